What follows belongs to an exercise in optimizing a design on an open flow for small area, a short achievable clock period and few clock cycles per item; a production flow would make more cautious choices. At most, simulation tests tie the RTL to the original design; equivalence was not proved. Runs are listed by start time; runs that overlapped did not see each other's results, and the first one shown may already differ from the original design. Not every run is shown, and edits may drop behaviour that the tests do not exercise. No functional check of the RTL was part of run 2.

`design/flow/run.sh`:
```
#!/bin/bash
# synth_recipe.tcl (not shown) runs the flow's synth.tcl, then flattens the netlist and writes it again
# the make line also repeats each setting of config.mk as NAME=value (left out here)
make -C /OpenROAD-flow-scripts/flow DESIGN_CONFIG=/design/flow/config.mk WORK_HOME=/design/flow/orfs CLKGATE_MAP_FILE= SYNTH_SCRIPT=/design/flow/synth_recipe.tcl finish
```
`design/flow/constraint.sdc`:
```
create_clock -name core_clock -period 14.0 [get_ports {clk}]
set_input_delay 2.8000 -clock core_clock [delete_from_list [all_inputs] [get_ports {clk}]]
set_output_delay 2.8000 -clock core_clock [all_outputs]
set_load 0.01 [all_outputs]
```
`design/flow/config.mk`:
```
export PLATFORM = sky130hd
export DESIGN_NAME = q_update_engine
export DESIGN_NICKNAME = q_update_engine
export VERILOG_FILES = /design/flow/design.v
export SDC_FILE = /design/flow/constraint.sdc
export NUM_CORES = 8
export LEC_CHECK = 0
export CAP_MARGIN = 20
export CORE_MARGIN = 2
export CORE_UTILIZATION = 25
export PLACE_DENSITY = 0.45
export SLEW_MARGIN = 20
```
`design/flow/design.v`:
```
module q_update_engine #(
  parameter int DATA_WIDTH  = 16,
  parameter int FRAC_BITS   = 8,
  parameter int NUM_STATES  = 16,
  parameter int NUM_ACTIONS = 4,
  localparam int SW = $clog2(NUM_STATES),
  localparam int AW = $clog2(NUM_ACTIONS)
) (
  input  logic                  clk,
  input  logic                  rst_n,
  input  logic                  clear,
  input  logic                  in_valid,
  output logic                  in_ready,
  input  logic [SW-1:0]         in_state,
  input  logic [AW-1:0]         in_action,
  input  logic [SW-1:0]         in_next_state,
  input  logic [DATA_WIDTH-1:0] in_reward,
  input  logic                  in_terminal,
  input  logic [DATA_WIDTH-1:0] alpha,
  input  logic [DATA_WIDTH-1:0] gamma,
  output logic                  out_valid,
  input  logic                  out_ready,
  output logic [DATA_WIDTH-1:0] out_q_new,
  output logic [AW-1:0]         out_best_action,
  output logic                  busy
);
  localparam int DW = DATA_WIDTH;
  localparam logic [AW-1:0] LAST = AW'(NUM_ACTIONS - 1);
  localparam logic signed [DW-1:0] QMAX = {1'b0, {(DW-1){1'b1}}};
  localparam logic signed [DW-1:0] QMIN = {1'b1, {(DW-1){1'b0}}};
  typedef enum logic [2:0] {
    S_IDLE, S_SCAN, S_MUL_G, S_MUL_A, S_WRITE, S_RESP
  } state_t;
  state_t state, state_n;
  logic signed [DW-1:0] qtab [NUM_STATES][NUM_ACTIONS];
  logic [SW-1:0]        s_r, ns_r;
  logic [AW-1:0]        a_r, cnt, best_r, best_out_r;
  logic signed [DW-1:0] r_r, alpha_r, gamma_r, max_r, q_sa, target_r, q_new_r;
  logic                 term_r;
  logic                 accept;
  logic signed [DW-1:0] rd_q;
  function automatic logic signed [DW-1:0] sat_sum(input logic [DW:0] v);
    if (v[DW] != v[DW-1]) sat_sum = v[DW] ? QMIN : QMAX;
    else                  sat_sum = v[DW-1:0];
  endfunction
  function automatic logic signed [DW-1:0] sat_prod(input logic signed [2*DW-1:0] v);
    if (!((&v[2*DW-1:DW-1]) || !(|v[2*DW-1:DW-1]))) sat_prod = v[2*DW-1] ? QMIN : QMAX;
    else                                             sat_prod = v[DW-1:0];
  endfunction
  assign in_ready  = (state == S_IDLE) && !clear;
  assign accept    = in_valid && in_ready;
  assign out_valid = (state == S_RESP);
  assign busy      = (state != S_IDLE);
  assign out_q_new = q_new_r;
  assign out_best_action = best_out_r;
  assign rd_q      = qtab[ns_r][cnt];
  logic signed [2*DW-1:0] prod_g, shp_g, prod_a, shp_a;
  logic signed [DW-1:0]   gp, td, ap, target_n, q_new_n;
  logic [DW:0]            sum_g, diff_td, sum_q;
  always_comb begin
    prod_g   = gamma_r * max_r;
    shp_g    = prod_g >>> FRAC_BITS;
    gp       = sat_prod(shp_g);
    sum_g    = {r_r[DW-1], r_r} + {gp[DW-1], gp};
    target_n = term_r ? r_r : sat_sum(sum_g);
    diff_td  = {target_r[DW-1], target_r} - {q_sa[DW-1], q_sa};
    td       = sat_sum(diff_td);
    prod_a   = alpha_r * td;
    shp_a    = prod_a >>> FRAC_BITS;
    ap       = sat_prod(shp_a);
    sum_q    = {q_sa[DW-1], q_sa} + {ap[DW-1], ap};
    q_new_n  = sat_sum(sum_q);
  end
  always_ff @(posedge clk or negedge rst_n) begin
    if (!rst_n) state <= S_IDLE;
    else        state <= state_n;
  end
  always_comb begin
    state_n = state;
    case (state)
      S_IDLE:  if (accept) state_n = S_SCAN;
      S_SCAN:  if (cnt == LAST) state_n = S_MUL_G;
      S_MUL_G: state_n = S_MUL_A;
      S_MUL_A: state_n = S_WRITE;
      S_WRITE: state_n = S_RESP;
      S_RESP:  if (out_ready) state_n = S_IDLE;
      default: state_n = S_IDLE;
    endcase
  end
  always_ff @(posedge clk or negedge rst_n) begin
    if (!rst_n) begin
      s_r <= '0; ns_r <= '0; a_r <= '0; r_r <= '0; term_r <= 1'b0;
      alpha_r <= '0; gamma_r <= '0; cnt <= '0; max_r <= '0; best_r <= '0;
      q_sa <= '0; target_r <= '0; q_new_r <= '0; best_out_r <= '0;
    end else begin
      case (state)
        S_IDLE: if (accept) begin
          s_r     <= in_state;
          a_r     <= in_action;
          ns_r    <= in_next_state;
          r_r     <= in_reward;
          term_r  <= in_terminal;
          alpha_r <= alpha;
          gamma_r <= gamma;
          cnt     <= '0;
        end
        S_SCAN: begin
          if (cnt == '0) begin
            max_r  <= rd_q;
            best_r <= '0;
            q_sa   <= qtab[s_r][a_r];
          end else if (rd_q > max_r) begin
            max_r  <= rd_q;
            best_r <= cnt;
          end
          cnt <= cnt + 1'b1;
        end
        S_MUL_G: target_r <= target_n;
        S_MUL_A: begin
          q_new_r    <= q_new_n;
          best_out_r <= term_r ? '0 : best_r;
        end
        default: ;
      endcase
    end
  end
  always_ff @(posedge clk or negedge rst_n) begin
    if (!rst_n) begin
      for (int i = 0; i < NUM_STATES; i++)
        for (int j = 0; j < NUM_ACTIONS; j++) qtab[i][j] <= '0;
    end else if (state == S_IDLE && clear) begin
      for (int i = 0; i < NUM_STATES; i++)
        for (int j = 0; j < NUM_ACTIONS; j++) qtab[i][j] <= '0;
    end else if (state == S_WRITE) begin
      qtab[s_r][a_r] <= q_new_r;
    end
  end
endmodule
```
==> flow_metrics.tcl, run 1 <==
set metrics [dict create \
    status "complete, no violations" \
    dp.cells 13600 \
    cts_tree "built" \
    route.final.wire_length_um 616000 \
    relSlewSlack_pct 5.39 \
    syn_avg_cell_area_um2 8.54 \
    syn_area_um2 80300 \
    syn_to_final_growth_pct 17.8 \
    drv_slew 0 \
    dp_slack_ns 0.832 \
    cts.path.max_buffers 4 \
    tightest_slew_ns 1.42 \
    finalHoldViolations 0 \
    num_vias 89200 \
    first_pass_iters 10 \
    core_um2 320000 \
    grt_max_degree 171 \
    syn_nets 10200 \
    final_common_cell "nand2_1" \
    grt_pass1_wl_um 805000 \
    rsz0062_at_grt "no" \
    insertion_delay_ns 0.93 \
    cp-start-kind "register" \
    setup-tns-final_ns 0 \
    synth-edff-count 0 \
    synth_area_leader_cell "dfrtp_1" \
    ys_ff_latch 1156 \
    synth.distinct_cells 97 \
    grt.busiest_layer "met2" \
    ios 85 \
    critical_path_class "reg -> reg" \
    vias_per_cell 6.35 \
    gr-usage-met3_pct 18.7 \
    grt_use_total_pct 37.1 \
    crit_top_cell "fa_1" \
    cts_buffers 154 \
    synthTopCellsByArea "dfrtp_1 36%, fa_1 13%, nand2_1 12%, a21oi_1 7.1%, a22oi_1 6.1%" \
    async_flop_share_pct 100 \
    yosys_warnings 2 \
    drtIter0Drc 15500 \
    drc 0 \
    setup_violations 0 \
    layout_common_cells "2470 x nand2_1, 1142 x a21oi_1, 1140 x dfrtp_1, 654 x a22oi_1, 625 x inv_1" \
    min_period_ns 12.90 \
    grt.overflow.total 0 \
    crit_buf_inv 7 \
    finalCritPeriodShare_pct 92.2 \
    die_height_um 571 \
    synth.top_cell.area_share_pct 36.0 \
    ant_nets 0 \
    max_cap_viol_count 0 \
    skew_ns 0.113 \
    seq_area_frac_synth_pct 36.0 \
    cts.sinks 1156 \
    use_met1_pct 43.0 \
    arrival_ns 13.65 \
    fmax_ghz 0.0775 \
    critPathMaxStageDelay_ns 0.65 \
    cts_root_buf "clkbuf_16" \
    path_clk_slew_ns 0.06 \
    netlist_instances 9395 \
    use_met2_pct 50.7 \
    layout-drive-gt1-share_pct 12.1 \
    fill_cells 33900 \
    drt-wirelength-per-cell_um 43.8 \
    initial_core_util_pct 25.1 \
    critPathMaxFanout 18 \
    worst_slack_ns 1.10 \
    fp.dieW_um 571 \
    grt_pass1_vias 80600 \
    cp.required_ns 14.75 \
    critPathTopFamily "compound AO/OA/AOI/OAI gates" \
    fin_cells 14000 \
    htreeDepth 4 \
    gp_congestion 1.09 \
    ys_dominant_reg_cell "dfrtp_1" \
    grt_antenna_before_repair 115 \
    fin_nets 10300 \
    portBuffers 84 \
    rows 208 \
    dp_hpwl_um 416000 \
    cpMaxStageDelayCell "fa_1" \
    die-area_um2 326000 \
    cp-end-kind "register" \
    hp-class "reg -> reg" \
]
## state kept, by name (all words and copies together) (netlist names)
register / count
qtab: 1024
alpha_r: 16
gamma_r: 16
max_r: 16
q_new_r: 16
q_sa: 16
r_r: 16
target_r: 16
ns_r: 4
s_r: 4
state: 3
a_r: 2
best_out_r: 2
best_r: 2
cnt: 2
term_r: 1
## worst min-delay path, cell delays in order (launching register included)
cell and delay, ns:
dfrtp_1 0.38, nand2_1 0.06, a21oi_1 0.05
## routing by layer
layer  wire length, um  vias to the layer above
met5              1330                        -
met4             61000                       62
met3             84400                     3028
met2            246000                     8776
met1            223000                    44800
li1                  -                    32500
## layout make-up
type / count / area, um^2 / share of cell area, %
inverters: 625 / 2350 / 2.48
flip-flops and latches: 1156 / 28900 / 30.6
clock inverters: 57 / 751 / 0.794
clock buffers: 218 / 4420 / 4.67
well taps: 4305 / 5390 / 5.70
repair buffers: 575 / 4790 / 5.07
diodes: 144 / 360 / 0.381
multi-input cells: 6963 / 47600 / 50.3
## timing repair
action,in CTS,in global routing
hold buffers,0,0
setup buffers,0,0
gates resized for setup,0,2
setup endpoints to repair,0,13
endpoints found under the hold margin,0,0
## logic make-up (layout without fill, tap and decap cells)
logic type                 count (synthesis)  in the layout  share of synthesized area [%]
muxes                                     92             92                           1.29
AOI/OAI and AO/OA                       2462           2462                           19.9
xor gates and xnor gates                  96             96                           1.06
DFF                                     1156           1156                           36.0
other                                      0            144                              0
adders and majority gates                762            762                           16.8
buffers and inverters                   1276           1475                           6.08
and+or+nand+nor                         3551           3551                           18.9
## synth_stat cells, types with 42 or more instances
cell and number:
a21o_1 42, a21oi_1 1142, a221oi_1 169, a22o_1 169, a22oi_1 654, and2_1 204, clkbuf_1 620, dfrtp_1 1156
fa_1 526, ha_1 227, inv_1 625, mux2_2 88, nand2_1 2535, nand3_1 83, nand4_1 197, nor2_1 221
nor2b_1 57, nor3_1 109, nor4_1 42, o21ai_0 114, xnor2_1 67
## through the flow
step                utilization, %  instance area [um^2]  hold slack, ns
floorplan                        -                 80300           0.454
global placement              27.7                 88700           0.512
detailed placement            27.7                 88900           0.524
CTS                           29.4                 94100           0.537
global route                  29.4                 94300           0.556
finish                        29.5                 94600           0.534
## worst paths after layout
path	from	to	slack, ns	cells past startpoint
setup reg to reg	q_sa[1]	q_new_r[2]	1.10	49
hold reg to reg	qtab[0][2]	qtab[0][2]	0.53	2
min in group asynchronous	rst_n	qtab[61][9]	1.96	1
setup / recovery	q_sa[1]	q_new_r[2]	1.10	49
hold / removal	qtab[0][2]	qtab[0][2]	0.53	2
max in group asynchronous	rst_n	qtab[32][1]	8.84	4
Testbench counts, summed over its fixed seeds: cycles 21,600, items 2,400.
Power of run 1 is not shown: default switching activity piles up to over one toggle a cycle in this logic, so the estimate is an artifact.
==> run 2, diff against run 1 <==
==> design/flow/design.v (replaced) <==
module q_update_engine #(
  parameter int DATA_WIDTH  = 16,
  parameter int FRAC_BITS   = 8,
  parameter int NUM_STATES  = 16,
  parameter int NUM_ACTIONS = 4,
  localparam int SW = $clog2(NUM_STATES),
  localparam int AW = $clog2(NUM_ACTIONS)
) (
  input  logic                  clk,
  input  logic                  rst_n,
  input  logic                  clear,
  input  logic                  in_valid,
  output logic                  in_ready,
  input  logic [SW-1:0]         in_state,
  input  logic [AW-1:0]         in_action,
  input  logic [SW-1:0]         in_next_state,
  input  logic [DATA_WIDTH-1:0] in_reward,
  input  logic                  in_terminal,
  input  logic [DATA_WIDTH-1:0] alpha,
  input  logic [DATA_WIDTH-1:0] gamma,
  output logic                  out_valid,
  input  logic                  out_ready,
  output logic [DATA_WIDTH-1:0] out_q_new,
  output logic [AW-1:0]         out_best_action,
  output logic                  busy
);
  localparam int NS = NUM_STATES;
  localparam int NA = NUM_ACTIONS;
  localparam logic [17:0] K_HI = 18'h2ab00;
  function automatic logic [15:0] sat18(input logic [17:0] v);
    if (v[17:15] == 3'b000 || v[17:15] == 3'b111) sat18 = v[15:0];
    else sat18 = v[17] ? 16'h8000 : 16'h7fff;
  endfunction
  function automatic logic small8(input logic [15:0] v);
    small8 = (v[15:8] == 8'h00) || (v[15:8] == 8'hff && v[7:0] != 8'h00);
  endfunction
  function automatic logic [14:0] booth(input logic [9:0] y);
    logic [10:0] yx;
    logic [4:0] one, two, neg;
    yx = {y, 1'b0};
    for (int i = 0; i < 5; i++) begin
      one[i] = yx[2*i] ^ yx[2*i+1];
      two[i] = (yx[2*i+2] & !yx[2*i+1] & !yx[2*i]) | (!yx[2*i+2] & yx[2*i+1] & yx[2*i]);
      neg[i] = yx[2*i+2] & !(yx[2*i+1] & yx[2*i]);
    end
    booth = {neg, two, one};
  endfunction
  function automatic logic [17:0] ehi(input logic [17:0] ra, input logic [17:0] rb,
                                      input logic [9:0] y);
    logic [14:0] d;
    d = booth(y);
    ehi = ra - rb + {17'd0, d[14]} + K_HI;
  endfunction
  function automatic logic [7:0] elo(input logic [14:0] d);
    elo = {1'b0, d[13], 1'b0, d[12], 1'b0, d[11], 1'b0, d[10]};
  endfunction
  function automatic logic [17:0] sx(input logic [15:0] v);
    sx = {{2{v[15]}}, v};
  endfunction
  logic [15:0] tq [NS*NA];
  logic [NS-1:0] rv;               
  logic          clr_q;            
  logic         b1_v, b1_shadow, b2_v, c_v, w_v;
  logic [3:0]   b1_s, b1_ns, b2_s, c_s, w_s;
  logic [1:0]   b1_a, b2_a, c_a, w_a, b2_best, c_best;
  logic         b1_term, b1_gsmall, b1_asmall;
  logic [15:0]  b1_r, b1_alpha, b1_gamma, b1_q;
  logic [15:0]  b1_row [NA];
  logic [15:0]  b2_x, c_x, w_q;
  logic [14:0]  b2_d, c_d;         
  logic [9:0]   b2_ay;
  logic [17:0]  b2_e, b2_ce, c_e;
  logic         b2_fast, b2_asmall, b2_gsmall;
  logic [3:0]   b2_ph;
  logic [25:0]  acc;               
  logic         acc_big;           
  logic [17:0]  e0, e1, e2;        
  logic [1:0]   cnt;
  logic [15:0]  q_new;
  localparam logic [3:0] P_FIRST = 4'd0, P_G1 = 4'd1, P_GH = 4'd2, P_GLP = 4'd3,
                         P_GL = 4'd4, P_T = 4'd5, P_D = 4'd6, P_AH = 4'd7,
                         P_ALP = 4'd8, P_AL = 4'd9, P_F = 4'd10;
  logic haz, b1_fast, b2_done, b2_go, b1_adv, b1_rel, b1_load, accept, pop;
  logic [2:0] occ;
  assign occ     = {2'b0, c_v} + {1'b0, cnt};
  assign b2_done = (b2_ph == P_FIRST && b2_fast && b2_asmall) ||
                   (b2_ph == P_D && b2_asmall) || b2_ph == P_F;
  assign b2_go   = b2_v && b2_done && (occ <= 3'd2);
  assign haz     = (!b1_term && ((b2_v && b2_s == b1_ns) || (c_v && c_s == b1_ns))) ||
                   (b2_v && b2_s == b1_s && b2_a == b1_a) ||
                   (c_v && c_s == b1_s && c_a == b1_a);
  assign b1_adv  = b1_v && !b1_shadow && !haz && (!b2_v || b2_go);
  assign b1_rel  = b1_shadow ? b2_go : (b1_adv && b1_fast && b1_asmall);
  assign b1_load = !b1_v || b1_rel;
  assign in_ready = b1_load && !clear;
  assign accept  = in_valid && in_ready;
  assign pop     = out_valid && out_ready;
  logic [15:0] row_rd [NA];
  logic [15:0] q_rd;
  always_comb begin
    for (int j = 0; j < NA; j++)
      row_rd[j] = (rv[in_next_state] && !clr_q) ? tq[{in_next_state, 2'(j)}] : '0;
    q_rd = (rv[in_state] && !clr_q) ? tq[{in_state, in_action}] : '0;
  end
  always_ff @(posedge clk) begin
    if (b1_load) begin
      b1_s      <= in_state;
      b1_a      <= in_action;
      b1_ns     <= in_next_state;
      b1_r      <= in_reward;
      b1_term   <= in_terminal;
      b1_alpha  <= alpha;
      b1_gamma  <= gamma;
      b1_gsmall <= small8(gamma);
      b1_asmall <= small8(alpha);
      for (int j = 0; j < NA; j++)
        b1_row[j] <= (c_v && c_s == in_next_state && c_a == 2'(j)) ? q_new :
                     (w_v && w_s == in_next_state && w_a == 2'(j)) ? w_q : row_rd[j];
      b1_q <= (c_v && c_s == in_state && c_a == in_action) ? q_new :
              (w_v && w_s == in_state && w_a == in_action) ? w_q : q_rd;
    end else begin
      for (int j = 0; j < NA; j++)
        if (c_v && c_s == b1_ns && c_a == 2'(j)) b1_row[j] <= q_new;
      if (c_v && c_s == b1_s && c_a == b1_a) b1_q <= q_new;
    end
  end
  logic [15:0] bo [NA];            
  logic c01, c02, c03, c12, c13, c23;
  logic [3:0] w;
  logic [15:0] mx;
  logic [1:0] best;
  for (genvar j = 0; j < NA; j++) begin : g_bo
    assign bo[j] = {!b1_row[j][15], b1_row[j][14:0]};
  end
  assign c01 = bo[1] > bo[0];
  assign c02 = bo[2] > bo[0];
  assign c03 = bo[3] > bo[0];
  assign c12 = bo[2] > bo[1];
  assign c13 = bo[3] > bo[1];
  assign c23 = bo[3] > bo[2];
  assign w[0] = !c01 && !c02 && !c03;
  assign w[1] =  c01 && !c12 && !c13;
  assign w[2] =  c02 &&  c12 && !c23;
  assign w[3] =  c03 &&  c13 &&  c23;
  assign mx   = ({16{w[0]}} & b1_row[0]) | ({16{w[1]}} & b1_row[1]) |
                ({16{w[2]}} & b1_row[2]) | ({16{w[3]}} & b1_row[3]);
  assign best = {w[2] | w[3], w[1] | w[3]};
  assign b1_fast = b1_term || (b1_gsmall && (b1_r[15] == b1_r[14]) &&
                   (b1_row[0][15] == b1_row[0][14]) && (b1_row[1][15] == b1_row[1][14]) &&
                   (b1_row[2][15] == b1_row[2][14]) && (b1_row[3][15] == b1_row[3][14]));
  logic [9:0] g_eff;
  assign g_eff = b1_term ? 10'd0 : b1_gamma[9:0];
  logic [9:0]  ny;
  logic [17:0] nra, nrb;
  always_comb begin
    ny = g_eff; nra = sx(b1_r); nrb = sx(b1_q);
    if (b1_shadow) begin
      nra = '0; nrb = '0;
      case (b2_ph)
        P_FIRST: ny = (!b2_fast && (b2_gsmall || b1_term)) ? g_eff :
                      (!b2_fast ? {{2{b1_gamma[15]}}, b1_gamma[15:8]} :
                                  {{2{b1_alpha[15]}}, b1_alpha[15:8]});
        P_GH:    ny = {2'b0, b1_gamma[7:0]};
        P_GLP:   begin ny = {2'b0, b1_gamma[7:0]}; nra = acc[17:0]; end
        P_G1, P_GL: begin ny = 10'd256; nra = sx(b1_r); end
        P_T:     begin ny = 10'd256; nrb = sx(b1_q); end
        P_D:     ny = {{2{b1_alpha[15]}}, b1_alpha[15:8]};
        P_AH:    ny = {2'b0, b1_alpha[7:0]};
        P_ALP:   begin ny = {2'b0, b1_alpha[7:0]}; nra = acc[17:0]; end
        default: ny = 10'd256;                               
      endcase
    end
  end
  logic [17:0] e_n, ce_n;
  assign e_n  = ehi(nra, nrb, ny);
  assign ce_n = ehi(sx(b1_q), 18'd0, (b1_shadow && b2_ph == P_AL) ? 10'd256 : b1_alpha[9:0]);
  logic [25:0] b2_ps, b2_pc, b2_p;
  logic [15:0] b2_out;
  qe_btree u_b2 (.x(b2_x), .one(b2_d[4:0]), .two(b2_d[9:5]), .neg(b2_d[14:10]),
                 .e({b2_e, elo(b2_d)}), .s(b2_ps), .c(b2_pc));
  assign b2_p   = b2_ps + b2_pc;
  assign b2_out = sat18(b2_p[25:8]);
  logic [15:0] acc_sat;
  assign acc_sat = acc[25] ? 16'h8000 : 16'h7fff;
  always_ff @(posedge clk) begin
    if (b1_adv) begin
      b2_x      <= mx;
      b2_d      <= booth(g_eff);
      b2_e      <= e_n;
      b2_ce     <= ce_n;
      b2_ay     <= b1_alpha[9:0];
      b2_s      <= b1_s;
      b2_a      <= b1_a;
      b2_best   <= b1_term ? 2'd0 : best;
      b2_fast   <= b1_fast;
      b2_asmall <= b1_asmall;
      b2_gsmall <= b1_gsmall;
      b2_ph     <= P_FIRST;
    end else if (b2_v && !b2_done) begin
      b2_d <= booth(ny);
      b2_e <= e_n;
      case (b2_ph)
        P_FIRST: begin
          if (b2_fast) b2_x <= b2_out;                       
          b2_ph <= b2_fast ? P_AH : ((b2_gsmall || b1_term) ? P_G1 : P_GH);
        end
        P_G1: begin b2_x <= b2_p[23:8]; b2_ph <= P_T; end
        P_GH, P_AH: begin
          acc   <= b2_p;
          b2_ph <= b2_ph + 4'd1;
        end
        P_GLP, P_ALP: begin
          acc_big <= !((&acc[25:16]) || !(|acc[25:16]));
          b2_ph   <= b2_ph + 4'd1;
        end
        P_GL: begin b2_x <= acc_big ? acc_sat : b2_out; b2_ph <= P_T; end
        P_T:  begin b2_x <= b2_out; b2_ph <= P_D; end
        P_D:  begin b2_x <= b2_out; b2_ph <= P_AH; end
        P_AL: begin b2_x <= acc_big ? acc_sat : b2_out; b2_ce <= ce_n; b2_ph <= P_F; end
        default: ;
      endcase
    end
  end
  logic [25:0] c_ps, c_pc, c_p;
  qe_btree u_c (.x(c_x), .one(c_d[4:0]), .two(c_d[9:5]), .neg(c_d[14:10]),
                .e({c_e, elo(c_d)}), .s(c_ps), .c(c_pc));
  assign c_p   = c_ps + c_pc;
  assign q_new = sat18(c_p[25:8]);
  always_ff @(posedge clk) begin
    c_x    <= b2_out;
    c_d    <= booth((b2_ph == P_F) ? 10'd256 : b2_ay);
    c_e    <= b2_ce;
    c_s    <= b2_s;
    c_a    <= b2_a;
    c_best <= b2_best;
    w_q    <= q_new;
    w_s    <= c_s;
    w_a    <= c_a;
  end
  always_ff @(posedge clk) begin
    for (int i = 0; i < NS; i++)
      for (int j = 0; j < NA; j++)
        if (w_v && w_s == 4'(i) && (w_a == 2'(j) || !rv[i]))
          tq[i*NA+j] <= (w_a == 2'(j)) ? w_q : '0;
  end
  logic [1:0]  cnt_n, idx;
  logic [17:0] e0_n, e1_n, e2_n;
  logic        b1_v_n, b2_v_n;
  always_comb begin
    e0_n = pop ? e1 : e0;
    e1_n = pop ? e2 : e1;
    e2_n = e2;
    idx  = cnt - {1'b0, pop};
    if (c_v) begin
      case (idx)
        2'd0: e0_n = {c_best, q_new};
        2'd1: e1_n = {c_best, q_new};
        default: e2_n = {c_best, q_new};
      endcase
    end
    cnt_n  = cnt - {1'b0, pop} + {1'b0, c_v};
    b1_v_n = accept || (b1_v && !b1_rel);
    b2_v_n = b1_adv || (b2_v && !b2_go);
  end
  always_ff @(posedge clk) begin
    e0 <= e0_n;
    e1 <= e1_n;
    e2 <= e2_n;
  end
  always_ff @(posedge clk or negedge rst_n) begin
    if (!rst_n) begin
      b1_v <= 1'b0; b1_shadow <= 1'b0; b2_v <= 1'b0; c_v <= 1'b0; w_v <= 1'b0;
      cnt <= 2'd0; out_valid <= 1'b0; busy <= 1'b0;
      rv <= '0; clr_q <= 1'b0;
    end else begin
      clr_q     <= clear;
      b1_v      <= b1_v_n;
      b1_shadow <= b1_load ? 1'b0 : (b1_shadow || b1_adv);
      b2_v      <= b2_v_n;
      c_v       <= b2_go;
      w_v       <= c_v;
      cnt       <= cnt_n;
      out_valid <= (cnt_n != 2'd0);
      busy      <= b1_v_n || b2_v_n || b2_go || (cnt_n != 2'd0);
      if (clr_q) rv <= '0;
      else if (w_v) rv[w_s] <= 1'b1;
    end
  end
  assign out_q_new = e0[15:0];
  assign out_best_action = e0[17:16];
endmodule
module qe_btree (
  input  logic [15:0] x,
  input  logic [4:0] one, two, neg,
  input  logic [25:0] e,
  output logic [25:0] s, c
);
  wire pp0_0 = (one[0] & x[0]) ^ neg[0];
  wire pp0_1 = ((one[0] & x[1]) | (two[0] & x[0])) ^ neg[0];
  wire pp0_2 = ((one[0] & x[2]) | (two[0] & x[1])) ^ neg[0];
  wire pp0_3 = ((one[0] & x[3]) | (two[0] & x[2])) ^ neg[0];
  wire pp0_4 = ((one[0] & x[4]) | (two[0] & x[3])) ^ neg[0];
  wire pp0_5 = ((one[0] & x[5]) | (two[0] & x[4])) ^ neg[0];
  wire pp0_6 = ((one[0] & x[6]) | (two[0] & x[5])) ^ neg[0];
  wire pp0_7 = ((one[0] & x[7]) | (two[0] & x[6])) ^ neg[0];
  wire pp0_8 = ((one[0] & x[8]) | (two[0] & x[7])) ^ neg[0];
  wire pp0_9 = ((one[0] & x[9]) | (two[0] & x[8])) ^ neg[0];
  wire pp0_10 = ((one[0] & x[10]) | (two[0] & x[9])) ^ neg[0];
  wire pp0_11 = ((one[0] & x[11]) | (two[0] & x[10])) ^ neg[0];
  wire pp0_12 = ((one[0] & x[12]) | (two[0] & x[11])) ^ neg[0];
  wire pp0_13 = ((one[0] & x[13]) | (two[0] & x[12])) ^ neg[0];
  wire pp0_14 = ((one[0] & x[14]) | (two[0] & x[13])) ^ neg[0];
  wire pp0_15 = ((one[0] & x[15]) | (two[0] & x[14])) ^ neg[0];
  wire pp0_16 = ((one[0] & x[15]) | (two[0] & x[15])) ^ neg[0];
  wire pp1_0 = (one[1] & x[0]) ^ neg[1];
  wire pp1_1 = ((one[1] & x[1]) | (two[1] & x[0])) ^ neg[1];
  wire pp1_2 = ((one[1] & x[2]) | (two[1] & x[1])) ^ neg[1];
  wire pp1_3 = ((one[1] & x[3]) | (two[1] & x[2])) ^ neg[1];
  wire pp1_4 = ((one[1] & x[4]) | (two[1] & x[3])) ^ neg[1];
  wire pp1_5 = ((one[1] & x[5]) | (two[1] & x[4])) ^ neg[1];
  wire pp1_6 = ((one[1] & x[6]) | (two[1] & x[5])) ^ neg[1];
  wire pp1_7 = ((one[1] & x[7]) | (two[1] & x[6])) ^ neg[1];
  wire pp1_8 = ((one[1] & x[8]) | (two[1] & x[7])) ^ neg[1];
  wire pp1_9 = ((one[1] & x[9]) | (two[1] & x[8])) ^ neg[1];
  wire pp1_10 = ((one[1] & x[10]) | (two[1] & x[9])) ^ neg[1];
  wire pp1_11 = ((one[1] & x[11]) | (two[1] & x[10])) ^ neg[1];
  wire pp1_12 = ((one[1] & x[12]) | (two[1] & x[11])) ^ neg[1];
  wire pp1_13 = ((one[1] & x[13]) | (two[1] & x[12])) ^ neg[1];
  wire pp1_14 = ((one[1] & x[14]) | (two[1] & x[13])) ^ neg[1];
  wire pp1_15 = ((one[1] & x[15]) | (two[1] & x[14])) ^ neg[1];
  wire pp1_16 = ((one[1] & x[15]) | (two[1] & x[15])) ^ neg[1];
  wire pp2_0 = (one[2] & x[0]) ^ neg[2];
  wire pp2_1 = ((one[2] & x[1]) | (two[2] & x[0])) ^ neg[2];
  wire pp2_2 = ((one[2] & x[2]) | (two[2] & x[1])) ^ neg[2];
  wire pp2_3 = ((one[2] & x[3]) | (two[2] & x[2])) ^ neg[2];
  wire pp2_4 = ((one[2] & x[4]) | (two[2] & x[3])) ^ neg[2];
  wire pp2_5 = ((one[2] & x[5]) | (two[2] & x[4])) ^ neg[2];
  wire pp2_6 = ((one[2] & x[6]) | (two[2] & x[5])) ^ neg[2];
  wire pp2_7 = ((one[2] & x[7]) | (two[2] & x[6])) ^ neg[2];
  wire pp2_8 = ((one[2] & x[8]) | (two[2] & x[7])) ^ neg[2];
  wire pp2_9 = ((one[2] & x[9]) | (two[2] & x[8])) ^ neg[2];
  wire pp2_10 = ((one[2] & x[10]) | (two[2] & x[9])) ^ neg[2];
  wire pp2_11 = ((one[2] & x[11]) | (two[2] & x[10])) ^ neg[2];
  wire pp2_12 = ((one[2] & x[12]) | (two[2] & x[11])) ^ neg[2];
  wire pp2_13 = ((one[2] & x[13]) | (two[2] & x[12])) ^ neg[2];
  wire pp2_14 = ((one[2] & x[14]) | (two[2] & x[13])) ^ neg[2];
  wire pp2_15 = ((one[2] & x[15]) | (two[2] & x[14])) ^ neg[2];
  wire pp2_16 = ((one[2] & x[15]) | (two[2] & x[15])) ^ neg[2];
  wire pp3_0 = (one[3] & x[0]) ^ neg[3];
  wire pp3_1 = ((one[3] & x[1]) | (two[3] & x[0])) ^ neg[3];
  wire pp3_2 = ((one[3] & x[2]) | (two[3] & x[1])) ^ neg[3];
  wire pp3_3 = ((one[3] & x[3]) | (two[3] & x[2])) ^ neg[3];
  wire pp3_4 = ((one[3] & x[4]) | (two[3] & x[3])) ^ neg[3];
  wire pp3_5 = ((one[3] & x[5]) | (two[3] & x[4])) ^ neg[3];
  wire pp3_6 = ((one[3] & x[6]) | (two[3] & x[5])) ^ neg[3];
  wire pp3_7 = ((one[3] & x[7]) | (two[3] & x[6])) ^ neg[3];
  wire pp3_8 = ((one[3] & x[8]) | (two[3] & x[7])) ^ neg[3];
  wire pp3_9 = ((one[3] & x[9]) | (two[3] & x[8])) ^ neg[3];
  wire pp3_10 = ((one[3] & x[10]) | (two[3] & x[9])) ^ neg[3];
  wire pp3_11 = ((one[3] & x[11]) | (two[3] & x[10])) ^ neg[3];
  wire pp3_12 = ((one[3] & x[12]) | (two[3] & x[11])) ^ neg[3];
  wire pp3_13 = ((one[3] & x[13]) | (two[3] & x[12])) ^ neg[3];
  wire pp3_14 = ((one[3] & x[14]) | (two[3] & x[13])) ^ neg[3];
  wire pp3_15 = ((one[3] & x[15]) | (two[3] & x[14])) ^ neg[3];
  wire pp3_16 = ((one[3] & x[15]) | (two[3] & x[15])) ^ neg[3];
  wire pp4_0 = (one[4] & x[0]) ^ neg[4];
  wire pp4_1 = ((one[4] & x[1]) | (two[4] & x[0])) ^ neg[4];
  wire pp4_2 = ((one[4] & x[2]) | (two[4] & x[1])) ^ neg[4];
  wire pp4_3 = ((one[4] & x[3]) | (two[4] & x[2])) ^ neg[4];
  wire pp4_4 = ((one[4] & x[4]) | (two[4] & x[3])) ^ neg[4];
  wire pp4_5 = ((one[4] & x[5]) | (two[4] & x[4])) ^ neg[4];
  wire pp4_6 = ((one[4] & x[6]) | (two[4] & x[5])) ^ neg[4];
  wire pp4_7 = ((one[4] & x[7]) | (two[4] & x[6])) ^ neg[4];
  wire pp4_8 = ((one[4] & x[8]) | (two[4] & x[7])) ^ neg[4];
  wire pp4_9 = ((one[4] & x[9]) | (two[4] & x[8])) ^ neg[4];
  wire pp4_10 = ((one[4] & x[10]) | (two[4] & x[9])) ^ neg[4];
  wire pp4_11 = ((one[4] & x[11]) | (two[4] & x[10])) ^ neg[4];
  wire pp4_12 = ((one[4] & x[12]) | (two[4] & x[11])) ^ neg[4];
  wire pp4_13 = ((one[4] & x[13]) | (two[4] & x[12])) ^ neg[4];
  wire pp4_14 = ((one[4] & x[14]) | (two[4] & x[13])) ^ neg[4];
  wire pp4_15 = ((one[4] & x[15]) | (two[4] & x[14])) ^ neg[4];
  wire pp4_16 = ((one[4] & x[15]) | (two[4] & x[15])) ^ neg[4];
  wire w_1 = pp0_6 ^ pp1_4;
  wire w_2 = pp0_6 & pp1_4;
  wire w_3 = pp0_7 ^ pp1_5 ^ pp2_3;
  wire w_4 = (pp0_7 & pp1_5) | (pp0_7 & pp2_3) | (pp1_5 & pp2_3);
  wire w_5 = pp0_8 ^ pp1_6 ^ pp2_4;
  wire w_6 = (pp0_8 & pp1_6) | (pp0_8 & pp2_4) | (pp1_6 & pp2_4);
  wire w_7 = pp3_2 ^ pp4_0;
  wire w_8 = pp3_2 & pp4_0;
  wire w_9 = pp0_9 ^ pp1_7 ^ pp2_5;
  wire w_10 = (pp0_9 & pp1_7) | (pp0_9 & pp2_5) | (pp1_7 & pp2_5);
  wire w_11 = pp3_3 ^ pp4_1 ^ e[9];
  wire w_12 = (pp3_3 & pp4_1) | (pp3_3 & e[9]) | (pp4_1 & e[9]);
  wire w_13 = pp0_10 ^ pp1_8 ^ pp2_6;
  wire w_14 = (pp0_10 & pp1_8) | (pp0_10 & pp2_6) | (pp1_8 & pp2_6);
  wire w_15 = pp3_4 ^ pp4_2 ^ e[10];
  wire w_16 = (pp3_4 & pp4_2) | (pp3_4 & e[10]) | (pp4_2 & e[10]);
  wire w_17 = pp0_11 ^ pp1_9 ^ pp2_7;
  wire w_18 = (pp0_11 & pp1_9) | (pp0_11 & pp2_7) | (pp1_9 & pp2_7);
  wire w_19 = pp3_5 ^ pp4_3 ^ e[11];
  wire w_20 = (pp3_5 & pp4_3) | (pp3_5 & e[11]) | (pp4_3 & e[11]);
  wire w_21 = pp0_12 ^ pp1_10 ^ pp2_8;
  wire w_22 = (pp0_12 & pp1_10) | (pp0_12 & pp2_8) | (pp1_10 & pp2_8);
  wire w_23 = pp3_6 ^ pp4_4 ^ e[12];
  wire w_24 = (pp3_6 & pp4_4) | (pp3_6 & e[12]) | (pp4_4 & e[12]);
  wire w_25 = pp0_13 ^ pp1_11 ^ pp2_9;
  wire w_26 = (pp0_13 & pp1_11) | (pp0_13 & pp2_9) | (pp1_11 & pp2_9);
  wire w_27 = pp3_7 ^ pp4_5 ^ e[13];
  wire w_28 = (pp3_7 & pp4_5) | (pp3_7 & e[13]) | (pp4_5 & e[13]);
  wire w_29 = pp0_14 ^ pp1_12 ^ pp2_10;
  wire w_30 = (pp0_14 & pp1_12) | (pp0_14 & pp2_10) | (pp1_12 & pp2_10);
  wire w_31 = pp3_8 ^ pp4_6 ^ e[14];
  wire w_32 = (pp3_8 & pp4_6) | (pp3_8 & e[14]) | (pp4_6 & e[14]);
  wire w_33 = pp0_15 ^ pp1_13 ^ pp2_11;
  wire w_34 = (pp0_15 & pp1_13) | (pp0_15 & pp2_11) | (pp1_13 & pp2_11);
  wire w_35 = pp3_9 ^ pp4_7 ^ e[15];
  wire w_36 = (pp3_9 & pp4_7) | (pp3_9 & e[15]) | (pp4_7 & e[15]);
  wire w_37 = ~pp0_16 ^ pp1_14 ^ pp2_12;
  wire w_38 = (~pp0_16 & pp1_14) | (~pp0_16 & pp2_12) | (pp1_14 & pp2_12);
  wire w_39 = pp3_10 ^ pp4_8 ^ e[16];
  wire w_40 = (pp3_10 & pp4_8) | (pp3_10 & e[16]) | (pp4_8 & e[16]);
  wire w_41 = pp1_15 ^ pp2_13 ^ pp3_11;
  wire w_42 = (pp1_15 & pp2_13) | (pp1_15 & pp3_11) | (pp2_13 & pp3_11);
  wire w_43 = pp4_9 ^ e[17];
  wire w_44 = pp4_9 & e[17];
  wire w_45 = ~pp1_16 ^ pp2_14 ^ pp3_12;
  wire w_46 = (~pp1_16 & pp2_14) | (~pp1_16 & pp3_12) | (pp2_14 & pp3_12);
  wire w_47 = pp4_10 ^ e[18];
  wire w_48 = pp4_10 & e[18];
  wire w_49 = pp2_15 ^ pp3_13 ^ pp4_11;
  wire w_50 = (pp2_15 & pp3_13) | (pp2_15 & pp4_11) | (pp3_13 & pp4_11);
  wire w_51 = ~pp2_16 ^ pp3_14;
  wire w_52 = ~pp2_16 & pp3_14;
  wire w_53 = pp0_4 ^ pp1_2;
  wire w_54 = pp0_4 & pp1_2;
  wire w_55 = pp0_5 ^ pp1_3 ^ pp2_1;
  wire w_56 = (pp0_5 & pp1_3) | (pp0_5 & pp2_1) | (pp1_3 & pp2_1);
  wire w_57 = w_1 ^ pp2_2 ^ pp3_0;
  wire w_58 = (w_1 & pp2_2) | (w_1 & pp3_0) | (pp2_2 & pp3_0);
  wire w_59 = w_2 ^ w_3 ^ pp3_1;
  wire w_60 = (w_2 & w_3) | (w_2 & pp3_1) | (w_3 & pp3_1);
  wire w_61 = w_4 ^ w_5 ^ w_7;
  wire w_62 = (w_4 & w_5) | (w_4 & w_7) | (w_5 & w_7);
  wire w_63 = w_6 ^ w_8 ^ w_9;
  wire w_64 = (w_6 & w_8) | (w_6 & w_9) | (w_8 & w_9);
  wire w_65 = w_10 ^ w_12 ^ w_13;
  wire w_66 = (w_10 & w_12) | (w_10 & w_13) | (w_12 & w_13);
  wire w_67 = w_14 ^ w_16 ^ w_17;
  wire w_68 = (w_14 & w_16) | (w_14 & w_17) | (w_16 & w_17);
  wire w_69 = w_18 ^ w_20 ^ w_21;
  wire w_70 = (w_18 & w_20) | (w_18 & w_21) | (w_20 & w_21);
  wire w_71 = w_22 ^ w_24 ^ w_25;
  wire w_72 = (w_22 & w_24) | (w_22 & w_25) | (w_24 & w_25);
  wire w_73 = w_26 ^ w_28 ^ w_29;
  wire w_74 = (w_26 & w_28) | (w_26 & w_29) | (w_28 & w_29);
  wire w_75 = w_30 ^ w_32 ^ w_33;
  wire w_76 = (w_30 & w_32) | (w_30 & w_33) | (w_32 & w_33);
  wire w_77 = w_34 ^ w_36 ^ w_37;
  wire w_78 = (w_34 & w_36) | (w_34 & w_37) | (w_36 & w_37);
  wire w_79 = w_38 ^ w_40 ^ w_41;
  wire w_80 = (w_38 & w_40) | (w_38 & w_41) | (w_40 & w_41);
  wire w_81 = w_42 ^ w_44 ^ w_45;
  wire w_82 = (w_42 & w_44) | (w_42 & w_45) | (w_44 & w_45);
  wire w_83 = w_46 ^ w_48 ^ w_49;
  wire w_84 = (w_46 & w_48) | (w_46 & w_49) | (w_48 & w_49);
  wire w_85 = w_50 ^ w_51 ^ pp4_12;
  wire w_86 = (w_50 & w_51) | (w_50 & pp4_12) | (w_51 & pp4_12);
  wire w_87 = w_52 ^ pp3_15 ^ pp4_13;
  wire w_88 = (w_52 & pp3_15) | (w_52 & pp4_13) | (pp3_15 & pp4_13);
  wire w_89 = ~pp3_16 ^ pp4_14;
  wire w_90 = ~pp3_16 & pp4_14;
  wire w_91 = pp0_2 ^ pp1_0;
  wire w_92 = pp0_2 & pp1_0;
  wire w_93 = pp0_3 ^ pp1_1 ^ e[3];
  wire w_94 = (pp0_3 & pp1_1) | (pp0_3 & e[3]) | (pp1_1 & e[3]);
  wire w_95 = w_53 ^ pp2_0 ^ e[4];
  wire w_96 = (w_53 & pp2_0) | (w_53 & e[4]) | (pp2_0 & e[4]);
  wire w_97 = w_54 ^ w_55 ^ e[5];
  wire w_98 = (w_54 & w_55) | (w_54 & e[5]) | (w_55 & e[5]);
  wire w_99 = w_56 ^ w_57 ^ e[6];
  wire w_100 = (w_56 & w_57) | (w_56 & e[6]) | (w_57 & e[6]);
  wire w_101 = w_58 ^ w_59 ^ e[7];
  wire w_102 = (w_58 & w_59) | (w_58 & e[7]) | (w_59 & e[7]);
  wire w_103 = w_60 ^ w_61 ^ e[8];
  wire w_104 = (w_60 & w_61) | (w_60 & e[8]) | (w_61 & e[8]);
  wire w_105 = w_62 ^ w_63 ^ w_11;
  wire w_106 = (w_62 & w_63) | (w_62 & w_11) | (w_63 & w_11);
  wire w_107 = w_64 ^ w_65 ^ w_15;
  wire w_108 = (w_64 & w_65) | (w_64 & w_15) | (w_65 & w_15);
  wire w_109 = w_66 ^ w_67 ^ w_19;
  wire w_110 = (w_66 & w_67) | (w_66 & w_19) | (w_67 & w_19);
  wire w_111 = w_68 ^ w_69 ^ w_23;
  wire w_112 = (w_68 & w_69) | (w_68 & w_23) | (w_69 & w_23);
  wire w_113 = w_70 ^ w_71 ^ w_27;
  wire w_114 = (w_70 & w_71) | (w_70 & w_27) | (w_71 & w_27);
  wire w_115 = w_72 ^ w_73 ^ w_31;
  wire w_116 = (w_72 & w_73) | (w_72 & w_31) | (w_73 & w_31);
  wire w_117 = w_74 ^ w_75 ^ w_35;
  wire w_118 = (w_74 & w_75) | (w_74 & w_35) | (w_75 & w_35);
  wire w_119 = w_76 ^ w_77 ^ w_39;
  wire w_120 = (w_76 & w_77) | (w_76 & w_39) | (w_77 & w_39);
  wire w_121 = w_78 ^ w_79 ^ w_43;
  wire w_122 = (w_78 & w_79) | (w_78 & w_43) | (w_79 & w_43);
  wire w_123 = w_80 ^ w_81 ^ w_47;
  wire w_124 = (w_80 & w_81) | (w_80 & w_47) | (w_81 & w_47);
  wire w_125 = w_82 ^ w_83 ^ e[19];
  wire w_126 = (w_82 & w_83) | (w_82 & e[19]) | (w_83 & e[19]);
  wire w_127 = w_84 ^ w_85 ^ e[20];
  wire w_128 = (w_84 & w_85) | (w_84 & e[20]) | (w_85 & e[20]);
  wire w_129 = w_86 ^ w_87 ^ e[21];
  wire w_130 = (w_86 & w_87) | (w_86 & e[21]) | (w_87 & e[21]);
  wire w_131 = w_88 ^ w_89 ^ e[22];
  wire w_132 = (w_88 & w_89) | (w_88 & e[22]) | (w_89 & e[22]);
  wire w_133 = w_90 ^ pp4_15 ^ e[23];
  wire w_134 = (w_90 & pp4_15) | (w_90 & e[23]) | (pp4_15 & e[23]);
  wire w_135 = ~pp4_16 ^ e[24];
  wire w_136 = ~pp4_16 & e[24];
  assign s = {w_136,w_134,w_132,w_130,w_128,w_126,w_124,w_122,w_120,w_118,w_116,w_114,w_112,w_110,w_108,w_106,w_104,w_102,w_100,w_98,w_96,w_94,w_92,w_91,pp0_1,pp0_0};
  assign c = {e[25],w_135,w_133,w_131,w_129,w_127,w_125,w_123,w_121,w_119,w_117,w_115,w_113,w_111,w_109,w_107,w_105,w_103,w_101,w_99,w_97,w_95,w_93,e[2],e[1],e[0]};
endmodule
==> flow_metrics.tcl, run 2 <==
set metrics [dict create \
    status "complete, no violations" \
    setup_violations 0 \
    cts_hold_buf 0 \
    syn_avg_cell_area_um2 12.4 \
    cts_root_buf "clkbuf_16" \
    critPathMaxFanout 31 \
    dp_slack_ns 6.84 \
    final_common_cell "edfxtp_1" \
    hp-class "reg -> reg" \
    reg2reg_depth 16 \
    multi_input_area_um2 29600 \
    synthTopCellsByArea "edfxtp_1 54%, a22oi_1 8.1%, ha_1 4.0%, dfxtp_1 3.3%, fa_1 3.1%" \
    die_height_um 544 \
    setup-tns-final_ns 0 \
    largest_register_ff_count 1024 \
    num_vias 61700 \
    wl_met2_um 167000 \
    max_cap_viol_count 0 \
    fp.dieW_um 544 \
    initial_core_util_pct 25.1 \
    drtIter0Drc 11700 \
    worst_slack_ns 6.35 \
    grt_max_degree 65 \
    placed_area_um2 79900 \
    ys_dominant_reg_cell "edfxtp_1" \
    cts.path.max_buffers 4 \
    finalHoldViolations 0 \
    top_register "tq" \
    synth.distinct_cells 84 \
    ios 85 \
    htreeDepth 4 \
    cts_buffers 167 \
    path_clk_slew_ns 0.06 \
    skew_ns 0.151 \
    cp-end-kind "output pin" \
    fill_cells 29500 \
    finalCritPeriodShare_pct 54.6 \
    grt_antenna_before_repair 25 \
    met3_length_um 54600 \
    rsz0062_at_grt "no" \
    vias_per_cell 6.19 \
    grt.overflow.total 0 \
    fmax_ghz 0.131 \
    insertion_delay_ns 0.92 \
    arrival_ns 4.85 \
    relSlewSlack_pct 17.1 \
    first_pass_iters 9 \
    cp.required_ns 11.20 \
    layout-drive-gt1-share_pct 11.6 \
    top_layer "met5" \
    async_flop_share_pct 1.80 \
    critical_path_class "reg -> out" \
    core_um2 290000 \
    drt-wirelength-per-cell_um 39.7 \
    grt_pass1_vias 58500 \
    portBuffers 84 \
    cts_setup_buffers 0 \
    syn_to_final_growth_pct 16.9 \
    syn_nets 6281 \
    cp-start-kind "register" \
    yosysMostFrequentCell "edfxtp_1" \
    ant_nets 0 \
    grt_use_total_pct 25.9 \
    netlist_instances 5875 \
    rows 198 \
    synth_area_leader_cell "edfxtp_1" \
    fin_nets 6328 \
    gp_congestion 1.02 \
    tightest_slew_ns 1.24 \
    drc 0 \
    synth-edff-count 1298 \
    seq_area_frac_synth_pct 57.7 \
    ys_ff_latch 1443 \
    route.final.wire_length_um 396000 \
    yosys_warnings 5 \
    cts_resized 0 \
    die-area_um2 296000 \
    dp_hpwl_um 249000 \
    layout_common_cells "1298 x edfxtp_1, 787 x a22oi_1, 339 x a21oi_1, 258 x inv_1, 231 x ha_1" \
    seqCellArea_um2 42000 \
    holdPathStages 0 \
    synthTopCellsByCount "1298 x edfxtp_1, 787 x a22oi_1, 403 x a21oi_1" \
    reg_top3 "tq: 1024 flops, b1_row: 64 flops, acc: 26 flops" \
    drv_slew 0 \
    synth.top_cell.area_share_pct 53.5 \
    grt_pass1_wl_um 523000 \
    syn_area_um2 72800 \
    cts.sinks 1443 \
    final_area_um2 85200 \
    met1_length_um 141000 \
    cts_tree "built" \
    min_period_ns 7.65 \
]
[run 2: per-layer routing]
layer | vias up | global-route usage, %
met2 | 5854 | 38.5
li1 | 23300 | -
met4 | 6 | 17.0
met1 | 30700 | 30.7
met3 | 1835 | 10.6
met5 | - | 0
[run 2: worst paths after layout]
kind	slack, ns	to	from
hold reg to reg	0.33	c_e[7]	b2_ce[7]
setup / recovery	6.35	in_ready	b2_ph[0]
setup reg to reg	6.82	e2[12]	c_d[12]
hold / removal	0.33	c_e[7]	b2_ce[7]
max in group asynchronous	11.53	cnt[1]	rst_n
min in group asynchronous	1.91	rv[8]	rst_n
[run 2: layout make-up]
class,instances,share of cell area (%)
Clock inverter,88,0.952
Inverter,260,1.15
Multi-Input combinational cell,3769,34.7
Timing Repair Buffer,281,2.92
Tap cell,3900,5.73
Antenna cell,27,0.0793
Clock buffer,203,5.11
Sequential cell,1443,49.3
[run 2: stage by stage]
step	std cells	hold WS, ns	utilization [%]
6_report	9971	0.333	29.3
5_1_grt	9944	0.347	29.3
4_1_cts	9942	0.333	29.3
3_5_place_dp	9651	0.327	27.5
3_3_place_gp	9649	0.325	27.5
2_1_floorplan	5875	0.323	-
[run 2: logic make-up (layout without fill, tap and decap cells)]
logic type | after synthesis | after routing | share of synthesized area [%]
buffers and inverters | 663 | 832 | 3.45
adders and majority gates | 342 | 342 | 7.02
other | 1 | 28 | 0.00515
xor gates and xnor gates | 289 | 289 | 3.48
and+or+nand+nor | 1065 | 1065 | 7.57
AOI/OAI and AO/OA | 1973 | 1973 | 19.2
muxes | 99 | 99 | 1.60
DFF | 1443 | 1443 | 57.7
[run 2: critical path: stages, from the launching register on]
cell,delay (ns)
dfxtp_1,0.39
inv_1,0.11
ha_1,0.39
nand3b_1,0.16
a21oi_1,0.26
a21oi_1,0.65
o21ai_0,0.25
nand2b_1,0.11
buf_4,0.39
clkinv_1,0.23
a31oi_4,0.19
buf_4,0.35
nor2_1,0.07
clkdlybuf4s50_1,0.48
Power of run 2 is left out for the same reason.
==> run 3, diff against run 2 <==
--- a/design/flow/design.v
+++ b/design/flow/design.v
@@ -60,37 +60,39 @@
   logic [15:0] tq [NS*NA];
   logic [NS-1:0] rv;               
   logic          clr_q;            
-  logic         b1_v, b1_shadow, b2_v, c_v, w_v;
-  logic [3:0]   b1_s, b1_ns, b2_s, c_s, w_s;
-  logic [1:0]   b1_a, b2_a, c_a, w_a, b2_best, c_best;
+  logic         b1_v, b1_shadow, b2_v, c_v;
+  logic [3:0]   b1_s, b1_ns, b2_s, c_s;
+  logic [1:0]   b1_a, b2_a, c_a, b2_best, c_best;
   logic         b1_term, b1_gsmall, b1_asmall;
   logic [15:0]  b1_r, b1_alpha, b1_gamma, b1_q;
   logic [15:0]  b1_row [NA];
-  logic [15:0]  b2_x, c_x, w_q;
+  logic [15:0]  b2_x, c_x;
   logic [14:0]  b2_d, c_d;         
   logic [9:0]   b2_ay;
-  logic [17:0]  b2_e, b2_ce, c_e;
+  logic [17:0]  b2_e;
+  logic [15:0]  b2_cq, c_q;         
   logic         b2_fast, b2_asmall, b2_gsmall;
-  logic [3:0]   b2_ph;
+  logic [4:0]   b2_ph;
   logic [25:0]  acc;               
-  logic         acc_big;           
+  logic         hb, hs;            
   logic [17:0]  e0, e1, e2;        
   logic [1:0]   cnt;
   logic [15:0]  q_new;
-  localparam logic [3:0] P_FIRST = 4'd0, P_G1 = 4'd1, P_GH = 4'd2, P_GLP = 4'd3,
-                         P_GL = 4'd4, P_T = 4'd5, P_D = 4'd6, P_AH = 4'd7,
-                         P_ALP = 4'd8, P_AL = 4'd9, P_F = 4'd10;
+  localparam logic [4:0] S_FIRST = 5'd0,
+    S_G1X = 5'd1,  S_G1C = 5'd2,  S_GHX = 5'd3,  S_GLP = 5'd4,  S_GLX = 5'd5,
+    S_GLC = 5'd6,  S_TX  = 5'd7,  S_TC  = 5'd8,  S_DX  = 5'd9,  S_DC  = 5'd10,
+    S_APX = 5'd11, S_APC = 5'd12, S_AHX = 5'd13, S_ALP = 5'd14, S_ALX = 5'd15,
+    S_ALC = 5'd16, S_QX  = 5'd17, S_QC  = 5'd18, S_FX  = 5'd19;
   logic haz, b1_fast, b2_done, b2_go, b1_adv, b1_rel, b1_load, accept, pop;
   logic [2:0] occ;
   assign occ     = {2'b0, c_v} + {1'b0, cnt};
-  assign b2_done = (b2_ph == P_FIRST && b2_fast && b2_asmall) ||
-                   (b2_ph == P_D && b2_asmall) || b2_ph == P_F;
+  assign b2_done = (b2_ph == S_FIRST && b2_fast) || b2_ph == S_FX;
   assign b2_go   = b2_v && b2_done && (occ <= 3'd2);
   assign haz     = (!b1_term && ((b2_v && b2_s == b1_ns) || (c_v && c_s == b1_ns))) ||
                    (b2_v && b2_s == b1_s && b2_a == b1_a) ||
                    (c_v && c_s == b1_s && c_a == b1_a);
   assign b1_adv  = b1_v && !b1_shadow && !haz && (!b2_v || b2_go);
-  assign b1_rel  = b1_shadow ? b2_go : (b1_adv && b1_fast && b1_asmall);
+  assign b1_rel  = b1_shadow ? b2_go : (b1_adv && b1_fast);
   assign b1_load = !b1_v || b1_rel;
   assign in_ready = b1_load && !clear;
   assign accept  = in_valid && in_ready;
@@ -112,12 +114,10 @@
       b1_alpha  <= alpha;
       b1_gamma  <= gamma;
       b1_gsmall <= small8(gamma);
-      b1_asmall <= small8(alpha);
+      b1_asmall <= alpha[15:8] == 8'd0;
       for (int j = 0; j < NA; j++)
-        b1_row[j] <= (c_v && c_s == in_next_state && c_a == 2'(j)) ? q_new :
-                     (w_v && w_s == in_next_state && w_a == 2'(j)) ? w_q : row_rd[j];
-      b1_q <= (c_v && c_s == in_state && c_a == in_action) ? q_new :
-              (w_v && w_s == in_state && w_a == in_action) ? w_q : q_rd;
+        b1_row[j] <= (c_v && c_s == in_next_state && c_a == 2'(j)) ? q_new : row_rd[j];
+      b1_q <= (c_v && c_s == in_state && c_a == in_action) ? q_new : q_rd;
     end else begin
       for (int j = 0; j < NA; j++)
         if (c_v && c_s == b1_ns && c_a == 2'(j)) b1_row[j] <= q_new;
@@ -125,69 +125,87 @@
     end
   end
   logic [15:0] bo [NA];            
-  logic c01, c02, c03, c12, c13, c23;
-  logic [3:0] w;
-  logic [15:0] mx;
+  logic c01, c23, cf;
+  logic [15:0] m01, m23, mx;
   logic [1:0] best;
   for (genvar j = 0; j < NA; j++) begin : g_bo
     assign bo[j] = {!b1_row[j][15], b1_row[j][14:0]};
   end
-  assign c01 = bo[1] > bo[0];
-  assign c02 = bo[2] > bo[0];
-  assign c03 = bo[3] > bo[0];
-  assign c12 = bo[2] > bo[1];
-  assign c13 = bo[3] > bo[1];
-  assign c23 = bo[3] > bo[2];
-  assign w[0] = !c01 && !c02 && !c03;
-  assign w[1] =  c01 && !c12 && !c13;
-  assign w[2] =  c02 &&  c12 && !c23;
-  assign w[3] =  c03 &&  c13 &&  c23;
-  assign mx   = ({16{w[0]}} & b1_row[0]) | ({16{w[1]}} & b1_row[1]) |
-                ({16{w[2]}} & b1_row[2]) | ({16{w[3]}} & b1_row[3]);
-  assign best = {w[2] | w[3], w[1] | w[3]};
-  assign b1_fast = b1_term || (b1_gsmall && (b1_r[15] == b1_r[14]) &&
-                   (b1_row[0][15] == b1_row[0][14]) && (b1_row[1][15] == b1_row[1][14]) &&
-                   (b1_row[2][15] == b1_row[2][14]) && (b1_row[3][15] == b1_row[3][14]));
+  assign c01  = bo[1] > bo[0];
+  assign c23  = bo[3] > bo[2];
+  assign m01  = c01 ? b1_row[1] : b1_row[0];
+  assign m23  = c23 ? b1_row[3] : b1_row[2];
+  assign cf   = {!m23[15], m23[14:0]} > {!m01[15], m01[14:0]};
+  assign mx   = cf ? m23 : m01;
+  assign best = cf ? {1'b1, c23} : {1'b0, c01};
+  function automatic logic small12(input logic [15:0] v);
+    small12 = (v[15:11] == 5'h00) || (v[15:11] == 5'h1f);
+  endfunction
+  function automatic logic small13(input logic [15:0] v);
+    small13 = (v[15:12] == 4'h0) || (v[15:12] == 4'hf);
+  endfunction
+  assign b1_fast = b1_asmall && small13(b1_q) && small12(b1_r) &&
+                   (b1_term || (b1_gsmall && small12(b1_row[0]) && small12(b1_row[1]) &&
+                                small12(b1_row[2]) && small12(b1_row[3])));
   logic [9:0] g_eff;
   assign g_eff = b1_term ? 10'd0 : b1_gamma[9:0];
+  logic [4:0]  nx, nst;           
   logic [9:0]  ny;
   logic [17:0] nra, nrb;
   always_comb begin
-    ny = g_eff; nra = sx(b1_r); nrb = sx(b1_q);
-    if (b1_shadow) begin
-      nra = '0; nrb = '0;
-      case (b2_ph)
-        P_FIRST: ny = (!b2_fast && (b2_gsmall || b1_term)) ? g_eff :
-                      (!b2_fast ? {{2{b1_gamma[15]}}, b1_gamma[15:8]} :
-                                  {{2{b1_alpha[15]}}, b1_alpha[15:8]});
-        P_GH:    ny = {2'b0, b1_gamma[7:0]};
-        P_GLP:   begin ny = {2'b0, b1_gamma[7:0]}; nra = acc[17:0]; end
-        P_G1, P_GL: begin ny = 10'd256; nra = sx(b1_r); end
-        P_T:     begin ny = 10'd256; nrb = sx(b1_q); end
-        P_D:     ny = {{2{b1_alpha[15]}}, b1_alpha[15:8]};
-        P_AH:    ny = {2'b0, b1_alpha[7:0]};
-        P_ALP:   begin ny = {2'b0, b1_alpha[7:0]}; nra = acc[17:0]; end
-        default: ny = 10'd256;                               
-      endcase
-    end
+    case (b2_ph)
+      S_FIRST:             nx = (b2_gsmall || b1_term) ? S_G1X : S_GHX;
+      S_GHX, S_GLP:        nx = S_GLX;
+      S_G1X, S_G1C,
+      S_GLX, S_GLC:        nx = S_TX;
+      S_TX, S_TC:          nx = S_DX;
+      S_DX, S_DC:          nx = b2_asmall ? S_APX : S_AHX;
+      S_AHX, S_ALP:        nx = S_ALX;
+      S_APX, S_APC,
+      S_ALX, S_ALC:        nx = S_QX;
+      default:             nx = S_FX;
+    endcase
+    case (b2_ph)
+      S_FIRST: nst = nx;
+      S_GLC, S_G1C: nst = S_TX;
+      S_DC:    nst = nx;
+      S_APC, S_ALC: nst = S_QX;
+      S_QC:    nst = S_FX;
+      default: nst = b2_ph + 5'd1;
+    endcase
+    ny = 10'd256; nra = '0; nrb = '0;
+    case (nx)
+        S_G1X: ny = g_eff;
+        S_GHX: ny = {{2{b1_gamma[15]}}, b1_gamma[15:8]};
+        S_GLX: begin ny = {2'b0, b1_gamma[7:0]}; nra = acc[17:0]; end
+        S_TX:  nra = sx(b1_r);
+        S_DX:  nrb = sx(b1_q);
+        S_APX: ny = b1_alpha[9:0];
+        S_AHX: ny = {{2{b1_alpha[15]}}, b1_alpha[15:8]};
+        S_ALX: begin ny = {2'b0, b1_alpha[7:0]}; nra = acc[17:0]; end
+        S_QX:  nra = sx(b1_q);
+        default: ;
+    endcase
   end
-  logic [17:0] e_n, ce_n;
-  assign e_n  = ehi(nra, nrb, ny);
-  assign ce_n = ehi(sx(b1_q), 18'd0, (b1_shadow && b2_ph == P_AL) ? 10'd256 : b1_alpha[9:0]);
+  logic [17:0] e_n;
+  logic [17:0] ra_m, rb_m;
+  logic [9:0]  y_m;
+  assign ra_m = b1_shadow ? nra : sx(b1_r);
+  assign rb_m = b1_shadow ? nrb : sx(b1_q);
+  assign y_m  = b1_shadow ? ny  : g_eff;
+  assign e_n  = ehi(ra_m, rb_m, y_m);
   logic [25:0] b2_ps, b2_pc, b2_p;
-  logic [15:0] b2_out;
+  logic [15:0] acc_out;
   qe_btree u_b2 (.x(b2_x), .one(b2_d[4:0]), .two(b2_d[9:5]), .neg(b2_d[14:10]),
                  .e({b2_e, elo(b2_d)}), .s(b2_ps), .c(b2_pc));
-  assign b2_p   = b2_ps + b2_pc;
-  assign b2_out = sat18(b2_p[25:8]);
-  logic [15:0] acc_sat;
-  assign acc_sat = acc[25] ? 16'h8000 : 16'h7fff;
+  assign b2_p    = b2_ps + b2_pc;
+  assign acc_out = sat18(acc[25:8]);
   always_ff @(posedge clk) begin
     if (b1_adv) begin
       b2_x      <= mx;
       b2_d      <= booth(g_eff);
       b2_e      <= e_n;
-      b2_ce     <= ce_n;
+      b2_cq     <= b1_q;
       b2_ay     <= b1_alpha[9:0];
       b2_s      <= b1_s;
       b2_a      <= b1_a;
@@ -195,53 +213,43 @@
       b2_fast   <= b1_fast;
       b2_asmall <= b1_asmall;
       b2_gsmall <= b1_gsmall;
-      b2_ph     <= P_FIRST;
+      b2_ph     <= S_FIRST;
     end else if (b2_v && !b2_done) begin
-      b2_d <= booth(ny);
-      b2_e <= e_n;
+      b2_d  <= booth(ny);
+      b2_e  <= e_n;
+      b2_ph <= nst;
       case (b2_ph)
-        P_FIRST: begin
-          if (b2_fast) b2_x <= b2_out;                       
-          b2_ph <= b2_fast ? P_AH : ((b2_gsmall || b1_term) ? P_G1 : P_GH);
-        end
-        P_G1: begin b2_x <= b2_p[23:8]; b2_ph <= P_T; end
-        P_GH, P_AH: begin
-          acc   <= b2_p;
-          b2_ph <= b2_ph + 4'd1;
+        S_G1X, S_GHX, S_GLX, S_TX, S_DX, S_APX, S_AHX, S_ALX, S_QX: acc <= b2_p;
+        S_G1C, S_TC, S_DC, S_APC, S_QC: b2_x <= acc_out;
+        S_GLP, S_ALP: begin
+          hb <= !((&acc[25:16]) || !(|acc[25:16]));
+          hs <= acc[25];
         end
-        P_GLP, P_ALP: begin
-          acc_big <= !((&acc[25:16]) || !(|acc[25:16]));
-          b2_ph   <= b2_ph + 4'd1;
-        end
-        P_GL: begin b2_x <= acc_big ? acc_sat : b2_out; b2_ph <= P_T; end
-        P_T:  begin b2_x <= b2_out; b2_ph <= P_D; end
-        P_D:  begin b2_x <= b2_out; b2_ph <= P_AH; end
-        P_AL: begin b2_x <= acc_big ? acc_sat : b2_out; b2_ce <= ce_n; b2_ph <= P_F; end
+        S_GLC, S_ALC: b2_x <= hb ? (hs ? 16'h8000 : 16'h7fff) : acc_out;
         default: ;
       endcase
+      if (b2_ph == S_FIRST) b2_cq <= '0;
+      if (b2_ph == S_FIRST) b2_ay <= 10'd256;
     end
   end
-  logic [25:0] c_ps, c_pc, c_p;
-  qe_btree u_c (.x(c_x), .one(c_d[4:0]), .two(c_d[9:5]), .neg(c_d[14:10]),
-                .e({c_e, elo(c_d)}), .s(c_ps), .c(c_pc));
+  logic [23:0] c_ps, c_pc, c_p;
+  qe_btreek u_c (.x(c_x), .one(c_d[4:0]), .two(c_d[9:5]), .neg(c_d[14:10]),
+                 .e({c_q, elo(c_d)}), .s(c_ps), .c(c_pc));
   assign c_p   = c_ps + c_pc;
-  assign q_new = sat18(c_p[25:8]);
+  assign q_new = c_p[23:8];
   always_ff @(posedge clk) begin
-    c_x    <= b2_out;
-    c_d    <= booth((b2_ph == P_F) ? 10'd256 : b2_ay);
-    c_e    <= b2_ce;
+    c_x    <= b2_p[23:8];
+    c_d    <= booth(b2_ay);
+    c_q    <= b2_cq;
     c_s    <= b2_s;
     c_a    <= b2_a;
     c_best <= b2_best;
-    w_q    <= q_new;
-    w_s    <= c_s;
-    w_a    <= c_a;
   end
   always_ff @(posedge clk) begin
     for (int i = 0; i < NS; i++)
       for (int j = 0; j < NA; j++)
-        if (w_v && w_s == 4'(i) && (w_a == 2'(j) || !rv[i]))
-          tq[i*NA+j] <= (w_a == 2'(j)) ? w_q : '0;
+        if (c_v && c_s == 4'(i) && (c_a == 2'(j) || !rv[i]))
+          tq[i*NA+j] <= (c_a == 2'(j)) ? q_new : '0;
   end
   logic [1:0]  cnt_n, idx;
   logic [17:0] e0_n, e1_n, e2_n;
@@ -269,7 +277,7 @@
   end
   always_ff @(posedge clk or negedge rst_n) begin
     if (!rst_n) begin
-      b1_v <= 1'b0; b1_shadow <= 1'b0; b2_v <= 1'b0; c_v <= 1'b0; w_v <= 1'b0;
+      b1_v <= 1'b0; b1_shadow <= 1'b0; b2_v <= 1'b0; c_v <= 1'b0;
       cnt <= 2'd0; out_valid <= 1'b0; busy <= 1'b0;
       rv <= '0; clr_q <= 1'b0;
     end else begin
@@ -278,12 +286,11 @@
       b1_shadow <= b1_load ? 1'b0 : (b1_shadow || b1_adv);
       b2_v      <= b2_v_n;
       c_v       <= b2_go;
-      w_v       <= c_v;
       cnt       <= cnt_n;
       out_valid <= (cnt_n != 2'd0);
       busy      <= b1_v_n || b2_v_n || b2_go || (cnt_n != 2'd0);
       if (clr_q) rv <= '0;
-      else if (w_v) rv[w_s] <= 1'b1;
+      else if (c_v) rv[c_s] <= 1'b1;
     end
   end
   assign out_q_new = e0[15:0];
@@ -519,3 +526,236 @@
   assign s = {w_136,w_134,w_132,w_130,w_128,w_126,w_124,w_122,w_120,w_118,w_116,w_114,w_112,w_110,w_108,w_106,w_104,w_102,w_100,w_98,w_96,w_94,w_92,w_91,pp0_1,pp0_0};
   assign c = {e[25],w_135,w_133,w_131,w_129,w_127,w_125,w_123,w_121,w_119,w_117,w_115,w_113,w_111,w_109,w_107,w_105,w_103,w_101,w_99,w_97,w_95,w_93,e[2],e[1],e[0]};
 endmodule
+module qe_btreek (
+  input  logic [15:0] x,
+  input  logic [4:0] one, two, neg,
+  input  logic [23:0] e,
+  output logic [23:0] s, c
+);
+  wire pp0_0 = (one[0] & x[0]) ^ neg[0];
+  wire pp0_1 = ((one[0] & x[1]) | (two[0] & x[0])) ^ neg[0];
+  wire pp0_2 = ((one[0] & x[2]) | (two[0] & x[1])) ^ neg[0];
+  wire pp0_3 = ((one[0] & x[3]) | (two[0] & x[2])) ^ neg[0];
+  wire pp0_4 = ((one[0] & x[4]) | (two[0] & x[3])) ^ neg[0];
+  wire pp0_5 = ((one[0] & x[5]) | (two[0] & x[4])) ^ neg[0];
+  wire pp0_6 = ((one[0] & x[6]) | (two[0] & x[5])) ^ neg[0];
+  wire pp0_7 = ((one[0] & x[7]) | (two[0] & x[6])) ^ neg[0];
+  wire pp0_8 = ((one[0] & x[8]) | (two[0] & x[7])) ^ neg[0];
+  wire pp0_9 = ((one[0] & x[9]) | (two[0] & x[8])) ^ neg[0];
+  wire pp0_10 = ((one[0] & x[10]) | (two[0] & x[9])) ^ neg[0];
+  wire pp0_11 = ((one[0] & x[11]) | (two[0] & x[10])) ^ neg[0];
+  wire pp0_12 = ((one[0] & x[12]) | (two[0] & x[11])) ^ neg[0];
+  wire pp0_13 = ((one[0] & x[13]) | (two[0] & x[12])) ^ neg[0];
+  wire pp0_14 = ((one[0] & x[14]) | (two[0] & x[13])) ^ neg[0];
+  wire pp0_15 = ((one[0] & x[15]) | (two[0] & x[14])) ^ neg[0];
+  wire pp0_16 = ((one[0] & x[15]) | (two[0] & x[15])) ^ neg[0];
+  wire pp1_0 = (one[1] & x[0]) ^ neg[1];
+  wire pp1_1 = ((one[1] & x[1]) | (two[1] & x[0])) ^ neg[1];
+  wire pp1_2 = ((one[1] & x[2]) | (two[1] & x[1])) ^ neg[1];
+  wire pp1_3 = ((one[1] & x[3]) | (two[1] & x[2])) ^ neg[1];
+  wire pp1_4 = ((one[1] & x[4]) | (two[1] & x[3])) ^ neg[1];
+  wire pp1_5 = ((one[1] & x[5]) | (two[1] & x[4])) ^ neg[1];
+  wire pp1_6 = ((one[1] & x[6]) | (two[1] & x[5])) ^ neg[1];
+  wire pp1_7 = ((one[1] & x[7]) | (two[1] & x[6])) ^ neg[1];
+  wire pp1_8 = ((one[1] & x[8]) | (two[1] & x[7])) ^ neg[1];
+  wire pp1_9 = ((one[1] & x[9]) | (two[1] & x[8])) ^ neg[1];
+  wire pp1_10 = ((one[1] & x[10]) | (two[1] & x[9])) ^ neg[1];
+  wire pp1_11 = ((one[1] & x[11]) | (two[1] & x[10])) ^ neg[1];
+  wire pp1_12 = ((one[1] & x[12]) | (two[1] & x[11])) ^ neg[1];
+  wire pp1_13 = ((one[1] & x[13]) | (two[1] & x[12])) ^ neg[1];
+  wire pp1_14 = ((one[1] & x[14]) | (two[1] & x[13])) ^ neg[1];
+  wire pp1_15 = ((one[1] & x[15]) | (two[1] & x[14])) ^ neg[1];
+  wire pp1_16 = ((one[1] & x[15]) | (two[1] & x[15])) ^ neg[1];
+  wire pp2_0 = (one[2] & x[0]) ^ neg[2];
+  wire pp2_1 = ((one[2] & x[1]) | (two[2] & x[0])) ^ neg[2];
+  wire pp2_2 = ((one[2] & x[2]) | (two[2] & x[1])) ^ neg[2];
+  wire pp2_3 = ((one[2] & x[3]) | (two[2] & x[2])) ^ neg[2];
+  wire pp2_4 = ((one[2] & x[4]) | (two[2] & x[3])) ^ neg[2];
+  wire pp2_5 = ((one[2] & x[5]) | (two[2] & x[4])) ^ neg[2];
+  wire pp2_6 = ((one[2] & x[6]) | (two[2] & x[5])) ^ neg[2];
+  wire pp2_7 = ((one[2] & x[7]) | (two[2] & x[6])) ^ neg[2];
+  wire pp2_8 = ((one[2] & x[8]) | (two[2] & x[7])) ^ neg[2];
+  wire pp2_9 = ((one[2] & x[9]) | (two[2] & x[8])) ^ neg[2];
+  wire pp2_10 = ((one[2] & x[10]) | (two[2] & x[9])) ^ neg[2];
+  wire pp2_11 = ((one[2] & x[11]) | (two[2] & x[10])) ^ neg[2];
+  wire pp2_12 = ((one[2] & x[12]) | (two[2] & x[11])) ^ neg[2];
+  wire pp2_13 = ((one[2] & x[13]) | (two[2] & x[12])) ^ neg[2];
+  wire pp2_14 = ((one[2] & x[14]) | (two[2] & x[13])) ^ neg[2];
+  wire pp2_15 = ((one[2] & x[15]) | (two[2] & x[14])) ^ neg[2];
+  wire pp2_16 = ((one[2] & x[15]) | (two[2] & x[15])) ^ neg[2];
+  wire pp3_0 = (one[3] & x[0]) ^ neg[3];
+  wire pp3_1 = ((one[3] & x[1]) | (two[3] & x[0])) ^ neg[3];
+  wire pp3_2 = ((one[3] & x[2]) | (two[3] & x[1])) ^ neg[3];
+  wire pp3_3 = ((one[3] & x[3]) | (two[3] & x[2])) ^ neg[3];
+  wire pp3_4 = ((one[3] & x[4]) | (two[3] & x[3])) ^ neg[3];
+  wire pp3_5 = ((one[3] & x[5]) | (two[3] & x[4])) ^ neg[3];
+  wire pp3_6 = ((one[3] & x[6]) | (two[3] & x[5])) ^ neg[3];
+  wire pp3_7 = ((one[3] & x[7]) | (two[3] & x[6])) ^ neg[3];
+  wire pp3_8 = ((one[3] & x[8]) | (two[3] & x[7])) ^ neg[3];
+  wire pp3_9 = ((one[3] & x[9]) | (two[3] & x[8])) ^ neg[3];
+  wire pp3_10 = ((one[3] & x[10]) | (two[3] & x[9])) ^ neg[3];
+  wire pp3_11 = ((one[3] & x[11]) | (two[3] & x[10])) ^ neg[3];
+  wire pp3_12 = ((one[3] & x[12]) | (two[3] & x[11])) ^ neg[3];
+  wire pp3_13 = ((one[3] & x[13]) | (two[3] & x[12])) ^ neg[3];
+  wire pp3_14 = ((one[3] & x[14]) | (two[3] & x[13])) ^ neg[3];
+  wire pp3_15 = ((one[3] & x[15]) | (two[3] & x[14])) ^ neg[3];
+  wire pp3_16 = ((one[3] & x[15]) | (two[3] & x[15])) ^ neg[3];
+  wire pp4_0 = (one[4] & x[0]) ^ neg[4];
+  wire pp4_1 = ((one[4] & x[1]) | (two[4] & x[0])) ^ neg[4];
+  wire pp4_2 = ((one[4] & x[2]) | (two[4] & x[1])) ^ neg[4];
+  wire pp4_3 = ((one[4] & x[3]) | (two[4] & x[2])) ^ neg[4];
+  wire pp4_4 = ((one[4] & x[4]) | (two[4] & x[3])) ^ neg[4];
+  wire pp4_5 = ((one[4] & x[5]) | (two[4] & x[4])) ^ neg[4];
+  wire pp4_6 = ((one[4] & x[6]) | (two[4] & x[5])) ^ neg[4];
+  wire pp4_7 = ((one[4] & x[7]) | (two[4] & x[6])) ^ neg[4];
+  wire pp4_8 = ((one[4] & x[8]) | (two[4] & x[7])) ^ neg[4];
+  wire pp4_9 = ((one[4] & x[9]) | (two[4] & x[8])) ^ neg[4];
+  wire pp4_10 = ((one[4] & x[10]) | (two[4] & x[9])) ^ neg[4];
+  wire pp4_11 = ((one[4] & x[11]) | (two[4] & x[10])) ^ neg[4];
+  wire pp4_12 = ((one[4] & x[12]) | (two[4] & x[11])) ^ neg[4];
+  wire pp4_13 = ((one[4] & x[13]) | (two[4] & x[12])) ^ neg[4];
+  wire pp4_14 = ((one[4] & x[14]) | (two[4] & x[13])) ^ neg[4];
+  wire pp4_15 = ((one[4] & x[15]) | (two[4] & x[14])) ^ neg[4];
+  wire w_1 = pp0_6 ^ pp1_4;
+  wire w_2 = pp0_6 & pp1_4;
+  wire w_3 = pp0_7 ^ pp1_5 ^ pp2_3;
+  wire w_4 = (pp0_7 & pp1_5) | (pp0_7 & pp2_3) | (pp1_5 & pp2_3);
+  wire w_5 = pp0_8 ^ pp1_6 ^ pp2_4;
+  wire w_6 = (pp0_8 & pp1_6) | (pp0_8 & pp2_4) | (pp1_6 & pp2_4);
+  wire w_7 = pp3_2 ^ pp4_0;
+  wire w_8 = pp3_2 & pp4_0;
+  wire w_9 = pp0_9 ^ pp1_7 ^ pp2_5;
+  wire w_10 = (pp0_9 & pp1_7) | (pp0_9 & pp2_5) | (pp1_7 & pp2_5);
+  wire w_11 = pp3_3 ^ pp4_1 ^ e[9];
+  wire w_12 = (pp3_3 & pp4_1) | (pp3_3 & e[9]) | (pp4_1 & e[9]);
+  wire w_13 = pp0_10 ^ pp1_8 ^ pp2_6;
+  wire w_14 = (pp0_10 & pp1_8) | (pp0_10 & pp2_6) | (pp1_8 & pp2_6);
+  wire w_15 = pp3_4 ^ pp4_2 ^ e[10];
+  wire w_16 = (pp3_4 & pp4_2) | (pp3_4 & e[10]) | (pp4_2 & e[10]);
+  wire w_17 = pp0_11 ^ pp1_9 ^ pp2_7;
+  wire w_18 = (pp0_11 & pp1_9) | (pp0_11 & pp2_7) | (pp1_9 & pp2_7);
+  wire w_19 = pp3_5 ^ pp4_3 ^ e[11];
+  wire w_20 = (pp3_5 & pp4_3) | (pp3_5 & e[11]) | (pp4_3 & e[11]);
+  wire w_21 = pp0_12 ^ pp1_10 ^ pp2_8;
+  wire w_22 = (pp0_12 & pp1_10) | (pp0_12 & pp2_8) | (pp1_10 & pp2_8);
+  wire w_23 = pp3_6 ^ pp4_4 ^ e[12];
+  wire w_24 = (pp3_6 & pp4_4) | (pp3_6 & e[12]) | (pp4_4 & e[12]);
+  wire w_25 = pp0_13 ^ pp1_11 ^ pp2_9;
+  wire w_26 = (pp0_13 & pp1_11) | (pp0_13 & pp2_9) | (pp1_11 & pp2_9);
+  wire w_27 = pp3_7 ^ pp4_5 ^ e[13];
+  wire w_28 = (pp3_7 & pp4_5) | (pp3_7 & e[13]) | (pp4_5 & e[13]);
+  wire w_29 = pp0_14 ^ pp1_12 ^ pp2_10;
+  wire w_30 = (pp0_14 & pp1_12) | (pp0_14 & pp2_10) | (pp1_12 & pp2_10);
+  wire w_31 = pp3_8 ^ pp4_6 ^ e[14];
+  wire w_32 = (pp3_8 & pp4_6) | (pp3_8 & e[14]) | (pp4_6 & e[14]);
+  wire w_33 = pp0_15 ^ pp1_13 ^ pp2_11;
+  wire w_34 = (pp0_15 & pp1_13) | (pp0_15 & pp2_11) | (pp1_13 & pp2_11);
+  wire w_35 = pp3_9 ^ pp4_7 ^ e[15];
+  wire w_36 = (pp3_9 & pp4_7) | (pp3_9 & e[15]) | (pp4_7 & e[15]);
+  wire w_37 = pp0_16 ^ pp1_14 ^ pp2_12;
+  wire w_38 = (pp0_16 & pp1_14) | (pp0_16 & pp2_12) | (pp1_14 & pp2_12);
+  wire w_39 = pp3_10 ^ pp4_8 ^ e[16];
+  wire w_40 = (pp3_10 & pp4_8) | (pp3_10 & e[16]) | (pp4_8 & e[16]);
+  wire w_41 = pp1_15 ^ pp2_13 ^ pp3_11;
+  wire w_42 = (pp1_15 & pp2_13) | (pp1_15 & pp3_11) | (pp2_13 & pp3_11);
+  wire w_43 = pp4_9 ^ e[17] ^ pp0_16;
+  wire w_44 = (pp4_9 & e[17]) | (pp4_9 & pp0_16) | (e[17] & pp0_16);
+  wire w_45 = ~pp1_16 ^ pp2_14 ^ pp3_12;
+  wire w_46 = (~pp1_16 & pp2_14) | (~pp1_16 & pp3_12) | (pp2_14 & pp3_12);
+  wire w_47 = pp4_10 ^ e[18] ^ ~pp0_16;
+  wire w_48 = (pp4_10 & e[18]) | (pp4_10 & ~pp0_16) | (e[18] & ~pp0_16);
+  wire w_49 = pp2_15 ^ pp3_13 ^ pp4_11;
+  wire w_50 = (pp2_15 & pp3_13) | (pp2_15 & pp4_11) | (pp3_13 & pp4_11);
+  wire w_51 = e[19] ^ 1'b1;
+  wire w_52 = e[19] & 1'b1;
+  wire w_53 = ~pp2_16 ^ pp3_14 ^ pp4_12;
+  wire w_54 = (~pp2_16 & pp3_14) | (~pp2_16 & pp4_12) | (pp3_14 & pp4_12);
+  wire w_55 = pp3_15 ^ pp4_13;
+  wire w_56 = pp3_15 & pp4_13;
+  wire w_57 = pp0_4 ^ pp1_2;
+  wire w_58 = pp0_4 & pp1_2;
+  wire w_59 = pp0_5 ^ pp1_3 ^ pp2_1;
+  wire w_60 = (pp0_5 & pp1_3) | (pp0_5 & pp2_1) | (pp1_3 & pp2_1);
+  wire w_61 = w_1 ^ pp2_2 ^ pp3_0;
+  wire w_62 = (w_1 & pp2_2) | (w_1 & pp3_0) | (pp2_2 & pp3_0);
+  wire w_63 = w_2 ^ w_3 ^ pp3_1;
+  wire w_64 = (w_2 & w_3) | (w_2 & pp3_1) | (w_3 & pp3_1);
+  wire w_65 = w_4 ^ w_5 ^ w_7;
+  wire w_66 = (w_4 & w_5) | (w_4 & w_7) | (w_5 & w_7);
+  wire w_67 = w_6 ^ w_8 ^ w_9;
+  wire w_68 = (w_6 & w_8) | (w_6 & w_9) | (w_8 & w_9);
+  wire w_69 = w_10 ^ w_12 ^ w_13;
+  wire w_70 = (w_10 & w_12) | (w_10 & w_13) | (w_12 & w_13);
+  wire w_71 = w_14 ^ w_16 ^ w_17;
+  wire w_72 = (w_14 & w_16) | (w_14 & w_17) | (w_16 & w_17);
+  wire w_73 = w_18 ^ w_20 ^ w_21;
+  wire w_74 = (w_18 & w_20) | (w_18 & w_21) | (w_20 & w_21);
+  wire w_75 = w_22 ^ w_24 ^ w_25;
+  wire w_76 = (w_22 & w_24) | (w_22 & w_25) | (w_24 & w_25);
+  wire w_77 = w_26 ^ w_28 ^ w_29;
+  wire w_78 = (w_26 & w_28) | (w_26 & w_29) | (w_28 & w_29);
+  wire w_79 = w_30 ^ w_32 ^ w_33;
+  wire w_80 = (w_30 & w_32) | (w_30 & w_33) | (w_32 & w_33);
+  wire w_81 = w_34 ^ w_36 ^ w_37;
+  wire w_82 = (w_34 & w_36) | (w_34 & w_37) | (w_36 & w_37);
+  wire w_83 = w_38 ^ w_40 ^ w_41;
+  wire w_84 = (w_38 & w_40) | (w_38 & w_41) | (w_40 & w_41);
+  wire w_85 = w_42 ^ w_44 ^ w_45;
+  wire w_86 = (w_42 & w_44) | (w_42 & w_45) | (w_44 & w_45);
+  wire w_87 = w_46 ^ w_48 ^ w_49;
+  wire w_88 = (w_46 & w_48) | (w_46 & w_49) | (w_48 & w_49);
+  wire w_89 = w_50 ^ w_52 ^ w_53;
+  wire w_90 = (w_50 & w_52) | (w_50 & w_53) | (w_52 & w_53);
+  wire w_91 = w_54 ^ w_55 ^ e[21];
+  wire w_92 = (w_54 & w_55) | (w_54 & e[21]) | (w_55 & e[21]);
+  wire w_93 = w_56 ^ ~pp3_16 ^ pp4_14;
+  wire w_94 = (w_56 & ~pp3_16) | (w_56 & pp4_14) | (~pp3_16 & pp4_14);
+  wire w_95 = pp4_15 ^ e[23];
+  wire w_96 = pp4_15 & e[23];
+  wire w_97 = pp0_2 ^ pp1_0;
+  wire w_98 = pp0_2 & pp1_0;
+  wire w_99 = pp0_3 ^ pp1_1 ^ e[3];
+  wire w_100 = (pp0_3 & pp1_1) | (pp0_3 & e[3]) | (pp1_1 & e[3]);
+  wire w_101 = w_57 ^ pp2_0 ^ e[4];
+  wire w_102 = (w_57 & pp2_0) | (w_57 & e[4]) | (pp2_0 & e[4]);
+  wire w_103 = w_58 ^ w_59 ^ e[5];
+  wire w_104 = (w_58 & w_59) | (w_58 & e[5]) | (w_59 & e[5]);
+  wire w_105 = w_60 ^ w_61 ^ e[6];
+  wire w_106 = (w_60 & w_61) | (w_60 & e[6]) | (w_61 & e[6]);
+  wire w_107 = w_62 ^ w_63 ^ e[7];
+  wire w_108 = (w_62 & w_63) | (w_62 & e[7]) | (w_63 & e[7]);
+  wire w_109 = w_64 ^ w_65 ^ e[8];
+  wire w_110 = (w_64 & w_65) | (w_64 & e[8]) | (w_65 & e[8]);
+  wire w_111 = w_66 ^ w_67 ^ w_11;
+  wire w_112 = (w_66 & w_67) | (w_66 & w_11) | (w_67 & w_11);
+  wire w_113 = w_68 ^ w_69 ^ w_15;
+  wire w_114 = (w_68 & w_69) | (w_68 & w_15) | (w_69 & w_15);
+  wire w_115 = w_70 ^ w_71 ^ w_19;
+  wire w_116 = (w_70 & w_71) | (w_70 & w_19) | (w_71 & w_19);
+  wire w_117 = w_72 ^ w_73 ^ w_23;
+  wire w_118 = (w_72 & w_73) | (w_72 & w_23) | (w_73 & w_23);
+  wire w_119 = w_74 ^ w_75 ^ w_27;
+  wire w_120 = (w_74 & w_75) | (w_74 & w_27) | (w_75 & w_27);
+  wire w_121 = w_76 ^ w_77 ^ w_31;
+  wire w_122 = (w_76 & w_77) | (w_76 & w_31) | (w_77 & w_31);
+  wire w_123 = w_78 ^ w_79 ^ w_35;
+  wire w_124 = (w_78 & w_79) | (w_78 & w_35) | (w_79 & w_35);
+  wire w_125 = w_80 ^ w_81 ^ w_39;
+  wire w_126 = (w_80 & w_81) | (w_80 & w_39) | (w_81 & w_39);
+  wire w_127 = w_82 ^ w_83 ^ w_43;
+  wire w_128 = (w_82 & w_83) | (w_82 & w_43) | (w_83 & w_43);
+  wire w_129 = w_84 ^ w_85 ^ w_47;
+  wire w_130 = (w_84 & w_85) | (w_84 & w_47) | (w_85 & w_47);
+  wire w_131 = w_86 ^ w_87 ^ w_51;
+  wire w_132 = (w_86 & w_87) | (w_86 & w_51) | (w_87 & w_51);
+  wire w_133 = w_88 ^ w_89 ^ e[20];
+  wire w_134 = (w_88 & w_89) | (w_88 & e[20]) | (w_89 & e[20]);
+  wire w_135 = w_90 ^ w_91 ^ 1'b1;
+  wire w_136 = (w_90 & w_91) | (w_90 & 1'b1) | (w_91 & 1'b1);
+  wire w_137 = w_92 ^ w_93 ^ e[22];
+  wire w_138 = (w_92 & w_93) | (w_92 & e[22]) | (w_93 & e[22]);
+  wire w_139 = w_94 ^ w_95 ^ 1'b1;
+  wire w_140 = (w_94 & w_95) | (w_94 & 1'b1) | (w_95 & 1'b1);
+  assign s = {w_138,w_136,w_134,w_132,w_130,w_128,w_126,w_124,w_122,w_120,w_118,w_116,w_114,w_112,w_110,w_108,w_106,w_104,w_102,w_100,w_98,w_97,pp0_1,pp0_0};
+  assign c = {w_139,w_137,w_135,w_133,w_131,w_129,w_127,w_125,w_123,w_121,w_119,w_117,w_115,w_113,w_111,w_109,w_107,w_105,w_103,w_101,w_99,e[2],e[1],e[0]};
+endmodule
==> design/flow/flow/run.sh (new file) <==
#!/bin/bash
# The standard layout (standard.sh, unchanged synthesis and steps), with
# timing repair aimed at a setup slack of 8.3 ns at the design's 14 ns clock:
# repair_timing then works on every path longer than 5.7 ns instead of only on
# violating ones. All of make's output goes to standard.log; ORFS keeps each
# step's own log under orfs/logs/.
set -euo pipefail
bash standard.sh SETUP_SLACK_MARGIN=8.3 finish > standard.log 2>&1
==> design/flow/standard.sh (new file) <==
#!/bin/bash
# synth_recipe.tcl (not shown) runs the flow's synth.tcl, then flattens the netlist and writes it again
# the make line also repeats each setting of config.mk as NAME=value (left out here)
make -C /OpenROAD-flow-scripts/flow DESIGN_CONFIG=/design/flow/config.mk WORK_HOME=/design/flow/orfs CLKGATE_MAP_FILE= SYNTH_SCRIPT=/design/flow/synth_recipe.tcl "${@:-finish}"
==> design/flow/config.mk (replaced) <==
export PLATFORM = sky130hd
export DESIGN_NAME = q_update_engine
export DESIGN_NICKNAME = q_update_engine
export VERILOG_FILES = /design/flow/design.v
export SDC_FILE = /design/flow/constraint.sdc
export NUM_CORES = 8
export LEC_CHECK = 0
export CAP_MARGIN = 30
export CORE_MARGIN = 2
export CORE_UTILIZATION = 45
export CTS_CLUSTER_DIAMETER = 100
export CTS_CLUSTER_SIZE = 20
export PLACE_DENSITY = 0.55
export SLEW_MARGIN = 25
removed: design/flow/run.sh
==> flow_metrics.tcl, run 3 <==
set metrics [dict create \
    syn_avg_cell_area_um2 12.7 \
    synth_area_leader_cell "edfxtp_1" \
    ios 85 \
    rsz0062_at_grt "yes" \
    arrival_ns 6.43 \
    cts_tree "built" \
    finalCritPeriodShare_pct 42.6 \
    cts.sinks 1418 \
    grt.overflow.total 0 \
    relSlewSlack_pct 20.5 \
    critical_path_class "in -> reg" \
    syn_to_final_growth_pct 12.9 \
    reg2reg_depth 25 \
    hp-class "reg -> reg" \
    finalHoldViolations 0 \
    tightest_slew_ns 1.19 \
    syn_area_um2 70000 \
    cp-start-kind "input port" \
    ys_dominant_reg_cell "edfxtp_1" \
    path_clk_slew_ns 0.09 \
    setup_violations 0 \
    vias_per_cell 7.66 \
    insertion_delay_ns 0.78 \
    grt_use_total_pct 47.2 \
    grt_max_degree 65 \
    portBuffers 84 \
    worstHoldEndpoint "c_q[10]" \
    synthTopCellsByCount "1297 x edfxtp_1, 681 x a22oi_1, 297 x clkbuf_1" \
    layout-drive-gt1-share_pct 13.9 \
    cts_root_buf "clkbuf_16" \
    yosys_warnings 5 \
    critPathMaxStageDelay_ns 1.13 \
    ant_nets 0 \
    rows 144 \
    top_register "tq" \
    status "complete, no violations" \
    final_common_cell "edfxtp_1" \
    fill_cells 13300 \
    die_height_um 398 \
    ys_ff_latch 1418 \
    die-area_um2 159000 \
    cp-end-kind "register" \
    synth.distinct_cells 82 \
    r2r_start "b2_ph[1]" \
    largest_register_ff_count 1024 \
    setup-tns-final_ns 0 \
    fmax_ghz 0.168 \
    rrSetupSlack_ns 8.46 \
    cp_cell_sequence "clkdlybuf4s50_1, buf_4, or4_2, buf_4, o22ai_1, or3_1, o21ai_1" \
    seq_area_frac_synth_pct 59.3 \
    drtIter0Drc 11400 \
    dp_hpwl_um 248000 \
    cp.required_ns 14.47 \
    hold_start "b2_cq[10]" \
    synthTopCellsByArea "edfxtp_1 56%, a22oi_1 7.3%, fa_1 3.2%, ha_1 3.1%, a221oi_1 2.8%" \
    initial_core_util_pct 45.4 \
    synth-edff-count 1297 \
    async_flop_share_pct 1.76 \
    critPathMaxFanout 28 \
    grt_antenna_before_repair 43 \
    min_period_ns 5.96 \
    cts.path.max_buffers 3 \
    num_vias 59100 \
    drt-wirelength-per-cell_um 49.3 \
    route.final.wire_length_um 380000 \
    syn_nets 5862 \
    cpMaxStageDelayCell "or4_2" \
    skew_ns 0.0605 \
    max_cap_viol_count 0 \
    fp.dieW_um 398 \
    grt_pass1_vias 55300 \
    layout_common_cells "1297 x edfxtp_1, 680 x a22oi_1, 269 x inv_1, 246 x buf_4, 227 x a221oi_1" \
    first_pass_iters 9 \
    reg_top3 "tq: 1024 flops, b1_row: 64 flops, acc: 26 flops" \
    gp_congestion 1.04 \
    cts_buffers 82 \
    grt_pass1_wl_um 500000 \
    holdPathStages 0 \
    core_um2 154000 \
    drv_slew 0 \
    crit_top_cell "buf_4" \
    netlist_instances 5509 \
    yosysMostFrequentCell "edfxtp_1" \
    drc 0 \
    r2r_end "b2_e[16]" \
    htreeDepth 3 \
    fin_nets 5963 \
    synth.top_cell.area_share_pct 55.6 \
]
==> run 3: routing by layer <==
metal | GRT usage, % | routed length [um]
met1 | 54.5 | 125000
met2 | 68.0 | 158000
met3 | 20.4 | 56000
met4 | 38.7 | 40300
met5 | 0.666 | 238
==> run 3: how the worst max path moves through the flow <==
stage,from,end,slack (ns)
finish,in_next_state[0],b1_row[2][6],8.04
global route,c_s[0],in_ready,8.06
CTS,clear,in_ready,8.06
detailed placement,in_state[2],b1_q[2],6.66
global placement,in_state[2],b1_q[15],6.66
floorplan,clear,in_ready,8.29
==> run 3: cell families (layout without fill, tap and decap cells) <==
group                    count (synthesis)  in the layout  synth area share (%)
multiplexers                            75             75                  1.30
AND/OR/NAND/NOR                        997            997                  7.32
adder cells (fa/ha/maj)                289            289                  6.37
XOR/XNOR                               257            257                  3.21
AO/OA/AOI/OAI                         1830           1831                  19.0
buffers and inverters                  643            775                  3.58
flip-flops                            1418           1418                  59.3
other                                    0             25                     0
==> run 3: timing repair <==
item | in CTS | in global routing
resized for setup | 170 | 114
pin swaps | 9 | 12
hold buffers | 0 | 0
setup buffers | 27 | 18
setup endpoints to repair | 733 | 556
cloned | 1 | 0
==> run 3: layout make-up <==
cell class                      count  area (um^2)  area share (%)
Tap cell                         2044         2560            3.23
Timing Repair Buffer              386         3470            4.38
Sequential cell                  1418        41600            52.6
Inverter                          273         1040            1.31
Multi-Input combinational cell   3449        28100            35.5
Clock inverter                     12          176           0.223
Antenna cell                       25         62.6          0.0791
Clock buffer                      104         2130            2.70
==> run 3: worst max-delay path: cells and delay by family <==
family                 cells  cell delay (ns)
AND/OR/NAND/NOR            2             1.34
buffers and inverters      3             1.15
AO/OA/AOI/OAI              2             1.04
==> run 3: per-stage QoR <==
stage | worst slack, ns | hold WS, ns | util, % | instance area, um^2 | std cells
finish | 8.04 | 0.347 | 51.3 | 79100 | 7711
global route | 8.06 | 0.354 | 51.2 | 79000 | 7692
CTS | 8.06 | 0.347 | 50.7 | 78200 | 7650
detailed placement | 6.66 | 0.329 | 48.7 | 75100 | 7506
global placement | 6.66 | 0.325 | 48.5 | 74800 | 7486
floorplan | 8.29 | 0.323 | - | 70000 | 5509
Testbench counts for the RTL of run 3, summed over its fixed seeds: cycles 2,922, items 2,400.
Power of run 3 is left out for the same reason.
==> run 4, diff against run 3 <==
--- a/design/flow/design.v
+++ b/design/flow/design.v
@@ -73,6 +73,7 @@
   logic [15:0]  b2_cq, c_q;         
   logic         b2_fast, b2_asmall, b2_gsmall;
   logic [4:0]   b2_ph;
+  logic [9:0]   c_lo;              
   logic [25:0]  acc;               
   logic         hb, hs;            
   logic [17:0]  e0, e1, e2;        
@@ -199,6 +200,7 @@
   qe_btree u_b2 (.x(b2_x), .one(b2_d[4:0]), .two(b2_d[9:5]), .neg(b2_d[14:10]),
                  .e({b2_e, elo(b2_d)}), .s(b2_ps), .c(b2_pc));
   assign b2_p    = b2_ps + b2_pc;
+  assign acc     = {c_lo[9:8], c_x, c_lo[7:0]};
   assign acc_out = sat18(acc[25:8]);
   always_ff @(posedge clk) begin
     if (b1_adv) begin
@@ -219,7 +221,6 @@
       b2_e  <= e_n;
       b2_ph <= nst;
       case (b2_ph)
-        S_G1X, S_GHX, S_GLX, S_TX, S_DX, S_APX, S_AHX, S_ALX, S_QX: acc <= b2_p;
         S_G1C, S_TC, S_DC, S_APC, S_QC: b2_x <= acc_out;
         S_GLP, S_ALP: begin
           hb <= !((&acc[25:16]) || !(|acc[25:16]));
@@ -239,6 +240,7 @@
   assign q_new = c_p[23:8];
   always_ff @(posedge clk) begin
     c_x    <= b2_p[23:8];
+    c_lo   <= {b2_p[25:24], b2_p[7:0]};
     c_d    <= booth(b2_ay);
     c_q    <= b2_cq;
     c_s    <= b2_s;
==> flow_metrics.tcl, run 4 <==
set metrics [dict create \
    grt_max_degree 86 \
    die-area_um2 159000 \
    insertion_delay_ns 0.76 \
    gp_congestion 1.03 \
    dp.cells 7600 \
    cts_root_buf "clkbuf_16" \
    cts_buffers 82 \
    async_flop_share_pct 1.78 \
    cts.sinks 1402 \
    num_vias 60000 \
    synth.top_cell.area_share_pct 54.4 \
    cts_tree "built" \
    grt.overflow.total 0 \
    setup_violations 0 \
    first_pass_iters 9 \
    cts_hold_buf 0 \
    drv_slew 0 \
    cp-end-kind "output pin" \
    ys_ff_latch 1402 \
    yosys_warnings 5 \
    synthTopCellsByCount "1271 x edfxtp_1, 669 x a22oi_1, 404 x nand2_1" \
    synthTopCellsByArea "edfxtp_1 54%, a22oi_1 7.2%, fa_1 3.2%, ha_1 3.1%, a221oi_1 3.1%" \
    dp_hpwl_um 229000 \
    rsz0062_at_grt "yes" \
    syn_nets 5976 \
    portBuffers 84 \
    cp_cell_sequence "buf_8, nor2_4, buf_6" \
    max_cap_viol_count 0 \
    critPathMaxStageDelay_ns 0.10 \
    fmax_ghz 0.170 \
    min_period_ns 5.89 \
    hp-class "reg -> reg" \
    cpMaxStageDelayCell "buf_8" \
    status "complete, no violations" \
    yosysMostFrequentCell "edfxtp_1" \
    route.final.wire_length_um 371000 \
    grt_pass1_wl_um 489000 \
    drc 0 \
    synth.distinct_cells 97 \
    syn_avg_cell_area_um2 12.5 \
    final_common_cell "edfxtp_1" \
    layout_common_cells "1271 x edfxtp_1, 667 x a22oi_1, 399 x nand2_1, 286 x inv_1, 251 x a221oi_1" \
    ys_dominant_reg_cell "edfxtp_1" \
    setup-tns-final_ns 0 \
    fill_cells 13300 \
    fin_nets 6040 \
    critPathMaxFanout 3 \
    skew_ns 0.0461 \
    grt_antenna_before_repair 33 \
    die_height_um 399 \
    finalHoldViolations 0 \
    drtIter0Drc 12200 \
    fp.dieW_um 399 \
    relSlewSlack_pct 20.1 \
    fin_cells 7806 \
    cts.path.max_buffers 3 \
    synth-edff-count 1271 \
    drt-wirelength-per-cell_um 47.6 \
    path_clk_slew_ns 0.10 \
    vias_per_cell 7.68 \
    cp.required_ns 11.20 \
    seq_area_frac_synth_pct 58.3 \
    syn_to_final_growth_pct 12.5 \
    layout-drive-gt1-share_pct 13.2 \
    htreeDepth 3 \
    reg_top3 "tq: 1024 flops, b1_row: 64 flops" \
    worst_slack_ns 8.11 \
    top_register "tq" \
    synth_area_leader_cell "edfxtp_1" \
    syn_area_um2 70200 \
    grt_pass1_vias 55300 \
    core_um2 154000 \
    tightest_slew_ns 1.20 \
    dp_slack_ns 6.82 \
    ant_nets 0 \
    rows 144 \
    initial_core_util_pct 45.5 \
    ios 85 \
    arrival_ns 3.09 \
    netlist_instances 5623 \
    critical_path_class "in -> out" \
    cp-start-kind "input port" \
    finalCritPeriodShare_pct 42.1 \
    grt_use_total_pct 45.8 \
    largest_register_ff_count 1024 \
]
-- run 4: logic make-up (layout without fill, tap and decap cells) --
family	count (synthesis)	after routing	share of synthesized area, %
AO/OA/AOI/OAI	1778	1778	19.0
flip-flops	1402	1402	58.3
AND/OR/NAND/NOR	1124	1125	7.81
buffers and inverters	683	786	3.83
adder cells (fa/ha/maj)	289	289	6.36
XOR/XNOR	252	252	3.14
multiplexers	95	95	1.57
other	0	35	0
-- run 4: what timing repair did --
action                     in CTS  in global routing
pin swaps                       8                 12
gates resized for setup       139                 81
cloned                          3                  0
setup endpoints to repair     731                607
setup buffers                  20                  7
-- run 4: worst paths after layout --
check                      slack [ns]  cells past startpoint   endpoint       from
max reg2reg                      8.48                     18  tq[0][15]     c_x[5]
min                              0.34                      0    c_q[12]  b2_cq[12]
min reg2reg                      0.34                      0    c_q[12]  b2_cq[12]
min in group asynchronous        2.42                      2     rv[14]      rst_n
max in group asynchronous       11.27                      2        c_v      rst_n
max                              8.11                      3   in_ready      clear
-- run 4: per-layer routing --
layer / up-vias / wire length, um / GRT usage [%]
li1: 22300 / - / -
met1: 29500 / 121000 / 51.6
met2: 6219 / 152000 / 64.6
met3: 2001 / 58700 / 22.7
met4: 31 / 39900 / 38.4
met5: - / 664 / 2.33
-- run 4: per-stage QoR --
step	utilization [%]	hold WS [ns]	instance area [um^2]
after floorplan	-	0.323	70200
after global placement	48.6	0.324	75000
after detailed placement	48.8	0.328	75400
after CTS	50.7	0.339	78300
after global routing	51.1	0.357	78900
final	51.1	0.339	79000
-- run 4: cell type report --
type                            instances  area, um^2  area share, %
Sequential cell                      1402       41000           51.9
Clock buffer                          113        2220           2.81
Antenna cell                           35        87.6          0.111
Tap cell                             2044        2560           3.24
Multi-Input combinational cell       3539       28500           36.1
Timing Repair inverter                  2        17.5         0.0222
Clock inverter                         11         129          0.163
Timing Repair Buffer                  369        3370           4.26
Inverter                              291        1110           1.40
-- run 4: critical path: cells and delay by family --
| kind | cells | cell delay (ns) |
|---|---|---|
| buffers and inverters | 2 | 0.20 |
| AND/OR/NAND/NOR | 1 | 0.09 |
Testbench counts for the RTL of run 4, summed over its fixed seeds: cycles 2,922, items 2,400.
Power of run 4 is left out for the same reason.
==> run 5, diff against run 4 <==
--- a/design/flow/design.v
+++ b/design/flow/design.v
@@ -72,6 +72,10 @@
   logic [17:0]  b2_e;
   logic [15:0]  b2_cq, c_q;         
   logic         b2_fast, b2_asmall, b2_gsmall;
+  logic         b2_dual;           
+  logic [1:0]   b2_js;
+  logic [12:0]  b2_xa;             
+  logic         b2_q11, c_q11, c_fast;   
   logic [4:0]   b2_ph;
   logic [9:0]   c_lo;              
   logic [25:0]  acc;               
@@ -89,7 +93,11 @@
   assign occ     = {2'b0, c_v} + {1'b0, cnt};
   assign b2_done = (b2_ph == S_FIRST && b2_fast) || b2_ph == S_FX;
   assign b2_go   = b2_v && b2_done && (occ <= 3'd2);
-  assign haz     = (!b1_term && ((b2_v && b2_s == b1_ns) || (c_v && c_s == b1_ns))) ||
+  logic small_c, haz_cr, dual;
+  assign small_c = c_fast && c_q11 && ((c_x[15:10] == 6'h00) || (c_x[15:10] == 6'h3f));
+  assign haz_cr  = !b1_term && c_v && c_s == b1_ns;
+  assign dual    = haz_cr && small_c;
+  assign haz     = (!b1_term && b2_v && b2_s == b1_ns) || (haz_cr && !small_c) ||
                    (b2_v && b2_s == b1_s && b2_a == b1_a) ||
                    (c_v && c_s == b1_s && c_a == b1_a);
   assign b1_adv  = b1_v && !b1_shadow && !haz && (!b2_v || b2_go);
@@ -126,19 +134,23 @@
     end
   end
   logic [15:0] bo [NA];            
-  logic c01, c23, cf;
+  logic [3:0] m;
+  logic c01, c23, cf, b01, b23;
   logic [15:0] m01, m23, mx;
   logic [1:0] best;
   for (genvar j = 0; j < NA; j++) begin : g_bo
     assign bo[j] = {!b1_row[j][15], b1_row[j][14:0]};
+    assign m[j]  = dual && c_a == 2'(j);
   end
   assign c01  = bo[1] > bo[0];
   assign c23  = bo[3] > bo[2];
-  assign m01  = c01 ? b1_row[1] : b1_row[0];
-  assign m23  = c23 ? b1_row[3] : b1_row[2];
+  assign b01  = m[0] || (!m[1] && c01);
+  assign b23  = m[2] || (!m[3] && c23);
+  assign m01  = b01 ? b1_row[1] : b1_row[0];
+  assign m23  = b23 ? b1_row[3] : b1_row[2];
   assign cf   = {!m23[15], m23[14:0]} > {!m01[15], m01[14:0]};
   assign mx   = cf ? m23 : m01;
-  assign best = cf ? {1'b1, c23} : {1'b0, c01};
+  assign best = cf ? {1'b1, b23} : {1'b0, b01};
   function automatic logic small12(input logic [15:0] v);
     small12 = (v[15:11] == 5'h00) || (v[15:11] == 5'h1f);
   endfunction
@@ -146,8 +158,9 @@
     small13 = (v[15:12] == 4'h0) || (v[15:12] == 4'hf);
   endfunction
   assign b1_fast = b1_asmall && small13(b1_q) && small12(b1_r) &&
-                   (b1_term || (b1_gsmall && small12(b1_row[0]) && small12(b1_row[1]) &&
-                                small12(b1_row[2]) && small12(b1_row[3])));
+                   (b1_term || (b1_gsmall && (small12(b1_row[0]) || m[0]) &&
+                                (small12(b1_row[1]) || m[1]) && (small12(b1_row[2]) || m[2]) &&
+                                (small12(b1_row[3]) || m[3])));
   logic [9:0] g_eff;
   assign g_eff = b1_term ? 10'd0 : b1_gamma[9:0];
   logic [4:0]  nx, nst;           
@@ -202,6 +215,17 @@
   assign b2_p    = b2_ps + b2_pc;
   assign acc     = {c_lo[9:8], c_x, c_lo[7:0]};
   assign acc_out = sat18(acc[25:8]);
+  logic [23:0] b2_qs, b2_qc, b2_q2;
+  logic [15:0] xa16;
+  logic        xwin;
+  logic [25:0] b2_ee;
+  assign b2_ee = {b2_e, elo(b2_d)};
+  assign xa16  = {{3{b2_xa[12]}}, b2_xa};
+  qe_btree13 u_b2a (.x(b2_xa), .one(b2_d[4:0]), .two(b2_d[9:5]), .neg(b2_d[14:10]),
+                    .e(b2_ee[23:0]), .s(b2_qs), .c(b2_qc));
+  assign b2_q2 = b2_qs + b2_qc;
+  assign xwin  = b2_dual && (({!xa16[15], xa16[14:0]} > {!b2_x[15], b2_x[14:0]}) ||
+                             (xa16 == b2_x && b2_js < b2_best));
   always_ff @(posedge clk) begin
     if (b1_adv) begin
       b2_x      <= mx;
@@ -213,6 +237,10 @@
       b2_a      <= b1_a;
       b2_best   <= b1_term ? 2'd0 : best;
       b2_fast   <= b1_fast;
+      b2_dual   <= dual;
+      b2_js     <= c_a;
+      b2_xa     <= q_new[12:0];
+      b2_q11    <= (b1_q[15:11] == 5'h00) || (b1_q[15:11] == 5'h1f);
       b2_asmall <= b1_asmall;
       b2_gsmall <= b1_gsmall;
       b2_ph     <= S_FIRST;
@@ -229,8 +257,15 @@
         S_GLC, S_ALC: b2_x <= hb ? (hs ? 16'h8000 : 16'h7fff) : acc_out;
         default: ;
       endcase
-      if (b2_ph == S_FIRST) b2_cq <= '0;
-      if (b2_ph == S_FIRST) b2_ay <= 10'd256;
+      if (b2_ph == S_FIRST) begin
+        b2_cq   <= '0;
+        b2_ay   <= 10'd256;
+        if (xwin) begin
+          b2_x    <= xa16;
+          b2_best <= b2_js;
+        end
+        b2_dual <= 1'b0;
+      end
     end
   end
   logic [23:0] c_ps, c_pc, c_p;
@@ -239,13 +274,15 @@
   assign c_p   = c_ps + c_pc;
   assign q_new = c_p[23:8];
   always_ff @(posedge clk) begin
-    c_x    <= b2_p[23:8];
+    c_x    <= xwin ? b2_q2[23:8] : b2_p[23:8];
+    c_fast <= b2_fast;
+    c_q11  <= b2_q11;
     c_lo   <= {b2_p[25:24], b2_p[7:0]};
     c_d    <= booth(b2_ay);
     c_q    <= b2_cq;
     c_s    <= b2_s;
     c_a    <= b2_a;
-    c_best <= b2_best;
+    c_best <= xwin ? b2_js : b2_best;
   end
   always_ff @(posedge clk) begin
     for (int i = 0; i < NS; i++)
@@ -761,3 +798,194 @@
   assign s = {w_138,w_136,w_134,w_132,w_130,w_128,w_126,w_124,w_122,w_120,w_118,w_116,w_114,w_112,w_110,w_108,w_106,w_104,w_102,w_100,w_98,w_97,pp0_1,pp0_0};
   assign c = {w_139,w_137,w_135,w_133,w_131,w_129,w_127,w_125,w_123,w_121,w_119,w_117,w_115,w_113,w_111,w_109,w_107,w_105,w_103,w_101,w_99,e[2],e[1],e[0]};
 endmodule
+module qe_btree13 (
+  input  logic [12:0] x,
+  input  logic [4:0] one, two, neg,
+  input  logic [23:0] e,
+  output logic [23:0] s, c
+);
+  wire pp0_0 = (one[0] & x[0]) ^ neg[0];
+  wire pp0_1 = ((one[0] & x[1]) | (two[0] & x[0])) ^ neg[0];
+  wire pp0_2 = ((one[0] & x[2]) | (two[0] & x[1])) ^ neg[0];
+  wire pp0_3 = ((one[0] & x[3]) | (two[0] & x[2])) ^ neg[0];
+  wire pp0_4 = ((one[0] & x[4]) | (two[0] & x[3])) ^ neg[0];
+  wire pp0_5 = ((one[0] & x[5]) | (two[0] & x[4])) ^ neg[0];
+  wire pp0_6 = ((one[0] & x[6]) | (two[0] & x[5])) ^ neg[0];
+  wire pp0_7 = ((one[0] & x[7]) | (two[0] & x[6])) ^ neg[0];
+  wire pp0_8 = ((one[0] & x[8]) | (two[0] & x[7])) ^ neg[0];
+  wire pp0_9 = ((one[0] & x[9]) | (two[0] & x[8])) ^ neg[0];
+  wire pp0_10 = ((one[0] & x[10]) | (two[0] & x[9])) ^ neg[0];
+  wire pp0_11 = ((one[0] & x[11]) | (two[0] & x[10])) ^ neg[0];
+  wire pp0_12 = ((one[0] & x[12]) | (two[0] & x[11])) ^ neg[0];
+  wire pp0_13 = ((one[0] & x[12]) | (two[0] & x[12])) ^ neg[0];
+  wire pp1_0 = (one[1] & x[0]) ^ neg[1];
+  wire pp1_1 = ((one[1] & x[1]) | (two[1] & x[0])) ^ neg[1];
+  wire pp1_2 = ((one[1] & x[2]) | (two[1] & x[1])) ^ neg[1];
+  wire pp1_3 = ((one[1] & x[3]) | (two[1] & x[2])) ^ neg[1];
+  wire pp1_4 = ((one[1] & x[4]) | (two[1] & x[3])) ^ neg[1];
+  wire pp1_5 = ((one[1] & x[5]) | (two[1] & x[4])) ^ neg[1];
+  wire pp1_6 = ((one[1] & x[6]) | (two[1] & x[5])) ^ neg[1];
+  wire pp1_7 = ((one[1] & x[7]) | (two[1] & x[6])) ^ neg[1];
+  wire pp1_8 = ((one[1] & x[8]) | (two[1] & x[7])) ^ neg[1];
+  wire pp1_9 = ((one[1] & x[9]) | (two[1] & x[8])) ^ neg[1];
+  wire pp1_10 = ((one[1] & x[10]) | (two[1] & x[9])) ^ neg[1];
+  wire pp1_11 = ((one[1] & x[11]) | (two[1] & x[10])) ^ neg[1];
+  wire pp1_12 = ((one[1] & x[12]) | (two[1] & x[11])) ^ neg[1];
+  wire pp1_13 = ((one[1] & x[12]) | (two[1] & x[12])) ^ neg[1];
+  wire pp2_0 = (one[2] & x[0]) ^ neg[2];
+  wire pp2_1 = ((one[2] & x[1]) | (two[2] & x[0])) ^ neg[2];
+  wire pp2_2 = ((one[2] & x[2]) | (two[2] & x[1])) ^ neg[2];
+  wire pp2_3 = ((one[2] & x[3]) | (two[2] & x[2])) ^ neg[2];
+  wire pp2_4 = ((one[2] & x[4]) | (two[2] & x[3])) ^ neg[2];
+  wire pp2_5 = ((one[2] & x[5]) | (two[2] & x[4])) ^ neg[2];
+  wire pp2_6 = ((one[2] & x[6]) | (two[2] & x[5])) ^ neg[2];
+  wire pp2_7 = ((one[2] & x[7]) | (two[2] & x[6])) ^ neg[2];
+  wire pp2_8 = ((one[2] & x[8]) | (two[2] & x[7])) ^ neg[2];
+  wire pp2_9 = ((one[2] & x[9]) | (two[2] & x[8])) ^ neg[2];
+  wire pp2_10 = ((one[2] & x[10]) | (two[2] & x[9])) ^ neg[2];
+  wire pp2_11 = ((one[2] & x[11]) | (two[2] & x[10])) ^ neg[2];
+  wire pp2_12 = ((one[2] & x[12]) | (two[2] & x[11])) ^ neg[2];
+  wire pp2_13 = ((one[2] & x[12]) | (two[2] & x[12])) ^ neg[2];
+  wire pp3_0 = (one[3] & x[0]) ^ neg[3];
+  wire pp3_1 = ((one[3] & x[1]) | (two[3] & x[0])) ^ neg[3];
+  wire pp3_2 = ((one[3] & x[2]) | (two[3] & x[1])) ^ neg[3];
+  wire pp3_3 = ((one[3] & x[3]) | (two[3] & x[2])) ^ neg[3];
+  wire pp3_4 = ((one[3] & x[4]) | (two[3] & x[3])) ^ neg[3];
+  wire pp3_5 = ((one[3] & x[5]) | (two[3] & x[4])) ^ neg[3];
+  wire pp3_6 = ((one[3] & x[6]) | (two[3] & x[5])) ^ neg[3];
+  wire pp3_7 = ((one[3] & x[7]) | (two[3] & x[6])) ^ neg[3];
+  wire pp3_8 = ((one[3] & x[8]) | (two[3] & x[7])) ^ neg[3];
+  wire pp3_9 = ((one[3] & x[9]) | (two[3] & x[8])) ^ neg[3];
+  wire pp3_10 = ((one[3] & x[10]) | (two[3] & x[9])) ^ neg[3];
+  wire pp3_11 = ((one[3] & x[11]) | (two[3] & x[10])) ^ neg[3];
+  wire pp3_12 = ((one[3] & x[12]) | (two[3] & x[11])) ^ neg[3];
+  wire pp3_13 = ((one[3] & x[12]) | (two[3] & x[12])) ^ neg[3];
+  wire pp4_0 = (one[4] & x[0]) ^ neg[4];
+  wire pp4_1 = ((one[4] & x[1]) | (two[4] & x[0])) ^ neg[4];
+  wire pp4_2 = ((one[4] & x[2]) | (two[4] & x[1])) ^ neg[4];
+  wire pp4_3 = ((one[4] & x[3]) | (two[4] & x[2])) ^ neg[4];
+  wire pp4_4 = ((one[4] & x[4]) | (two[4] & x[3])) ^ neg[4];
+  wire pp4_5 = ((one[4] & x[5]) | (two[4] & x[4])) ^ neg[4];
+  wire pp4_6 = ((one[4] & x[6]) | (two[4] & x[5])) ^ neg[4];
+  wire pp4_7 = ((one[4] & x[7]) | (two[4] & x[6])) ^ neg[4];
+  wire pp4_8 = ((one[4] & x[8]) | (two[4] & x[7])) ^ neg[4];
+  wire pp4_9 = ((one[4] & x[9]) | (two[4] & x[8])) ^ neg[4];
+  wire pp4_10 = ((one[4] & x[10]) | (two[4] & x[9])) ^ neg[4];
+  wire pp4_11 = ((one[4] & x[11]) | (two[4] & x[10])) ^ neg[4];
+  wire pp4_12 = ((one[4] & x[12]) | (two[4] & x[11])) ^ neg[4];
+  wire pp4_13 = ((one[4] & x[12]) | (two[4] & x[12])) ^ neg[4];
+  wire w_1 = pp0_6 ^ pp1_4;
+  wire w_2 = pp0_6 & pp1_4;
+  wire w_3 = pp0_7 ^ pp1_5 ^ pp2_3;
+  wire w_4 = (pp0_7 & pp1_5) | (pp0_7 & pp2_3) | (pp1_5 & pp2_3);
+  wire w_5 = pp0_8 ^ pp1_6 ^ pp2_4;
+  wire w_6 = (pp0_8 & pp1_6) | (pp0_8 & pp2_4) | (pp1_6 & pp2_4);
+  wire w_7 = pp3_2 ^ pp4_0;
+  wire w_8 = pp3_2 & pp4_0;
+  wire w_9 = pp0_9 ^ pp1_7 ^ pp2_5;
+  wire w_10 = (pp0_9 & pp1_7) | (pp0_9 & pp2_5) | (pp1_7 & pp2_5);
+  wire w_11 = pp3_3 ^ pp4_1 ^ e[9];
+  wire w_12 = (pp3_3 & pp4_1) | (pp3_3 & e[9]) | (pp4_1 & e[9]);
+  wire w_13 = pp0_10 ^ pp1_8 ^ pp2_6;
+  wire w_14 = (pp0_10 & pp1_8) | (pp0_10 & pp2_6) | (pp1_8 & pp2_6);
+  wire w_15 = pp3_4 ^ pp4_2 ^ e[10];
+  wire w_16 = (pp3_4 & pp4_2) | (pp3_4 & e[10]) | (pp4_2 & e[10]);
+  wire w_17 = pp0_11 ^ pp1_9 ^ pp2_7;
+  wire w_18 = (pp0_11 & pp1_9) | (pp0_11 & pp2_7) | (pp1_9 & pp2_7);
+  wire w_19 = pp3_5 ^ pp4_3 ^ e[11];
+  wire w_20 = (pp3_5 & pp4_3) | (pp3_5 & e[11]) | (pp4_3 & e[11]);
+  wire w_21 = pp0_12 ^ pp1_10 ^ pp2_8;
+  wire w_22 = (pp0_12 & pp1_10) | (pp0_12 & pp2_8) | (pp1_10 & pp2_8);
+  wire w_23 = pp3_6 ^ pp4_4 ^ e[12];
+  wire w_24 = (pp3_6 & pp4_4) | (pp3_6 & e[12]) | (pp4_4 & e[12]);
+  wire w_25 = pp0_13 ^ pp1_11 ^ pp2_9;
+  wire w_26 = (pp0_13 & pp1_11) | (pp0_13 & pp2_9) | (pp1_11 & pp2_9);
+  wire w_27 = pp3_7 ^ pp4_5 ^ e[13];
+  wire w_28 = (pp3_7 & pp4_5) | (pp3_7 & e[13]) | (pp4_5 & e[13]);
+  wire w_29 = pp1_12 ^ pp2_10 ^ pp3_8;
+  wire w_30 = (pp1_12 & pp2_10) | (pp1_12 & pp3_8) | (pp2_10 & pp3_8);
+  wire w_31 = pp4_6 ^ e[14] ^ pp0_13;
+  wire w_32 = (pp4_6 & e[14]) | (pp4_6 & pp0_13) | (e[14] & pp0_13);
+  wire w_33 = ~pp1_13 ^ pp2_11 ^ pp3_9;
+  wire w_34 = (~pp1_13 & pp2_11) | (~pp1_13 & pp3_9) | (pp2_11 & pp3_9);
+  wire w_35 = pp4_7 ^ e[15] ^ ~pp0_13;
+  wire w_36 = (pp4_7 & e[15]) | (pp4_7 & ~pp0_13) | (e[15] & ~pp0_13);
+  wire w_37 = pp2_12 ^ pp3_10 ^ pp4_8;
+  wire w_38 = (pp2_12 & pp3_10) | (pp2_12 & pp4_8) | (pp3_10 & pp4_8);
+  wire w_39 = ~pp2_13 ^ pp3_11 ^ pp4_9;
+  wire w_40 = (~pp2_13 & pp3_11) | (~pp2_13 & pp4_9) | (pp3_11 & pp4_9);
+  wire w_41 = pp0_4 ^ pp1_2;
+  wire w_42 = pp0_4 & pp1_2;
+  wire w_43 = pp0_5 ^ pp1_3 ^ pp2_1;
+  wire w_44 = (pp0_5 & pp1_3) | (pp0_5 & pp2_1) | (pp1_3 & pp2_1);
+  wire w_45 = w_1 ^ pp2_2 ^ pp3_0;
+  wire w_46 = (w_1 & pp2_2) | (w_1 & pp3_0) | (pp2_2 & pp3_0);
+  wire w_47 = w_2 ^ w_3 ^ pp3_1;
+  wire w_48 = (w_2 & w_3) | (w_2 & pp3_1) | (w_3 & pp3_1);
+  wire w_49 = w_4 ^ w_5 ^ w_7;
+  wire w_50 = (w_4 & w_5) | (w_4 & w_7) | (w_5 & w_7);
+  wire w_51 = w_6 ^ w_8 ^ w_9;
+  wire w_52 = (w_6 & w_8) | (w_6 & w_9) | (w_8 & w_9);
+  wire w_53 = w_10 ^ w_12 ^ w_13;
+  wire w_54 = (w_10 & w_12) | (w_10 & w_13) | (w_12 & w_13);
+  wire w_55 = w_14 ^ w_16 ^ w_17;
+  wire w_56 = (w_14 & w_16) | (w_14 & w_17) | (w_16 & w_17);
+  wire w_57 = w_18 ^ w_20 ^ w_21;
+  wire w_58 = (w_18 & w_20) | (w_18 & w_21) | (w_20 & w_21);
+  wire w_59 = w_22 ^ w_24 ^ w_25;
+  wire w_60 = (w_22 & w_24) | (w_22 & w_25) | (w_24 & w_25);
+  wire w_61 = w_26 ^ w_28 ^ w_29;
+  wire w_62 = (w_26 & w_28) | (w_26 & w_29) | (w_28 & w_29);
+  wire w_63 = w_30 ^ w_32 ^ w_33;
+  wire w_64 = (w_30 & w_32) | (w_30 & w_33) | (w_32 & w_33);
+  wire w_65 = w_34 ^ w_36 ^ w_37;
+  wire w_66 = (w_34 & w_36) | (w_34 & w_37) | (w_36 & w_37);
+  wire w_67 = w_38 ^ w_39 ^ e[17];
+  wire w_68 = (w_38 & w_39) | (w_38 & e[17]) | (w_39 & e[17]);
+  wire w_69 = w_40 ^ pp3_12 ^ pp4_10;
+  wire w_70 = (w_40 & pp3_12) | (w_40 & pp4_10) | (pp3_12 & pp4_10);
+  wire w_71 = ~pp3_13 ^ pp4_11 ^ e[19];
+  wire w_72 = (~pp3_13 & pp4_11) | (~pp3_13 & e[19]) | (pp4_11 & e[19]);
+  wire w_73 = pp0_2 ^ pp1_0;
+  wire w_74 = pp0_2 & pp1_0;
+  wire w_75 = pp0_3 ^ pp1_1 ^ e[3];
+  wire w_76 = (pp0_3 & pp1_1) | (pp0_3 & e[3]) | (pp1_1 & e[3]);
+  wire w_77 = w_41 ^ pp2_0 ^ e[4];
+  wire w_78 = (w_41 & pp2_0) | (w_41 & e[4]) | (pp2_0 & e[4]);
+  wire w_79 = w_42 ^ w_43 ^ e[5];
+  wire w_80 = (w_42 & w_43) | (w_42 & e[5]) | (w_43 & e[5]);
+  wire w_81 = w_44 ^ w_45 ^ e[6];
+  wire w_82 = (w_44 & w_45) | (w_44 & e[6]) | (w_45 & e[6]);
+  wire w_83 = w_46 ^ w_47 ^ e[7];
+  wire w_84 = (w_46 & w_47) | (w_46 & e[7]) | (w_47 & e[7]);
+  wire w_85 = w_48 ^ w_49 ^ e[8];
+  wire w_86 = (w_48 & w_49) | (w_48 & e[8]) | (w_49 & e[8]);
+  wire w_87 = w_50 ^ w_51 ^ w_11;
+  wire w_88 = (w_50 & w_51) | (w_50 & w_11) | (w_51 & w_11);
+  wire w_89 = w_52 ^ w_53 ^ w_15;
+  wire w_90 = (w_52 & w_53) | (w_52 & w_15) | (w_53 & w_15);
+  wire w_91 = w_54 ^ w_55 ^ w_19;
+  wire w_92 = (w_54 & w_55) | (w_54 & w_19) | (w_55 & w_19);
+  wire w_93 = w_56 ^ w_57 ^ w_23;
+  wire w_94 = (w_56 & w_57) | (w_56 & w_23) | (w_57 & w_23);
+  wire w_95 = w_58 ^ w_59 ^ w_27;
+  wire w_96 = (w_58 & w_59) | (w_58 & w_27) | (w_59 & w_27);
+  wire w_97 = w_60 ^ w_61 ^ w_31;
+  wire w_98 = (w_60 & w_61) | (w_60 & w_31) | (w_61 & w_31);
+  wire w_99 = w_62 ^ w_63 ^ w_35;
+  wire w_100 = (w_62 & w_63) | (w_62 & w_35) | (w_63 & w_35);
+  wire w_101 = w_64 ^ w_65 ^ e[16];
+  wire w_102 = (w_64 & w_65) | (w_64 & e[16]) | (w_65 & e[16]);
+  wire w_103 = w_66 ^ w_67 ^ 1'b1;
+  wire w_104 = (w_66 & w_67) | (w_66 & 1'b1) | (w_67 & 1'b1);
+  wire w_105 = w_68 ^ w_69 ^ e[18];
+  wire w_106 = (w_68 & w_69) | (w_68 & e[18]) | (w_69 & e[18]);
+  wire w_107 = w_70 ^ w_71 ^ 1'b1;
+  wire w_108 = (w_70 & w_71) | (w_70 & 1'b1) | (w_71 & 1'b1);
+  wire w_109 = w_72 ^ pp4_12 ^ e[20];
+  wire w_110 = (w_72 & pp4_12) | (w_72 & e[20]) | (pp4_12 & e[20]);
+  wire w_111 = ~pp4_13 ^ e[21] ^ 1'b1;
+  wire w_112 = (~pp4_13 & e[21]) | (~pp4_13 & 1'b1) | (e[21] & 1'b1);
+  assign s = {e[23],w_112,w_110,w_108,w_106,w_104,w_102,w_100,w_98,w_96,w_94,w_92,w_90,w_88,w_86,w_84,w_82,w_80,w_78,w_76,w_74,w_73,pp0_1,pp0_0};
+  assign c = {1'b0,e[22],w_111,w_109,w_107,w_105,w_103,w_101,w_99,w_97,w_95,w_93,w_91,w_89,w_87,w_85,w_83,w_81,w_79,w_77,w_75,e[2],e[1],e[0]};
+endmodule
==> flow_metrics.tcl, run 5 <==
set metrics [dict create \
    status "complete, no violations" \
    synth_area_leader_cell "edfxtp_1" \
    die_height_um 411 \
    num_vias 63300 \
    critPathTopFamily "buffers and inverters" \
    critPathMaxStageDelay_ns 0.33 \
    die-area_um2 169000 \
    htreeDepth 3 \
    synthTopCellsByArea "edfxtp_1 52%, a22oi_1 8.0%, fa_1 4.2%, ha_1 3.8%, dfxtp_1 2.9%" \
    cp_cell_sequence "dlygate4sd2_1, nor2_4, buf_6" \
    route.final.wire_length_um 388000 \
    drc 0 \
    seq_area_frac_synth_pct 55.7 \
    worst-path-stages 3 \
    layout_common_cells "1288 x edfxtp_1, 793 x a22oi_1, 365 x inv_1, 321 x buf_4, 223 x a22o_1" \
    syn_avg_cell_area_um2 12.4 \
    fin_nets 6617 \
    cpMaxStageDelayCell "dlygate4sd2_1" \
    portBuffers 84 \
    ios 85 \
    syn_to_final_growth_pct 13.4 \
    first_pass_iters 11 \
    grt.overflow.total 0 \
    critPathMaxFanout 3 \
    top_register "tq" \
    drt-wirelength-per-cell_um 46.1 \
    synth.top_cell.area_share_pct 51.9 \
    synth-edff-count 1288 \
    min_period_ns 6.17 \
    rows 149 \
    cp.required_ns 11.20 \
    grt_antenna_before_repair 25 \
    reg_top3 "tq: 1024 flops, b1_row: 64 flops" \
    gp_congestion 1.02 \
    arrival_ns 3.37 \
    largest_register_ff_count 1024 \
    finalCritPeriodShare_pct 44.1 \
    holdPathStages 0 \
    layout-drive-gt1-share_pct 13.9 \
    final_common_cell "edfxtp_1" \
    insertion_delay_ns 0.81 \
    skew_ns 0.0860 \
    setup-tns-final_ns 0 \
    cts_root_buf "clkbuf_16" \
    grt_use_total_pct 45.0 \
    drtIter0Drc 11900 \
    synthTopCellsByCount "1288 x edfxtp_1, 793 x a22oi_1, 370 x inv_1" \
    cts_buffers 86 \
    grt_pass1_vias 59200 \
    syn_nets 6474 \
    initial_core_util_pct 45.3 \
    max_cap_viol_count 0 \
    async_flop_share_pct 1.76 \
    crit_buf_inv 2 \
    vias_per_cell 7.52 \
    rsz0062_at_grt "yes" \
    cp-start-kind "input port" \
    tightest_slew_ns 1.24 \
    ys_dominant_reg_cell "edfxtp_1" \
    critical_path_class "in -> out" \
    cts_tree "built" \
    dp_hpwl_um 245000 \
    setup_violations 0 \
    reg2reg_depth 25 \
    synth.distinct_cells 90 \
    core_um2 165000 \
    cp-end-kind "output pin" \
    cts.sinks 1421 \
    cts_hold_buf 0 \
    grt_max_degree 65 \
    yosys_warnings 5 \
    cts.path.max_buffers 3 \
    ys_ff_latch 1421 \
    drv_slew 0 \
    relSlewSlack_pct 17.3 \
    finalHoldViolations 0 \
    path_clk_slew_ns 0.09 \
    ant_nets 0 \
    hold_slack_ns 0.348 \
    fmax_ghz 0.162 \
    netlist_instances 6028 \
    syn_area_um2 74500 \
    fp.dieW_um 411 \
    grt_pass1_wl_um 514000 \
    yosysMostFrequentCell "edfxtp_1" \
    hp-class "reg -> reg" \
]
==> run 5: cell count changes after synthesis, moves of 48 or more <==
cell	before	now
a21oi_1	185	284
a221oi_1	251	193
a22oi_1	669	793
ha_1	176	224
inv_1	286	370
mux2i_1	46	130
nand2_1	404	175
nand3_1	40	154
nor3_1	104	50
o2111ai_1	80	4
o221ai_1	19	85
xor2_1	109	164
==> run 5: final cells by class <==
class / count / area (um^2)
Fill cell: 14100 / 80100
Sequential cell: 1421 / 41500
Multi-Input combinational cell: 3819 / 32000
Timing Repair Buffer: 471 / 4180
Tap cell: 2189 / 2740
Clock buffer: 112 / 2300
Inverter: 371 / 1430
Clock inverter: 17 / 265
Antenna cell: 25 / 62.6
Timing Repair inverter: 1 / 16.3
==> run 5: cells by family (layout without fill, tap and decap cells) <==
kind of cell    Yosys count  count (layout)  share of synthesized area (%)
other cells               0              25                              0
simple gates           1004            1006                           6.79
fa+ha+maj               382             382                           8.01
mux                     169             169                           2.49
buf+inv                 790             972                           4.05
compound gates         1935            1935                           19.2
flops                  1421            1421                           55.7
xor+xnor                327             327                           3.84
==> run 5: worst reg2reg max path, delay by kind of cell, from the launching register on <==
| family | cells | cell delay, ns |
|---|---|---|
| adder cells (fa/ha/maj) | 4 | 1.18 |
| XOR/XNOR | 1 | 0.08 |
| buffers and inverters | 5 | 0.65 |
| AO/OA/AOI/OAI | 11 | 2.36 |
| AND/OR/NAND/NOR | 4 | 0.64 |
| flip-flops | 1 | 0.36 |
==> run 5: per-layer routing <==
| layer | GRT usage, % | wire, um | vias to the layer above |
|---|---|---|---|
| met5 | 0.198 | 325 | - |
| li1 | - | - | 23900 |
| met2 | 65.7 | 162000 | 6223 |
| met4 | 37.2 | 42900 | 22 |
| met3 | 20.6 | 57800 | 2164 |
| met1 | 50.3 | 125000 | 31100 |
==> run 5: metrics by stage <==
| stage | util (%) | instance area (um^2) | setup WS [ns] | std cells |
|---|---|---|---|---|
| after global routing | 51.3 | 84400 | 7.76 | 8401 |
| after CTS | 50.6 | 83400 | 7.80 | 8321 |
| final | 51.3 | 84500 | 7.83 | 8426 |
| after floorplan | - | 74500 | 8.27 | 6028 |
| after detailed placement | 48.5 | 79800 | 6.17 | 8141 |
| after global placement | 48.3 | 79500 | 6.22 | 8122 |
==> run 5: final timing paths <==
kind                          start       end  slack, ns
max                           clear  in_ready       7.83
max in group asynchronous     rst_n       c_v      11.32
min in group asynchronous     rst_n    rv[15]       2.36
min reg2reg                b2_cq[5]    c_q[5]       0.35
max reg2reg                b2_ph[0]  b2_e[16]       8.47
min                        b2_cq[5]    c_q[5]       0.35
==> run 5: timing repair <==
action | in CTS | in global routing
endpoints found under the setup margin | 594 | 448
resized for setup | 172 | 74
gates cloned | 4 | 0
pin swaps | 23 | 26
setup buffers | 47 | 55
Testbench counts for the RTL of run 5, summed over its fixed seeds: cycles 2,683, items 2,400.
Power of run 5 is left out for the same reason.
==> run 6, diff against run 5 <==
--- a/design/flow/design.v
+++ b/design/flow/design.v
@@ -75,7 +75,8 @@
   logic         b2_dual;           
   logic [1:0]   b2_js;
   logic [12:0]  b2_xa;             
-  logic         b2_q11, c_q11, c_fast;   
+  logic         b2_q11;            
+  logic         c_small;           
   logic [4:0]   b2_ph;
   logic [9:0]   c_lo;              
   logic [25:0]  acc;               
@@ -94,7 +95,7 @@
   assign b2_done = (b2_ph == S_FIRST && b2_fast) || b2_ph == S_FX;
   assign b2_go   = b2_v && b2_done && (occ <= 3'd2);
   logic small_c, haz_cr, dual;
-  assign small_c = c_fast && c_q11 && ((c_x[15:10] == 6'h00) || (c_x[15:10] == 6'h3f));
+  assign small_c = c_small;
   assign haz_cr  = !b1_term && c_v && c_s == b1_ns;
   assign dual    = haz_cr && small_c;
   assign haz     = (!b1_term && b2_v && b2_s == b1_ns) || (haz_cr && !small_c) ||
@@ -275,8 +276,8 @@
   assign q_new = c_p[23:8];
   always_ff @(posedge clk) begin
     c_x    <= xwin ? b2_q2[23:8] : b2_p[23:8];
-    c_fast <= b2_fast;
-    c_q11  <= b2_q11;
+    c_small <= b2_fast && b2_q11 && (xwin ? ((b2_q2[23:18] == 6'h00) || (b2_q2[23:18] == 6'h3f)) :
+                                            ((b2_p[23:18] == 6'h00) || (b2_p[23:18] == 6'h3f)));
     c_lo   <= {b2_p[25:24], b2_p[7:0]};
     c_d    <= booth(b2_ay);
     c_q    <= b2_cq;
==> flow_metrics.tcl, run 6 <==
set metrics [dict create \
    synthSimpleGateAreaFrac_pct 7.46 \
    synthAdderAreaFrac_pct 7.98 \
    synth.distinct_cells 91 \
    finalHoldViolations 0 \
    cts.sinks 1420 \
    ys_dominant_reg_cell "edfxtp_1" \
    critPathMaxFanout 4 \
    crit_buf_inv 2 \
    arrival_ns 3.38 \
    cts.path.max_buffers 3 \
    max_cap_viol_count 0 \
    cp-end-kind "output pin" \
    use_met1_pct 50.6 \
    gr-usage-met3_pct 20.3 \
    die_height_um 412 \
    route.final.wire_length_um 383000 \
    tightest_slew_ns 1.18 \
    status "complete, no violations" \
    synthTopCellsByCount "1288 x edfxtp_1, 756 x a22oi_1, 354 x clkbuf_1" \
    ant_nets 0 \
    drv_slew 0 \
    cts_buffers 84 \
    yosys_warnings 5 \
    cp.required_ns 11.20 \
    finalCritPeriodShare_pct 44.2 \
    setup_violations 0 \
    crit_top_cell "mux2i_1" \
    cts_hold_buf 0 \
    grt_use_total_pct 44.2 \
    grt_pass1_wl_um 510000 \
    grt.overflow.total 0 \
    use_met2_pct 63.9 \
    final_common_cell "edfxtp_1" \
    setup-tns-final_ns 0 \
    die-area_um2 169000 \
    layout-drive-gt1-share_pct 14.3 \
    gp_congestion 1.03 \
    portBuffers 84 \
    cp-start-kind "register" \
    layout_common_cells "1288 x edfxtp_1, 756 x a22oi_1, 294 x buf_4, 286 x inv_1, 247 x nand2_1" \
    grt_pass1_vias 60300 \
    rsz0062_at_grt "yes" \
    synth_area_leader_cell "edfxtp_1" \
    async_flop_share_pct 1.76 \
    initial_core_util_pct 45.3 \
    syn_area_um2 74800 \
    vias_per_cell 7.57 \
    relSlewSlack_pct 21.5 \
    synth.top_cell.area_share_pct 51.7 \
    critPathMaxStageDelay_ns 0.55 \
    netlist_instances 6103 \
    num_vias 64100 \
    fin_nets 6662 \
    synthXorXnorAreaFrac_pct 3.97 \
    drt-wirelength-per-cell_um 45.2 \
    grt_antenna_before_repair 29 \
    dp_hpwl_um 238000 \
    fp.dieW_um 412 \
    core_um2 165000 \
    htreeDepth 3 \
    skew_ns 0.0709 \
    largest_register_ff_count 1024 \
    syn_avg_cell_area_um2 12.3 \
    synth-compound-area-share_pct 19.7 \
    first_pass_iters 14 \
    cp_cell_sequence "or4_1, mux2i_1, mux2i_1, o32a_1, o22ai_2, a31oi_1, o311a_1, buf_12, nor2_4, buf_6" \
    syn_to_final_growth_pct 13.0 \
    ys_ff_latch 1420 \
    seq_area_frac_synth_pct 55.4 \
    cts_tree "built" \
    insertion_delay_ns 0.79 \
    rows 149 \
    fmax_ghz 0.162 \
    path_clk_slew_ns 0.10 \
    critical_path_class "reg -> out" \
    grt.busiest_layer "met2" \
    drc 0 \
    synth.area.mux_share_pct 1.74 \
    ios 85 \
    cts_root_buf "clkbuf_16" \
    drtIter0Drc 13400 \
    yosysMostFrequentCell "edfxtp_1" \
    synth-edff-count 1288 \
    grt_max_degree 65 \
    syn_nets 6549 \
    reg_top3 "tq: 1024 flops, b1_row: 64 flops" \
    top_register "tq" \
    critPathTopFamily "compound AO/OA/AOI/OAI gates" \
    synth_comb_area_leader "compound AO/OA/AOI/OAI gates" \
    min_period_ns 6.18 \
    synthTopCellsByArea "edfxtp_1 52%, a22oi_1 7.6%, fa_1 4.2%, ha_1 3.7%, dfxtp_1 2.9%" \
    hp-class "reg -> reg" \
    cpMaxStageDelayCell "or4_1" \
]
==> run 6: logic make-up (layout without fill, tap and decap cells) <==
group	after synthesis	count (layout)
fa+ha+maj	382	382
simple gates	1137	1138
other cells	0	29
flops	1420	1420
mux	114	114
xor+xnor	339	339
buf+inv	721	870
compound gates	1990	1991
==> run 6: layout make-up <==
cell class / count / area, um^2
well taps: 2189 / 2740
flip-flops and latches: 1420 / 41500
repair buffers: 448 / 4070
multi-input cells: 3964 / 32500
clock inverters: 15 / 251
diodes: 29 / 72.6
fillers: 14300 / 80500
clock buffers: 109 / 2220
inverters: 298 / 1140
==> run 6: path summary, 6_finish.rpt <==
check / startpoint / endpoint / slack (ns) / depth (start not counted)
min reg2reg: b2_cq[8] / c_q[8] / 0.33 / 0
min: b2_cq[8] / c_q[8] / 0.33 / 0
max: b1_row[0][11] / in_ready / 7.82 / 10
max in group asynchronous: rst_n / c_v / 11.28 / 2
max reg2reg: c_x[3] / tq[43][3] / 8.34 / 16
min in group asynchronous: rst_n / rv[11] / 2.40 / 2
==> run 6: repair_timing <==
item / CTS / global route
setup buffers: 70 / 31
endpoints found under the setup margin: 1024 / 810
cloned: 2 / 0
hold endpoints to repair: 0 / 0
gates resized for setup: 160 / 92
pin swaps: 15 / 18
==> run 6: through the flow <==
step	worst slack, ns	std cells	instance area (um^2)	utilization [%]	hold slack [ns]
6_report	7.82	8472	84500	51.2	0.333
4_1_cts	7.77	8397	83600	50.7	0.339
5_1_grt	7.68	8444	84400	51.2	0.342
3_5_place_dp	6.73	8201	80000	48.5	0.327
2_1_floorplan	8.30	6103	74800	-	0.323
3_3_place_gp	6.76	8187	79700	48.3	0.324
==> run 6: layer usage <==
layer  routed length, um  up-vias
met1              126000    31400
met3               57800     2242
li1                    -    24100
met5                 496        -
met4               39800       30
met2              158000     6404
Testbench counts for the RTL of run 6, summed over its fixed seeds: cycles 2,683, items 2,400.
Power of run 6 is left out for the same reason.
==> run 7, diff against run 6 <==
--- a/design/flow/design.v
+++ b/design/flow/design.v
@@ -159,9 +159,8 @@
     small13 = (v[15:12] == 4'h0) || (v[15:12] == 4'hf);
   endfunction
   assign b1_fast = b1_asmall && small13(b1_q) && small12(b1_r) &&
-                   (b1_term || (b1_gsmall && (small12(b1_row[0]) || m[0]) &&
-                                (small12(b1_row[1]) || m[1]) && (small12(b1_row[2]) || m[2]) &&
-                                (small12(b1_row[3]) || m[3])));
+                   (b1_term || (b1_gsmall && small12(b1_row[0]) && small12(b1_row[1]) &&
+                                small12(b1_row[2]) && small12(b1_row[3])));
   logic [9:0] g_eff;
   assign g_eff = b1_term ? 10'd0 : b1_gamma[9:0];
   logic [4:0]  nx, nst;           
==> flow_metrics.tcl, run 7 <==
set metrics [dict create \
    synth.area.mux_share_pct 1.47 \
    fin_nets 6570 \
    syn_avg_cell_area_um2 12.3 \
    gp_congestion 1.02 \
    first_pass_iters 15 \
    worst_slack_ns 8.13 \
    layout_common_cells "1288 x edfxtp_1, 790 x a22oi_1, 287 x inv_1, 278 x buf_4, 215 x ha_1" \
    status "complete, no violations" \
    reg2reg_depth 18 \
    async_flop_share_pct 1.76 \
    path_clk_slew_ns 0.09 \
    crit_top_cell "nand2_1" \
    critical_path_class "in -> reg" \
    yosys_warnings 5 \
    synth-edff-count 1288 \
    setup-tns-final_ns 0 \
    synth_comb_area_leader "compound AO/OA/AOI/OAI gates" \
    drt-wirelength-per-cell_um 47.0 \
    ys_dominant_reg_cell "edfxtp_1" \
    portBuffers 84 \
    rsz0062_at_grt "yes" \
    relSlewSlack_pct 14.6 \
    synthSimpleGateAreaFrac_pct 7.50 \
    setup_violations 0 \
    cp-start-kind "input port" \
    synth.distinct_cells 93 \
    final_common_cell "edfxtp_1" \
    skew_ns 0.0646 \
    reg_top3 "tq: 1024 flops, b1_row: 64 flops" \
    drtIter0Drc 11900 \
    hp-class "reg -> reg" \
    critPathMaxFanout 10 \
    tightest_slew_ns 1.28 \
    syn_nets 6485 \
    ys_ff_latch 1420 \
    grt_use_total_pct 45.7 \
    grt_pass1_vias 59200 \
    grt_antenna_before_repair 31 \
    finalHoldViolations 0 \
    dp_slack_ns 6.83 \
    yosysMostFrequentCell "edfxtp_1" \
    netlist_instances 6039 \
    insertion_delay_ns 0.78 \
    largest_register_ff_count 1024 \
    min_period_ns 5.87 \
    final_util_pct 51.0 \
    endpoint "b1_q[5]" \
    cts_root_buf "clkbuf_16" \
    top_register "tq" \
    route.final.wire_length_um 394000 \
    cts_tree "built" \
    fmax_ghz 0.170 \
    finalCritPeriodShare_pct 41.9 \
    die-area_um2 168000 \
    cts.sinks 1420 \
    synthXorXnorAreaFrac_pct 4.06 \
    synth.top_cell.area_share_pct 52.1 \
    grt_pass1_wl_um 520000 \
    fill_cells 14400 \
    critPathLaunch "in_action[1]" \
    hold_start "b2_cq[15]" \
    hold_slack_ns 0.344 \
    syn_to_final_growth_pct 13.0 \
    grt.overflow.total 0 \
    dp_hpwl_um 249000 \
    num_vias 63400 \
    max_cap_viol_count 0 \
    synthTopCellsByArea "edfxtp_1 52%, a22oi_1 8.1%, fa_1 4.3%, ha_1 3.8%, dfxtp_1 2.9%" \
    layout-drive-gt1-share_pct 14.2 \
    cts.path.max_buffers 3 \
    ios 85 \
    fp.dieW_um 410 \
    synthAdderAreaFrac_pct 8.04 \
    drv_slew 0 \
    cp.required_ns 14.57 \
    vias_per_cell 7.57 \
    seq_area_frac_synth_pct 55.9 \
    synth-compound-area-share_pct 19.4 \
    cpMaxStageDelayCell "nor2_2" \
    grt_max_degree 65 \
    core_um2 164000 \
    critPathMaxStageDelay_ns 0.91 \
    initial_core_util_pct 45.1 \
    cp-end-kind "register" \
    cp_cell_sequence "dlygate4sd2_1, nor2b_1, nand2_1, nor2_2, buf_4, a22o_1, a221oi_1, nand3_1, nor4_1, nand2_1, o2111ai_1, o21ai_0" \
    htreeDepth 3 \
    syn_area_um2 74200 \
    ant_nets 0 \
    synth_area_leader_cell "edfxtp_1" \
    die_height_um 410 \
    cts_buffers 85 \
    synthTopCellsByCount "1288 x edfxtp_1, 796 x a22oi_1, 371 x clkbuf_1" \
    r2r_start "c_x[6]" \
    rows 149 \
    r2r_end "tq[19][10]" \
    arrival_ns 6.44 \
    drc 0 \
    rrSetupSlack_ns 8.40 \
]
## run 7: through the flow
step / cell area [um^2] / cells
after detailed placement: 79500 / 8143
after global placement: 79200 / 8127
after floorplan: 74200 / 6039
final: 83900 / 8375
after CTS: 82800 / 8303
after global routing: 83800 / 8347
## run 7: logic make-up after synthesis
family	count (synthesis)
multiplexers	91
flip-flops	1420
XOR/XNOR	344
AO/OA/AOI/OAI	1989
AND/OR/NAND/NOR	1092
adder cells (fa/ha/maj)	382
buffers and inverters	721
## run 7: timing repair
action,4_1_cts,5_1_grt
pin swaps,11,20
hold endpoints to repair,0,0
setup buffers,39,31
setup endpoints to repair,929,837
hold buffers,0,0
resized for setup,147,141
## run 7: worst min path at each step
stage | endpoint | slack (ns) | depth (start not counted)
floorplan | c_q[0] | 0.32 | 0
global placement | c_q[11] | 0.33 | 0
detailed placement | c_q[9] | 0.33 | 0
CTS | c_q[9] | 0.35 | 0
global route | c_q[9] | 0.35 | 0
finish | c_q[15] | 0.34 | 0
## run 7: per-layer routing
layer | wire length, um | vias up | GRT usage (%)
met5 | 454 | - | 0.402
met3 | 56400 | 1914 | 18.8
met4 | 37800 | 29 | 35.4
met1 | 131000 | 31500 | 52.6
met2 | 168000 | 6152 | 67.6
li1 | - | 23800 | -
## run 7: layout make-up
type,count,area [um^2],share of cell area [%]
tap,2189,2740,3.27
sequential,1420,41500,49.5
multi-input combinational,3898,32000,38.2
antenna,28,70.1,0.0835
clock inverter,15,193,0.230
timing repair buffer,427,3970,4.73
clock buffer,106,2270,2.71
inverter,292,1100,1.31
## run 7: worst max-delay path: cells and delay by family
family / cells / cell delay (ns)
buf+inv: 2 / 1.19
compound gates: 4 / 0.53
simple gates: 6 / 1.87
Testbench counts for the RTL of run 7, summed over its fixed seeds: cycles 2,683, items 2,400.
Power of run 7 is left out for the same reason.
==> run 8, diff against run 7 <==
==> design/flow/design.v: back to that of run 4 <==
==> design/flow/flow/run.sh (replaced) <==
#!/bin/bash
# The standard layout (standard.sh: unchanged synthesis, steps, power grid
# and tap cells) with two changes to how the layout is made:
#  - timing repair aims at a setup slack of 8.3 ns at the design's 14 ns
#    clock, so repair_timing works on every path longer than 5.7 ns instead of
#    only on violating ones (the clock and I/O constraints are unchanged);
#  - every port still gets a buffer, but buf_2 instead of the delay cell
#    buffer_ports picks by default.
# All of make's output goes to standard.log; ORFS keeps each step's own log
# under orfs/logs/.
set -euo pipefail
bash standard.sh SETUP_SLACK_MARGIN=8.3 "BUFFER_PORTS_ARGS=-buffer_cell sky130_fd_sc_hd__buf_2" finish > standard.log 2>&1
==> flow_metrics.tcl, run 8 <==
set metrics [dict create \
    endpoint "in_ready" \
    insertion_delay_ns 0.82 \
    top_register "tq" \
    num_vias 60200 \
    ant_nets 0 \
    cts_tree "built" \
    setup_violations 0 \
    cp-end-kind "output pin" \
    cts.path.max_buffers 3 \
    synthXorXnorAreaFrac_pct 3.14 \
    r2r_start "c_x[5]" \
    synthSimpleGateAreaFrac_pct 7.81 \
    r2r_end "b1_row[2][11]" \
    rrSetupSlack_ns 8.52 \
    fin_nets 6042 \
    cts_hold_buf 0 \
    synth.distinct_cells 97 \
    min_period_ns 5.90 \
    path_clk_slew_ns 0.08 \
    drv_slew 0 \
    finalHoldViolations 0 \
    layout-drive-gt1-share_pct 14.6 \
    cp-start-kind "input port" \
    cts_buffers 83 \
    cp.required_ns 11.20 \
    critPathMaxStageDelay_ns 0.13 \
    grt.overflow.total 0 \
    initial_core_util_pct 45.5 \
    syn_avg_cell_area_um2 12.5 \
    synth.area.mux_share_pct 1.57 \
    rsz0062_at_grt "yes" \
    tightest_slew_ns 1.23 \
    grt_pass1_vias 55300 \
    synth_comb_area_leader "compound AO/OA/AOI/OAI gates" \
    synth.top_cell.area_share_pct 54.4 \
    syn_area_um2 70200 \
    layout_common_cells "1271 x edfxtp_1, 667 x a22oi_1, 401 x nand2_1, 285 x inv_1, 251 x a221oi_1" \
    synthTopCellsByCount "1271 x edfxtp_1, 669 x a22oi_1, 404 x nand2_1" \
    core_um2 154000 \
    reg_top3 "tq: 1024 flops, b1_row: 64 flops" \
    hp-class "reg -> reg" \
    cp_cell_sequence "buf_2, nor2_4, buf_6" \
    fmax_ghz 0.169 \
    arrival_ns 3.10 \
    synth-compound-area-share_pct 19.0 \
    yosysMostFrequentCell "edfxtp_1" \
    grt_pass1_wl_um 480000 \
    ys_dominant_reg_cell "edfxtp_1" \
    synthTopCellsByArea "edfxtp_1 54%, a22oi_1 7.2%, fa_1 3.2%, ha_1 3.1%, a221oi_1 3.1%" \
    relSlewSlack_pct 17.0 \
    setup-tns-final_ns 0 \
    fp.dieW_um 399 \
    syn_nets 5976 \
    skew_ns 0.0935 \
    dp_hpwl_um 221000 \
    synth_area_leader_cell "edfxtp_1" \
    drc 0 \
    largest_register_ff_count 1024 \
    cts.sinks 1402 \
    netlist_instances 5623 \
    grt_max_degree 82 \
    finalCritPeriodShare_pct 42.2 \
    async_flop_share_pct 1.78 \
    critical_path_class "in -> out" \
    rows 144 \
    yosys_warnings 5 \
    gp_congestion 1.02 \
    drt-wirelength-per-cell_um 46.4 \
    route.final.wire_length_um 363000 \
    ios 85 \
    drtIter0Drc 12000 \
    cts_root_buf "clkbuf_16" \
    first_pass_iters 12 \
    max_cap_viol_count 0 \
    die-area_um2 159000 \
    fill_cells 13300 \
    critPathLaunch "clear" \
    syn_to_final_growth_pct 12.0 \
    vias_per_cell 7.71 \
    multi_input_area_um2 28400 \
    grt_use_total_pct 44.8 \
    seq_area_frac_synth_pct 58.3 \
    synth-edff-count 1271 \
    htreeDepth 3 \
    grt_antenna_before_repair 31 \
    final_common_cell "edfxtp_1" \
    seqCellArea_um2 41000 \
    ys_ff_latch 1402 \
    die_height_um 399 \
    synthAdderAreaFrac_pct 6.36 \
    cpMaxStageDelayCell "buf_2" \
    portBuffers 84 \
    reg2reg_depth 18 \
    status "complete, no violations" \
    critPathMaxFanout 3 \
]
## run 8: cell count changes in the layout (fill, tap and decap cells not counted), sizes merged, moves of 45 or more
cell,before,now
nand3,164,41
nand2,172,405
o22ai,109,8
a21oi,266,189
nor2,267,200
a221oi,200,254
a22oi,796,669
ha,224,176
clkdlybuf4s50,74,0
nor3,55,107
fa,158,113
xor2,169,109
o2111ai,19,80
## run 8: cell families after synthesis
family | count (synthesis)
buffers and inverters | 683
AOI/OAI and AO/OA | 1778
and+or+nand+nor | 1124
muxes | 95
DFF | 1402
xor gates and xnor gates | 252
adders and majority gates | 289
## run 8: metrics by stage
step / hold WS, ns / std cells / util [%] / setup WS (ns) / area [um^2]
6_report: 0.348 / 7813 / 50.9 / 8.10 / 78600
5_1_grt: 0.354 / 7785 / 50.8 / 8.08 / 78500
4_1_cts: 0.347 / 7742 / 50.5 / 8.05 / 77900
3_5_place_dp: 0.327 / 7595 / 48.6 / 7.40 / 75000
3_3_place_gp: 0.324 / 7575 / 48.3 / 7.52 / 74600
2_1_floorplan: 0.323 / 5623 / - / 8.32 / 70200
## run 8: critical path: cells and delay by family
kind	cells	cell delay, ns
buffers and inverters	2	0.23
and+or+nand+nor	1	0.08
## run 8: worst min-delay path by stage
stage,from,endpoint,slack [ns],cells past startpoint
after CTS,b2_cq[8],c_q[8],0.35,0
after floorplan,b2_best[0],c_best[0],0.32,0
final,b2_cq[0],c_q[0],0.35,0
after global placement,b2_cq[12],c_q[12],0.32,0
after detailed placement,b2_cq[8],c_q[8],0.33,0
after global routing,b2_cq[3],c_q[3],0.35,0
## run 8: layout make-up
type | count | area share [%]
timing repair buffer | 371 | 3.70
inverter | 291 | 1.41
clock inverter | 13 | 0.307
tap | 2044 | 3.25
sequential | 1402 | 52.1
multi-input combinational | 3538 | 36.2
timing repair inverter | 2 | 0.0223
clock buffer | 113 | 2.87
antenna | 39 | 0.124
## run 8: repair_timing
action                     in CTS  in global routing
setup endpoints to repair     608                599
pin swaps                       5                 14
gates cloned                    2                  0
resized for setup              83                 62
setup buffers                  19                 14
## run 8: routing by layer
| layer | wire length (um) | global-route usage, % | part of all wire, % |
|---|---|---|---|
| met5 | 1060 | 4.24 | 0.29 |
| met1 | 118000 | 50.7 | 32 |
| met4 | 39100 | 36.4 | 11 |
| met2 | 146000 | 62.6 | 40 |
| met3 | 59000 | 23.2 | 16 |
Testbench counts for the RTL of run 8, summed over its fixed seeds: cycles 2,922, items 2,400.
Power of run 8 is left out for the same reason.
==> run 9, diff against run 8 <==
==> design/flow/design.v: back to that of run 7 <==
==> flow_metrics.tcl, run 9 <==
set metrics [dict create \
    critical_path_class "in -> out" \
    hp-class "reg -> reg" \
    num_vias 62800 \
    skew_ns 0.0682 \
    portBuffers 84 \
    dp_hpwl_um 230000 \
    yosysMostFrequentCell "edfxtp_1" \
    ios 85 \
    grt_antenna_before_repair 24 \
    finalCritPeriodShare_pct 41.9 \
    grt.overflow.total 0 \
    max_cap_viol_count 0 \
    vias_per_cell 7.51 \
    cp-end-kind "output pin" \
    initial_core_util_pct 45.1 \
    use_met2_pct 61.7 \
    syn_area_um2 74200 \
    drv_slew 0 \
    ys_dominant_reg_cell "edfxtp_1" \
    htreeDepth 3 \
    finalHoldViolations 0 \
    final_area_um2 82900 \
    placed_area_um2 78900 \
    layout_common_cells "1288 x edfxtp_1, 792 x a22oi_1, 288 x inv_1, 275 x buf_4, 219 x ha_1" \
    grt_pass1_wl_um 495000 \
    hold_start "b2_cq[13]" \
    syn_avg_cell_area_um2 12.3 \
    critPathMaxFanout 2 \
    setup_violations 0 \
    setup-tns-final_ns 0 \
    drtIter0Drc 12100 \
    synth_area_leader_cell "edfxtp_1" \
    synth.top_cell.area_share_pct 52.1 \
    fmax_ghz 0.170 \
    rows 149 \
    fill_cells 14400 \
    gp_congestion 1.01 \
    status "complete, no violations" \
    rrSetupSlack_ns 8.43 \
    layout-drive-gt1-share_pct 14.5 \
    ys_ff_latch 1420 \
    tightest_slew_ns 1.24 \
    dp_slack_ns 7.29 \
    grt_max_degree 96 \
    cts.sinks 1420 \
    grt_pass1_vias 58400 \
    worst_slack_ns 8.13 \
    core_um2 164000 \
    r2r_start "b2_ph[1]" \
    grt.busiest_layer "met2" \
    use_met1_pct 50.2 \
    cts_buffers 84 \
    arrival_ns 3.07 \
    cp-start-kind "input port" \
    cts_tree "built" \
    route.final.wire_length_um 370000 \
    async_flop_share_pct 1.76 \
    critPathLaunch "clear" \
    cts_root_buf "clkbuf_16" \
    cp.required_ns 11.20 \
    ant_nets 0 \
    gr-usage-met3_pct 19.4 \
    drc 0 \
    rsz0062_at_grt "yes" \
    seq_area_frac_synth_pct 55.9 \
    synthTopCellsByArea "edfxtp_1 52%, a22oi_1 8.1%, fa_1 4.3%, ha_1 3.8%, dfxtp_1 2.9%" \
    grt_use_total_pct 43.0 \
    cts.path.max_buffers 3 \
    fin_nets 6560 \
    yosys_warnings 5 \
    path_clk_slew_ns 0.08 \
    relSlewSlack_pct 17.2 \
    first_pass_iters 10 \
    final_util_pct 50.4 \
    top_register "tq" \
    die_height_um 410 \
    reg_top3 "tq: 1024 flops, b1_row: 64 flops" \
    die-area_um2 168000 \
    insertion_delay_ns 0.80 \
    final_common_cell "edfxtp_1" \
    fp.dieW_um 410 \
    min_period_ns 5.87 \
    synthTopCellsByCount "1288 x edfxtp_1, 796 x a22oi_1, 371 x clkbuf_1" \
    synth-edff-count 1288 \
    drt-wirelength-per-cell_um 44.3 \
    syn_to_final_growth_pct 11.8 \
    largest_register_ff_count 1024 \
    synth.distinct_cells 93 \
    syn_nets 6485 \
    netlist_instances 6039 \
]
run 9: cell count changes in the layout (fill, tap and decap cells not counted), sizes merged, moves of 67 or more:
cell   before  now
nor2      200  267
nand2     405  172
nand3      41  164
o22ai       8  109
a22oi     669  796
a21oi     189  266
run 9: timing repair:
item                                   4_1_cts  5_1_grt
setup buffers                               38       35
gates resized for setup                     88       88
endpoints found under the hold margin        0        0
setup endpoints to repair                  874      893
pin swaps                                    6       14
hold buffers                                 0        0
run 9: worst max-delay path: stages:
cell and delay [ns]:
buf_8 0.10, nor2_4 0.07, buf_6 0.10
run 9: final cells by class:
type / instances / area, um^2 / area share (%)
Sequential cell: 1420 / 41500 / 50.0
Clock buffer: 108 / 2230 / 2.69
Inverter: 292 / 1100 / 1.32
Antenna cell: 22 / 55.1 / 0.0664
Multi-Input combinational cell: 3898 / 31700 / 38.2
Clock inverter: 14 / 195 / 0.235
Timing Repair Buffer: 418 / 3450 / 4.16
Tap cell: 2189 / 2740 / 3.30
run 9: path summary, 6_finish.rpt:
kind                            end  cells past startpoint
min                         c_q[13]                      0
min in group asynchronous    rv[13]                      1
max reg2reg                b2_e[16]                     24
max in group asynchronous       c_v                      1
min reg2reg                 c_q[13]                      0
max                        in_ready                      3
run 9: logic make-up after synthesis:
family                   after synthesis  share of synthesized area, %
buffers and inverters                721                          3.68
AO/OA/AOI/OAI                       1989                          19.4
XOR/XNOR                             344                          4.06
multiplexers                          91                          1.47
AND/OR/NAND/NOR                     1092                          7.50
flip-flops                          1420                          55.9
adder cells (fa/ha/maj)              382                          8.04
run 9: stage by stage:
step | instances | hold slack (ns)
after detailed placement | 8132 | 0.328
after global routing | 8340 | 0.351
after global placement | 8121 | 0.325
after CTS | 8292 | 0.347
after floorplan | 6039 | 0.323
final | 8361 | 0.345
run 9: routing by layer:
| layer | wire length, um | vias up |
|---|---|---|
| met2 | 153000 | 5989 |
| met3 | 57300 | 1892 |
| met5 | 684 | - |
| li1 | - | 23800 |
| met1 | 123000 | 31100 |
| met4 | 36400 | 36 |
Testbench counts for the RTL of run 9, summed over its fixed seeds: cycles 2,683, items 2,400.
Power of run 9 is left out for the same reason.
==> run 10, diff against run 9 <==
--- a/design/flow/config.mk
+++ b/design/flow/config.mk
@@ -10,5 +10,5 @@
 export CORE_UTILIZATION = 45
 export CTS_CLUSTER_DIAMETER = 100
 export CTS_CLUSTER_SIZE = 20
-export PLACE_DENSITY = 0.55
+export PLACE_DENSITY = 0.65
 export SLEW_MARGIN = 25
==> flow_metrics.tcl, run 10 <==
set metrics [dict create \
    async_flop_share_pct 1.76 \
    layout-drive-gt1-share_pct 14.2 \
    netlist_instances 6039 \
    syn_avg_cell_area_um2 12.3 \
    reg_top3 "tq: 1024 flops, b1_row: 64 flops" \
    cp.required_ns 11.20 \
    cp-start-kind "input port" \
    portBuffers 84 \
    rows 149 \
    insertion_delay_ns 0.80 \
    final_common_cell "edfxtp_1" \
    synth.distinct_cells 93 \
    relSlewSlack_pct 18.9 \
    ant_nets 0 \
    grt_pass1_vias 59500 \
    tightest_slew_ns 1.22 \
    yosys_warnings 5 \
    skew_ns 0.0642 \
    num_vias 64900 \
    cp-end-kind "output pin" \
    holdPathStages 0 \
    seq_area_frac_synth_pct 55.9 \
    drv_slew 0 \
    gp_congestion 1.03 \
    route.final.wire_length_um 368000 \
    cts.path.max_buffers 3 \
    rsz0062_at_grt "yes" \
    ios 85 \
    core_um2 164000 \
    grt.overflow.total 0 \
    hold_start "b2_cq[7]" \
    cts_buffers 83 \
    path_clk_slew_ns 0.09 \
    initial_core_util_pct 45.1 \
    grt_use_total_pct 42.4 \
    max_cap_viol_count 0 \
    finalHoldViolations 0 \
    r2r_end "b2_e[16]" \
    synthTopCellsByCount "1288 x edfxtp_1, 796 x a22oi_1, 371 x clkbuf_1" \
    critPathMaxFanout 2 \
    syn_to_final_growth_pct 11.5 \
    reg2reg_depth 24 \
    setup-tns-final_ns 0 \
    rrSetupSlack_ns 8.42 \
    htreeDepth 3 \
    synth_area_leader_cell "edfxtp_1" \
    cts_tree "built" \
    die-area_um2 168000 \
    fp.dieW_um 410 \
    critPathLaunch "clear" \
    grt_antenna_before_repair 31 \
    fin_nets 6536 \
    layout_common_cells "1288 x edfxtp_1, 794 x a22oi_1, 289 x inv_1, 256 x buf_4, 220 x ha_1" \
    min_period_ns 5.87 \
    yosysMostFrequentCell "edfxtp_1" \
    ys_ff_latch 1420 \
    cts_hold_buf 0 \
    largest_register_ff_count 1024 \
    ys_dominant_reg_cell "edfxtp_1" \
    dp_hpwl_um 224000 \
    finalCritPeriodShare_pct 41.9 \
    drtIter0Drc 14400 \
    fmax_ghz 0.170 \
    critical_path_class "in -> out" \
    first_pass_iters 17 \
    vias_per_cell 7.76 \
    synthTopCellsByArea "edfxtp_1 52%, a22oi_1 8.1%, fa_1 4.3%, ha_1 3.8%, dfxtp_1 2.9%" \
    cts_root_buf "clkbuf_16" \
    drt-wirelength-per-cell_um 44.1 \
    die_height_um 410 \
    r2r_start "b2_ph[0]" \
    syn_nets 6485 \
    hp-class "reg -> reg" \
    worstHoldEndpoint "c_q[7]" \
    synth-edff-count 1288 \
    cts.sinks 1420 \
    top_register "tq" \
    grt_pass1_wl_um 490000 \
    setup_violations 0 \
    synth.top_cell.area_share_pct 52.1 \
    arrival_ns 3.07 \
    grt_max_degree 96 \
    status "complete, no violations" \
    drc 0 \
    syn_area_um2 74200 \
]
run 10: worst max-delay path by stage:
stage                   endpoint  cells past startpoint
floorplan               in_ready                      1
global placement    b1_row[1][9]                      7
detailed placement      b2_e[16]                     25
CTS                     in_ready                      3
global route            in_ready                      3
finish                  in_ready                      3
run 10: cells by family after synthesis:
kind of cell             Yosys count  share of synthesized area (%)
buffers and inverters            721                           3.68
AND/OR/NAND/NOR                 1092                           7.50
multiplexers                      91                           1.47
XOR/XNOR                         344                           4.06
AO/OA/AOI/OAI                   1989                           19.4
flip-flops                      1420                           55.9
adder cells (fa/ha/maj)          382                           8.04
run 10: final cells by class:
type	instances	area, um^2
well taps	2189	2740
flip-flops and latches	1420	41500
fillers	14300	81700
clock buffers	108	2180
repair buffers	395	3260
diodes	44	110
clock inverters	12	150
multi-input cells	3898	31700
inverters	292	1100
run 10: critical path, cell delays in order:
cell	delay, ns
buf_8	0.10
nor2_4	0.07
buf_6	0.10
run 10: per-layer routing:
metal / track usage (%) / vias up / share of wire, %
li1: - / 23800 / -
met4: 31.4 / 27 / 11
met1: 47.8 / 31500 / 32
met5: 2.64 / - / 0.16
met2: 60.0 / 7049 / 40
met3: 23.0 / 2538 / 17
run 10: what timing repair did:
action	CTS	global route
endpoints found under the setup margin	825	771
pin swaps	5	9
gates resized for setup	92	85
setup buffers	23	30
run 10: metrics by stage:
stage	utilization (%)	setup slack (ns)	instances	area (um^2)	hold slack, ns
global route	50.2	8.12	8315	82600	0.356
CTS	49.7	8.11	8271	81800	0.348
detailed placement	48.0	7.33	8128	78900	0.330
floorplan	-	8.32	6039	74200	0.323
finish	50.3	8.13	8358	82700	0.348
global placement	47.8	6.80	8116	78700	0.328
Power of run 10 is left out for the same reason.
==> run 11, diff against run 10 <==
--- a/design/flow/design.v
+++ b/design/flow/design.v
@@ -74,8 +74,8 @@
   logic         b2_fast, b2_asmall, b2_gsmall;
   logic         b2_dual;           
   logic [1:0]   b2_js;
-  logic [12:0]  b2_xa;             
-  logic         b2_q11;            
+  logic [13:0]  b2_xa;             
+  logic         b2_q12;            
   logic         c_small;           
   logic [4:0]   b2_ph;
   logic [9:0]   c_lo;              
@@ -220,8 +220,8 @@
   logic        xwin;
   logic [25:0] b2_ee;
   assign b2_ee = {b2_e, elo(b2_d)};
-  assign xa16  = {{3{b2_xa[12]}}, b2_xa};
-  qe_btree13 u_b2a (.x(b2_xa), .one(b2_d[4:0]), .two(b2_d[9:5]), .neg(b2_d[14:10]),
+  assign xa16  = {{2{b2_xa[13]}}, b2_xa};
+  qe_btree14 u_b2a (.x(b2_xa), .one(b2_d[4:0]), .two(b2_d[9:5]), .neg(b2_d[14:10]),
                     .e(b2_ee[23:0]), .s(b2_qs), .c(b2_qc));
   assign b2_q2 = b2_qs + b2_qc;
   assign xwin  = b2_dual && (({!xa16[15], xa16[14:0]} > {!b2_x[15], b2_x[14:0]}) ||
@@ -239,8 +239,8 @@
       b2_fast   <= b1_fast;
       b2_dual   <= dual;
       b2_js     <= c_a;
-      b2_xa     <= q_new[12:0];
-      b2_q11    <= (b1_q[15:11] == 5'h00) || (b1_q[15:11] == 5'h1f);
+      b2_xa     <= q_new[13:0];
+      b2_q12    <= (b1_q[15:11] == 5'h00) || (b1_q[15:11] == 5'h1f);
       b2_asmall <= b1_asmall;
       b2_gsmall <= b1_gsmall;
       b2_ph     <= S_FIRST;
@@ -275,8 +275,8 @@
   assign q_new = c_p[23:8];
   always_ff @(posedge clk) begin
     c_x    <= xwin ? b2_q2[23:8] : b2_p[23:8];
-    c_small <= b2_fast && b2_q11 && (xwin ? ((b2_q2[23:18] == 6'h00) || (b2_q2[23:18] == 6'h3f)) :
-                                            ((b2_p[23:18] == 6'h00) || (b2_p[23:18] == 6'h3f)));
+    c_small <= b2_fast && b2_q12 && (xwin ? ((b2_q2[23:19] == 5'h00) || (b2_q2[23:19] == 5'h1f)) :
+                                            ((b2_p[23:19] == 5'h00) || (b2_p[23:19] == 5'h1f)));
     c_lo   <= {b2_p[25:24], b2_p[7:0]};
     c_d    <= booth(b2_ay);
     c_q    <= b2_cq;
@@ -798,8 +798,8 @@
   assign s = {w_138,w_136,w_134,w_132,w_130,w_128,w_126,w_124,w_122,w_120,w_118,w_116,w_114,w_112,w_110,w_108,w_106,w_104,w_102,w_100,w_98,w_97,pp0_1,pp0_0};
   assign c = {w_139,w_137,w_135,w_133,w_131,w_129,w_127,w_125,w_123,w_121,w_119,w_117,w_115,w_113,w_111,w_109,w_107,w_105,w_103,w_101,w_99,e[2],e[1],e[0]};
 endmodule
-module qe_btree13 (
-  input  logic [12:0] x,
+module qe_btree14 (
+  input  logic [13:0] x,
   input  logic [4:0] one, two, neg,
   input  logic [23:0] e,
   output logic [23:0] s, c
@@ -817,7 +817,8 @@
   wire pp0_10 = ((one[0] & x[10]) | (two[0] & x[9])) ^ neg[0];
   wire pp0_11 = ((one[0] & x[11]) | (two[0] & x[10])) ^ neg[0];
   wire pp0_12 = ((one[0] & x[12]) | (two[0] & x[11])) ^ neg[0];
-  wire pp0_13 = ((one[0] & x[12]) | (two[0] & x[12])) ^ neg[0];
+  wire pp0_13 = ((one[0] & x[13]) | (two[0] & x[12])) ^ neg[0];
+  wire pp0_14 = ((one[0] & x[13]) | (two[0] & x[13])) ^ neg[0];
   wire pp1_0 = (one[1] & x[0]) ^ neg[1];
   wire pp1_1 = ((one[1] & x[1]) | (two[1] & x[0])) ^ neg[1];
   wire pp1_2 = ((one[1] & x[2]) | (two[1] & x[1])) ^ neg[1];
@@ -831,7 +832,8 @@
   wire pp1_10 = ((one[1] & x[10]) | (two[1] & x[9])) ^ neg[1];
   wire pp1_11 = ((one[1] & x[11]) | (two[1] & x[10])) ^ neg[1];
   wire pp1_12 = ((one[1] & x[12]) | (two[1] & x[11])) ^ neg[1];
-  wire pp1_13 = ((one[1] & x[12]) | (two[1] & x[12])) ^ neg[1];
+  wire pp1_13 = ((one[1] & x[13]) | (two[1] & x[12])) ^ neg[1];
+  wire pp1_14 = ((one[1] & x[13]) | (two[1] & x[13])) ^ neg[1];
   wire pp2_0 = (one[2] & x[0]) ^ neg[2];
   wire pp2_1 = ((one[2] & x[1]) | (two[2] & x[0])) ^ neg[2];
   wire pp2_2 = ((one[2] & x[2]) | (two[2] & x[1])) ^ neg[2];
@@ -845,7 +847,8 @@
   wire pp2_10 = ((one[2] & x[10]) | (two[2] & x[9])) ^ neg[2];
   wire pp2_11 = ((one[2] & x[11]) | (two[2] & x[10])) ^ neg[2];
   wire pp2_12 = ((one[2] & x[12]) | (two[2] & x[11])) ^ neg[2];
-  wire pp2_13 = ((one[2] & x[12]) | (two[2] & x[12])) ^ neg[2];
+  wire pp2_13 = ((one[2] & x[13]) | (two[2] & x[12])) ^ neg[2];
+  wire pp2_14 = ((one[2] & x[13]) | (two[2] & x[13])) ^ neg[2];
   wire pp3_0 = (one[3] & x[0]) ^ neg[3];
   wire pp3_1 = ((one[3] & x[1]) | (two[3] & x[0])) ^ neg[3];
   wire pp3_2 = ((one[3] & x[2]) | (two[3] & x[1])) ^ neg[3];
@@ -859,7 +862,8 @@
   wire pp3_10 = ((one[3] & x[10]) | (two[3] & x[9])) ^ neg[3];
   wire pp3_11 = ((one[3] & x[11]) | (two[3] & x[10])) ^ neg[3];
   wire pp3_12 = ((one[3] & x[12]) | (two[3] & x[11])) ^ neg[3];
-  wire pp3_13 = ((one[3] & x[12]) | (two[3] & x[12])) ^ neg[3];
+  wire pp3_13 = ((one[3] & x[13]) | (two[3] & x[12])) ^ neg[3];
+  wire pp3_14 = ((one[3] & x[13]) | (two[3] & x[13])) ^ neg[3];
   wire pp4_0 = (one[4] & x[0]) ^ neg[4];
   wire pp4_1 = ((one[4] & x[1]) | (two[4] & x[0])) ^ neg[4];
   wire pp4_2 = ((one[4] & x[2]) | (two[4] & x[1])) ^ neg[4];
@@ -873,7 +877,8 @@
   wire pp4_10 = ((one[4] & x[10]) | (two[4] & x[9])) ^ neg[4];
   wire pp4_11 = ((one[4] & x[11]) | (two[4] & x[10])) ^ neg[4];
   wire pp4_12 = ((one[4] & x[12]) | (two[4] & x[11])) ^ neg[4];
-  wire pp4_13 = ((one[4] & x[12]) | (two[4] & x[12])) ^ neg[4];
+  wire pp4_13 = ((one[4] & x[13]) | (two[4] & x[12])) ^ neg[4];
+  wire pp4_14 = ((one[4] & x[13]) | (two[4] & x[13])) ^ neg[4];
   wire w_1 = pp0_6 ^ pp1_4;
   wire w_2 = pp0_6 & pp1_4;
   wire w_3 = pp0_7 ^ pp1_5 ^ pp2_3;
@@ -902,90 +907,112 @@
   wire w_26 = (pp0_13 & pp1_11) | (pp0_13 & pp2_9) | (pp1_11 & pp2_9);
   wire w_27 = pp3_7 ^ pp4_5 ^ e[13];
   wire w_28 = (pp3_7 & pp4_5) | (pp3_7 & e[13]) | (pp4_5 & e[13]);
-  wire w_29 = pp1_12 ^ pp2_10 ^ pp3_8;
-  wire w_30 = (pp1_12 & pp2_10) | (pp1_12 & pp3_8) | (pp2_10 & pp3_8);
-  wire w_31 = pp4_6 ^ e[14] ^ pp0_13;
-  wire w_32 = (pp4_6 & e[14]) | (pp4_6 & pp0_13) | (e[14] & pp0_13);
-  wire w_33 = ~pp1_13 ^ pp2_11 ^ pp3_9;
-  wire w_34 = (~pp1_13 & pp2_11) | (~pp1_13 & pp3_9) | (pp2_11 & pp3_9);
-  wire w_35 = pp4_7 ^ e[15] ^ ~pp0_13;
-  wire w_36 = (pp4_7 & e[15]) | (pp4_7 & ~pp0_13) | (e[15] & ~pp0_13);
-  wire w_37 = pp2_12 ^ pp3_10 ^ pp4_8;
-  wire w_38 = (pp2_12 & pp3_10) | (pp2_12 & pp4_8) | (pp3_10 & pp4_8);
-  wire w_39 = ~pp2_13 ^ pp3_11 ^ pp4_9;
-  wire w_40 = (~pp2_13 & pp3_11) | (~pp2_13 & pp4_9) | (pp3_11 & pp4_9);
-  wire w_41 = pp0_4 ^ pp1_2;
-  wire w_42 = pp0_4 & pp1_2;
-  wire w_43 = pp0_5 ^ pp1_3 ^ pp2_1;
-  wire w_44 = (pp0_5 & pp1_3) | (pp0_5 & pp2_1) | (pp1_3 & pp2_1);
-  wire w_45 = w_1 ^ pp2_2 ^ pp3_0;
-  wire w_46 = (w_1 & pp2_2) | (w_1 & pp3_0) | (pp2_2 & pp3_0);
-  wire w_47 = w_2 ^ w_3 ^ pp3_1;
-  wire w_48 = (w_2 & w_3) | (w_2 & pp3_1) | (w_3 & pp3_1);
-  wire w_49 = w_4 ^ w_5 ^ w_7;
-  wire w_50 = (w_4 & w_5) | (w_4 & w_7) | (w_5 & w_7);
-  wire w_51 = w_6 ^ w_8 ^ w_9;
-  wire w_52 = (w_6 & w_8) | (w_6 & w_9) | (w_8 & w_9);
-  wire w_53 = w_10 ^ w_12 ^ w_13;
-  wire w_54 = (w_10 & w_12) | (w_10 & w_13) | (w_12 & w_13);
-  wire w_55 = w_14 ^ w_16 ^ w_17;
-  wire w_56 = (w_14 & w_16) | (w_14 & w_17) | (w_16 & w_17);
-  wire w_57 = w_18 ^ w_20 ^ w_21;
-  wire w_58 = (w_18 & w_20) | (w_18 & w_21) | (w_20 & w_21);
-  wire w_59 = w_22 ^ w_24 ^ w_25;
-  wire w_60 = (w_22 & w_24) | (w_22 & w_25) | (w_24 & w_25);
-  wire w_61 = w_26 ^ w_28 ^ w_29;
-  wire w_62 = (w_26 & w_28) | (w_26 & w_29) | (w_28 & w_29);
-  wire w_63 = w_30 ^ w_32 ^ w_33;
-  wire w_64 = (w_30 & w_32) | (w_30 & w_33) | (w_32 & w_33);
-  wire w_65 = w_34 ^ w_36 ^ w_37;
-  wire w_66 = (w_34 & w_36) | (w_34 & w_37) | (w_36 & w_37);
-  wire w_67 = w_38 ^ w_39 ^ e[17];
-  wire w_68 = (w_38 & w_39) | (w_38 & e[17]) | (w_39 & e[17]);
-  wire w_69 = w_40 ^ pp3_12 ^ pp4_10;
-  wire w_70 = (w_40 & pp3_12) | (w_40 & pp4_10) | (pp3_12 & pp4_10);
-  wire w_71 = ~pp3_13 ^ pp4_11 ^ e[19];
-  wire w_72 = (~pp3_13 & pp4_11) | (~pp3_13 & e[19]) | (pp4_11 & e[19]);
-  wire w_73 = pp0_2 ^ pp1_0;
-  wire w_74 = pp0_2 & pp1_0;
-  wire w_75 = pp0_3 ^ pp1_1 ^ e[3];
-  wire w_76 = (pp0_3 & pp1_1) | (pp0_3 & e[3]) | (pp1_1 & e[3]);
-  wire w_77 = w_41 ^ pp2_0 ^ e[4];
-  wire w_78 = (w_41 & pp2_0) | (w_41 & e[4]) | (pp2_0 & e[4]);
-  wire w_79 = w_42 ^ w_43 ^ e[5];
-  wire w_80 = (w_42 & w_43) | (w_42 & e[5]) | (w_43 & e[5]);
-  wire w_81 = w_44 ^ w_45 ^ e[6];
-  wire w_82 = (w_44 & w_45) | (w_44 & e[6]) | (w_45 & e[6]);
-  wire w_83 = w_46 ^ w_47 ^ e[7];
-  wire w_84 = (w_46 & w_47) | (w_46 & e[7]) | (w_47 & e[7]);
-  wire w_85 = w_48 ^ w_49 ^ e[8];
-  wire w_86 = (w_48 & w_49) | (w_48 & e[8]) | (w_49 & e[8]);
-  wire w_87 = w_50 ^ w_51 ^ w_11;
-  wire w_88 = (w_50 & w_51) | (w_50 & w_11) | (w_51 & w_11);
-  wire w_89 = w_52 ^ w_53 ^ w_15;
-  wire w_90 = (w_52 & w_53) | (w_52 & w_15) | (w_53 & w_15);
-  wire w_91 = w_54 ^ w_55 ^ w_19;
-  wire w_92 = (w_54 & w_55) | (w_54 & w_19) | (w_55 & w_19);
-  wire w_93 = w_56 ^ w_57 ^ w_23;
-  wire w_94 = (w_56 & w_57) | (w_56 & w_23) | (w_57 & w_23);
-  wire w_95 = w_58 ^ w_59 ^ w_27;
-  wire w_96 = (w_58 & w_59) | (w_58 & w_27) | (w_59 & w_27);
-  wire w_97 = w_60 ^ w_61 ^ w_31;
-  wire w_98 = (w_60 & w_61) | (w_60 & w_31) | (w_61 & w_31);
-  wire w_99 = w_62 ^ w_63 ^ w_35;
-  wire w_100 = (w_62 & w_63) | (w_62 & w_35) | (w_63 & w_35);
-  wire w_101 = w_64 ^ w_65 ^ e[16];
-  wire w_102 = (w_64 & w_65) | (w_64 & e[16]) | (w_65 & e[16]);
-  wire w_103 = w_66 ^ w_67 ^ 1'b1;
-  wire w_104 = (w_66 & w_67) | (w_66 & 1'b1) | (w_67 & 1'b1);
-  wire w_105 = w_68 ^ w_69 ^ e[18];
-  wire w_106 = (w_68 & w_69) | (w_68 & e[18]) | (w_69 & e[18]);
-  wire w_107 = w_70 ^ w_71 ^ 1'b1;
-  wire w_108 = (w_70 & w_71) | (w_70 & 1'b1) | (w_71 & 1'b1);
-  wire w_109 = w_72 ^ pp4_12 ^ e[20];
-  wire w_110 = (w_72 & pp4_12) | (w_72 & e[20]) | (pp4_12 & e[20]);
-  wire w_111 = ~pp4_13 ^ e[21] ^ 1'b1;
-  wire w_112 = (~pp4_13 & e[21]) | (~pp4_13 & 1'b1) | (e[21] & 1'b1);
-  assign s = {e[23],w_112,w_110,w_108,w_106,w_104,w_102,w_100,w_98,w_96,w_94,w_92,w_90,w_88,w_86,w_84,w_82,w_80,w_78,w_76,w_74,w_73,pp0_1,pp0_0};
-  assign c = {1'b0,e[22],w_111,w_109,w_107,w_105,w_103,w_101,w_99,w_97,w_95,w_93,w_91,w_89,w_87,w_85,w_83,w_81,w_79,w_77,w_75,e[2],e[1],e[0]};
+  wire w_29 = pp0_14 ^ pp1_12 ^ pp2_10;
+  wire w_30 = (pp0_14 & pp1_12) | (pp0_14 & pp2_10) | (pp1_12 & pp2_10);
+  wire w_31 = pp3_8 ^ pp4_6 ^ e[14];
+  wire w_32 = (pp3_8 & pp4_6) | (pp3_8 & e[14]) | (pp4_6 & e[14]);
+  wire w_33 = pp1_13 ^ pp2_11 ^ pp3_9;
+  wire w_34 = (pp1_13 & pp2_11) | (pp1_13 & pp3_9) | (pp2_11 & pp3_9);
+  wire w_35 = pp4_7 ^ e[15] ^ pp0_14;
+  wire w_36 = (pp4_7 & e[15]) | (pp4_7 & pp0_14) | (e[15] & pp0_14);
+  wire w_37 = pp1_14 ^ pp2_12 ^ pp3_10;
+  wire w_38 = (pp1_14 & pp2_12) | (pp1_14 & pp3_10) | (pp2_12 & pp3_10);
+  wire w_39 = pp4_8 ^ e[16] ^ ~pp0_14;
+  wire w_40 = (pp4_8 & e[16]) | (pp4_8 & ~pp0_14) | (e[16] & ~pp0_14);
+  wire w_41 = pp2_13 ^ pp3_11 ^ pp4_9;
+  wire w_42 = (pp2_13 & pp3_11) | (pp2_13 & pp4_9) | (pp3_11 & pp4_9);
+  wire w_43 = e[17] ^ ~pp1_14 ^ 1'b1;
+  wire w_44 = (e[17] & ~pp1_14) | (e[17] & 1'b1) | (~pp1_14 & 1'b1);
+  wire w_45 = ~pp2_14 ^ pp3_12 ^ pp4_10;
+  wire w_46 = (~pp2_14 & pp3_12) | (~pp2_14 & pp4_10) | (pp3_12 & pp4_10);
+  wire w_47 = e[18] ^ 1'b1;
+  wire w_48 = e[18] & 1'b1;
+  wire w_49 = pp3_13 ^ pp4_11 ^ e[19];
+  wire w_50 = (pp3_13 & pp4_11) | (pp3_13 & e[19]) | (pp4_11 & e[19]);
+  wire w_51 = ~pp3_14 ^ pp4_12;
+  wire w_52 = ~pp3_14 & pp4_12;
+  wire w_53 = pp0_4 ^ pp1_2;
+  wire w_54 = pp0_4 & pp1_2;
+  wire w_55 = pp0_5 ^ pp1_3 ^ pp2_1;
+  wire w_56 = (pp0_5 & pp1_3) | (pp0_5 & pp2_1) | (pp1_3 & pp2_1);
+  wire w_57 = w_1 ^ pp2_2 ^ pp3_0;
+  wire w_58 = (w_1 & pp2_2) | (w_1 & pp3_0) | (pp2_2 & pp3_0);
+  wire w_59 = w_2 ^ w_3 ^ pp3_1;
+  wire w_60 = (w_2 & w_3) | (w_2 & pp3_1) | (w_3 & pp3_1);
+  wire w_61 = w_4 ^ w_5 ^ w_7;
+  wire w_62 = (w_4 & w_5) | (w_4 & w_7) | (w_5 & w_7);
+  wire w_63 = w_6 ^ w_8 ^ w_9;
+  wire w_64 = (w_6 & w_8) | (w_6 & w_9) | (w_8 & w_9);
+  wire w_65 = w_10 ^ w_12 ^ w_13;
+  wire w_66 = (w_10 & w_12) | (w_10 & w_13) | (w_12 & w_13);
+  wire w_67 = w_14 ^ w_16 ^ w_17;
+  wire w_68 = (w_14 & w_16) | (w_14 & w_17) | (w_16 & w_17);
+  wire w_69 = w_18 ^ w_20 ^ w_21;
+  wire w_70 = (w_18 & w_20) | (w_18 & w_21) | (w_20 & w_21);
+  wire w_71 = w_22 ^ w_24 ^ w_25;
+  wire w_72 = (w_22 & w_24) | (w_22 & w_25) | (w_24 & w_25);
+  wire w_73 = w_26 ^ w_28 ^ w_29;
+  wire w_74 = (w_26 & w_28) | (w_26 & w_29) | (w_28 & w_29);
+  wire w_75 = w_30 ^ w_32 ^ w_33;
+  wire w_76 = (w_30 & w_32) | (w_30 & w_33) | (w_32 & w_33);
+  wire w_77 = w_34 ^ w_36 ^ w_37;
+  wire w_78 = (w_34 & w_36) | (w_34 & w_37) | (w_36 & w_37);
+  wire w_79 = w_38 ^ w_40 ^ w_41;
+  wire w_80 = (w_38 & w_40) | (w_38 & w_41) | (w_40 & w_41);
+  wire w_81 = w_42 ^ w_44 ^ w_45;
+  wire w_82 = (w_42 & w_44) | (w_42 & w_45) | (w_44 & w_45);
+  wire w_83 = w_46 ^ w_48 ^ w_49;
+  wire w_84 = (w_46 & w_48) | (w_46 & w_49) | (w_48 & w_49);
+  wire w_85 = w_50 ^ w_51 ^ e[20];
+  wire w_86 = (w_50 & w_51) | (w_50 & e[20]) | (w_51 & e[20]);
+  wire w_87 = w_52 ^ pp4_13 ^ e[21];
+  wire w_88 = (w_52 & pp4_13) | (w_52 & e[21]) | (pp4_13 & e[21]);
+  wire w_89 = ~pp4_14 ^ e[22];
+  wire w_90 = ~pp4_14 & e[22];
+  wire w_91 = pp0_2 ^ pp1_0;
+  wire w_92 = pp0_2 & pp1_0;
+  wire w_93 = pp0_3 ^ pp1_1 ^ e[3];
+  wire w_94 = (pp0_3 & pp1_1) | (pp0_3 & e[3]) | (pp1_1 & e[3]);
+  wire w_95 = w_53 ^ pp2_0 ^ e[4];
+  wire w_96 = (w_53 & pp2_0) | (w_53 & e[4]) | (pp2_0 & e[4]);
+  wire w_97 = w_54 ^ w_55 ^ e[5];
+  wire w_98 = (w_54 & w_55) | (w_54 & e[5]) | (w_55 & e[5]);
+  wire w_99 = w_56 ^ w_57 ^ e[6];
+  wire w_100 = (w_56 & w_57) | (w_56 & e[6]) | (w_57 & e[6]);
+  wire w_101 = w_58 ^ w_59 ^ e[7];
+  wire w_102 = (w_58 & w_59) | (w_58 & e[7]) | (w_59 & e[7]);
+  wire w_103 = w_60 ^ w_61 ^ e[8];
+  wire w_104 = (w_60 & w_61) | (w_60 & e[8]) | (w_61 & e[8]);
+  wire w_105 = w_62 ^ w_63 ^ w_11;
+  wire w_106 = (w_62 & w_63) | (w_62 & w_11) | (w_63 & w_11);
+  wire w_107 = w_64 ^ w_65 ^ w_15;
+  wire w_108 = (w_64 & w_65) | (w_64 & w_15) | (w_65 & w_15);
+  wire w_109 = w_66 ^ w_67 ^ w_19;
+  wire w_110 = (w_66 & w_67) | (w_66 & w_19) | (w_67 & w_19);
+  wire w_111 = w_68 ^ w_69 ^ w_23;
+  wire w_112 = (w_68 & w_69) | (w_68 & w_23) | (w_69 & w_23);
+  wire w_113 = w_70 ^ w_71 ^ w_27;
+  wire w_114 = (w_70 & w_71) | (w_70 & w_27) | (w_71 & w_27);
+  wire w_115 = w_72 ^ w_73 ^ w_31;
+  wire w_116 = (w_72 & w_73) | (w_72 & w_31) | (w_73 & w_31);
+  wire w_117 = w_74 ^ w_75 ^ w_35;
+  wire w_118 = (w_74 & w_75) | (w_74 & w_35) | (w_75 & w_35);
+  wire w_119 = w_76 ^ w_77 ^ w_39;
+  wire w_120 = (w_76 & w_77) | (w_76 & w_39) | (w_77 & w_39);
+  wire w_121 = w_78 ^ w_79 ^ w_43;
+  wire w_122 = (w_78 & w_79) | (w_78 & w_43) | (w_79 & w_43);
+  wire w_123 = w_80 ^ w_81 ^ w_47;
+  wire w_124 = (w_80 & w_81) | (w_80 & w_47) | (w_81 & w_47);
+  wire w_125 = w_82 ^ w_83 ^ 1'b1;
+  wire w_126 = (w_82 & w_83) | (w_82 & 1'b1) | (w_83 & 1'b1);
+  wire w_127 = w_84 ^ w_85 ^ 1'b1;
+  wire w_128 = (w_84 & w_85) | (w_84 & 1'b1) | (w_85 & 1'b1);
+  wire w_129 = w_86 ^ w_87 ^ 1'b1;
+  wire w_130 = (w_86 & w_87) | (w_86 & 1'b1) | (w_87 & 1'b1);
+  wire w_131 = w_88 ^ w_89 ^ 1'b1;
+  wire w_132 = (w_88 & w_89) | (w_88 & 1'b1) | (w_89 & 1'b1);
+  wire w_133 = w_90 ^ e[23] ^ 1'b1;
+  wire w_134 = (w_90 & e[23]) | (w_90 & 1'b1) | (e[23] & 1'b1);
+  assign s = {w_132,w_130,w_128,w_126,w_124,w_122,w_120,w_118,w_116,w_114,w_112,w_110,w_108,w_106,w_104,w_102,w_100,w_98,w_96,w_94,w_92,w_91,pp0_1,pp0_0};
+  assign c = {w_133,w_131,w_129,w_127,w_125,w_123,w_121,w_119,w_117,w_115,w_113,w_111,w_109,w_107,w_105,w_103,w_101,w_99,w_97,w_95,w_93,e[2],e[1],e[0]};
 endmodule
--- a/design/flow/config.mk
+++ b/design/flow/config.mk
@@ -10,5 +10,5 @@
 export CORE_UTILIZATION = 45
 export CTS_CLUSTER_DIAMETER = 100
 export CTS_CLUSTER_SIZE = 20
-export PLACE_DENSITY = 0.65
+export PLACE_DENSITY = 0.55
 export SLEW_MARGIN = 25
==> flow_metrics.tcl, run 11 <==
set metrics [dict create \
    cp.required_ns 11.20 \
    portBuffers 84 \
    die_height_um 411 \
    min_period_ns 5.87 \
    endpoint "in_ready" \
    ys_dominant_reg_cell "edfxtp_1" \
    cts_tree "built" \
    setup-tns-final_ns 0 \
    status "complete, no violations" \
    final_area_um2 83500 \
    skew_ns 0.0830 \
    rsz0062_at_grt "yes" \
    layout_common_cells "1289 x edfxtp_1, 848 x a22oi_1, 338 x inv_1, 295 x buf_4, 231 x nand2_1" \
    cp-end-kind "output pin" \
    drtIter0Drc 13400 \
    route.final.wire_length_um 385000 \
    layout-drive-gt1-share_pct 14.0 \
    syn_nets 6624 \
    tightest_slew_ns 1.21 \
    multi_input_area_um2 32000 \
    synth.distinct_cells 82 \
    seqCellArea_um2 41600 \
    die-area_um2 169000 \
    placed_area_um2 79300 \
    worst_slack_ns 8.13 \
    async_flop_share_pct 1.76 \
    cts_root_buf "clkbuf_16" \
    critPathLaunch "clear" \
    htreeDepth 3 \
    dp_slack_ns 6.94 \
    netlist_instances 6169 \
    core_um2 165000 \
    vias_per_cell 7.63 \
    grt_max_degree 65 \
    initial_core_util_pct 45.3 \
    ios 85 \
    first_pass_iters 12 \
    critical_path_class "in -> out" \
    critPathMaxFanout 2 \
    synthTopCellsByArea "edfxtp_1 52%, a22oi_1 8.5%, fa_1 4.4%, ha_1 3.8%, dfxtp_1 2.9%" \
    finalHoldViolations 0 \
    syn_area_um2 74600 \
    grt_antenna_before_repair 34 \
    insertion_delay_ns 0.83 \
    r2r_start "c_x[0]" \
    cp-start-kind "input port" \
    fin_nets 6711 \
    max_cap_viol_count 0 \
    syn_avg_cell_area_um2 12.1 \
    synth-edff-count 1289 \
    reg2reg_depth 19 \
    setup_violations 0 \
    grt_pass1_vias 59900 \
    drc 0 \
    rrSetupSlack_ns 8.49 \
    grt.overflow.total 0 \
    synth_area_leader_cell "edfxtp_1" \
    seq_area_frac_synth_pct 55.6 \
    fill_cells 14400 \
    fmax_ghz 0.170 \
    yosys_warnings 5 \
    arrival_ns 3.07 \
    num_vias 65100 \
    finalCritPeriodShare_pct 41.9 \
    reg_top3 "tq: 1024 flops, b1_row: 64 flops" \
    cts.sinks 1421 \
    rows 149 \
    synth.top_cell.area_share_pct 51.9 \
    yosysMostFrequentCell "edfxtp_1" \
    cts_buffers 84 \
    final_util_pct 50.7 \
    largest_register_ff_count 1024 \
    drv_slew 0 \
    hp-class "reg -> reg" \
    top_register "tq" \
    gp_congestion 1.02 \
    ys_ff_latch 1421 \
    grt_use_total_pct 44.5 \
    grt_pass1_wl_um 511000 \
    relSlewSlack_pct 19.5 \
    syn_to_final_growth_pct 12.0 \
    cts.path.max_buffers 3 \
    synthTopCellsByCount "1289 x edfxtp_1, 848 x a22oi_1, 361 x clkbuf_1" \
    ant_nets 0 \
    dp_hpwl_um 232000 \
    fp.dieW_um 411 \
    drt-wirelength-per-cell_um 45.2 \
    final_common_cell "edfxtp_1" \
    path_clk_slew_ns 0.08 \
    r2r_end "tq[34][15]" \
]
[run 11: worst min path at each step]
stage,start,to,cells past startpoint
4_1_cts,b2_cq[0],c_q[0],0
6_report,b2_cq[0],c_q[0],0
3_3_place_gp,b2_cq[3],c_q[3],0
3_5_place_dp,b2_cq[0],c_q[0],0
2_1_floorplan,b2_cq[0],c_q[0],0
5_1_grt,b2_cq[4],c_q[4],0
[run 11: final cells by class]
class | count | area share (%)
multi-input combinational | 3983 | 38.3
inverter | 342 | 1.54
tap | 2189 | 3.28
antenna | 42 | 0.126
clock inverter | 16 | 0.364
clock buffer | 110 | 2.66
sequential | 1421 | 49.8
timing repair buffer | 424 | 4.02
[run 11: what timing repair did]
action | 4_1_cts | 5_1_grt
endpoints found under the hold margin | 0 | 0
setup endpoints to repair | 774 | 729
resized for setup | 130 | 80
gates cloned | 1 | 0
pin swaps | 10 | 21
hold buffers | 0 | 0
setup buffers | 54 | 26
[run 11: logic make-up (layout without fill, tap and decap cells)]
| group | count (synthesis) | in the layout | share of synthesized area [%] |
|---|---|---|---|
| other | 0 | 42 | 0 |
| muxes | 83 | 83 | 1.31 |
| xor gates and xnor gates | 344 | 344 | 4.05 |
| adders and majority gates | 391 | 391 | 8.20 |
| DFF | 1421 | 1421 | 55.6 |
| and+or+nand+nor | 1174 | 1174 | 7.85 |
| AOI/OAI and AO/OA | 1991 | 1991 | 19.1 |
| buffers and inverters | 765 | 892 | 3.89 |
[run 11: metrics by stage]
step,hold slack (ns),instances
after global placement,0.326,8251
after CTS,0.347,8445
after floorplan,0.323,6169
final,0.346,8527
after detailed placement,0.327,8264
after global routing,0.353,8493
[run 11: per-layer routing]
layer | wire length (um) | up-vias | global-route usage [%]
li1 | - | 24200 | -
met1 | 124000 | 31800 | 49.4
met2 | 158000 | 6671 | 64.6
met3 | 60700 | 2389 | 22.1
met4 | 42200 | 46 | 34.6
met5 | 603 | - | 2.57
[run 11: worst max-delay path, cell delays in order]
cell and delay, ns:
buf_8 0.10, nor2_4 0.07, buf_6 0.10
Testbench counts for the RTL of run 11, summed over its fixed seeds: cycles 2,665, items 2,400.
Power of run 11 is left out for the same reason.
==> run 12, diff against run 11 <==
--- a/design/flow/design.v
+++ b/design/flow/design.v
@@ -71,7 +71,7 @@
   logic [9:0]   b2_ay;
   logic [17:0]  b2_e;
   logic [15:0]  b2_cq, c_q;         
-  logic         b2_fast, b2_asmall, b2_gsmall;
+  logic         b2_fast;
   logic         b2_dual;           
   logic [1:0]   b2_js;
   logic [13:0]  b2_xa;             
@@ -168,12 +168,12 @@
   logic [17:0] nra, nrb;
   always_comb begin
     case (b2_ph)
-      S_FIRST:             nx = (b2_gsmall || b1_term) ? S_G1X : S_GHX;
+      S_FIRST:             nx = (b1_gsmall || b1_term) ? S_G1X : S_GHX;
       S_GHX, S_GLP:        nx = S_GLX;
       S_G1X, S_G1C,
       S_GLX, S_GLC:        nx = S_TX;
       S_TX, S_TC:          nx = S_DX;
-      S_DX, S_DC:          nx = b2_asmall ? S_APX : S_AHX;
+      S_DX, S_DC:          nx = b1_asmall ? S_APX : S_AHX;
       S_AHX, S_ALP:        nx = S_ALX;
       S_APX, S_APC,
       S_ALX, S_ALC:        nx = S_QX;
@@ -241,8 +241,6 @@
       b2_js     <= c_a;
       b2_xa     <= q_new[13:0];
       b2_q12    <= (b1_q[15:11] == 5'h00) || (b1_q[15:11] == 5'h1f);
-      b2_asmall <= b1_asmall;
-      b2_gsmall <= b1_gsmall;
       b2_ph     <= S_FIRST;
     end else if (b2_v && !b2_done) begin
       b2_d  <= booth(ny);
==> flow_metrics.tcl, run 12 <==
set metrics [dict create \
    min_period_ns 5.87 \
    reg_top3 "tq: 1024 flops, b1_row: 64 flops" \
    yosys_warnings 5 \
    ant_nets 0 \
    arrival_ns 3.07 \
    cts_root_buf "clkbuf_16" \
    grt_pass1_wl_um 515000 \
    holdPathStages 0 \
    first_pass_iters 14 \
    grt_pass1_vias 60000 \
    top_register "tq" \
    cp-start-kind "input port" \
    fin_cells 8524 \
    path_clk_slew_ns 0.09 \
    syn_nets 6589 \
    htreeDepth 3 \
    ys_ff_latch 1419 \
    syn_avg_cell_area_um2 12.2 \
    critPathLaunch "clear" \
    vias_per_cell 7.58 \
    ios 85 \
    rows 149 \
    largest_register_ff_count 1024 \
    yosysMostFrequentCell "edfxtp_1" \
    syn_to_final_growth_pct 11.9 \
    cts_buffers 83 \
    grt_antenna_before_repair 28 \
    reg2reg_depth 17 \
    cp_cell_sequence "buf_8, nor2_4, buf_6" \
    die_height_um 412 \
    fmax_ghz 0.170 \
    r2r_end "c_small" \
    cts.sinks 1419 \
    cts_tree "built" \
    relSlewSlack_pct 18.3 \
    grt.overflow.total 0 \
    final_util_pct 50.8 \
    synth.distinct_cells 93 \
    netlist_instances 6134 \
    drt-wirelength-per-cell_um 45.6 \
    worstHoldEndpoint "c_q[4]" \
    synthTopCellsByCount "1287 x edfxtp_1, 747 x a22oi_1, 357 x inv_1" \
    finalCritPeriodShare_pct 41.9 \
    cpMaxStageDelayCell "buf_8" \
    synthTopCellsByArea "edfxtp_1 52%, a22oi_1 7.5%, fa_1 4.4%, ha_1 3.8%, dfxtp_1 2.9%" \
    cts.path.max_buffers 3 \
    critPathMaxFanout 2 \
    final_common_cell "edfxtp_1" \
    synth.top_cell.area_share_pct 51.6 \
    skew_ns 0.0870 \
    die-area_um2 170000 \
    rsz0062_at_grt "yes" \
    critical_path_class "in -> out" \
    tightest_slew_ns 1.22 \
    synth_area_leader_cell "edfxtp_1" \
    ys_dominant_reg_cell "edfxtp_1" \
    drc 0 \
    cts_hold_buf 0 \
    fp.dieW_um 412 \
    max_cap_viol_count 0 \
    dp_hpwl_um 239000 \
    async_flop_share_pct 1.76 \
    syn_area_um2 74800 \
    layout_common_cells "1287 x edfxtp_1, 744 x a22oi_1, 351 x inv_1, 314 x buf_4, 222 x ha_1" \
    setup_violations 0 \
    grt_max_degree 65 \
    finalHoldViolations 0 \
    initial_core_util_pct 45.4 \
    seq_area_frac_synth_pct 55.3 \
    dp.cells 8225 \
    fin_nets 6694 \
    use_met2_pct 64.7 \
    layout-drive-gt1-share_pct 14.4 \
    insertion_delay_ns 0.80 \
    hold_start "b2_cq[4]" \
    rrSetupSlack_ns 8.50 \
    num_vias 64600 \
    core_um2 165000 \
    cp.required_ns 11.20 \
    portBuffers 84 \
    synth-edff-count 1287 \
    status "complete, no violations" \
    r2r_start "b2_x[5]" \
    drv_slew 0 \
    gr-usage-met3_pct 21.8 \
    critPathMaxStageDelay_ns 0.10 \
    hp-class "reg -> reg" \
    setup-tns-final_ns 0 \
    drtIter0Drc 13100 \
    cp-end-kind "output pin" \
    grt.busiest_layer "met2" \
    gp_congestion 1.04 \
    grt_use_total_pct 44.9 \
    route.final.wire_length_um 389000 \
    use_met1_pct 50.3 \
]
run 12: changes by cell type in the layout (fill, tap and decap cells not counted), moves of 14 or more:
cell,change
a21oi_1,+16
a221oi_1,+35
a222oi_1,+20
a22o_1,+35
a22oi_1,-104
buf_4,+19
diode_2,+14
nand2_1,-49
run 12: cells by family (layout without fill, tap and decap cells):
family | count (synthesis) | count (layout) | synth area share (%)
compound gates | 2004 | 2004 | 19.4
xor+xnor | 341 | 341 | 3.99
fa+ha+maj | 391 | 391 | 8.17
buf+inv | 787 | 931 | 4.09
flops | 1419 | 1419 | 55.3
mux | 99 | 99 | 1.53
other cells | 0 | 56 | 0
simple gates | 1093 | 1094 | 7.47
run 12: routing by layer:
metal  vias to the layer above  share of wire (%)
li1                      24200                  -
met1                     31600                 32
met2                      6483                 42
met3                      2264                 15
met4                        23                 11
met5                         -               0.15
run 12: final cells by class:
type	count	area (um^2)
fill	14300	81300
sequential	1419	41500
multi-input combinational	3929	32000
timing repair buffer	443	3520
tap	2189	2740
clock buffer	110	2190
inverter	362	1390
clock inverter	15	254
antenna	56	140
timing repair inverter	1	5.00
run 12: stage by stage:
| stage | instance area [um^2] | setup WS [ns] | hold WS [ns] |
|---|---|---|---|
| after floorplan | 74800 | 8.32 | 0.323 |
| after global placement | 79200 | 7.49 | 0.324 |
| after detailed placement | 79400 | 7.43 | 0.327 |
| after CTS | 82400 | 8.11 | 0.346 |
| after global routing | 83600 | 8.11 | 0.348 |
| final | 83700 | 8.13 | 0.349 |
run 12: what timing repair did:
item	in CTS	in global routing
setup endpoints to repair	621	557
gates cloned	4	0
setup buffers	27	68
pin swaps	10	12
gates resized for setup	112	96
run 12: worst max-delay path by stage:
stage / to / slack (ns)
6_report: in_ready / 8.13
5_1_grt: in_ready / 8.11
4_1_cts: in_ready / 8.11
3_5_place_dp: b2_e[16] / 7.43
3_3_place_gp: tq[24][15] / 7.49
2_1_floorplan: in_ready / 8.32
run 12: critical path: cells and delay by family:
family	cells	cell delay, ns
simple gates	1	0.07
buf+inv	2	0.20
Testbench counts for the RTL of run 12, summed over its fixed seeds: cycles 2,665, items 2,400.
Power of run 12 is left out for the same reason.
==> run 13, diff against run 12 <==
--- a/design/flow/config.mk
+++ b/design/flow/config.mk
@@ -10,5 +10,5 @@
 export CORE_UTILIZATION = 45
 export CTS_CLUSTER_DIAMETER = 100
 export CTS_CLUSTER_SIZE = 20
-export PLACE_DENSITY = 0.55
+export PLACE_DENSITY = 0.65
 export SLEW_MARGIN = 25
==> flow_metrics.tcl, run 13 <==
set metrics [dict create \
    yosysMostFrequentCell "edfxtp_1" \
    rows 149 \
    yosys_warnings 5 \
    grt.overflow.total 0 \
    reg_top3 "tq: 1024 flops, b1_row: 64 flops" \
    arrival_ns 6.60 \
    cp-start-kind "input port" \
    dp_hpwl_um 227000 \
    finalHoldViolations 0 \
    finalCritPeriodShare_pct 42.8 \
    fmax_ghz 0.167 \
    min_period_ns 5.99 \
    largest_register_ff_count 1024 \
    vias_per_cell 7.66 \
    htreeDepth 3 \
    ios 85 \
    synth-edff-count 1287 \
    grt_max_degree 65 \
    die-area_um2 170000 \
    grt_pass1_wl_um 494000 \
    layout_common_cells "1287 x edfxtp_1, 735 x a22oi_1, 355 x inv_1, 305 x buf_4, 221 x a22o_1" \
    drtIter0Drc 14200 \
    ant_nets 0 \
    first_pass_iters 13 \
    relSlewSlack_pct 13.9 \
    hp-class "reg -> reg" \
    top_register "tq" \
    hold_start "b2_cq[4]" \
    critPathLaunch "in_state[0]" \
    r2r_start "b2_d[1]" \
    fin_nets 6695 \
    tightest_slew_ns 1.29 \
    syn_to_final_growth_pct 12.1 \
    synth.top_cell.area_share_pct 51.6 \
    cts_buffers 84 \
    grt_antenna_before_repair 35 \
    use_met1_pct 46.6 \
    critical_path_class "in -> reg" \
    cts_root_buf "clkbuf_16" \
    cts.path.max_buffers 3 \
    gp_congestion 1.04 \
    ys_ff_latch 1419 \
    drt-wirelength-per-cell_um 43.6 \
    route.final.wire_length_um 371000 \
    max_cap_viol_count 0 \
    critPathMaxFanout 13 \
    ys_dominant_reg_cell "edfxtp_1" \
    use_met2_pct 59.9 \
    core_um2 165000 \
    final_common_cell "edfxtp_1" \
    layout-drive-gt1-share_pct 14.8 \
    cp.required_ns 14.60 \
    insertion_delay_ns 0.80 \
    die_height_um 412 \
    grt.busiest_layer "met2" \
    grt_use_total_pct 42.5 \
    grt_pass1_vias 60200 \
    portBuffers 84 \
    synth_area_leader_cell "edfxtp_1" \
    drv_slew 0 \
    synthTopCellsByArea "edfxtp_1 52%, a22oi_1 7.5%, fa_1 4.4%, ha_1 3.8%, dfxtp_1 2.9%" \
    path_clk_slew_ns 0.09 \
    num_vias 65200 \
    cp-end-kind "register" \
    syn_avg_cell_area_um2 12.2 \
    fp.dieW_um 412 \
    cts_tree "built" \
    netlist_instances 6134 \
    syn_area_um2 74800 \
    rsz0062_at_grt "yes" \
    seq_area_frac_synth_pct 55.3 \
    initial_core_util_pct 45.4 \
    skew_ns 0.0835 \
    status "complete, no violations" \
    async_flop_share_pct 1.76 \
    cts.sinks 1419 \
    gr-usage-met3_pct 22.5 \
    synth.distinct_cells 93 \
    setup_violations 0 \
    syn_nets 6589 \
    setup-tns-final_ns 0 \
    synthTopCellsByCount "1287 x edfxtp_1, 747 x a22oi_1, 357 x inv_1" \
    drc 0 \
]
==> run 13: kinds of logic (layout without fill, tap and decap cells) <==
group / after synthesis / after routing / share of synthesized area [%]
XOR/XNOR: 341 / 341 / 3.99
AO/OA/AOI/OAI: 2004 / 2004 / 19.4
buffers and inverters: 787 / 920 / 4.09
AND/OR/NAND/NOR: 1093 / 1096 / 7.47
flip-flops: 1419 / 1419 / 55.3
multiplexers: 99 / 99 / 1.53
adder cells (fa/ha/maj): 391 / 391 / 8.17
other: 0 / 43 / 0
==> run 13: final timing paths <==
| check | end | slack, ns | cells after the start |
|---|---|---|---|
| setup / recovery | b1_q[4] | 8.01 | 10 |
| hold reg to reg | c_q[4] | 0.33 | 0 |
| hold / removal | c_q[4] | 0.33 | 0 |
| max in group asynchronous | c_v | 11.50 | 1 |
| setup reg to reg | c_small | 8.40 | 19 |
| min in group asynchronous | rv[13] | 2.02 | 1 |
==> run 13: repair_timing <==
action                     CTS  global route
pin swaps                   11            34
hold buffers                 0             0
resized for setup          104           154
cloned                       4             3
setup endpoints to repair  725           593
setup buffers               40            61
==> run 13: layout make-up <==
| cell class | instances | area [um^2] |
|---|---|---|
| Inverter | 362 | 1390 |
| Antenna cell | 43 | 108 |
| Timing Repair inverter | 1 | 5.00 |
| Sequential cell | 1419 | 41500 |
| Timing Repair Buffer | 441 | 3480 |
| Multi-Input combinational cell | 3931 | 32200 |
| Clock buffer | 101 | 2180 |
| Fill cell | 14200 | 81100 |
| Clock inverter | 15 | 262 |
| Tap cell | 2189 | 2740 |
==> run 13: metrics by stage <==
stage,util (%),hold slack (ns),std cells,worst slack [ns],cell area (um^2)
final,50.8,0.331,8502,8.01,83900
after global routing,50.8,0.342,8467,8.06,83800
after CTS,49.9,0.334,8377,8.03,82400
after detailed placement,48.0,0.327,8217,6.90,79300
after global placement,47.9,0.326,8205,6.89,79100
after floorplan,-,0.323,6134,8.32,74800
==> run 13: per-layer routing <==
metal	wire length, um	up-vias
met5	1020	-
met4	43000	52
met3	61400	2459
met2	150000	7069
met1	116000	31400
li1	-	24200
==> run 13: critical path, stage by stage <==
cell and delay, ns:
buf_2 0.30, nand4_1 0.43, nor2_2 0.80, buf_4 0.58, a22o_1 0.30, a221oi_1 0.07, nand3_1 0.16, nor3_1 0.08
a21oi_1 0.73, mux2_2 0.30
Power of run 13 is left out for the same reason.
==> run 14, diff against run 13 <==
==> design/flow/design.v: back to that of run 7 <==
==> design/flow/flow/run.sh (replaced) <==
#!/bin/bash
# The standard layout (standard.sh: unchanged synthesis, steps, power grid
# and tap cells) with two changes to how the layout is made:
#  - timing repair aims at a setup slack of 8.45 ns at the design's 14 ns
#    clock, so repair_timing works on every path longer than 5.55 ns instead of
#    only on violating ones (the clock and I/O constraints are unchanged);
#  - every port still gets a buffer, but buf_2 instead of the delay cell
#    buffer_ports picks by default.
# All of make's output goes to standard.log; ORFS keeps each step's own log
# under orfs/logs/.
set -euo pipefail
bash standard.sh SETUP_SLACK_MARGIN=8.45 "BUFFER_PORTS_ARGS=-buffer_cell sky130_fd_sc_hd__buf_2" finish > standard.log 2>&1
==> flow_metrics.tcl, run 14 <==
set metrics [dict create \
    num_vias 64400 \
    critical_path_class "in -> out" \
    grt_antenna_before_repair 26 \
    route.final.wire_length_um 369000 \
    rsz0062_at_grt "yes" \
    cts_buffers 83 \
    ios 85 \
    die-area_um2 168000 \
    top_register "tq" \
    grt_use_total_pct 42.6 \
    cts_root_buf "clkbuf_16" \
    use_met1_pct 48.0 \
    portBuffers 84 \
    setup-tns-final_ns 0 \
    max_cap_viol_count 0 \
    ys_dominant_reg_cell "edfxtp_1" \
    holdPathStages 0 \
    fin_nets 6560 \
    synthTopCellsByArea "edfxtp_1 52%, a22oi_1 8.1%, fa_1 4.3%, ha_1 3.8%, dfxtp_1 2.9%" \
    status "complete, no violations" \
    rows 149 \
    die_height_um 410 \
    cts.sinks 1420 \
    synthTopCellsByCount "1288 x edfxtp_1, 796 x a22oi_1, 371 x clkbuf_1" \
    seq_area_frac_synth_pct 55.9 \
    fill_cells 14200 \
    critPathTopFamily "buffers and inverters" \
    drv_slew 0 \
    arrival_ns 3.07 \
    ant_nets 0 \
    r2r_start "b2_ph[1]" \
    tightest_slew_ns 1.27 \
    synth.top_cell.area_share_pct 52.1 \
    syn_to_final_growth_pct 12.2 \
    min_period_ns 5.87 \
    grt_pass1_vias 59700 \
    yosysMostFrequentCell "edfxtp_1" \
    first_pass_iters 22 \
    hold_start "b2_cq[7]" \
    fin_cells 8382 \
    grt.overflow.total 0 \
    hp-class "reg -> reg" \
    grt.busiest_layer "met2" \
    layout-drive-gt1-share_pct 15.4 \
    dp.cells 8128 \
    reg_top3 "tq: 1024 flops, b1_row: 64 flops" \
    crit_buf_inv 2 \
    insertion_delay_ns 0.80 \
    drc 0 \
    synth.distinct_cells 93 \
    r2r_end "b2_e[16]" \
    async_flop_share_pct 1.76 \
    cts.path.max_buffers 3 \
    cp-start-kind "input port" \
    reg2reg_depth 25 \
    core_um2 164000 \
    critPathMaxFanout 2 \
    synth_area_leader_cell "edfxtp_1" \
    cts_tree "built" \
    fmax_ghz 0.170 \
    cp-end-kind "output pin" \
    final_common_cell "edfxtp_1" \
    use_met2_pct 59.8 \
    initial_core_util_pct 45.1 \
    drtIter0Drc 14300 \
    synth-edff-count 1288 \
    grt_pass1_wl_um 492000 \
    finalCritPeriodShare_pct 41.9 \
    syn_area_um2 74200 \
    syn_avg_cell_area_um2 12.3 \
    cpMaxStageDelayCell "buf_8" \
    gr-usage-met3_pct 23.5 \
    vias_per_cell 7.69 \
    fp.dieW_um 410 \
    htreeDepth 3 \
    cp_cell_sequence "buf_8, nor2_4, buf_6" \
    rrSetupSlack_ns 8.48 \
    dp_hpwl_um 224000 \
    ys_ff_latch 1420 \
    yosys_warnings 5 \
    grt_max_degree 96 \
    gp_congestion 1.03 \
    setup_violations 0 \
    largest_register_ff_count 1024 \
    critPathMaxStageDelay_ns 0.10 \
    netlist_instances 6039 \
    finalHoldViolations 0 \
    skew_ns 0.0685 \
    relSlewSlack_pct 15.2 \
    cp.required_ns 11.20 \
    path_clk_slew_ns 0.09 \
    drt-wirelength-per-cell_um 44.0 \
    worstHoldEndpoint "c_q[7]" \
    layout_common_cells "1288 x edfxtp_1, 779 x a22oi_1, 288 x inv_1, 275 x buf_4" \
    syn_nets 6485 \
]
[run 14: cell count changes after synthesis, sizes merged, moves of 19 or more]
| cell | before | now |
|---|---|---|
| nand3 | 132 | 164 |
| and2 | 13 | 69 |
| xnor2 | 194 | 175 |
| and3 | 46 | 21 |
| o22ai | 68 | 109 |
| xor2 | 147 | 169 |
| or3 | 75 | 23 |
| o21ai | 209 | 182 |
| clkbuf | 339 | 371 |
| mux2 | 21 | 43 |
| mux2i | 68 | 38 |
| buf | 86 | 58 |
| a22oi | 747 | 796 |
| inv | 362 | 290 |
[run 14: logic make-up after synthesis]
| family | Yosys count | synth area share [%] |
|---|---|---|
| DFF | 1420 | 55.9 |
| AOI/OAI and AO/OA | 1989 | 19.4 |
| muxes | 91 | 1.47 |
| buffers and inverters | 721 | 3.68 |
| and+or+nand+nor | 1092 | 7.50 |
| xor gates and xnor gates | 344 | 4.06 |
| adders and majority gates | 382 | 8.04 |
[run 14: worst max-delay path by stage]
stage	to	from	cells after the start	slack, ns
floorplan	in_ready	clear	1	8.32
global placement	b1_row[1][9]	in_next_state[0]	7	6.80
detailed placement	b2_e[16]	b2_ph[0]	25	7.33
CTS	in_ready	clear	3	8.11
global route	in_ready	clear	3	8.12
finish	in_ready	clear	3	8.13
[run 14: stage by stage]
stage          cell area (um^2)  util, %  hold slack (ns)  setup WS, ns
6_report                  83300     50.6            0.347          8.13
5_1_grt                   83200     50.6            0.356          8.12
4_1_cts                   82200     50.0            0.348          8.11
3_5_place_dp              78900     48.0            0.330          7.33
3_3_place_gp              78700     47.8            0.328          6.80
2_1_floorplan             74200        -            0.323          8.32
[run 14: metal layers]
layer / vias up / part of all wire [%]
li1: 23800 / -
met1: 31200 / 32
met2: 6907 / 40
met3: 2451 / 17
met4: 35 / 11
met5: - / 0.35
[run 14: worst register-to-register path: stages, from the launching register on]
cell,delay [ns]
dfxtp_4,0.39
inv_1,0.08
ha_4,0.19
nor2b_4,0.14
and3_1,0.23
a211oi_4,0.27
nand3b_1,0.12
buf_4,0.17
buf_4,0.15
o21bai_1,0.16
a221o_1,0.40
nand2_1,0.13
a31oi_2,0.16
ha_1,0.33
inv_1,0.04
ha_1,0.21
fa_2,0.42
a21o_1,0.18
a21oi_2,0.16
o21bai_1,0.09
a21oi_2,0.18
o21bai_2,0.11
a311oi_2,0.36
nor3_2,0.10
o31a_1,0.30
o31a_1,0.24
[run 14: final cells by class]
class / count / area, um^2 / area share, %
clock inverter: 12 / 150 / 0.180
inverter: 292 / 1100 / 1.32
antenna: 44 / 110 / 0.132
timing repair buffer: 419 / 3480 / 4.18
sequential: 1420 / 41500 / 49.9
clock buffer: 108 / 2180 / 2.62
multi-input combinational: 3898 / 32000 / 38.4
tap: 2189 / 2740 / 3.29
[run 14: repair_timing]
item                                    CTS  global route
endpoints found under the setup margin  892           881
hold buffers                              0             0
gates resized for setup                 134           134
cloned                                    0             1
hold endpoints to repair                  0             0
pin swaps                                10            21
setup buffers                            53            29
Testbench counts for the RTL of run 14, summed over its fixed seeds: cycles 2,683, items 2,400.
Power of run 14 is left out for the same reason.

==> afterwards: timing with drivers on the ports <==
Ports are ideal in the flow. The routed layouts listed here were re-timed in OpenROAD. Step 1: set_driving_cell puts a clkbuf_16 on clk and a buf_2 on each other input, an assumption about the parent block. Step 2 moves the port delays by t, midway between the first and last clock arrival at a register: inputs arrive t later, outputs are due t later. That takes back most of the time a late clock gives input paths. a / b / c = no drivers / after step 1 / after step 2; a / b = the first two.
run | t, ns | setup WS [ns] | cell pins on the clock port's net
run 1 | 0.989 | 1.096 / 1.096 / 1.096 | 1
run 2 | 0.938 | 6.353 / 6.258 / 6.283 | 1
run 3 | 0.830 | 8.036 / 8.071 / 7.263 | 1
run 4 | 0.816 | 8.105 / 8.045 / 7.416 | 1
run 5 | 0.854 | 7.830 / 7.748 / 7.374 | 1
run 6 | 0.841 | 7.818 / 7.731 / 7.308 | 1
run 7 | 0.831 | 8.131 / 8.094 / 7.365 | 1
run 8 | 0.858 | 8.096 / 8.023 / 7.400 | 1
run 9 | 0.845 | 8.133 / 8.096 / 7.550 | 1
run 10 | 0.849 | 8.135 / 8.097 / 7.449 | 1
run 11 | 0.869 | 8.128 / 8.065 / 7.356 | 1
run 12 | 0.847 | 8.132 / 8.095 / 7.382 | 1
run 13 | 0.842 | 8.007 / 8.037 / 7.232 | 1
run 14 | 0.849 | 8.135 / 8.097 / 7.374 | 1
After both steps every run listed still meets setup and hold. The setup slack of run 13, which loses most, moves by +0.030 ns with the drivers and by -0.775 ns with both steps.
